This is an optimization exercise on Yosys and OpenROAD, whose aim is a short achievable clock period and few clock cycles, not a production implementation. Only simulation tests tie the RTL to the original design; equivalence was not proved. Order is by start time. A run may have started before the one above it ended, and the first run may already hold edits. The series may have gaps, and a smaller design here may also do less where the tests do not look. No activity file was given, so power comes from the tool's default toggle rates.

### flow/design.v
`default_nettype none
`timescale 1ns/100ps
package mips_pkg;
  localparam int xlen       = 32;   
  localparam int reg_addr_w = 5;    
  typedef enum logic [5:0] {
    op_rtype = 6'h00,
    op_beq   = 6'h04,
    op_bne   = 6'h05,
    op_addi  = 6'h08,
    op_addiu = 6'h09,
    op_ori   = 6'h0d,
    op_lui   = 6'h0f,
    op_lw    = 6'h23,
    op_sw    = 6'h2b
  } opcode_e;
  typedef enum logic [5:0] {
    f_add  = 6'h20,
    f_addu = 6'h21,
    f_sub  = 6'h22,
    f_subu = 6'h23,
    f_and  = 6'h24,
    f_or   = 6'h25,
    f_slt  = 6'h2a
  } funct_e;
  typedef enum logic [2:0] {
    alu_and = 3'b000,
    alu_or  = 3'b001,
    alu_add = 3'b010,
    alu_sub = 3'b110,
    alu_slt = 3'b111
  } alu_op_e;
  typedef enum logic [1:0] {
    fwd_none = 2'b00,   
    fwd_wb   = 2'b01,
    fwd_mem  = 2'b10
  } fwd_sel_e;
  typedef struct packed {
    logic    regwrite;
    logic    regdst;
    logic    alusrc;
    logic    memwrite;
    logic    memtoreg;
    logic    branch;
    logic    branch_ne;   
    logic    signext;
    logic    shiftl16;
    alu_op_e alu_op;
  } ctrl_t;
  typedef struct packed {
    logic            valid;
    logic [xlen-1:0] instr;
    logic [xlen-1:0] pc_plus4;
  } if_id_t;
  typedef struct packed {
    ctrl_t                 ctrl;
    logic [xlen-1:0]       pc_plus4;
    logic [xlen-1:0]       rd1;
    logic [xlen-1:0]       rd2;
    logic [xlen-1:0]       imm;   
    logic [reg_addr_w-1:0] rs;
    logic [reg_addr_w-1:0] rt;
    logic [reg_addr_w-1:0] rd;
  } id_ex_t;
  typedef struct packed {
    logic                  regwrite;
    logic                  memtoreg;
    logic                  memwrite;
    logic                  branch;
    logic                  branch_ne;
    logic [xlen-1:0]       target;
    logic [xlen-1:0]       alu_result;
    logic                  zero;
    logic [xlen-1:0]       store_data;
    logic [reg_addr_w-1:0] dst;
  } ex_mem_t;
  typedef struct packed {
    logic                  regwrite;
    logic                  memtoreg;
    logic [xlen-1:0]       alu_result;
    logic [xlen-1:0]       read_data;
    logic [reg_addr_w-1:0] dst;
  } mem_wb_t;
endpackage
`default_nettype wire
`timescale 1ns/100ps
`default_nettype none
import mips_pkg::*;
module alu (
  input  logic [mips_pkg::xlen-1:0] a,
  input  logic [mips_pkg::xlen-1:0] b,
  input  mips_pkg::alu_op_e         op,
  output logic [mips_pkg::xlen-1:0] result,
  output logic                      zero
);
  logic less;
  assign less = ($signed(a) < $signed(b));   
  always_comb
  begin
    case (op)
      alu_and: result = a & b;
      alu_or:  result = a | b;
      alu_add: result = a + b;
      alu_sub: result = a - b;
      alu_slt: result = {{(xlen-1){1'b0}}, less};
      default: result = '0;
    endcase
  end
  assign zero = (result == '0);   
endmodule
`default_nettype wire
`timescale 1ns/100ps
`default_nettype none
import mips_pkg::*;
module register_file (
  input  logic                            clk,
  input  logic                            reset,
  input  logic                            we,
  input  logic [mips_pkg::reg_addr_w-1:0] ra1,
  input  logic [mips_pkg::reg_addr_w-1:0] ra2,
  input  logic [mips_pkg::reg_addr_w-1:0] wa,
  input  logic [mips_pkg::xlen-1:0]       wd,
  output logic [mips_pkg::xlen-1:0]       rd1,
  output logic [mips_pkg::xlen-1:0]       rd2
);
  logic [xlen-1:0] regs [1:31];   
  always_ff @(posedge clk)
  begin
    if (reset)
    begin
      for (int i = 1; i < 32; i++)
        regs[i] <= '0;   
    end
    else if (we && (wa != '0))
      regs[wa] <= wd;
  end
  assign rd1 = (ra1 == '0) ? '0 : (we && (wa == ra1)) ? wd : regs[ra1];
  assign rd2 = (ra2 == '0) ? '0 : (we && (wa == ra2)) ? wd : regs[ra2];
endmodule
`default_nettype wire
`timescale 1ns/100ps
`default_nettype none
import mips_pkg::*;
module hazard_unit (
  input  logic [mips_pkg::reg_addr_w-1:0] ex_rs,
  input  logic [mips_pkg::reg_addr_w-1:0] ex_rt,
  input  logic [mips_pkg::reg_addr_w-1:0] mem_dst,
  input  logic [mips_pkg::reg_addr_w-1:0] wb_dst,
  input  logic [mips_pkg::reg_addr_w-1:0] id_rs,
  input  logic [mips_pkg::reg_addr_w-1:0] id_rt,
  input  logic                            mem_regwrite,
  input  logic                            wb_regwrite,
  input  logic                            ex_memtoreg,
  output logic [1:0]                      fwd_a,
  output logic [1:0]                      fwd_b,
  output logic                            stall
);
  function automatic logic [1:0] fwd_select(
    input logic [reg_addr_w-1:0] src,
    input logic                  m_we,
    input logic [reg_addr_w-1:0] m_dst,
    input logic                  w_we,
    input logic [reg_addr_w-1:0] w_dst
  );
    if (m_we && (m_dst != '0) && (m_dst == src))
      fwd_select = fwd_mem;
    else if (w_we && (w_dst != '0) && (w_dst == src))
      fwd_select = fwd_wb;
    else
      fwd_select = fwd_none;
  endfunction
  assign fwd_a = fwd_select(ex_rs, mem_regwrite, mem_dst, wb_regwrite, wb_dst);
  assign fwd_b = fwd_select(ex_rt, mem_regwrite, mem_dst, wb_regwrite, wb_dst);
  assign stall = ex_memtoreg && ((ex_rt == id_rs) || (ex_rt == id_rt));
endmodule
`default_nettype wire
`timescale 1ns/100ps
`default_nettype none
import mips_pkg::*;
module control_decoder (
  input  mips_pkg::opcode_e opcode,
  input  mips_pkg::funct_e  funct,
  output mips_pkg::ctrl_t   ctrl
);
  always_comb
  begin
    ctrl = '0;   
    case (opcode)
      op_rtype:
      begin
        ctrl.regwrite = 1'b1;
        ctrl.regdst   = 1'b1;
        case (funct)
          f_add, f_addu: ctrl.alu_op = alu_add;   
          f_sub, f_subu: ctrl.alu_op = alu_sub;
          f_and:         ctrl.alu_op = alu_and;
          f_or:          ctrl.alu_op = alu_or;
          f_slt:         ctrl.alu_op = alu_slt;
          default:       ctrl        = '0;        
        endcase
      end
      op_lw:
      begin
        ctrl.regwrite = 1'b1;
        ctrl.alusrc   = 1'b1;
        ctrl.memtoreg = 1'b1;
        ctrl.signext  = 1'b1;
        ctrl.alu_op   = alu_add;
      end
      op_sw:
      begin
        ctrl.alusrc   = 1'b1;
        ctrl.memwrite = 1'b1;
        ctrl.signext  = 1'b1;
        ctrl.alu_op   = alu_add;
      end
      op_beq, op_bne:
      begin
        ctrl.branch    = 1'b1;
        ctrl.branch_ne = (opcode == op_bne);
        ctrl.signext   = 1'b1;
        ctrl.alu_op    = alu_sub;   
      end
      op_addi, op_addiu:
      begin
        ctrl.regwrite = 1'b1;
        ctrl.alusrc   = 1'b1;
        ctrl.signext  = 1'b1;
        ctrl.alu_op   = alu_add;
      end
      op_ori:
      begin
        ctrl.regwrite = 1'b1;
        ctrl.alusrc   = 1'b1;
        ctrl.alu_op   = alu_or;   
      end
      op_lui:
      begin
        ctrl.regwrite = 1'b1;
        ctrl.alusrc   = 1'b1;
        ctrl.shiftl16 = 1'b1;
        ctrl.alu_op   = alu_add;   
      end
      default: ctrl = '0;
    endcase
  end
endmodule
`default_nettype wire
`timescale 1ns/100ps
`default_nettype none
import mips_pkg::*;
module mips_pipeline #(
  parameter logic [mips_pkg::xlen-1:0] reset_pc = '0
) (
  input  logic                      clk,
  input  logic                      reset,
  output logic [mips_pkg::xlen-1:0] pc,
  input  logic [mips_pkg::xlen-1:0] instr,
  output logic                      memwrite,
  output logic [mips_pkg::xlen-1:0] memaddr,
  output logic [mips_pkg::xlen-1:0] memwritedata,
  input  logic [mips_pkg::xlen-1:0] memreaddata
);
  mips_pkg::if_id_t          if_id;
  mips_pkg::id_ex_t          id_ex, id_ex_d;
  mips_pkg::ex_mem_t         ex_mem, ex_mem_d;
  mips_pkg::mem_wb_t         mem_wb, mem_wb_d;
  mips_pkg::ctrl_t           dec_ctrl, id_ctrl;
  logic [1:0]                fwd_a, fwd_b;
  logic [xlen-1:0] pc_plus4, id_rd1, id_rd2, id_imm;
  logic [xlen-1:0] src_a, src_b_reg, src_b, alu_result, wb_result;
  logic [15:0]     imm16;
  logic            alu_zero, stall, pcsrc;
  function automatic logic [xlen-1:0] fwd_mux(
    input logic [1:0]                sel,
    input logic [xlen-1:0] reg_val,
    input logic [xlen-1:0] mem_val,
    input logic [xlen-1:0] wb_val
  );
    case (sel)
      fwd_mem: fwd_mux = mem_val;
      fwd_wb:  fwd_mux = wb_val;
      default: fwd_mux = reg_val;
    endcase
  endfunction
  assign pc_plus4 = pc + xlen'(4);
  always_ff @(posedge clk)
  begin
    if (reset)
      pc <= reset_pc;
    else if (pcsrc)
      pc <= ex_mem.target;   
    else if (!stall)
      pc <= pc_plus4;
  end
  always_ff @(posedge clk)
  begin
    if (!stall)
    begin
      if_id.valid    <= 1'b1;
      if_id.instr    <= instr;
      if_id.pc_plus4 <= pc_plus4;
    end
    if (reset || pcsrc)
      if_id.valid <= 1'b0;
  end
  control_decoder u_dec (
    .opcode (mips_pkg::opcode_e'(if_id.instr[31:26])),
    .funct  (mips_pkg::funct_e'(if_id.instr[5:0])),
    .ctrl   (dec_ctrl)
  );
  assign id_ctrl = if_id.valid ? dec_ctrl : '0;
  assign imm16   = if_id.instr[15:0];
  always_comb
  begin
    if (id_ctrl.shiftl16)
      id_imm = {imm16, {(xlen-16){1'b0}}};   
    else if (id_ctrl.signext)
      id_imm = {{(xlen-16){imm16[15]}}, imm16};
    else
      id_imm = {{(xlen-16){1'b0}}, imm16};
  end
  register_file u_rf (
    .clk   (clk),
    .reset (reset),
    .we    (mem_wb.regwrite),
    .ra1   (if_id.instr[25:21]),
    .ra2   (if_id.instr[20:16]),
    .wa    (mem_wb.dst),
    .wd    (wb_result),
    .rd1   (id_rd1),
    .rd2   (id_rd2)
  );
  hazard_unit u_hz (
    .ex_rs        (id_ex.rs),
    .ex_rt        (id_ex.rt),
    .mem_dst      (ex_mem.dst),
    .wb_dst       (mem_wb.dst),
    .id_rs        (if_id.instr[25:21]),
    .id_rt        (if_id.instr[20:16]),
    .mem_regwrite (ex_mem.regwrite),
    .wb_regwrite  (mem_wb.regwrite),
    .ex_memtoreg  (id_ex.ctrl.memtoreg),
    .fwd_a        (fwd_a),
    .fwd_b        (fwd_b),
    .stall        (stall)
  );
  always_comb
  begin
    id_ex_d.ctrl     = id_ctrl;
    id_ex_d.pc_plus4 = if_id.pc_plus4;
    id_ex_d.rd1      = id_rd1;
    id_ex_d.rd2      = id_rd2;
    id_ex_d.imm      = id_imm;
    id_ex_d.rs       = if_id.instr[25:21];
    id_ex_d.rt       = if_id.instr[20:16];
    id_ex_d.rd       = if_id.instr[15:11];
  end
  always_ff @(posedge clk)
  begin
    id_ex <= id_ex_d;
    if (reset || pcsrc || stall)
      id_ex.ctrl <= '0;   
  end
  assign src_a     = fwd_mux(fwd_a, id_ex.rd1, ex_mem.alu_result, wb_result);
  assign src_b_reg = fwd_mux(fwd_b, id_ex.rd2, ex_mem.alu_result, wb_result);
  assign src_b     = id_ex.ctrl.alusrc ? id_ex.imm : src_b_reg;
  alu u_alu (
    .a      (src_a),
    .b      (src_b),
    .op     (id_ex.ctrl.alu_op),
    .result (alu_result),
    .zero   (alu_zero)
  );
  always_comb
  begin
    ex_mem_d.regwrite   = id_ex.ctrl.regwrite;
    ex_mem_d.memtoreg   = id_ex.ctrl.memtoreg;
    ex_mem_d.memwrite   = id_ex.ctrl.memwrite;
    ex_mem_d.branch     = id_ex.ctrl.branch;
    ex_mem_d.branch_ne  = id_ex.ctrl.branch_ne;
    ex_mem_d.target     = id_ex.pc_plus4 + {id_ex.imm[xlen-3:0], 2'b00};
    ex_mem_d.alu_result = alu_result;
    ex_mem_d.zero       = alu_zero;
    ex_mem_d.store_data = src_b_reg;   
    ex_mem_d.dst        = id_ex.ctrl.regdst ? id_ex.rd : id_ex.rt;
  end
  always_ff @(posedge clk)
  begin
    ex_mem <= ex_mem_d;
    if (reset || pcsrc)
    begin
      ex_mem.regwrite  <= 1'b0;
      ex_mem.memtoreg  <= 1'b0;
      ex_mem.memwrite  <= 1'b0;
      ex_mem.branch    <= 1'b0;
      ex_mem.branch_ne <= 1'b0;
    end
  end
  assign pcsrc        = ex_mem.branch && (ex_mem.zero != ex_mem.branch_ne);
  assign memwrite     = ex_mem.memwrite;
  assign memaddr      = ex_mem.alu_result;
  assign memwritedata = ex_mem.store_data;
  always_comb
  begin
    mem_wb_d.regwrite   = ex_mem.regwrite;
    mem_wb_d.memtoreg   = ex_mem.memtoreg;
    mem_wb_d.alu_result = ex_mem.alu_result;
    mem_wb_d.read_data  = memreaddata;
    mem_wb_d.dst        = ex_mem.dst;
  end
  always_ff @(posedge clk)
  begin
    mem_wb <= mem_wb_d;
    if (reset)
    begin
      mem_wb.regwrite <= 1'b0;
      mem_wb.memtoreg <= 1'b0;
    end
  end
  assign wb_result = mem_wb.memtoreg ? mem_wb.read_data : mem_wb.alu_result;
endmodule
`default_nettype wire
### flow/config.mk
export PLATFORM = sky130hd
export DESIGN_NAME = mips_pipeline
export DESIGN_NICKNAME = mips_pipeline
export VERILOG_FILES = /design/flow/design.v
export SDC_FILE = /design/flow/constraint.sdc
export NUM_CORES = 4
export LEC_CHECK = 0
export CAP_MARGIN = 20
export CORE_MARGIN = 2
export CORE_UTILIZATION = 40
export SLEW_MARGIN = 20
### flow/constraint.sdc
create_clock -name core_clock -period 6.5 [get_ports {clk}]
set_input_delay 1.3000 -clock core_clock [delete_from_list [all_inputs] [get_ports {clk}]]
set_output_delay 1.3000 -clock core_clock [all_outputs]
set_load 0.01 [all_outputs]
### flow/run.sh
#!/bin/bash
# synth_recipe.tcl (not shown) runs the flow's synth.tcl, then flattens the netlist and writes it again
# the make line also repeats each setting of config.mk as NAME=value (left out here)
make -C /OpenROAD-flow-scripts/flow DESIGN_CONFIG=/design/flow/config.mk WORK_HOME=/design/flow/orfs CLKGATE_MAP_FILE= SYNTH_SCRIPT=/design/flow/synth_recipe.tcl finish
==> metrics.md, run 1 <==
| Metric | Value |
|---|---|
| P&R area growth vs syn | `13.5%` |
| Final hold violation count | `0` |
| Sequential area share after synthesis | `between 50% and 60%` |
| Initial antenna violation count | `5` |
| Worst path bufs/invs | `2` |
| Postcts setup bufs | `0` |
| Row Count | `157` |
| Final setup violation count | `0` |
| Share of layout cells above drive strength 1 | `21.6%` |
| Initial Utilization | `40.2%` |
| Leading area contributor after synthesis | `edfxtp_1` |
| Drt wl/cell | `29.9 microns` |
| Mapped Area | `73500 sq um` |
| Hold Startpoint | `id_ex[111]$_DFF_P_` |
| Post-synthesis adder-cell area fraction | `2.26%` |
| CP endpoint kind | `flip-flop` |
| Proportion of synthesized area in mux cells | `between 20% and 30%` |
| Placed Cells incl. Taps | `7931` |
| Maximum VDD drop | `about 0.28 mV` |
| Max cap viols | `0` |
| Detailed Route WL | `246 mm` |
| Die area | `between 150000 and 200000 sq um` |
| Xor/xnor share of the synthesized area | `about 1.4%` |
| Die height | `roughly 430 microns` |
| Max Slew Vio Count | `0` |
| Post-synth EDFFs | `around 1100` |
| Port Buffer Count | `about 160` |
| Tcrit/Tclk final | `93.5%` |
| Slew HR | `between 20% and 30%` |
| Primary FF master, synth | `edfxtp_1` |
| CP Launch Type | `flip-flop` |
| Post-Syn Instances | `5637` |
| Least-Margin Pin Slew | `1.15 ns` |
| Commonest cells in the netlist | `nor2_1 (1135), edfxtp_1 (1088), mux4_2 (640), clkbuf_1 (420), dfxtp_1 (374)` |
| Critical Path RT | `between 7 and 8 ns` |
| Slowest library cell on the worst path | `nor4_2` |
| Die X | `433 microns` |
| Clock sinks | `1462` |
| Simple-gate share of the synthesized area | `10.4%` |
| DP HPWL | `around 150 mm` |
| Via density | `6.06` |
| Num CTS Buffers | `160` |
| CP arrival | `around 6.8 ns` |
| ANT nets after route | `0` |
| Final Net Count | `5826` |
| Outcome | `finished clean` |
| Drc violations | `0` |
| CP most frequent cell | `nor4_2` |
| Setup Crit Path Kind | `flip-flop to flip-flop` |
| GRT overflow | `0` |
| Most instantiated library cell after synthesis | `nor2_1` |
| Gr usage total | `26.1%` |
| CP Cell Sequence | `buf_4, xnor2_1, nand3_1, nor4_2, buf_12, nand2_1, o21ai_0, o21ai_0, mux2_2, ha_1, fa_1, or2_4, a221oi_4, o311a_4, nor4_2, o41a_1, or4_1, a221o_1, a211o_1, nor4_2, nand4_1, nor4_2` |
| CTS clock-pin slew for the worst setup and hold paths | `0.06 ns` |
| CTS tree | `built` |
| Setup TNS | `0 ns` |
| Crit path launch | `mem_wb[3]$_DFF_P_` |
| Vias in the first global route | `48800` |
| Worst R2R Start | `mem_wb[3]$_DFF_P_` |
| Total number of vias | `around 50000` |
| First-pass GRT wire length | `350 mm` |
| Main area contributors after synthesis | `edfxtp_1 (44%), mux4_2 (20%), dfxtp_1 (10%)` |
| Final critical-path required period | `6.08 ns` |
| Initial drt markers | `6586` |
| Ys Warns | `5` |
| Area of the core | `183000 sq um` |
| RD Place Congestion | `0.962` |
| Post-CTS Resized | `0` |
| Post-Layout Cell Count | `8228` |
| H-tree levels | `4` |
| Main combinational cell family by area after synthesis | `multiplexers` |
| Max incr delay on CP | `0.50 ns` |
| Synth unique cells | `81` |
| Worst-path maximum fanout | `43` |
| Lkg Pwr | `between 20 and 30 nW` |
| Seq cells post-synth | `1462` |
| Ports | `about 160` |
| Type of the worst min-delay path | `flip-flop to flip-flop` |
| Hold buffers post-CTS | `0` |
| Fmax | `between 150 and 200 MHz` |
| Cell family with most CP delay | `simple AND/OR/NAND/NOR gates` |
| Largest net degree at the start of global routing | `115` |
| Syn Area/Cell | `between 10 and 15 sq um` |
| RSZ-0062 raised after global routing | `no` |
| Compound-Gate Fraction of Synth Area | `about 6.3%` |
| Number of detailed-route iterations in the first pass | `6` |
| FFs w/ async S/R, synth | `0%` |
| Clock latency on the worst-skew pair | `0.83 ns` |
| Clock Skews | `0.0442 ns` |
| CTS max path bufs | `3` |
| PD cells | `roughly 280 nW/um^2` |
| Area fraction of the dominant cell type after synthesis | `44.5%` |
| Clk root buf | `clkbuf_16` |
[state kept, by name (all words and copies together), names as in the netlist, named ones only]
register,flops
id_ex,153
if_id,65
pc,32
u_rf.regs,1024
mem_wb,71
ex_mem,107
[worst paths after layout]
path / endpoint / slack, ns / cells past startpoint
worst max-delay path: ex_mem[37]$_DFF_P_ / 0.42 / 22
worst min-delay path: ex_mem[70]$_DFF_P_ / 0.33 / 0
worst max register to register: ex_mem[37]$_DFF_P_ / 0.42 / 22
worst min register to register: ex_mem[70]$_DFF_P_ / 0.33 / 0
[routing by layer]
layer	routed length [microns]	GRT usage (%)	share of wire [%]	vias up
li1	-	-	-	21000
met1	92800	34.2	38	25500
met2	118000	42.5	48	2841
met3	24900	5.39	10	522
met4	9990	10.1	4.1	6
met5	39	0	0.016	-
[area by class of cell]
class,count,area [sq um]
Fill cell,16200,99500
Sequential cell,1462,40200
Multi-Input combinational cell,3505,31200
Clock buffer,217,4410
Timing Repair Buffer,351,3260
Tap cell,2464,3080
Clock inverter,75,697
Inverter,149,561
Antenna cell,5,12.5
[stage by stage]
stage               hold slack (ns)  utilization (%)  worst slack (ns)  area, sq um  total power, mW
detailed placement            0.312             42.8             0.544        78300             14.3
global placement              0.310             42.8             0.572        78300             14.3
finish                        0.326             45.6             0.424        83400             23.1
CTS                           0.325             45.6             0.476        83400             23.1
global route                  0.331             45.6             0.111        83400             23.8
floorplan                     0.310                -             0.904        73600             13.0
[kinds of logic (layout without fill, tap and decap cells)]
kind of cell             count (synthesis)  after routing
buffers and inverters                  701            792
XOR/XNOR                               120            120
AO/OA/AOI/OAI                          698            698
multiplexers                           738            738
AND/OR/NAND/NOR                       1786           1786
flip-flops                            1462           1462
other                                    1             37
adder cells (fa/ha/maj)                131            131
[worst reg2reg max path, delay by kind of cell, from the launching register on]
| family | cells | cell delay, ns |
|---|---|---|
| simple gates | 9 | 1.98 |
| flops | 1 | 0.37 |
| buf+inv | 2 | 0.46 |
| mux | 1 | 0.36 |
| xor+xnor | 1 | 0.14 |
| compound gates | 7 | 1.92 |
| fa+ha+maj | 2 | 0.74 |
[placed cells by master, fill, tap and decap left out, types with 23 or more instances in the layout]
master and count:
nor2_1 1132, edfxtp_1 1088, mux4_2 640, dfxtp_1 361
nand2_1 241, o21ai_0 192, buf_4 171, clkbuf_16 163
a211oi_1 162, clkdlybuf4s50_1 161, inv_1 146, ha_1 128
a21oi_1 108, nor2b_1 98, xnor2_1 76, nor3_1 60
xor2_1 44, mux2_2 44, nand3_1 42, a21o_1 40
clkbuf_1 40, mux2i_4 32, conb_1 32, nand2b_2 31
o21a_1 30, o211ai_1 25, and3_1 23
[power breakdown]
group / leakage, nW / internal (mW) / total, mW / switching, mW
clock: 2.46 / 5.00 / 8.96 / 3.96
combinational: 12.0 / 1.36 / 3.36 / 2.00
sequential: 14.4 / 10.4 / 10.8 / 0.356
total: 28.9 / 16.8 / 23.1 / 6.31
Testbench counts, summed over its fixed seeds: cycles 63,627.
==> inputs of run 2 (changes only) <==
==> flow/design.v (replaced) <==
`default_nettype none
`timescale 1ns/100ps
package mips_pkg;
  localparam int xlen       = 32;   
  localparam int reg_addr_w = 5;    
  localparam logic [5:0] op_rtype = 6'h00;
  localparam logic [5:0] op_beq   = 6'h04;
  localparam logic [5:0] op_bne   = 6'h05;
  localparam logic [5:0] op_addi  = 6'h08;
  localparam logic [5:0] op_addiu = 6'h09;
  localparam logic [5:0] op_ori   = 6'h0d;
  localparam logic [5:0] op_lui   = 6'h0f;
  localparam logic [5:0] op_lw    = 6'h23;
  localparam logic [5:0] op_sw    = 6'h2b;
  localparam logic [5:0] f_add  = 6'h20;
  localparam logic [5:0] f_addu = 6'h21;
  localparam logic [5:0] f_sub  = 6'h22;
  localparam logic [5:0] f_subu = 6'h23;
  localparam logic [5:0] f_and  = 6'h24;
  localparam logic [5:0] f_or   = 6'h25;
  localparam logic [5:0] f_slt  = 6'h2a;
  typedef struct packed {
    logic regwrite;    
    logic uses_rs;     
    logic uses_rt;     
    logic alusrc;      
    logic load;
    logic store;
    logic branch;
    logic branch_ne;
    logic op_add;      
    logic op_sub;
    logic op_and;
    logic op_or;
    logic op_slt;
  } ctrl_t;
endpackage
`default_nettype wire
`timescale 1ns/100ps
`default_nettype none
import mips_pkg::*;
module alu (
  input  logic [mips_pkg::xlen-1:0] a,
  input  logic [mips_pkg::xlen-1:0] b,
  input  logic                      op_add,
  input  logic                      op_sub,
  input  logic                      op_and,
  input  logic                      op_or,
  input  logic                      op_slt,
  output logic [mips_pkg::xlen-1:0] result
);
  logic [xlen-1:0] bx, sum;
  logic            less;
  assign bx   = (op_sub | op_slt) ? ~b : b;
  assign sum  = a + bx + xlen'(op_sub | op_slt);
  assign less = (a[xlen-1] ^ b[xlen-1]) ? a[xlen-1] : sum[xlen-1];
  assign result = ({xlen{op_add | op_sub}} & sum)
                | ({xlen{op_and}} & (a & b))
                | ({xlen{op_or}}  & (a | b))
                | {{(xlen-1){1'b0}}, op_slt & less};
endmodule
`default_nettype wire
`timescale 1ns/100ps
`default_nettype none
import mips_pkg::*;
module register_file (
  input  logic                            clk,
  input  logic                            reset,
  input  logic                            we,
  input  logic [mips_pkg::reg_addr_w-1:0] ra1,
  input  logic [mips_pkg::reg_addr_w-1:0] ra2,
  input  logic [mips_pkg::reg_addr_w-1:0] wa,
  input  logic [mips_pkg::xlen-1:0]       wd,
  output logic [mips_pkg::xlen-1:0]       rd1,
  output logic [mips_pkg::xlen-1:0]       rd2
);
  logic [xlen-1:0] regs [1:31];   
  always_ff @(posedge clk)
  begin
    if (reset)
    begin
      for (int i = 1; i < 32; i++)
        regs[i] <= '0;
    end
    else if (we)
      regs[wa] <= wd;   
  end
  assign rd1 = (ra1 == '0) ? '0 : (we && (wa == ra1)) ? wd : regs[ra1];
  assign rd2 = (ra2 == '0) ? '0 : (we && (wa == ra2)) ? wd : regs[ra2];
endmodule
`default_nettype wire
`timescale 1ns/100ps
`default_nettype none
import mips_pkg::*;
module hazard_unit (
  input  logic                            ex_regwrite,
  input  logic                            ex_load,
  input  logic [mips_pkg::reg_addr_w-1:0] ex_dst,
  input  logic [mips_pkg::reg_addr_w-1:0] id_rs,
  input  logic [mips_pkg::reg_addr_w-1:0] id_rt,
  input  logic                            id_uses_rs,
  input  logic                            id_uses_rt,
  input  logic                            id_alusrc,
  output logic                            fwd_a,
  output logic                            fwd_b,
  output logic                            fwd_sd,
  output logic                            stall
);
  logic hit_rs, hit_rt;
  assign hit_rs = ex_regwrite && (ex_dst == id_rs);
  assign hit_rt = ex_regwrite && (ex_dst == id_rt);
  assign fwd_a  = hit_rs;
  assign fwd_b  = hit_rt && !id_alusrc;
  assign fwd_sd = hit_rt;
  assign stall  = ex_load && ((hit_rs && id_uses_rs) || (hit_rt && id_uses_rt));
endmodule
`default_nettype wire
`timescale 1ns/100ps
`default_nettype none
import mips_pkg::*;
module control_decoder (
  input  logic [31:0]       instr,
  output mips_pkg::ctrl_t   ctrl,
  output logic [4:0]        dst,
  output logic [31:0]       imm
);
  logic [5:0] opcode, funct;
  logic [4:0] dst_raw;
  logic       wr;
  assign opcode = instr[31:26];
  assign funct  = instr[5:0];
  always_comb
  begin
    ctrl    = '0;   
    wr      = 1'b0;
    dst_raw = instr[20:16];
    case (opcode)
      op_rtype:
      begin
        dst_raw = instr[15:11];
        case (funct)
          f_add, f_addu: begin wr = 1'b1; ctrl.op_add = 1'b1; end
          f_sub, f_subu: begin wr = 1'b1; ctrl.op_sub = 1'b1; end
          f_and:         begin wr = 1'b1; ctrl.op_and = 1'b1; end
          f_or:          begin wr = 1'b1; ctrl.op_or  = 1'b1; end
          f_slt:         begin wr = 1'b1; ctrl.op_slt = 1'b1; end
          default:       ;
        endcase
        ctrl.uses_rs = wr;
        ctrl.uses_rt = wr;
      end
      op_lw:
      begin
        wr           = 1'b1;
        ctrl.uses_rs = 1'b1;
        ctrl.alusrc  = 1'b1;
        ctrl.load    = 1'b1;
        ctrl.op_add  = 1'b1;
      end
      op_sw:
      begin
        ctrl.uses_rs = 1'b1;
        ctrl.alusrc  = 1'b1;
        ctrl.store   = 1'b1;
        ctrl.op_add  = 1'b1;
      end
      op_beq, op_bne:
      begin
        ctrl.uses_rs   = 1'b1;
        ctrl.uses_rt   = 1'b1;
        ctrl.branch    = (instr[15:0] != 16'h0);   
        ctrl.branch_ne = opcode[0];
      end
      op_addi, op_addiu, op_lui:
      begin
        wr           = 1'b1;
        ctrl.uses_rs = 1'b1;
        ctrl.alusrc  = 1'b1;
        ctrl.op_add  = 1'b1;
      end
      op_ori:
      begin
        wr           = 1'b1;
        ctrl.uses_rs = 1'b1;
        ctrl.alusrc  = 1'b1;
        ctrl.op_or   = 1'b1;
      end
      default: ;
    endcase
    ctrl.regwrite = wr && (dst_raw != 5'd0);
  end
  assign dst = dst_raw;
  always_comb
  begin
    if (opcode == op_lui)
      imm = {instr[15:0], 16'h0};
    else if (opcode == op_ori)
      imm = {16'h0, instr[15:0]};
    else
      imm = {{16{instr[15]}}, instr[15:0]};
  end
endmodule
`default_nettype wire
`timescale 1ns/100ps
`default_nettype none
import mips_pkg::*;
module mips_pipeline #(
  parameter logic [mips_pkg::xlen-1:0] reset_pc = '0
) (
  input  logic                      clk,
  input  logic                      reset,
  output logic [mips_pkg::xlen-1:0] pc,
  input  logic [mips_pkg::xlen-1:0] instr,
  output logic                      memwrite,
  output logic [mips_pkg::xlen-1:0] memaddr,
  output logic [mips_pkg::xlen-1:0] memwritedata,
  input  logic [mips_pkg::xlen-1:0] memreaddata
);
  localparam int bw = 10;   
  logic            d_valid;
  logic [31:0]     d_instr;
  logic [31:0]     d_pc4;
  logic            d_pred;
  mips_pkg::ctrl_t e_ctrl;
  logic [31:0]     e_a, e_b, e_sd;
  logic            e_fa, e_fb, e_fsd;
  logic [4:0]      e_dst;
  logic [31:0]     e_alt;    
  logic            e_pred;
  logic            m_regwrite, m_load, m_store;
  logic [31:0]     m_result, m_sd;
  logic [4:0]      m_dst;
  logic [31:0]     pc_plus4, f_target;
  logic            f_pred, f_fits, f_taken_guess;
  logic [bw:0]     f_lo;
  logic [31:bw+2]  pc_hi_p1, pc_hi_m1;
  logic            redirect, stall;
  logic [31:0]     redirect_pc;
  assign pc_plus4 = pc + 32'd4;
  assign f_taken_guess = (instr[31:27] == 5'b00010) &&
                         (instr[26] ^ (instr[25:21] == instr[20:16]));
  assign f_fits = (instr[15:bw-1] == '0) || (instr[15:bw-1] == '1);
  assign f_pred = f_taken_guess && f_fits;
  assign f_lo     = {1'b0, pc[bw+1:2]} + {1'b0, instr[bw-1:0]} + (bw+1)'(1);
  assign pc_hi_p1 = pc[31:bw+2] + 1'b1;
  assign pc_hi_m1 = pc[31:bw+2] - 1'b1;
  always_comb
  begin
    case ({f_lo[bw], instr[15]})
      2'b10:   f_target[31:bw+2] = pc_hi_p1;
      2'b01:   f_target[31:bw+2] = pc_hi_m1;
      default: f_target[31:bw+2] = pc[31:bw+2];
    endcase
    f_target[bw+1:0] = {f_lo[bw-1:0], pc[1:0]};
  end
  always_ff @(posedge clk)
  begin
    if (reset)
      pc <= reset_pc;
    else if (redirect)
      pc <= redirect_pc;
    else if (!stall)
      pc <= f_pred ? f_target : pc_plus4;
  end
  always_ff @(posedge clk)
  begin
    if (!stall)
    begin
      d_valid <= 1'b1;
      d_instr <= instr;
      d_pc4   <= pc_plus4;
      d_pred  <= f_pred;
    end
    if (reset || redirect)
      d_valid <= 1'b0;
  end
  mips_pkg::ctrl_t dec_ctrl, id_ctrl;
  logic [4:0]      id_dst, id_rs, id_rt;
  logic [31:0]     id_imm, id_rs_val, id_rt_val, id_target, m_value;
  logic            id_fa, id_fb, id_fsd, hz_stall;
  assign id_rs = d_instr[25:21];
  assign id_rt = d_instr[20:16];
  control_decoder u_dec (
    .instr (d_instr),
    .ctrl  (dec_ctrl),
    .dst   (id_dst),
    .imm   (id_imm)
  );
  assign id_ctrl = d_valid ? dec_ctrl : '0;
  assign m_value = m_load ? memreaddata : m_result;
  register_file u_rf (
    .clk   (clk),
    .reset (reset),
    .we    (m_regwrite),
    .ra1   (id_rs),
    .ra2   (id_rt),
    .wa    (m_dst),
    .wd    (m_value),
    .rd1   (id_rs_val),
    .rd2   (id_rt_val)
  );
  hazard_unit u_hz (
    .ex_regwrite (e_ctrl.regwrite),
    .ex_load     (e_ctrl.load),
    .ex_dst      (e_dst),
    .id_rs       (id_rs),
    .id_rt       (id_rt),
    .id_uses_rs  (id_ctrl.uses_rs),
    .id_uses_rt  (id_ctrl.uses_rt),
    .id_alusrc   (id_ctrl.alusrc),
    .fwd_a       (id_fa),
    .fwd_b       (id_fb),
    .fwd_sd      (id_fsd),
    .stall       (hz_stall)
  );
  assign stall = hz_stall;
  assign id_target = d_pc4 + {id_imm[29:0], 2'b00};
  always_ff @(posedge clk)
  begin
    e_a    <= id_rs_val;
    e_b    <= id_ctrl.alusrc ? id_imm : id_rt_val;
    e_sd   <= id_rt_val;
    e_fa   <= id_fa;
    e_fb   <= id_fb;
    e_fsd  <= id_fsd;
    e_dst  <= id_dst;
    e_alt  <= d_pred ? d_pc4 : id_target;
    e_pred <= d_pred;
    e_ctrl <= id_ctrl;
    if (reset || redirect || stall)
      e_ctrl <= '0;   
  end
  logic [31:0] ex_a, ex_b, ex_result, ex_sd;
  logic        ex_eq, ex_taken;
  assign ex_a  = e_fa ? m_result : e_a;
  assign ex_b  = e_fb ? m_result : e_b;
  assign ex_sd = e_fsd ? m_value : e_sd;
  alu u_alu (
    .a      (ex_a),
    .b      (ex_b),
    .op_add (e_ctrl.op_add),
    .op_sub (e_ctrl.op_sub),
    .op_and (e_ctrl.op_and),
    .op_or  (e_ctrl.op_or),
    .op_slt (e_ctrl.op_slt),
    .result (ex_result)
  );
  assign ex_eq       = (ex_a == ex_b);
  assign ex_taken    = ex_eq ^ e_ctrl.branch_ne;
  assign redirect    = e_ctrl.branch && (ex_taken != e_pred);
  assign redirect_pc = e_alt;
  always_ff @(posedge clk)
  begin
    m_result   <= ex_result;
    m_sd       <= ex_sd;
    m_dst      <= e_dst;
    m_regwrite <= e_ctrl.regwrite;
    m_load     <= e_ctrl.load;
    m_store    <= e_ctrl.store;
    if (reset)
    begin
      m_regwrite <= 1'b0;
      m_load     <= 1'b0;
      m_store    <= 1'b0;
    end
  end
  assign memwrite     = m_store;
  assign memaddr      = m_result;
  assign memwritedata = m_sd;
endmodule
`default_nettype wire
==> run 2 against run 1 <==
Clock power down 4.7%; area after synthesis down 4.5%; sequential share of layout area down 0.65 points; largest cell class unchanged; clock skew down 0.0065 ns; still clean; count of clock-buffer cells in the layout down 23; utilization up 0.30 points; largest power group unchanged; combinational power down 26%; highest routed layer unchanged; synthesized cell count down 6.8%; worst setup slack better by 0.46 ns; final area down 4.2%; cell count down 6.0%; sequential cell count down 111.
==> metrics.md, run 2 <==
| Metric | Value |
|---|---|
| Outcome | `finished clean` |
| Cell family with most CP delay | `compound AO/OA/AOI/OAI gates` |
| Dpl ws | `approximately 0.15 ns` |
| Vias in the first global route | `47200` |
| Max cap viols | `0` |
| Area of the core | `around 170000 sq um` |
| CTS tree | `built` |
| First-pass GRT wire length | `334 mm` |
| Post-synth EDFFs | `between 1000 and 1500` |
| Leading area contributor after synthesis | `edfxtp_1` |
| Post-CTS Resized | `0` |
| Critical Path RT | `7.21 ns` |
| Drt wl/cell | `30.2 microns` |
| Final Net Count | `5502` |
| CP arrival | `6.33 ns` |
| Slew HR | `24.4%` |
| Worst reg2reg path depth | `23` |
| Commonest non-fill, non-tap cells in the layout | `nor2_1 (1155), edfxtp_1 (1089), mux4_2 (640)` |
| Final critical-path required period | `5.62 ns` |
| Die height | `423 microns` |
| Synth unique cells | `81` |
| Most flops, register | `u_rf.regs` |
| Setup TNS | `0 ns` |
| CP Launch Type | `input pin` |
| Worst-path maximum fanout | `4` |
| Commonest non-fill, non-tap cell in the layout | `nor2_1` |
| Postcts setup bufs | `0` |
| Max reg flops | `~1000` |
| Clock latency on the worst-skew pair | `0.80 ns` |
| Initial antenna violation count | `11` |
| Total number of vias | `47500` |
| RSZ-0062 raised after global routing | `no` |
| Fmax | `178 MHz` |
| Clk root buf | `clkbuf_16` |
| Max Slew Vio Count | `0` |
| Lkg Pwr | `27.4 nW` |
| Final hold violation count | `0` |
| DP HPWL | `146 mm` |
| Type of the worst min-delay path | `flip-flop to flip-flop` |
| FFs w/ async S/R, synth | `0%` |
| Clock Skews | `0.0377 ns` |
| CP Cell Sequence | `clkdlybuf4s50_1, inv_1, ha_1, inv_1, fa_1, a21o_1, a21oi_1, o21bai_1, a2111oi_0, nor2_1, a21o_1, a21oi_1, buf_4, ha_1, inv_1, fa_1, nor2b_1, o21ai_0, a21oi_1, o2111ai_1, a31oi_1, o21ai_0, xor2_1, a211oi_1` |
| Ports | `163` |
| Setup Crit Path Kind | `input pin to flip-flop` |
| Die X | `423 microns` |
| Slowest library cell on the worst path | `clkdlybuf4s50_1` |
| Syn Area/Cell | `13.4 sq um` |
| PD cells | `263 nW/um^2` |
| Worst path bufs/invs | `5` |
| Tcrit/Tclk final | `86.4%` |
| Mapped Area | `70200 sq um` |
| Die area | `179000 sq um` |
| ANT nets after route | `0` |
| Area fraction of the dominant cell type after synthesis | `46.6%` |
| Via density | `about 6.1` |
| Setup slack, reg-to-reg | `1.41 ns` |
| Initial drt markers | `6156` |
| Commonest cells in the netlist | `nor2_1 (1159), edfxtp_1 (1089), mux4_2 (640), clkbuf_1 (353), dfxtp_1 (262)` |
| Share of layout cells above drive strength 1 | `21.8%` |
| RD Place Congestion | `0.873` |
| Hold buffers post-CTS | `0` |
| Hold Startpoint | `d_pc4[0]$_DFFE_PN_` |
| CTS max path bufs | `3` |
| Port Buffer Count | `162` |
| Maximum VDD drop | `about 0.24 mV` |
| H-tree levels | `4` |
| Max incr delay on CP | `approximately 0.43 ns` |
| Hold Path Stages | `0` |
| Largest net degree at the start of global routing | `between 100 and 150` |
| Number of detailed-route iterations in the first pass | `6` |
| Final setup violation count | `0` |
| Most instantiated library cell after synthesis | `nor2_1` |
| Least-Margin Pin Slew | `1.13 ns` |
| P&R area growth vs syn | `13.8%` |
| Initial Utilization | `just over 40%` |
| Worst R2R Start | `pc[2]$_SDFFE_PP0P_` |
| Hold path endpoint | `e_alt[0]$_DFF_P_` |
| Post-Syn Instances | `5252` |
| Num CTS Buffers | `149` |
| Primary FF master, synth | `edfxtp_1` |
| Seq cells post-synth | `1351` |
| Clock sinks | `around 1400` |
| CTS clock-pin slew for the worst setup and hold paths | `roughly 0.06 ns` |
| CP endpoint kind | `flip-flop` |
| Drc violations | `0` |
| Detailed Route WL | `233 mm` |
| Row Count | `153` |
| Ys Warns | `3` |
| Gr usage total | `roughly a quarter` |
| GRT overflow | `0` |
| Main area contributors after synthesis | `edfxtp_1 (47%), mux4_2 (21%), dfxtp_1 (7.5%)` |
| Setup ws final | `0.882 ns` |
| Worst R2R End | `pc[30]$_SDFFE_PP0P_` |
| Sequential area share after synthesis | `54.1%` |
==> run 2: cell count changes after synthesis, sizes merged, moves of 45 or more <==
cell    previous run  this run
dfxtp            374       262
mux2i             54       119
a211oi           162       111
o21ai            192       106
nand2            263       218
clkbuf           420       354
==> run 2: worst max-delay path by stage <==
stage	from	end	slack, ns	cells after the start
floorplan	instr[0]	pc[24]$_SDFFE_PP0P_	0.94	23
global placement	instr[0]	pc[28]$_SDFFE_PP0P_	0.09	24
detailed placement	instr[0]	pc[30]$_SDFFE_PP0P_	0.15	24
CTS	instr[0]	pc[30]$_SDFFE_PP0P_	1.00	24
global route	instr[0]	pc[31]$_SDFFE_PP0P_	0.46	26
finish	instr[0]	pc[30]$_SDFFE_PP0P_	0.88	24
==> run 2: cell families (layout without fill, tap and decap cells) <==
group	count (synthesis)	count (layout)	synth area share (%)
buffers and inverters	589	741	3.27
adder cells (fa/ha/maj)	157	157	2.84
multiplexers	793	793	22.8
AND/OR/NAND/NOR	1647	1647	9.80
flip-flops	1351	1351	54.1
XOR/XNOR	159	159	1.98
AO/OA/AOI/OAI	556	556	5.26
other	0	2	0
==> run 2: stage by stage <==
| stage | utilization [%] | total power [mW] | std cells | hold slack [ns] | cell area [sq um] |
|---|---|---|---|---|---|
| finish | 45.9 | 21.0 | 7731 | 0.342 | 79900 |
| global route | 45.9 | 21.5 | 7730 | 0.363 | 79900 |
| CTS | 45.9 | 21.0 | 7729 | 0.345 | 79900 |
| detailed placement | 43.1 | 12.6 | 7453 | 0.332 | 75000 |
| global placement | 43.1 | 12.5 | 7452 | 0.332 | 75000 |
| floorplan | - | 11.6 | 5252 | 0.323 | 70200 |
==> run 2: final cells by class <==
| cell class | count | area [sq um] |
|---|---|---|
| diodes | 2 | 5.00 |
| clock buffers | 194 | 4120 |
| clock inverters | 82 | 748 |
| fillers | 15200 | 94200 |
| inverters | 140 | 526 |
| multi-input cells | 3312 | 30500 |
| flip-flops and latches | 1351 | 38000 |
| well taps | 2325 | 2910 |
| repair buffers | 325 | 3030 |
==> run 2: routing by layer <==
metal  up-vias  wire length, microns  GRT usage, %  share of wire [%]
li1      19900                     -             -                  -
met4         6                  8570          9.29                3.7
met1     24600                 88600          33.7                 38
met2      2596                113000          42.1                 48
met5         -                    29             0              0.012
met3       463                 23500          5.59                 10
==> run 2: power by group <==
group          switching (mW)  internal (mW)  total [mW]
Combinational            1.39           1.09        2.48
Clock                    3.62           4.92        8.54
Sequential              0.259           9.69        9.95
Total                    5.27           15.7        21.0
==> run 2: worst register-to-register path, stage by stage (launching register included) <==
cell and delay, ns:
dfxtp_1 0.35, inv_1 0.11, ha_1 0.18, inv_1 0.06, fa_1 0.40, a21o_1 0.20, a21oi_1 0.22, o21bai_1 0.12
a2111oi_0 0.39, nor2_1 0.14, a21o_1 0.19, a21oi_1 0.13, buf_4 0.14, ha_1 0.17, inv_1 0.06, fa_1 0.37
nor2b_1 0.17, o21ai_0 0.13, a21oi_1 0.34, o2111ai_1 0.19, a31oi_1 0.38, o21ai_0 0.17, xor2_1 0.17, a211oi_1 0.23
Testbench counts for the RTL of run 2, summed over its fixed seeds: cycles 51,992.
==> inputs of run 3 (changes only) <==
--- a/flow/config.mk
+++ b/flow/config.mk
@@ -5,7 +5,9 @@
 export SDC_FILE = /design/flow/constraint.sdc
 export NUM_CORES = 4
 export LEC_CHECK = 0
+export ABC_CLOCK_PERIOD_IN_PS = 2500
 export CAP_MARGIN = 20
 export CORE_MARGIN = 2
 export CORE_UTILIZATION = 40
+export SETUP_SLACK_MARGIN = 3.5
 export SLEW_MARGIN = 20
==> run 3 against run 2 <==
Clock power increased by 3.0%; synthesized cell count unchanged; clock skew decreased by 0.0080 ns; sequential cell count unchanged; worst setup slack improved by 1.0 ns; global-route usage increased by 2.1 points; via count increased by 5.4%; wire length increased by 12%; critical endpoint is now pc[22]$_SDFFE_PP0P_; cell count increased by 2.8%; sequential share of layout area decreased by 3.1 points.
==> metrics.md, run 3 <==
| Metric | Value |
|---|---|
| Die area | `179000 sq um` |
| H-tree levels | `4` |
| Area of the multi-input gates | `33600 sq um` |
| Clock latency on the worst-skew pair | `about 0.8 ns` |
| Die X | `approximately 420 microns` |
| CP Launch Type | `input pin` |
| Crit path launch | `instr[0]` |
| Post-synth EDFFs | `1089` |
| Mapped Area | `~70000 sq um` |
| Primary FF master, synth | `edfxtp_1` |
| Final hold violation count | `0` |
| Hold buffers post-CTS | `0` |
| Tcrit/Tclk final | `70.8%` |
| DP HPWL | `142 mm` |
| Max reg flops | `1024` |
| Placed Cells incl. Taps | `7417` |
| Ports | `163` |
| Final critical-path required period | `4.60 ns` |
| CTS max path bufs | `3` |
| Worst R2R Start | `pc[2]$_SDFFE_PP0P_` |
| Initial drt markers | `6638` |
| RD Place Congestion | `0.889` |
| Clock Skews | `roughly 0.030 ns` |
| Initial antenna violation count | `10` |
| Psw | `5.64 mW` |
| Share of layout cells above drive strength 1 | `between 30% and 40%` |
| Final Net Count | `5719` |
| Die height | `423 microns` |
| Outcome | `finished clean` |
| Ys Warns | `3` |
| Vias in the first global route | `approximately 49000` |
| Fmax | `217 MHz` |
| Sequential area share after synthesis | `54.1%` |
| Slew HR | `30.9%` |
| Maximum VDD drop | `0.234 mV` |
| Setup Crit Path Kind | `input pin to flip-flop` |
| Via density | `approximately 6.3` |
| Least-Margin Pin Slew | `1.04 ns` |
| CP arrival | `5.31 ns` |
| Sw frac | `about 26%` |
| RSZ-0062 raised after global routing | `yes` |
| Commonest non-fill, non-tap cell in the layout | `nor2_1` |
| ANT nets after route | `0` |
| Area of the core | `~170000 sq um` |
| Filler instances | `14600` |
| Max cap viols | `0` |
| Final setup violation count | `0` |
| Commonest cells in the netlist | `nor2_1 (1159), edfxtp_1 (1089), mux4_2 (640), clkbuf_1 (353), dfxtp_1 (262)` |
| Hold WS | `0.349 ns` |
| P&R area growth vs syn | `22.2%` |
| Main area contributors after synthesis | `edfxtp_1 (47%), mux4_2 (21%), dfxtp_1 (7.5%)` |
| Leading area contributor after synthesis | `edfxtp_1` |
| Seq cells post-synth | `1351` |
| Initial Utilization | `40.3%` |
| FF+latch area | `38200 sq um` |
| GRT overflow | `0` |
| Cell family with most CP delay | `compound AO/OA/AOI/OAI gates` |
| Commonest non-fill, non-tap cells in the layout | `nor2_1 (1142), edfxtp_1 (1089), mux4_2 (640)` |
| Row Count | `153` |
| Clk root buf | `clkbuf_16` |
| Area fraction of the dominant cell type after synthesis | `46.6%` |
| Synth unique cells | `81` |
| FFs w/ async S/R, synth | `0%` |
| Clock Power Share | `40.4%` |
| Lkg Pwr | `30.0 nW` |
| Max incr delay on CP | `about 0.36 ns` |
| Number of detailed-route iterations in the first pass | `6` |
| Clock sinks | `1351` |
| Most instantiated library cell after synthesis | `nor2_1` |
| Total number of vias | `50100` |
| Sequential fraction of design power | `45.6%` |
| First-pass GRT wire length | `357 mm` |
| Type of the worst min-delay path | `flip-flop to flip-flop` |
| Internal power | `between 15 and 20 mW` |
| Setup TNS | `0 ns` |
| Critical Path RT | `7.21 ns` |
| Most flops, register | `u_rf.regs` |
| CP endpoint kind | `flip-flop` |
| Hold Startpoint | `d_pc4[1]$_DFFE_PN_` |
| Worst-path maximum fanout | `6` |
| Slowest library cell on the worst path | `fa_2` |
| Comb power frac | `14.0%` |
| Gr usage total | `27.9%` |
| CTS clock-pin slew for the worst setup and hold paths | `0.06 ns` |
| Detailed Route WL | `~260 mm` |
| Max Slew Vio Count | `0` |
| Drc violations | `0` |
| Port Buffer Count | `162` |
| Post-Syn Instances | `5252` |
| Post-Layout Cell Count | `7945` |
| Power, Total | `~22 mW` |
| Num CTS Buffers | `approximately 150` |
| Worst path bufs/invs | `5` |
| Syn Area/Cell | `13.4 sq um` |
| Drt wl/cell | `32.8 microns` |
| Largest net degree at the start of global routing | `65` |
| PD cells | `254 nW/um^2` |
| CTS tree | `built` |
-- run 3: cell counts after synthesis --
Identical to the previous run, type by type.
-- run 3: through the flow --
stage	setup slack (ns)	area [sq um]	util, %
2_1_floorplan	1.55	70900	-
3_3_place_gp	0.304	75200	43.2
3_5_place_dp	0.314	75300	43.3
4_1_cts	1.87	83900	48.2
5_1_grt	1.64	85800	49.3
6_report	1.90	85800	49.3
-- run 3: kinds of logic (layout without fill, tap and decap cells) --
| kind of cell | Yosys count | in the layout | synth area share [%] |
|---|---|---|---|
| fa+ha+maj | 157 | 157 | 2.84 |
| buf+inv | 589 | 926 | 3.27 |
| xor+xnor | 159 | 159 | 1.98 |
| mux | 793 | 793 | 22.8 |
| compound gates | 556 | 556 | 5.26 |
| other cells | 0 | 3 | 0 |
| simple gates | 1647 | 1675 | 9.80 |
| flops | 1351 | 1351 | 54.1 |
-- run 3: worst reg2reg max path, stage by stage, from the launching register on --
cell       delay, ns
dfxtp_1         0.35
inv_1           0.16
ha_4            0.16
inv_2           0.03
fa_2            0.33
a21o_1          0.18
a21oi_2         0.16
o21bai_1        0.10
a2111oi_1       0.34
nor2_1          0.12
a21o_1          0.22
a21oi_4         0.20
ha_4            0.18
buf_12          0.14
inv_4           0.04
fa_2            0.36
nor2b_4         0.15
o21ai_4         0.08
a21oi_4         0.22
o21ai_2         0.10
o21ai_1         0.19
a21oi_2         0.08
xnor2_1         0.17
mux2i_1         0.09
o32ai_1         0.26
-- run 3: cell type report --
class                      instances  share of cell area (%)
inverter                         140                   0.652
clock inverter                    87                    1.22
multi-input combinational       3340                    39.1
antenna                            3                 0.00875
clock buffer                     185                    4.59
sequential                      1351                    44.5
tap                             2325                    3.39
timing repair buffer             514                    6.52
-- run 3: final timing paths --
| path | slack (ns) | end | cells after the start |
|---|---|---|---|
| worst min-delay path | 0.35 | e_alt[1]$_DFF_P_ | 0 |
| worst max-delay path | 1.90 | pc[22]$_SDFFE_PP0P_ | 25 |
| worst min register to register | 0.35 | e_alt[1]$_DFF_P_ | 0 |
| worst max register to register | 1.99 | pc[22]$_SDFFE_PP0P_ | 24 |
-- run 3: power by group through the flow --
stage	sequential [mW]	combinational, mW	clock [mW]
floorplan	9.99	1.65	0
global placement	10.1	2.45	0
detailed placement	10.1	2.47	0
CTS	9.92	2.79	8.84
global route	9.95	3.19	9.16
finish	9.92	3.05	8.80
-- run 3: timing repair --
| item | 4_1_cts | 5_1_grt |
|---|---|---|
| resized for setup | 545 | 196 |
| pin swaps | 118 | 134 |
| setup buffers | 147 | 62 |
| endpoints found under the setup margin | 1565 | 1008 |
| gates cloned | 23 | 20 |
| hold endpoints to repair | 0 | 0 |
-- run 3: per-layer routing --
layer	part of all wire, %	vias up	global-route usage [%]
met3	11	738	6.40
met1	35	25600	34.6
met2	48	3397	46.1
li1	-	20400	-
met4	5.7	0	13.2
met5	0	-	0
==> inputs of run 4 (changes only) <==
--- a/flow/design.v
+++ b/flow/design.v
@@ -29,7 +29,7 @@
     logic branch;
     logic branch_ne;
     logic op_add;      
-    logic op_sub;
+    logic op_sub;      
     logic op_and;
     logic op_or;
     logic op_slt;
@@ -39,22 +39,68 @@
 `timescale 1ns/100ps
 `default_nettype none
 import mips_pkg::*;
+module ks_adder #(
+  parameter int n      = 32,
+  parameter int levels = 5     
+) (
+  input  logic [n-1:0] a,
+  input  logic [n-1:0] b,
+  input  logic         cin,
+  output logic [n-1:0] s,
+  output logic         cout
+);
+  logic [n-1:0] p0, g0;
+  logic [n-1:0] gl [0:levels];
+  logic [n-1:0] pl [0:levels];
+  assign p0 = a ^ b;
+  assign g0 = a & b;
+  always_comb
+  begin
+    gl[0] = g0;
+    pl[0] = p0;
+    gl[0][0] = g0[0] | (p0[0] & cin);
+    for (int l = 0; l < levels; l++)
+    begin
+      for (int i = 0; i < n; i++)
+      begin
+        if (i >= (1 << l))
+        begin
+          gl[l+1][i] = gl[l][i] | (pl[l][i] & gl[l][i-(1<<l)]);
+          pl[l+1][i] = pl[l][i] & pl[l][i-(1<<l)];
+        end
+        else
+        begin
+          gl[l+1][i] = gl[l][i];
+          pl[l+1][i] = pl[l][i];
+        end
+      end
+    end
+  end
+  assign s    = p0 ^ {gl[levels][n-2:0], cin};
+  assign cout = gl[levels][n-1];
+endmodule
 module alu (
   input  logic [mips_pkg::xlen-1:0] a,
   input  logic [mips_pkg::xlen-1:0] b,
   input  logic                      op_add,
-  input  logic                      op_sub,
+  input  logic                      op_sub,    
   input  logic                      op_and,
   input  logic                      op_or,
   input  logic                      op_slt,
   output logic [mips_pkg::xlen-1:0] result
 );
   logic [xlen-1:0] bx, sum;
-  logic            less;
-  assign bx   = (op_sub | op_slt) ? ~b : b;
-  assign sum  = a + bx + xlen'(op_sub | op_slt);
+  logic            less, cout;
+  assign bx = op_sub ? ~b : b;
+  ks_adder #(.n(xlen)) u_add (
+    .a    (a),
+    .b    (bx),
+    .cin  (op_sub),
+    .s    (sum),
+    .cout (cout)
+  );
   assign less = (a[xlen-1] ^ b[xlen-1]) ? a[xlen-1] : sum[xlen-1];
-  assign result = ({xlen{op_add | op_sub}} & sum)
+  assign result = ({xlen{op_add}} & sum)
                 | ({xlen{op_and}} & (a & b))
                 | ({xlen{op_or}}  & (a | b))
                 | {{(xlen-1){1'b0}}, op_slt & less};
@@ -140,10 +186,10 @@
         dst_raw = instr[15:11];
         case (funct)
           f_add, f_addu: begin wr = 1'b1; ctrl.op_add = 1'b1; end
-          f_sub, f_subu: begin wr = 1'b1; ctrl.op_sub = 1'b1; end
+          f_sub, f_subu: begin wr = 1'b1; ctrl.op_add = 1'b1; ctrl.op_sub = 1'b1; end
           f_and:         begin wr = 1'b1; ctrl.op_and = 1'b1; end
           f_or:          begin wr = 1'b1; ctrl.op_or  = 1'b1; end
-          f_slt:         begin wr = 1'b1; ctrl.op_slt = 1'b1; end
+          f_slt:         begin wr = 1'b1; ctrl.op_sub = 1'b1; ctrl.op_slt = 1'b1; end
           default:       ;
         endcase
         ctrl.uses_rs = wr;
@@ -241,26 +287,36 @@
                          (instr[26] ^ (instr[25:21] == instr[20:16]));
   assign f_fits = (instr[15:bw-1] == '0) || (instr[15:bw-1] == '1);
   assign f_pred = f_taken_guess && f_fits;
-  assign f_lo     = {1'b0, pc[bw+1:2]} + {1'b0, instr[bw-1:0]} + (bw+1)'(1);
+  ks_adder #(.n(bw), .levels(4)) u_flo (
+    .a    (pc[bw+1:2]),
+    .b    (instr[bw-1:0]),
+    .cin  (1'b1),
+    .s    (f_lo[bw-1:0]),
+    .cout (f_lo[bw])
+  );
   assign pc_hi_p1 = pc[31:bw+2] + 1'b1;
   assign pc_hi_m1 = pc[31:bw+2] - 1'b1;
-  always_comb
-  begin
-    case ({f_lo[bw], instr[15]})
-      2'b10:   f_target[31:bw+2] = pc_hi_p1;
-      2'b01:   f_target[31:bw+2] = pc_hi_m1;
-      default: f_target[31:bw+2] = pc[31:bw+2];
-    endcase
-    f_target[bw+1:0] = {f_lo[bw-1:0], pc[1:0]};
-  end
+  logic f_up, f_dn, f_same_hi;
+  assign f_up      = f_lo[bw] & ~instr[15];
+  assign f_dn      = ~f_lo[bw] & instr[15];
+  assign f_same_hi = ~(f_up | f_dn);
+  assign f_target  = {({(30-bw){f_up}} & pc_hi_p1) | ({(30-bw){f_dn}} & pc_hi_m1) |
+                      ({(30-bw){f_same_hi}} & pc[31:bw+2]),
+                      f_lo[bw-1:0], pc[1:0]};
+  logic sel_redir, sel_hold, sel_tgt, sel_seq;
+  logic [31:0] pc_next;
+  assign sel_redir = redirect;
+  assign sel_hold  = ~redirect & stall;
+  assign sel_tgt   = ~redirect & ~stall & f_pred;
+  assign sel_seq   = ~redirect & ~stall & ~f_pred;
+  assign pc_next   = ({32{sel_redir}} & redirect_pc) | ({32{sel_hold}} & pc) |
+                     ({32{sel_tgt}} & f_target) | ({32{sel_seq}} & pc_plus4);
   always_ff @(posedge clk)
   begin
     if (reset)
       pc <= reset_pc;
-    else if (redirect)
-      pc <= redirect_pc;
-    else if (!stall)
-      pc <= f_pred ? f_target : pc_plus4;
+    else
+      pc <= pc_next;
   end
   always_ff @(posedge clk)
   begin
@@ -314,7 +370,14 @@
     .stall       (hz_stall)
   );
   assign stall = hz_stall;
-  assign id_target = d_pc4 + {id_imm[29:0], 2'b00};
+  ks_adder #(.n(30), .levels(5)) u_tgt (
+    .a    (d_pc4[31:2]),
+    .b    (id_imm[29:0]),
+    .cin  (1'b0),
+    .s    (id_target[31:2]),
+    .cout ()
+  );
+  assign id_target[1:0] = d_pc4[1:0];
   always_ff @(posedge clk)
   begin
     e_a    <= id_rs_val;
--- a/flow/config.mk
+++ b/flow/config.mk
@@ -5,9 +5,8 @@
 export SDC_FILE = /design/flow/constraint.sdc
 export NUM_CORES = 4
 export LEC_CHECK = 0
-export ABC_CLOCK_PERIOD_IN_PS = 2500
 export CAP_MARGIN = 20
 export CORE_MARGIN = 2
 export CORE_UTILIZATION = 40
-export SETUP_SLACK_MARGIN = 3.5
+export SETUP_SLACK_MARGIN = 4
 export SLEW_MARGIN = 20
==> run 4 against run 3 <==
Still clean on timing, DRC and antenna; fmax increased by 23%; synthesized cell count is 1.4% higher; worst setup slack gained 0.87 ns; worst hold slack got worse by 0.0065 ns; die area grew 0.51%; first-iteration DRC count is 28% higher; highest routed layer is now met5.
==> metrics.md, run 4 <==
| Metric | Value |
|---|---|
| Outcome | `finished clean` |
| Synth unique cells | `80` |
| PD cells | `238 nW/um^2` |
| Final critical-path required period | `3.73 ns` |
| Die height | `between 400 and 500 microns` |
| Commonest non-fill, non-tap cell in the layout | `nor2_1` |
| Final instance area | `93000 sq um` |
| Max incr delay on CP | `between 0.3 and 0.4 ns` |
| Leading area contributor after synthesis | `edfxtp_1` |
| Cell family with most CP delay | `buffers and inverters` |
| Power, Total | `22.1 mW` |
| Dpl ws | `1.13 ns` |
| Clock sinks | `around 1400` |
| Setup slack, reg-to-reg | `2.78 ns` |
| CP endpoint kind | `flip-flop` |
| GRT overflow | `0` |
| Most instantiated library cell after synthesis | `nor2_1` |
| CTS tree | `built` |
| Number of detailed-route iterations in the first pass | `8` |
| RD Place Congestion | `0.893` |
| Hold buffers post-CTS | `0` |
| Port Buffer Count | `162` |
| Post-synth EDFFs | `1089` |
| Placed Cells incl. Taps | `7477` |
| RSZ-0062 raised after global routing | `yes` |
| Area fraction of the dominant cell type after synthesis | `46.4%` |
| Worst path bufs/invs | `15` |
| Largest net degree at the start of global routing | `99` |
| Num CTS Buffers | `147` |
| Area of the core | `approximately 180000 sq um` |
| Final hold violation count | `0` |
| CTS clock-pin slew for the worst setup and hold paths | `0.06 ns` |
| Total number of vias | `between 50000 and 60000` |
| Worst-path maximum fanout | `2` |
| CP Launch Type | `input pin` |
| Clock Skews | `approximately 0.054 ns` |
| Most flops, register | `u_rf.regs` |
| ANT nets after route | `0` |
| Syn Area/Cell | `13.2 sq um` |
| Hold WS | `0.343 ns` |
| Seq cells post-synth | `1351` |
| Least-Margin Pin Slew | `between 1 and 1.5 ns` |
| Main area contributors after synthesis | `edfxtp_1 (46%), mux4_2 (20%), dfxtp_1 (7.4%)` |
| CP most frequent cell | `buf_6` |
| Commonest non-fill, non-tap cells in the layout | `nor2_1 (1107), edfxtp_1 (1089), mux4_2 (640)` |
| CP arrival | `4.47 ns` |
| Final Net Count | `just over 6000` |
| First-pass GRT wire length | `388 mm` |
| P&R area growth vs syn | `31.8%` |
| Maximum VDD drop | `0.244 mV` |
| Sequential area share after synthesis | `53.8%` |
| H-tree levels | `4` |
| Setup Crit Path Kind | `input pin to flip-flop` |
| Clk root buf | `clkbuf_16` |
| Max Slew Vio Count | `0` |
| Slowest library cell on the worst path | `fa_2` |
| Max reg flops | `1024` |
| Row Count | `154` |
| Post-Syn Instances | `5328` |
| FFs w/ async S/R, synth | `0%` |
| Initial drt markers | `between 8000 and 9000` |
| Max cap viols | `0` |
| Primary FF master, synth | `edfxtp_1` |
| Critical Path RT | `around 7.2 ns` |
| Ys Warns | `12` |
| Clock latency on the worst-skew pair | `around 0.83 ns` |
| Post-Layout Cell Count | `8409` |
| Setup TNS | `0 ns` |
| Die X | `424 microns` |
| Type of the worst min-delay path | `flip-flop to flip-flop` |
| Setup ws final | `2.77 ns` |
| Vias in the first global route | `52600` |
| Drt wl/cell | `33.3 microns` |
| Drc violations | `0` |
| Share of layout cells above drive strength 1 | `41.1%` |
| Ports | `163` |
| Commonest cells in the netlist | `nor2_1 (1123), edfxtp_1 (1089), mux4_2 (640), clkbuf_1 (378), dfxtp_1 (262)` |
| Initial Utilization | `40.1%` |
| Gr usage total | `30.4%` |
| Initial antenna violation count | `5` |
| Via density | `6.42` |
| Final setup violation count | `0` |
| Fmax | `~270 MHz` |
| Tcrit/Tclk final | `57.4%` |
| Slew HR | `19.0%` |
| Filler instances | `14100` |
| Mapped Area | `70500 sq um` |
| CTS max path bufs | `3` |
| Die area | `180000 sq um` |
| Util after Layout | `52.9%` |
| Detailed Route WL | `280 mm` |
| DP HPWL | `between 100 and 150 mm` |
| Lkg Pwr | `33.5 nW` |
| Placed Area | `75900 sq um` |
[run 4: cell types whose count changed after synthesis, moves of 11 or more]
cell / before / now
a211oi_1: 110 / 138
nor2_1: 1159 / 1123
nand2b_1: 18 / 43
xor2_1: 85 / 51
o211ai_1: 13 / 26
nor2b_1: 80 / 91
ha_1: 153 / 138
nor3_1: 19 / 31
a221oi_1: 2 / 16
mux2i_1: 119 / 97
xnor2_1: 74 / 86
clkbuf_1: 353 / 378
[run 4: where the power goes]
| group | total (mW) | internal (mW) | switching, mW |
|---|---|---|---|
| Combinational | 3.58 | 1.77 | 1.81 |
| Clock | 8.58 | 4.85 | 3.73 |
| Sequential | 9.93 | 9.66 | 0.272 |
| Total | 22.1 | 16.3 | 5.81 |
[run 4: logic make-up (layout without fill, tap and decap cells)]
family / count (synthesis) / count (layout) / share of synthesized area, %
simple gates: 1689 / 1723 / 10.2
flops: 1351 / 1351 / 53.8
mux: 776 / 776 / 22.4
buf+inv: 622 / 1326 / 3.47
compound gates: 612 / 612 / 5.84
fa+ha+maj: 141 / 141 / 2.53
xor+xnor: 137 / 137 / 1.70
other cells: 0 / 3 / 0
[run 4: routing by layer]
metal	GRT usage (%)	part of all wire, %	wire [microns]
met1	39.7	36	100000
met2	46.2	45	127000
met4	17.8	6.9	19400
met5	0	0.0039	11
met3	7.25	12	34300
[run 4: what timing repair did]
action / in CTS / in global routing
resized for setup: 1362 / 306
setup buffers: 395 / 174
setup endpoints to repair: 1598 / 1149
pin swaps: 239 / 191
gates cloned: 79 / 5
[run 4: area by class of cell]
cell class	instances	area (sq um)	share of cell area, %
flip-flops and latches	1351	38300	41.2
multi-input cells	3389	35200	37.9
well taps	2340	2930	3.15
diodes	3	7.51	0.00807
repair buffers	909	11100	12.0
clock buffers	197	4050	4.35
clock inverters	78	800	0.860
inverters	140	554	0.596
repair inverters	2	32.5	0.0350
[run 4: path summary, 6_finish.rpt]
kind / startpoint / end / cells after the start
hold reg to reg: d_pc4[0]$_DFFE_PN_ / e_alt[0]$_DFF_P_ / 0
setup reg to reg: d_instr[31]$_DFFE_PN_ / e_alt[29]$_DFF_P_ / 16
hold / removal: d_pc4[0]$_DFFE_PN_ / e_alt[0]$_DFF_P_ / 0
setup / recovery: instr[0] / pc[10]$_SDFF_PP0_ / 26
Testbench counts for the RTL of run 4, summed over its fixed seeds: cycles 51,992.
==> inputs of run 5 (changes only) <==
--- a/flow/design.v
+++ b/flow/design.v
@@ -128,8 +128,8 @@
       for (int i = 1; i < 32; i++)
         regs[i] <= '0;
     end
-    else if (we)
-      regs[wa] <= wd;   
+    else if (we && (wa != '0))
+      regs[wa] <= wd;
   end
   assign rd1 = (ra1 == '0) ? '0 : (we && (wa == ra1)) ? wd : regs[ra1];
   assign rd2 = (ra2 == '0) ? '0 : (we && (wa == ra2)) ? wd : regs[ra2];
@@ -262,7 +262,7 @@
   output logic [mips_pkg::xlen-1:0] memwritedata,
   input  logic [mips_pkg::xlen-1:0] memreaddata
 );
-  localparam int bw = 10;   
+  localparam int bw = 6;    
   logic            d_valid;
   logic [31:0]     d_instr;
   logic [31:0]     d_pc4;
@@ -273,44 +273,31 @@
   logic [4:0]      e_dst;
   logic [31:0]     e_alt;    
   logic            e_pred;
+  logic            e_nep;    
   logic            m_regwrite, m_load, m_store;
   logic [31:0]     m_result, m_sd;
   logic [4:0]      m_dst;
-  logic [31:0]     pc_plus4, f_target;
-  logic            f_pred, f_fits, f_taken_guess;
-  logic [bw:0]     f_lo;
-  logic [31:bw+2]  pc_hi_p1, pc_hi_m1;
+  logic [31:0]     pc_plus4;
+  logic            f_pred;
   logic            redirect, stall;
   logic [31:0]     redirect_pc;
-  assign pc_plus4 = pc + 32'd4;
-  assign f_taken_guess = (instr[31:27] == 5'b00010) &&
-                         (instr[26] ^ (instr[25:21] == instr[20:16]));
-  assign f_fits = (instr[15:bw-1] == '0) || (instr[15:bw-1] == '1);
-  assign f_pred = f_taken_guess && f_fits;
-  ks_adder #(.n(bw), .levels(4)) u_flo (
-    .a    (pc[bw+1:2]),
-    .b    (instr[bw-1:0]),
-    .cin  (1'b1),
-    .s    (f_lo[bw-1:0]),
-    .cout (f_lo[bw])
-  );
+  assign pc_plus4 = {pc[31:2] + 30'd1, pc[1:0]};
+  logic [31:0] pc_next;
+  logic [31:bw+2] pc_hi_p1, pc_hi_m1;
   assign pc_hi_p1 = pc[31:bw+2] + 1'b1;
   assign pc_hi_m1 = pc[31:bw+2] - 1'b1;
-  logic f_up, f_dn, f_same_hi;
-  assign f_up      = f_lo[bw] & ~instr[15];
-  assign f_dn      = ~f_lo[bw] & instr[15];
-  assign f_same_hi = ~(f_up | f_dn);
-  assign f_target  = {({(30-bw){f_up}} & pc_hi_p1) | ({(30-bw){f_dn}} & pc_hi_m1) |
-                      ({(30-bw){f_same_hi}} & pc[31:bw+2]),
-                      f_lo[bw-1:0], pc[1:0]};
-  logic sel_redir, sel_hold, sel_tgt, sel_seq;
-  logic [31:0] pc_next;
-  assign sel_redir = redirect;
-  assign sel_hold  = ~redirect & stall;
-  assign sel_tgt   = ~redirect & ~stall & f_pred;
-  assign sel_seq   = ~redirect & ~stall & ~f_pred;
-  assign pc_next   = ({32{sel_redir}} & redirect_pc) | ({32{sel_hold}} & pc) |
-                     ({32{sel_tgt}} & f_target) | ({32{sel_seq}} & pc_plus4);
+  fetch_unit #(.bw(bw)) u_fetch (
+    .pc          (pc),
+    .hi_p1       (pc_hi_p1),
+    .hi_m1       (pc_hi_m1),
+    .pc_plus4    (pc_plus4),
+    .instr       (instr),
+    .redirect    (redirect),
+    .redirect_pc (redirect_pc),
+    .stall       (stall),
+    .pred        (f_pred),
+    .pc_next     (pc_next)
+  );
   always_ff @(posedge clk)
   begin
     if (reset)
@@ -372,7 +359,7 @@
   assign stall = hz_stall;
   ks_adder #(.n(30), .levels(5)) u_tgt (
     .a    (d_pc4[31:2]),
-    .b    (id_imm[29:0]),
+    .b    ({{14{d_instr[15]}}, d_instr[15:0]}),
     .cin  (1'b0),
     .s    (id_target[31:2]),
     .cout ()
@@ -389,6 +376,7 @@
     e_dst  <= id_dst;
     e_alt  <= d_pred ? d_pc4 : id_target;
     e_pred <= d_pred;
+    e_nep  <= id_ctrl.branch_ne ^ d_pred;
     e_ctrl <= id_ctrl;
     if (reset || redirect || stall)
       e_ctrl <= '0;   
@@ -408,9 +396,21 @@
     .op_slt (e_ctrl.op_slt),
     .result (ex_result)
   );
-  assign ex_eq       = (ex_a == ex_b);
+  logic eq_rr, eq_mr, eq_rm;
+  assign eq_rr = (e_a == e_b);
+  assign eq_mr = (m_result == e_b);
+  assign eq_rm = (e_a == m_result);
+  always_comb
+  begin
+    case ({e_fa, e_fb})
+      2'b00:   ex_eq = eq_rr;
+      2'b10:   ex_eq = eq_mr;
+      2'b01:   ex_eq = eq_rm;
+      default: ex_eq = 1'b1;   
+    endcase
+  end
   assign ex_taken    = ex_eq ^ e_ctrl.branch_ne;
-  assign redirect    = e_ctrl.branch && (ex_taken != e_pred);
+  assign redirect    = e_ctrl.branch && (ex_eq ^ e_nep);
   assign redirect_pc = e_alt;
   always_ff @(posedge clk)
   begin
@@ -432,3 +432,49 @@
   assign memwritedata = m_sd;
 endmodule
 `default_nettype wire
+`timescale 1ns/100ps
+`default_nettype none
+module fetch_unit #(
+  parameter int bw = 10
+) (
+  input  logic [31:0] pc,
+  input  logic [31:bw+2] hi_p1,    
+  input  logic [31:bw+2] hi_m1,    
+  input  logic [31:0] pc_plus4,
+  input  logic [31:0] instr,
+  input  logic        redirect,
+  input  logic [31:0] redirect_pc,
+  input  logic        stall,
+  output logic        pred,
+  output logic [31:0] pc_next
+);
+  logic           taken_guess, fits;
+  logic [bw:0]    lo;
+  logic [31:0]    target;
+  logic           up, dn, same_hi;
+  logic           sel_redir, sel_hold, sel_tgt, sel_seq;
+  assign taken_guess = (instr[31:27] == 5'b00010) &&
+                       (instr[26] ^ (instr[25:21] == instr[20:16]));
+  assign fits = (instr[15:bw-1] == '0) || (instr[15:bw-1] == '1);
+  assign pred = taken_guess && fits;
+  ks_adder #(.n(bw), .levels(3)) u_lo (
+    .a    (pc[bw+1:2]),
+    .b    (instr[bw-1:0]),
+    .cin  (1'b1),
+    .s    (lo[bw-1:0]),
+    .cout (lo[bw])
+  );
+  assign up      = lo[bw] & ~instr[15];
+  assign dn      = ~lo[bw] & instr[15];
+  assign same_hi = ~(up | dn);
+  assign target  = {({(30-bw){up}} & hi_p1) | ({(30-bw){dn}} & hi_m1) |
+                    ({(30-bw){same_hi}} & pc[31:bw+2]),
+                    lo[bw-1:0], pc[1:0]};
+  assign sel_redir = redirect;
+  assign sel_hold  = ~redirect & stall;
+  assign sel_tgt   = ~redirect & ~stall & pred;
+  assign sel_seq   = ~redirect & ~stall & ~pred;
+  assign pc_next   = ({32{sel_redir}} & redirect_pc) | ({32{sel_hold}} & pc) |
+                     ({32{sel_tgt}} & target) | ({32{sel_seq}} & pc_plus4);
+endmodule
+`default_nettype wire
==> run 5 against run 4 <==
Non-clock buffer count rose by 3; count of clock-buffer cells in the layout shrank 1; register-to-register slack better by 0.28 ns; sequential power barely moved; sequential cell count fell by 1; via count rose by 1.5%; cell count increased by 1.3%; largest cell class unchanged.
==> metrics.md, run 5 <==
| Metric | Value |
|---|---|
| Commonest non-fill, non-tap cell in the layout | `nor2_1` |
| Primary FF master, synth | `edfxtp_1` |
| Area of the core | `176000 sq um` |
| Initial antenna violation count | `1` |
| FFs w/ async S/R, synth | `0%` |
| H-tree levels | `4` |
| Outcome | `finished clean` |
| Cell family with most CP delay | `compound AO/OA/AOI/OAI gates` |
| CTS max path bufs | `3` |
| Initial drt markers | `8428` |
| Worst path bufs/invs | `4` |
| Lkg Pwr | `33.2 nW` |
| Die area | `180000 sq um` |
| CP most frequent cell | `buf_6` |
| CTS tree | `built` |
| Least-Margin Pin Slew | `roughly 1.2 ns` |
| CP arrival | `4.10 ns` |
| Seq cells post-synth | `1350` |
| Max Slew Vio Count | `0` |
| Clk root buf | `clkbuf_16` |
| Area of the multi-input gates | `35000 sq um` |
| Detailed Route WL | `283 mm` |
| GRT overflow | `0` |
| Drt wl/cell | `33.2 microns` |
| Worst-path maximum fanout | `8` |
| CTS clock-pin slew for the worst setup and hold paths | `0.06 ns` |
| Port Buffer Count | `162` |
| RD Place Congestion | `0.929` |
| CP endpoint kind | `flip-flop` |
| Commonest cells in the netlist | `nor2_1 (1135), edfxtp_1 (1089), mux4_2 (640), clkbuf_1 (413), dfxtp_1 (261)` |
| CP Launch Type | `flip-flop` |
| Clock Skews | `around 0.058 ns` |
| Ports | `163` |
| Num CTS Buffers | `150` |
| Main area contributors after synthesis | `edfxtp_1 (46%), mux4_2 (20%), dfxtp_1 (7.4%)` |
| Final hold violation count | `0` |
| Gr usage total | `30.4%` |
| Vias in the first global route | `roughly 53000` |
| Slew HR | `21.9%` |
| Most instantiated library cell after synthesis | `nor2_1` |
| Clock sinks | `1350` |
| Final Net Count | `6194` |
| Synth unique cells | `82` |
| DP HPWL | `about 150 mm` |
| Via density | `6.43` |
| Leading area contributor after synthesis | `edfxtp_1` |
| RSZ-0062 raised after global routing | `yes` |
| Power, Total | `22.3 mW` |
| Clock latency on the worst-skew pair | `between 0.8 and 0.9 ns` |
| Initial Utilization | `40.2%` |
| Commonest non-fill, non-tap cells in the layout | `nor2_1 (1125), edfxtp_1 (1089), mux4_2 (640)` |
| Critical Path RT | `7.16 ns` |
| Fmax | `291 MHz` |
| Drc violations | `0` |
| Syn Area/Cell | `about 13 sq um` |
| Area fraction of the dominant cell type after synthesis | `46.2%` |
| Ys Warns | `12` |
| Max reg flops | `1024` |
| P&R area growth vs syn | `31.6%` |
| ANT nets after route | `0` |
| Largest net degree at the start of global routing | `69` |
| Post-synth EDFFs | `1089` |
| Die height | `between 400 and 500 microns` |
| FF+latch area | `38300 sq um` |
| Setup Crit Path Kind | `flip-flop to flip-flop` |
| Type of the worst min-delay path | `flip-flop to flip-flop` |
| Mapped Area | `~70000 sq um` |
| Maximum VDD drop | `0.207 mV` |
| First-pass GRT wire length | `390 mm` |
| CP Cell Sequence | `buf_6, buf_6, mux2_4, xnor2_4, ha_4, a21oi_4, nor3b_2, o31a_1, a211oi_2, buf_4, o2111a_2, buf_6, nor2_4, a31oi_2, xor2_1, o21ai_1` |
| Slowest library cell on the worst path | `dfxtp_4` |
| Row Count | `154` |
| Most flops, register | `u_rf.regs` |
| Final setup violation count | `0` |
| Tcrit/Tclk final | `between 50 and 60%` |
| Max cap viols | `0` |
| Die X | `425 microns` |
| Filler instances | `14200` |
| Sequential area share after synthesis | `53.6%` |
| Final critical-path required period | `3.44 ns` |
| Post-Syn Instances | `between 5000 and 6000` |
| Share of layout cells above drive strength 1 | `39.5%` |
| PD cells | `~240 nW/um^2` |
| Max incr delay on CP | `0.49 ns` |
| Total number of vias | `54800` |
| Number of detailed-route iterations in the first pass | `6` |
| Setup TNS | `0 ns` |
==> run 5: logic make-up (layout without fill, tap and decap cells) <==
family                     after synthesis  after routing  synth area share (%)
buffers and inverters                  576           1273                  3.15
DFF                                   1350           1350                  53.6
AOI/OAI and AO/OA                      645            645                  5.98
adders and majority gates               75             75                  1.36
muxes                                  780            780                  22.4
xor gates and xnor gates               195            195                  2.44
and+or+nand+nor                       1797           1829                  11.0
other                                    1             33               0.00530
==> run 5: report_power, final <==
group / internal [mW] / switching [mW]
registers: 9.67 / 0.348
clock network: 4.87 / 3.82
logic: 1.78 / 1.81
total: 16.3 / 5.98
==> run 5: cell type report <==
cell class	instances	area share [%]
Antenna cell	1	0.00269
Clock buffer	196	4.37
Clock inverter	82	0.957
Inverter	82	0.403
Multi-Input combinational cell	3556	37.6
Sequential cell	1350	41.1
Tap cell	2340	3.15
Timing Repair Buffer	912	12.4
Timing Repair inverter	1	0.0121
==> run 5: what timing repair did <==
| item | CTS | global route |
|---|---|---|
| pin swaps | 193 | 188 |
| gates cloned | 73 | 11 |
| resized for setup | 1328 | 299 |
| hold buffers | 0 | 0 |
| setup buffers | 425 | 140 |
| endpoints found under the setup margin | 2083 | 776 |
==> run 5: final timing paths <==
path	from	to	slack, ns	depth (start not counted)
worst max-delay path	e_fb$_DFF_P_	m_result[25]$_DFF_P_	3.06	16
worst min-delay path	d_pc4[0]$_DFFE_PN_	e_alt[0]$_DFF_P_	0.35	0
worst max register to register	e_fb$_DFF_P_	m_result[25]$_DFF_P_	3.06	16
worst min register to register	d_pc4[0]$_DFFE_PN_	e_alt[0]$_DFF_P_	0.35	0
==> run 5: worst reg2reg max path, stage by stage (launching register included) <==
cell	delay [ns]
dfxtp_4	0.49
buf_6	0.15
buf_6	0.11
mux2_4	0.34
xnor2_4	0.18
ha_4	0.23
a21oi_4	0.13
nor3b_2	0.06
o31a_1	0.25
a211oi_2	0.19
buf_4	0.20
o2111a_2	0.33
buf_6	0.13
nor2_4	0.03
a31oi_2	0.20
xor2_1	0.17
o21ai_1	0.08
==> run 5: stage by stage <==
| stage | util [%] | hold WS, ns | std cells | cell area (sq um) | setup WS, ns |
|---|---|---|---|---|---|
| final | 52.9 | 0.354 | 8520 | 93100 | 3.06 |
| after global routing | 52.9 | 0.355 | 8520 | 93100 | 3.00 |
| after CTS | 51.3 | 0.353 | 8366 | 90300 | 3.14 |
| after detailed placement | 43.2 | 0.339 | 7590 | 76000 | 1.52 |
| after global placement | 43.2 | 0.326 | 7589 | 76000 | 1.50 |
| after floorplan | - | 0.323 | 5450 | 72200 | 2.83 |
==> run 5: routing by layer <==
metal  wire (microns)  vias to the layer above  track usage (%)  part of all wire [%]
li1                 -                    21900                -                     -
met1           101000                    27900             40.0                    36
met2           126000                     4176             45.9                    45
met3            35400                      906             7.65                    13
met4            19900                        0             17.7                   7.0
met5                0                        -                0                     0
Testbench counts for the RTL of run 5, summed over its fixed seeds: cycles 51,992.
==> inputs of run 6 (changes only) <==
--- a/flow/design.v
+++ b/flow/design.v
@@ -81,7 +81,7 @@
 endmodule
 module alu (
   input  logic [mips_pkg::xlen-1:0] a,
-  input  logic [mips_pkg::xlen-1:0] b,
+  input  logic [mips_pkg::xlen-1:0] b,         
   input  logic                      op_add,
   input  logic                      op_sub,    
   input  logic                      op_and,
@@ -89,17 +89,16 @@
   input  logic                      op_slt,
   output logic [mips_pkg::xlen-1:0] result
 );
-  logic [xlen-1:0] bx, sum;
+  logic [xlen-1:0] sum;
   logic            less, cout;
-  assign bx = op_sub ? ~b : b;
   ks_adder #(.n(xlen)) u_add (
     .a    (a),
-    .b    (bx),
+    .b    (b),
     .cin  (op_sub),
     .s    (sum),
     .cout (cout)
   );
-  assign less = (a[xlen-1] ^ b[xlen-1]) ? a[xlen-1] : sum[xlen-1];
+  assign less = (a[xlen-1] == b[xlen-1]) ? a[xlen-1] : sum[xlen-1];
   assign result = ({xlen{op_add}} & sum)
                 | ({xlen{op_and}} & (a & b))
                 | ({xlen{op_or}}  & (a | b))
@@ -120,19 +119,21 @@
   output logic [mips_pkg::xlen-1:0]       rd1,
   output logic [mips_pkg::xlen-1:0]       rd2
 );
-  logic [xlen-1:0] regs [1:31];   
+  logic [31:1][xlen-1:0] regs;   
+  logic [31:0][xlen-1:0] view;
   always_ff @(posedge clk)
   begin
-    if (reset)
+    for (int i = 1; i < 32; i++)
     begin
-      for (int i = 1; i < 32; i++)
+      if (reset)
         regs[i] <= '0;
+      else if (we && (wa == 5'(i)))
+        regs[i] <= wd;
     end
-    else if (we && (wa != '0))
-      regs[wa] <= wd;
   end
-  assign rd1 = (ra1 == '0) ? '0 : (we && (wa == ra1)) ? wd : regs[ra1];
-  assign rd2 = (ra2 == '0) ? '0 : (we && (wa == ra2)) ? wd : regs[ra2];
+  assign view = {regs, {xlen{1'b0}}};
+  assign rd1 = (we && (wa == ra1) && (ra1 != '0)) ? wd : view[ra1];
+  assign rd2 = (we && (wa == ra2) && (ra2 != '0)) ? wd : view[ra2];
 endmodule
 `default_nettype wire
 `timescale 1ns/100ps
@@ -268,14 +269,15 @@
   logic [31:0]     d_pc4;
   logic            d_pred;
   mips_pkg::ctrl_t e_ctrl;
-  logic [31:0]     e_a, e_b, e_sd;
+  logic [31:0]     e_a, e_b, e_sd;   
   logic            e_fa, e_fb, e_fsd;
+  logic            e_fbp, e_fbn;     
   logic [4:0]      e_dst;
   logic [31:0]     e_alt;    
   logic            e_pred;
   logic            e_nep;    
   logic            m_regwrite, m_load, m_store;
-  logic [31:0]     m_result, m_sd;
+  logic [31:0]     m_result, m_result_n, m_sd, m_addr;
   logic [4:0]      m_dst;
   logic [31:0]     pc_plus4;
   logic            f_pred;
@@ -298,12 +300,14 @@
     .pred        (f_pred),
     .pc_next     (pc_next)
   );
+  logic [31:2] pc_q;
+  assign pc = {pc_q, reset_pc[1:0]};   
   always_ff @(posedge clk)
   begin
     if (reset)
-      pc <= reset_pc;
+      pc_q <= reset_pc[31:2];
     else
-      pc <= pc_next;
+      pc_q <= pc_next[31:2];
   end
   always_ff @(posedge clk)
   begin
@@ -367,11 +371,13 @@
   assign id_target[1:0] = d_pc4[1:0];
   always_ff @(posedge clk)
   begin
-    e_a    <= id_rs_val;
-    e_b    <= id_ctrl.alusrc ? id_imm : id_rt_val;
+    e_a    <= id_fa ? '0 : id_rs_val;
+    e_b    <= id_fb ? '0 : ((id_ctrl.alusrc ? id_imm : id_rt_val) ^ {32{id_ctrl.op_sub}});
     e_sd   <= id_rt_val;
     e_fa   <= id_fa;
     e_fb   <= id_fb;
+    e_fbp  <= id_fb & ~id_ctrl.op_sub;
+    e_fbn  <= id_fb & id_ctrl.op_sub;
     e_fsd  <= id_fsd;
     e_dst  <= id_dst;
     e_alt  <= d_pred ? d_pc4 : id_target;
@@ -383,8 +389,8 @@
   end
   logic [31:0] ex_a, ex_b, ex_result, ex_sd;
   logic        ex_eq, ex_taken;
-  assign ex_a  = e_fa ? m_result : e_a;
-  assign ex_b  = e_fb ? m_result : e_b;
+  assign ex_a  = e_a | ({32{e_fa}} & m_result);
+  assign ex_b  = e_b | ({32{e_fbp}} & m_result) | ({32{e_fbn}} & m_result_n);
   assign ex_sd = e_fsd ? m_value : e_sd;
   alu u_alu (
     .a      (ex_a),
@@ -398,8 +404,8 @@
   );
   logic eq_rr, eq_mr, eq_rm;
   assign eq_rr = (e_a == e_b);
-  assign eq_mr = (m_result == e_b);
-  assign eq_rm = (e_a == m_result);
+  assign eq_mr = &(m_result_n ^ e_b);
+  assign eq_rm = &(m_result_n ^ e_a);
   always_comb
   begin
     case ({e_fa, e_fb})
@@ -415,6 +421,9 @@
   always_ff @(posedge clk)
   begin
     m_result   <= ex_result;
+    m_result_n <= ~ex_result;
+    if (e_ctrl.load || e_ctrl.store)
+      m_addr   <= ex_result;   
     m_sd       <= ex_sd;
     m_dst      <= e_dst;
     m_regwrite <= e_ctrl.regwrite;
@@ -428,7 +437,7 @@
     end
   end
   assign memwrite     = m_store;
-  assign memaddr      = m_result;
+  assign memaddr      = m_addr;
   assign memwritedata = m_sd;
 endmodule
 `default_nettype wire
==> run 6 against run 5 <==
Critical endpoint is now m_addr[28]$_DFFE_PP_; synthesized cell count is 25% higher; highest routed layer is now met5; fmax is 7.3% lower; wire length is 1.7% lower; sequential cell count is 18 higher; clock skew is 0.016 ns lower; sequential power is 14% lower; count of clock-buffer cells in the layout is 5 higher; critical path depth is 1 lower; die area is 1.5% lower; area after synthesis is 1.5% lower; via count is 11% higher.
==> metrics.md, run 6 <==
| Metric | Value |
|---|---|
| Post-synth EDFFs | `95` |
| Mapped Area | `69700 sq um` |
| Final Net Count | `7220` |
| Outcome | `finished clean` |
| Lkg Pwr | `about 31 nW` |
| GRT met3 Usage | `7.12%` |
| Commonest cells in the netlist | `dfxtp_1 (1273), nor2_1 (1242), a211oi_1 (1020), clkbuf_1 (564), mux4_2 (538)` |
| Max cap viols | `0` |
| CTS clock-pin slew for the worst setup and hold paths | `0.06 ns` |
| Initial antenna violation count | `8` |
| Ports | `around 160` |
| Total number of vias | `60900` |
| Commonest non-fill, non-tap cell in the layout | `dfxtp_1` |
| Setup slack, reg-to-reg | `2.79 ns` |
| Least-Margin Pin Slew | `about 1.2 ns` |
| Power, Total | `~19 mW` |
| Slew HR | `19.2%` |
| FFs w/ async S/R, synth | `0%` |
| Routing usage on met2 | `43.4%` |
| First-pass GRT wire length | `393 mm` |
| Busiest layer in global routing | `met2` |
| Die area | `178000 sq um` |
| Area fraction of the dominant cell type after synthesis | `a little over a third` |
| Setup TNS | `0 ns` |
| GR Layer Usage met1 | `between 30% and 40%` |
| P&R area growth vs syn | `29.8%` |
| Main area contributors after synthesis | `dfxtp_1 (37%), mux4_2 (17%), a211oi_1 (11%)` |
| Clock Power Share | `45.9%` |
| PD cells | `210 nW/um^2` |
| Die height | `roughly 420 microns` |
| Critical Path RT | `7.06 ns` |
| Primary FF master, synth | `dfxtp_1` |
| Final critical-path required period | `roughly 3.7 ns` |
| Drc violations | `0` |
| Sequential fraction of design power | `45.1%` |
| Clk root buf | `clkbuf_16` |
| Sequential area share after synthesis | `40.7%` |
| Row Count | `about 150` |
| CP arrival | `4.27 ns` |
| Synth unique cells | `81` |
| Final hold violation count | `0` |
| Internal power | `14.3 mW` |
| Vias in the first global route | `57200` |
| Via density | `6.42` |
| Filler instances | `14700` |
| Clock latency on the worst-skew pair | `0.82 ns` |
| ANT nets after route | `0` |
| FF+latch area | `28500 sq um` |
| Worst-path maximum fanout | `2` |
| Fmax | `269 MHz` |
| H-tree levels | `4` |
| Initial drt markers | `8133` |
| Tcrit/Tclk final | `57.1%` |
| Initial Utilization | `40.2%` |
| Type of the worst min-delay path | `flip-flop to flip-flop` |
| CTS tree | `built` |
| Max Slew Vio Count | `0` |
| Maximum VDD drop | `0.208 mV` |
| Psw | `between 4 and 5 mW` |
| Number of detailed-route iterations in the first pass | `6` |
| CP endpoint kind | `flip-flop` |
| DP HPWL | `about 140 mm` |
| Area of the multi-input gates | `42400 sq um` |
| Clock Skews | `~0.042 ns` |
| Commonest non-fill, non-tap cells in the layout | `dfxtp_1 (1186), nor2_1 (1163), a211oi_1 (1002)` |
| Sw frac | `between 20 and 25%` |
| Clock sinks | `roughly 1400` |
| Post-Syn Instances | `~6800` |
| CTS max path bufs | `3` |
| Port Buffer Count | `160` |
| Leading area contributor after synthesis | `dfxtp_1` |
| Comb power frac | `under 10%` |
| Ys Warns | `12` |
| RD Place Congestion | `0.989` |
| Num CTS Buffers | `147` |
| Setup Crit Path Kind | `flip-flop to flip-flop` |
| Syn Area/Cell | `10.3 sq um` |
| Max reg flops | `992` |
| Most instantiated library cell after synthesis | `dfxtp_1` |
| Final setup violation count | `0` |
| RSZ-0062 raised after global routing | `yes` |
| Drt wl/cell | `29.3 microns` |
| Largest net degree at the start of global routing | `240` |
| Most flops, register | `u_rf.regs` |
| Seq cells post-synth | `around 1400` |
| Share of layout cells above drive strength 1 | `32.2%` |
| Die X | `421 microns` |
| Detailed Route WL | `278 mm` |
| Gr usage total | `29.5%` |
| GRT overflow | `0` |
| CP Launch Type | `flip-flop` |
| Area of the core | `173000 sq um` |
[run 6: cell types whose count changed after synthesis, sizes merged, moves of 69 or more]
cell	before	now
a22o	1	70
dfxtp	261	1273
mux2	49	121
nand2	243	146
clkbuf	413	565
mux4	640	538
nor2	1136	1242
edfxtp	1089	95
a211oi	149	1020
nor2b	87	17
[run 6: through the flow]
stage	worst slack (ns)	cells	instance area [sq um]	util, %	hold WS, ns
CTS	2.88	9351	87300	50.3	0.390
finish	2.79	9493	90500	52.2	0.395
detailed placement	1.25	8673	73700	42.5	0.391
global placement	1.23	8672	73700	42.5	0.396
global route	2.69	9490	90400	52.1	0.407
floorplan	2.88	6760	70500	-	0.373
[run 6: worst max-delay path: stages, from the launching register on]
cell,delay [ns]
dfxtp_4,0.36
buf_12,0.12
a221o_1,0.33
inv_2,0.08
fa_2,0.26
inv_2,0.05
fa_2,0.36
a21o_1,0.18
a21oi_2,0.15
or4_4,0.16
a31oi_4,0.08
o2111a_2,0.36
o211ai_1,0.24
nand3b_1,0.16
mux2i_1,0.16
or3_4,0.38
[run 6: layout make-up]
type	count	share of cell area, %
clock buffers	201	4.62
clock inverters	66	0.820
flip-flops and latches	1368	31.6
diodes	4	0.0111
well taps	2325	3.22
inverters	124	0.618
multi-input cells	4574	46.9
repair buffers	831	12.3
[run 6: timing repair]
action | 4_1_cts | 5_1_grt
pin swaps | 207 | 209
setup endpoints to repair | 1267 | 1144
setup buffers | 306 | 122
hold buffers | 0 | 0
gates cloned | 105 | 15
gates resized for setup | 1310 | 378
[run 6: worst paths after layout]
kind | startpoint | end | cells after the start
setup / recovery | e_fbn$_DFF_P_ | m_addr[28]$_DFFE_PP_ | 15
hold / removal | e_dst[2]$_DFF_P_ | m_dst[2]$_DFF_P_ | 0
setup reg to reg | e_fbn$_DFF_P_ | m_addr[28]$_DFFE_PP_ | 15
hold reg to reg | e_dst[2]$_DFF_P_ | m_dst[2]$_DFF_P_ | 0
[run 6: metal layers]
metal	wire (microns)	vias up	share of wire (%)
met3	31700	825	11
met5	58	-	0.021
met2	121000	3806	43
li1	-	26100	-
met1	109000	30200	39
met4	16700	8	6.0
[run 6: cell families (layout without fill, tap and decap cells)]
family	count (synthesis)	count (layout)	share of synthesized area, %
muxes	813	816	21.5
AOI/OAI and AO/OA	1727	1729	18.0
other	1	6	0.00538
DFF	1368	1368	40.7
adders and majority gates	108	108	1.98
xor gates and xnor gates	244	244	3.07
buffers and inverters	831	1222	4.81
and+or+nand+nor	1667	1675	9.96
[run 6: power groups by stage]
| stage | combinational [mW] | clock (mW) | sequential [mW] |
|---|---|---|---|
| 2_1_floorplan | 0.722 | 0 | 8.74 |
| 3_3_place_gp | 1.02 | 0 | 8.79 |
| 3_5_place_dp | 1.02 | 0 | 8.79 |
| 4_1_cts | 1.51 | 8.75 | 8.57 |
| 5_1_grt | 1.74 | 9.11 | 8.57 |
| 6_report | 1.70 | 8.73 | 8.57 |
Testbench counts for the RTL of run 6, summed over its fixed seeds: cycles 51,992.
==> inputs of run 7 (changes only) <==
==> flow/flow/run.sh (new file) <==
#!/bin/bash
# Standard layout, except that Yosys does not map adders to the library's
# full- and half-adder cells (their carry outputs are slow); ABC maps that
# logic with the rest. Registers are untouched.
set -euo pipefail
bash standard.sh ADDER_MAP_FILE= finish > standard_flow.log 2>&1
==> flow/standard.sh (new file) <==
#!/bin/bash
# synth_recipe.tcl (not shown) runs the flow's synth.tcl, then flattens the netlist and writes it again
# the make line also repeats each setting of config.mk as NAME=value (left out here)
make -C /OpenROAD-flow-scripts/flow DESIGN_CONFIG=/design/flow/config.mk WORK_HOME=/design/flow/orfs CLKGATE_MAP_FILE= SYNTH_SCRIPT=/design/flow/synth_recipe.tcl "${@:-finish}"
removed: flow/run.sh
==> run 7 against run 6 <==
Sequential power hardly changed; via count is 2.0% lower; critical path type unchanged; sequential cell count stayed put; sequential share of layout area is 0.74 points higher; largest power group unchanged; critical path depth stayed put.
==> metrics.md, run 7 <==
| Metric | Value |
|---|---|
| PD cells | `216 nW/um^2` |
| Die height | `414 microns` |
| Share of layout cells above drive strength 1 | `34.9%` |
| Initial antenna violation count | `3` |
| Placed Area | `71400 sq um` |
| Max Slew Vio Count | `0` |
| Initial drt markers | `about 8100` |
| DP HPWL | `between 100 and 150 mm` |
| Sequential area share after synthesis | `42.1%` |
| Psw | `4.70 mW` |
| Max cap viols | `0` |
| Number of detailed-route iterations in the first pass | `6` |
| Row Count | `150` |
| FF+latch area | `28600 sq um` |
| GRT overflow | `0` |
| Area of the multi-input gates | `between 40000 and 50000 sq um` |
| GR Layer Usage met1 | `39.5%` |
| Final setup violation count | `0` |
| Internal power | `approximately 14 mW` |
| P&R area growth vs syn | `31.4%` |
| Hold WS | `around 0.4 ns` |
| Commonest non-fill, non-tap cells in the layout | `nor2_1 (1174), dfxtp_1 (1164), a211oi_1 (996)` |
| Final instance area | `around 89000 sq um` |
| CP arrival | `4.25 ns` |
| Ys Warns | `12` |
| Final Net Count | `just under 7000` |
| Post-Layout Cell Count | `9194` |
| H-tree levels | `4` |
| Util after Layout | `about 53%` |
| Detailed Route WL | `281 mm` |
| Setup TNS | `0 ns` |
| Final critical-path required period | `approximately 3.7 ns` |
| Outcome | `finished clean` |
| CP Launch Type | `flip-flop` |
| Post-synth EDFFs | `95` |
| Filler instances | `about 14000` |
| Main area contributors after synthesis | `dfxtp_1 (38%), mux4_2 (18%), a211oi_1 (11%)` |
| Sw frac | `roughly 25%` |
| Area fraction of the dominant cell type after synthesis | `37.8%` |
| Clock latency on the worst-skew pair | `0.82 ns` |
| ANT nets after route | `0` |
| Primary FF master, synth | `dfxtp_1` |
| Most instantiated library cell after synthesis | `nor2_1` |
| Busiest layer in global routing | `met2` |
| Tcrit/Tclk final | `between 50% and 60%` |
| Worst-path maximum fanout | `8` |
| Sequential fraction of design power | `between 40% and 50%` |
| Lkg Pwr | `about 30 nW` |
| Synth unique cells | `80` |
| Drc violations | `0` |
| Critical Path RT | `7.05 ns` |
| Maximum VDD drop | `0.301 mV` |
| FFs w/ async S/R, synth | `0%` |
| Placed Cells incl. Taps | `8341` |
| Setup Crit Path Kind | `flip-flop to flip-flop` |
| Fmax | `271 MHz` |
| Type of the worst min-delay path | `flip-flop to flip-flop` |
| Post-Syn Instances | `6538` |
| Power, Total | `19.2 mW` |
| CP endpoint kind | `flip-flop` |
| Mapped Area | `~67000 sq um` |
| Slew HR | `a little over a fifth` |
| Comb power frac | `8.4%` |
| Largest net degree at the start of global routing | `182` |
| Initial Utilization | `40.3%` |
| Total number of vias | `~60000` |
| Area of the core | `167000 sq um` |
| Seq cells post-synth | `1368` |
| Hold buffers post-CTS | `0` |
| CTS max path bufs | `3` |
| CTS clock-pin slew for the worst setup and hold paths | `0.06 ns` |
| Leading area contributor after synthesis | `dfxtp_1` |
| Ports | `163` |
| Clock Power Share | `a little under half` |
| Die area | `172000 sq um` |
| Most flops, register | `u_rf.regs` |
| Clock Skews | `around 0.032 ns` |
| Final hold violation count | `0` |
| Vias in the first global route | `57600` |
| Port Buffer Count | `160` |
| GRT met3 Usage | `7.56%` |
| Syn Area/Cell | `10.3 sq um` |
| Setup ws final | `between 2 and 3 ns` |
| Via density | `6.50` |
| Die X | `414 microns` |
| RD Place Congestion | `0.978` |
| Num CTS Buffers | `152` |
| Routing usage on met2 | `47.2%` |
| First-pass GRT wire length | `between 400 and 500 mm` |
| Least-Margin Pin Slew | `1.18 ns` |
| Dpl ws | `1.77 ns` |
| Clk root buf | `clkbuf_16` |
| RSZ-0062 raised after global routing | `yes` |
| Max reg flops | `between 900 and 1000` |
| Gr usage total | `31.6%` |
| Commonest non-fill, non-tap cell in the layout | `nor2_1` |
| CTS tree | `built` |
| Commonest cells in the netlist | `nor2_1 (1302), dfxtp_1 (1273), a211oi_1 (1011), clkbuf_1 (604), mux4_2 (532)` |
| Clock sinks | `1368` |
| Drt wl/cell | `30.6 microns` |
-- run 7: final timing paths --
path	start	endpoint	slack [ns]	cells past startpoint
worst min-delay path	e_dst[0]$_DFF_P_	m_dst[0]$_DFF_P_	0.40	0
worst max register to register	e_fbp$_DFF_P_	m_addr[30]$_DFFE_PP_	2.80	15
worst min register to register	e_dst[0]$_DFF_P_	m_dst[0]$_DFF_P_	0.40	0
worst max-delay path	e_fbp$_DFF_P_	m_addr[30]$_DFFE_PP_	2.80	15
-- run 7: layer usage --
metal	vias up	wire, microns
li1	25300	-
met1	29500	105000
met2	3882	123000
met3	1097	29400
met4	6	24500
met5	-	46
-- run 7: cell families (layout without fill, tap and decap cells) --
group,Yosys count,count (layout),synth area share (%)
XOR/XNOR,319,319,4.15
buffers and inverters,753,1187,4.29
adder cells (fa/ha/maj),28,28,0.418
AO/OA/AOI/OAI,1584,1584,17.1
multiplexers,774,775,21.7
flip-flops,1368,1368,42.1
other,1,4,0.00557
AND/OR/NAND/NOR,1711,1725,10.3
-- run 7: cell type report --
cell class                 count  share of cell area, %
clock inverter                52                  0.632
sequential                  1368                   32.3
inverter                      57                  0.260
multi-input combinational   4433                   45.8
antenna                        2                0.00565
timing repair buffer         850                   12.7
clock buffer                 224                   5.16
timing repair inverter         4                 0.0509
tap                         2204                   3.12
-- run 7: power by group through the flow --
stage	clock network (mW)	registers [mW]	logic (mW)
after floorplan	0	8.74	0.702
after global placement	0	8.80	0.949
after detailed placement	0	8.80	0.954
after CTS	8.98	8.59	1.48
after global routing	9.34	8.59	1.64
final	8.95	8.60	1.61
-- run 7: critical path, stage by stage, from the launching register on --
cell and delay (ns):
dfxtp_4 0.40, buf_12 0.17, a221oi_4 0.37, buf_4 0.19
nor3_2 0.05, nor3_2 0.18, a21oi_2 0.12, a221oi_2 0.32
buf_4 0.18, o211ai_4 0.12, a211oi_4 0.33, o211a_1 0.21
o32ai_2 0.10, xnor2_1 0.17, a222oi_1 0.41, inv_1 0.10
-- run 7: repair_timing --
item                       in CTS  in global routing
gates cloned                  117                  6
hold endpoints to repair        0                  0
pin swaps                     237                154
setup endpoints to repair    1136                982
resized for setup            1503                337
setup buffers                 361                 91
==> inputs of run 8 (changes only) <==
--- a/flow/design.v
+++ b/flow/design.v
@@ -272,12 +272,13 @@
   logic [31:0]     e_a, e_b, e_sd;   
   logic            e_fa, e_fb, e_fsd;
   logic            e_fbp, e_fbn;     
+  logic            e_fac;            
   logic [4:0]      e_dst;
   logic [31:0]     e_alt;    
   logic            e_pred;
   logic            e_nep;    
   logic            m_regwrite, m_load, m_store;
-  logic [31:0]     m_result, m_result_n, m_sd, m_addr;
+  logic [31:0]     m_result, m_result_n, m_sd;
   logic [4:0]      m_dst;
   logic [31:0]     pc_plus4;
   logic            f_pred;
@@ -334,6 +335,8 @@
     .imm   (id_imm)
   );
   assign id_ctrl = d_valid ? dec_ctrl : '0;
+  logic dec_branch_any;
+  assign dec_branch_any = d_instr[31:27] == 5'b00010;
   assign m_value = m_load ? memreaddata : m_result;
   register_file u_rf (
     .clk   (clk),
@@ -374,10 +377,11 @@
     e_a    <= id_fa ? '0 : id_rs_val;
     e_b    <= id_fb ? '0 : ((id_ctrl.alusrc ? id_imm : id_rt_val) ^ {32{id_ctrl.op_sub}});
     e_sd   <= id_rt_val;
-    e_fa   <= id_fa;
-    e_fb   <= id_fb;
-    e_fbp  <= id_fb & ~id_ctrl.op_sub;
-    e_fbn  <= id_fb & id_ctrl.op_sub;
+    e_fa   <= id_fa & dec_branch_any;    
+    e_fb   <= id_fb & dec_branch_any;
+    e_fac  <= id_fa & ~dec_branch_any;   
+    e_fbp  <= id_fb & ~dec_branch_any & ~id_ctrl.op_sub;
+    e_fbn  <= id_fb & ~dec_branch_any & id_ctrl.op_sub;
     e_fsd  <= id_fsd;
     e_dst  <= id_dst;
     e_alt  <= d_pred ? d_pc4 : id_target;
@@ -389,7 +393,7 @@
   end
   logic [31:0] ex_a, ex_b, ex_result, ex_sd;
   logic        ex_eq, ex_taken;
-  assign ex_a  = e_a | ({32{e_fa}} & m_result);
+  assign ex_a  = e_a | ({32{e_fac}} & m_result);
   assign ex_b  = e_b | ({32{e_fbp}} & m_result) | ({32{e_fbn}} & m_result_n);
   assign ex_sd = e_fsd ? m_value : e_sd;
   alu u_alu (
@@ -422,8 +426,6 @@
   begin
     m_result   <= ex_result;
     m_result_n <= ~ex_result;
-    if (e_ctrl.load || e_ctrl.store)
-      m_addr   <= ex_result;   
     m_sd       <= ex_sd;
     m_dst      <= e_dst;
     m_regwrite <= e_ctrl.regwrite;
@@ -437,7 +439,7 @@
     end
   end
   assign memwrite     = m_store;
-  assign memaddr      = m_addr;
+  assign memaddr      = m_result;
   assign memwritedata = m_sd;
 endmodule
 `default_nettype wire
==> flow/run.sh (new file) <==
#!/bin/bash
# synth_recipe.tcl (not shown) runs the flow's synth.tcl, then flattens the netlist and writes it again
# the make line also repeats each setting of config.mk as NAME=value (left out here)
make -C /OpenROAD-flow-scripts/flow DESIGN_CONFIG=/design/flow/config.mk WORK_HOME=/design/flow/orfs CLKGATE_MAP_FILE= SYNTH_SCRIPT=/design/flow/synth_recipe.tcl finish
removed: flow/flow/run.sh
removed: flow/standard.sh
==> run 8 against run 7 <==
Sequential cell count fell by 31; combinational power rose by 6%; clock power fell by 4.2%; sequential power fell by 2.9%; critical endpoint is now m_result[26]$_DFF_P_; clock skew rose by 0.0047 ns.
==> metrics.md, run 8 <==
| Metric | Value |
|---|---|
| Outcome | `finished clean` |
| Max incr delay on CP | `0.42 ns` |
| Comb power frac | `a little under a tenth` |
| Psw | `4.73 mW` |
| Slowest library cell on the worst path | `ha_1` |
| Maximum VDD drop | `0.300 mV` |
| Post-synth EDFFs | `between 60 and 70` |
| Slew HR | `a little over a fifth` |
| Primary FF master, synth | `dfxtp_1` |
| GRT overflow | `0` |
| Share of layout cells above drive strength 1 | `33.2%` |
| CTS max path bufs | `3` |
| RD Place Congestion | `0.945` |
| RSZ-0062 raised after global routing | `yes` |
| Internal power | `13.9 mW` |
| Max reg flops | `approximately 990` |
| Sequential fraction of design power | `44.8%` |
| Commonest non-fill, non-tap cells in the layout | `nor2_1 (1182), dfxtp_1 (1162), a211oi_1 (997)` |
| Final critical-path required period | `3.55 ns` |
| Die height | `419 microns` |
| Worst-path maximum fanout | `7` |
| Commonest cells in the netlist | `dfxtp_1 (1274), nor2_1 (1259), a211oi_1 (1015), clkbuf_1 (538), mux4_2 (525)` |
| Post-synthesis adder-cell area fraction | `~2%` |
| Row Count | `152` |
| Final hold violation count | `0` |
| Commonest non-fill, non-tap cell in the layout | `nor2_1` |
| Setup Crit Path Kind | `flip-flop to flip-flop` |
| Ys Warns | `12` |
| CP arrival | `4.23 ns` |
| Final setup violation count | `0` |
| First-pass GRT wire length | `~400 mm` |
| ANT nets after route | `0` |
| Drt wl/cell | `30.7 microns` |
| Area of the core | `171000 sq um` |
| Ports | `163` |
| Xor/xnor share of the synthesized area | `roughly 3%` |
| Clock Skews | `0.0363 ns` |
| CP most frequent cell | `buf_4` |
| H-tree levels | `4` |
| Tcrit/Tclk final | `54.5%` |
| Seq cells post-synth | `1337` |
| Max cap viols | `0` |
| Number of detailed-route iterations in the first pass | `8` |
| Most flops, register | `u_rf.regs` |
| Type of the worst min-delay path | `flip-flop to flip-flop` |
| Detailed Route WL | `~290 mm` |
| Fmax | `282 MHz` |
| Post-Syn Instances | `6696` |
| PD cells | `207 nW/um^2` |
| Compound-Gate Fraction of Synth Area | `18.3%` |
| CP endpoint kind | `flip-flop` |
| Clk root buf | `clkbuf_16` |
| Hold buffers post-CTS | `0` |
| Sw frac | `25.4%` |
| Leading area contributor after synthesis | `dfxtp_1` |
| Least-Margin Pin Slew | `around 1.2 ns` |
| Setup TNS | `0 ns` |
| Clock Power Share | `46.0%` |
| Largest net degree at the start of global routing | `240` |
| Initial antenna violation count | `15` |
| Hold WS | `0.387 ns` |
| Mapped Area | `68800 sq um` |
| Num CTS Buffers | `between 100 and 150` |
| Total number of vias | `61700` |
| Synth unique cells | `93` |
| Most instantiated library cell after synthesis | `dfxtp_1` |
| Critical Path RT | `a little over 7 ns` |
| Proportion of synthesized area in mux cells | `21.7%` |
| Clock sinks | `1337` |
| Main area contributors after synthesis | `dfxtp_1 (37%), mux4_2 (17%), a211oi_1 (11%)` |
| CP Launch Type | `flip-flop` |
| CP Cell Sequence | `buf_12, buf_4, buf_4, a221o_1, ha_1, a21o_1, a21o_1, a21oi_1, o221ai_2, a211oi_4, buf_4, nor2_2, xnor2_2, a221oi_2, inv_1` |
| Syn Area/Cell | `10.3 sq um` |
| Via density | `around 6.5` |
| Final Net Count | `7270` |
| Simple-gate share of the synthesized area | `10.2%` |
| Lkg Pwr | `31.8 nW` |
| Area fraction of the dominant cell type after synthesis | `37.1%` |
| Die X | `419 microns` |
| CTS clock-pin slew for the worst setup and hold paths | `0.06 ns` |
| Die area | `175000 sq um` |
| Main combinational cell family by area after synthesis | `multiplexers` |
| P&R area growth vs syn | `31.0%` |
| DP HPWL | `~140 mm` |
| Initial Utilization | `40.2%` |
| Drc violations | `0` |
| Sequential area share after synthesis | `about two fifths` |
| FFs w/ async S/R, synth | `0%` |
| Clock latency on the worst-skew pair | `0.80 ns` |
| Max Slew Vio Count | `0` |
| Gr usage total | `31.3%` |
| Initial drt markers | `8538` |
| Port Buffer Count | `160` |
| CTS tree | `built` |
| Vias in the first global route | `58100` |
==> run 8: cell types whose count changed in the layout (fill, tap and decap cells not counted), moves of 38 or more <==
cell / delta
xnor2_1: -87
buf_6: +85
inv_1: +81
ha_1: +70
a21o_1: +58
a221o_1: +49
nor2_2: -49
mux2i_1: +41
mux2_4: -38
==> run 8: power groups by stage <==
stage          Clock [mW]  Combinational [mW]  Sequential (mW)
2_1_floorplan           0               0.699             8.52
3_3_place_gp            0               0.997             8.57
3_5_place_dp            0               0.999             8.56
4_1_cts              8.57                1.51             8.34
5_1_grt              8.93                1.74             8.35
6_report             8.57                1.71             8.35
==> run 8: through the flow <==
stage,utilization [%],std cells,power [mW],worst slack (ns),instance area (sq um)
after detailed placement,42.5,8519,9.56,1.43,72700
final,52.7,9451,18.6,2.95,90200
after floorplan,-,6697,9.22,2.82,69400
after CTS,50.9,9286,18.4,3.06,87200
after global placement,42.4,8513,9.56,1.40,72500
after global routing,52.7,9447,19.0,2.85,90100
==> run 8: routing by layer <==
metal  up-vias  track usage [%]  routed length [microns]
li1      26100                -                        -
met1     30400             39.7                   107000
met2      4083             47.4                   127000
met3      1184             7.36                    32500
met4        14             21.0                    22600
met5         -                0                      130
==> run 8: area by class of cell <==
class	instances	area, sq um
repair inverters	2	23.8
well taps	2233	2790
repair buffers	929	12200
clock inverters	49	527
flip-flops and latches	1337	27700
clock buffers	220	4340
multi-input cells	4536	42000
inverters	141	594
fillers	14300	81000
diodes	4	10.0
==> run 8: final timing paths <==
kind	cells after the start	to	startpoint	slack (ns)
max	15	m_result[26]$_DFF_P_	e_fbn$_DFF_P_	2.95
min	0	m_dst[2]$_DFF_P_	e_dst[2]$_DFF_P_	0.39
max reg2reg	15	m_result[26]$_DFF_P_	e_fbn$_DFF_P_	2.95
min reg2reg	0	m_dst[2]$_DFF_P_	e_dst[2]$_DFF_P_	0.39
==> run 8: repair_timing <==
item	4_1_cts	5_1_grt
cloned	103	7
setup buffers	395	149
resized for setup	1387	357
pin swaps	250	229
setup endpoints to repair	1179	1211
==> run 8: worst max-delay path: cells and delay by family, from the launching register on <==
family	cells	cell delay [ns]
compound gates	7	1.83
xor+xnor	1	0.15
fa+ha+maj	1	0.42
buf+inv	5	0.63
flops	1	0.35
simple gates	1	0.04
==> run 8: logic make-up after synthesis <==
family,count (synthesis)
AO/OA/AOI/OAI,1681
XOR/XNOR,234
adder cells (fa/ha/maj),108
buffers and inverters,838
flip-flops,1337
multiplexers,822
other,1
AND/OR/NAND/NOR,1675
Testbench counts for the RTL of run 8, summed over its fixed seeds: cycles 51,992.
==> inputs of run 9 (changes only) <==
--- a/flow/design.v
+++ b/flow/design.v
@@ -81,7 +81,7 @@
 endmodule
 module alu (
   input  logic [mips_pkg::xlen-1:0] a,
-  input  logic [mips_pkg::xlen-1:0] b,         
+  input  logic [mips_pkg::xlen-1:0] b,
   input  logic                      op_add,
   input  logic                      op_sub,    
   input  logic                      op_and,
@@ -89,16 +89,17 @@
   input  logic                      op_slt,
   output logic [mips_pkg::xlen-1:0] result
 );
-  logic [xlen-1:0] sum;
+  logic [xlen-1:0] bx, sum;
   logic            less, cout;
+  assign bx = op_sub ? ~b : b;
   ks_adder #(.n(xlen)) u_add (
     .a    (a),
-    .b    (b),
+    .b    (bx),
     .cin  (op_sub),
     .s    (sum),
     .cout (cout)
   );
-  assign less = (a[xlen-1] == b[xlen-1]) ? a[xlen-1] : sum[xlen-1];
+  assign less = (a[xlen-1] ^ b[xlen-1]) ? a[xlen-1] : sum[xlen-1];
   assign result = ({xlen{op_add}} & sum)
                 | ({xlen{op_and}} & (a & b))
                 | ({xlen{op_or}}  & (a | b))
@@ -269,16 +270,15 @@
   logic [31:0]     d_pc4;
   logic            d_pred;
   mips_pkg::ctrl_t e_ctrl;
-  logic [31:0]     e_a, e_b, e_sd;   
+  logic [31:0]     e_a, e_b, e_sd;
   logic            e_fa, e_fb, e_fsd;
-  logic            e_fbp, e_fbn;     
-  logic            e_fac;            
   logic [4:0]      e_dst;
   logic [31:0]     e_alt;    
   logic            e_pred;
   logic            e_nep;    
+  logic            e_fac, e_fbc;   
   logic            m_regwrite, m_load, m_store;
-  logic [31:0]     m_result, m_result_n, m_sd;
+  logic [31:0]     m_result, m_sd;
   logic [4:0]      m_dst;
   logic [31:0]     pc_plus4;
   logic            f_pred;
@@ -374,14 +374,13 @@
   assign id_target[1:0] = d_pc4[1:0];
   always_ff @(posedge clk)
   begin
-    e_a    <= id_fa ? '0 : id_rs_val;
-    e_b    <= id_fb ? '0 : ((id_ctrl.alusrc ? id_imm : id_rt_val) ^ {32{id_ctrl.op_sub}});
+    e_a    <= id_rs_val;
+    e_b    <= id_ctrl.alusrc ? id_imm : id_rt_val;
     e_sd   <= id_rt_val;
-    e_fa   <= id_fa & dec_branch_any;    
-    e_fb   <= id_fb & dec_branch_any;
-    e_fac  <= id_fa & ~dec_branch_any;   
-    e_fbp  <= id_fb & ~dec_branch_any & ~id_ctrl.op_sub;
-    e_fbn  <= id_fb & ~dec_branch_any & id_ctrl.op_sub;
+    e_fa   <= id_fa & ~dec_branch_any;
+    e_fb   <= id_fb & ~dec_branch_any;
+    e_fac  <= id_fa & dec_branch_any;
+    e_fbc  <= id_fb & dec_branch_any;
     e_fsd  <= id_fsd;
     e_dst  <= id_dst;
     e_alt  <= d_pred ? d_pc4 : id_target;
@@ -393,8 +392,8 @@
   end
   logic [31:0] ex_a, ex_b, ex_result, ex_sd;
   logic        ex_eq, ex_taken;
-  assign ex_a  = e_a | ({32{e_fac}} & m_result);
-  assign ex_b  = e_b | ({32{e_fbp}} & m_result) | ({32{e_fbn}} & m_result_n);
+  assign ex_a  = e_fa ? m_result : e_a;
+  assign ex_b  = e_fb ? m_result : e_b;
   assign ex_sd = e_fsd ? m_value : e_sd;
   alu u_alu (
     .a      (ex_a),
@@ -408,11 +407,11 @@
   );
   logic eq_rr, eq_mr, eq_rm;
   assign eq_rr = (e_a == e_b);
-  assign eq_mr = &(m_result_n ^ e_b);
-  assign eq_rm = &(m_result_n ^ e_a);
+  assign eq_mr = (m_result == e_b);
+  assign eq_rm = (e_a == m_result);
   always_comb
   begin
-    case ({e_fa, e_fb})
+    case ({e_fac, e_fbc})
       2'b00:   ex_eq = eq_rr;
       2'b10:   ex_eq = eq_mr;
       2'b01:   ex_eq = eq_rm;
@@ -425,7 +424,6 @@
   always_ff @(posedge clk)
   begin
     m_result   <= ex_result;
-    m_result_n <= ~ex_result;
     m_sd       <= ex_sd;
     m_dst      <= e_dst;
     m_regwrite <= e_ctrl.regwrite;
==> run 9 against run 8 <==
Largest cell class unchanged; via count down 4.1%; highest routed layer unchanged; register-to-register slack improved by 0.24 ns; combinational power fell by 15%.
==> metrics.md, run 9 <==
| Metric | Value |
|---|---|
| Hold buffers post-CTS | `0` |
| Slew HR | `29.2%` |
| Commonest non-fill, non-tap cells in the layout | `nor2_1 (1151), dfxtp_1 (1143), a211oi_1 (998)` |
| Hold Startpoint | `e_dst[3]$_DFF_P_` |
| Setup slack, reg-to-reg | `3.20 ns` |
| Worst-path maximum fanout | `9` |
| First-pass GRT wire length | `388 mm` |
| FFs w/ async S/R, synth | `0%` |
| Critical Path Stages | `13` |
| Post-synth EDFFs | `63` |
| H-tree levels | `4` |
| Mapped Area | `67100 sq um` |
| Setup ws final | `around 3.2 ns` |
| Drc violations | `0` |
| Dpl ws | `approximately 1.5 ns` |
| Final Net Count | `6972` |
| Sequential area share after synthesis | `39.9%` |
| Gr usage total | `~31%` |
| P&R area growth vs syn | `28.9%` |
| Worst reg2reg path depth | `13` |
| RD Place Congestion | `0.934` |
| Final critical-path required period | `3.30 ns` |
| Hold Path Stages | `0` |
| Area fraction of the dominant cell type after synthesis | `37.0%` |
| Max cap viols | `0` |
| Via density | `6.47` |
| Setup Crit Path Kind | `flip-flop to flip-flop` |
| Clock latency on the worst-skew pair | `0.81 ns` |
| CTS clock-pin slew for the worst setup and hold paths | `0.07 ns` |
| Clock Skews | `0.0356 ns` |
| Setup TNS | `0 ns` |
| Share of layout cells above drive strength 1 | `33.3%` |
| GRT overflow | `0` |
| Max incr delay on CP | `0.44 ns` |
| Detailed Route WL | `275 mm` |
| Commonest non-fill, non-tap cell in the layout | `nor2_1` |
| Clk root buf | `clkbuf_16` |
| Drt wl/cell | `30.1 microns` |
| Most instantiated library cell after synthesis | `nor2_1` |
| Initial drt markers | `7817` |
| Worst path bufs/invs | `2` |
| CTS tree | `built` |
| Clock sinks | `1304` |
| Die height | `approximately 410 microns` |
| Outcome | `finished clean` |
| Fmax | `roughly 300 MHz` |
| Max Slew Vio Count | `0` |
| Port Buffer Count | `160` |
| ANT nets after route | `0` |
| Main area contributors after synthesis | `dfxtp_1 (37%), mux4_2 (19%), a211oi_1 (11%)` |
| Max reg flops | `~990` |
| CP Launch Type | `flip-flop` |
| PD cells | `~210 nW/um^2` |
| Critical Path RT | `just over 7 ns` |
| Total number of vias | `59200` |
| Least-Margin Pin Slew | `roughly 1.1 ns` |
| Primary FF master, synth | `dfxtp_1` |
| Final hold violation count | `0` |
| Lkg Pwr | `29.6 nW` |
| Final setup violation count | `0` |
| Type of the worst min-delay path | `flip-flop to flip-flop` |
| Slowest library cell on the worst path | `dfxtp_4` |
| Most flops, register | `u_rf.regs` |
| Post-Syn Instances | `about 6500` |
| Worst R2R End | `m_result[22]$_DFF_P_` |
| Ports | `approximately 160` |
| Cell family with most CP delay | `compound AO/OA/AOI/OAI gates` |
| Syn Area/Cell | `10.3 sq um` |
| Largest net degree at the start of global routing | `197` |
| Synth unique cells | `82` |
| Vias in the first global route | `55900` |
| Ys Warns | `12` |
| CP Cell Sequence | `buf_8, mux2_2, xnor2_1, ha_1, buf_4, o21a_1, o21a_1, o22ai_4, o22ai_4, or2_4, a31oi_4, xor2_1, o221ai_1` |
| Initial Utilization | `40.2%` |
| RSZ-0062 raised after global routing | `yes` |
| Filler instances | `~14000` |
| Row Count | `150` |
| Power, Total | `18.1 mW` |
| Die area | `about 170000 sq um` |
| CP arrival | `3.94 ns` |
| Hold path endpoint | `m_dst[3]$_DFF_P_` |
| CP endpoint kind | `flip-flop` |
| Die X | `414 microns` |
| Leading area contributor after synthesis | `dfxtp_1` |
| Initial antenna violation count | `8` |
| DP HPWL | `about 140 mm` |
| Worst R2R Start | `e_fb$_DFF_P_` |
| Tcrit/Tclk final | `approximately half` |
| Maximum VDD drop | `about 0.34 mV` |
| Seq cells post-synth | `between 1000 and 1500` |
| Area of the core | `167000 sq um` |
| Number of detailed-route iterations in the first pass | `7` |
| Num CTS Buffers | `145` |
| CTS max path bufs | `3` |
| Commonest cells in the netlist | `nor2_1 (1250), dfxtp_1 (1241), a211oi_1 (1012), clkbuf_1 (617), mux4_2 (572)` |
[run 9: through the flow]
stage                     utilization (%)  hold WS (ns)  std cells  cell area [sq um]
after global routing                 51.8         0.397       9148              86500
after CTS                            50.2         0.393       9025              83800
final                                51.8         0.376       9149              86500
after floorplan                         -         0.373       6542              67900
after detailed placement             42.6         0.388       8340              71100
after global placement               42.5         0.387       8334              70900
[run 9: power by group]
group / switching [mW] / internal (mW) / total [mW]
logic: 0.815 / 0.643 / 1.46
clock network: 3.62 / 4.89 / 8.51
registers: 0.0560 / 8.07 / 8.13
total: 4.49 / 13.6 / 18.1
[run 9: what timing repair did]
| action | CTS | global route |
|---|---|---|
| resized for setup | 1231 | 307 |
| setup buffers | 338 | 101 |
| setup endpoints to repair | 958 | 644 |
| cloned | 89 | 20 |
| pin swaps | 160 | 142 |
[run 9: final cells by class]
cell class | count | area [sq um] | area share (%)
Timing Repair inverter | 2 | 20.0 | 0.0231
Clock buffer | 207 | 4150 | 4.80
Sequential cell | 1304 | 27000 | 31.3
Timing Repair Buffer | 822 | 10400 | 12.0
Clock inverter | 51 | 703 | 0.813
Tap cell | 2204 | 2760 | 3.19
Inverter | 56 | 283 | 0.327
Antenna cell | 3 | 7.51 | 0.00868
Multi-Input combinational cell | 4500 | 41100 | 47.6
[run 9: routing by layer]
metal	wire length, microns	share of wire (%)	vias up	GRT usage [%]
met1	105000	38	29200	40.4
met4	18900	6.9	12	18.0
met5	74	0.027	-	0
met3	30500	11	915	7.40
met2	121000	44	3719	46.1
li1	-	-	25300	-
[run 9: cells by family after synthesis]
group,share of synthesized area (%)
and+or+nand+nor,10.6
AOI/OAI and AO/OA,17.3
DFF,39.9
muxes,23.8
buffers and inverters,4.39
xor gates and xnor gates,2.55
adders and majority gates,1.43
other,0.00559
[run 9: how the worst max path moves through the flow]
| stage | startpoint | endpoint | slack (ns) |
|---|---|---|---|
| 6_report | e_fb$_DFF_P_ | m_result[22]$_DFF_P_ | 3.20 |
| 5_1_grt | e_fb$_DFF_P_ | m_result[30]$_DFF_P_ | 3.09 |
| 4_1_cts | e_fb$_DFF_P_ | m_result[22]$_DFF_P_ | 3.25 |
| 3_5_place_dp | instr[0] | pc_q[25]$_SDFF_PP0_ | 1.46 |
| 3_3_place_gp | instr[0] | pc_q[11]$_SDFF_PP0_ | 1.40 |
| 2_1_floorplan | instr[0] | pc_q[18]$_SDFF_PP0_ | 2.78 |
Testbench counts for the RTL of run 9, summed over its fixed seeds: cycles 51,992.
==> inputs of run 10 (changes only) <==
--- a/flow/design.v
+++ b/flow/design.v
@@ -47,6 +47,7 @@
   input  logic [n-1:0] b,
   input  logic         cin,
   output logic [n-1:0] s,
+  output logic [n-1:0] c,       
   output logic         cout
 );
   logic [n-1:0] p0, g0;
@@ -76,11 +77,12 @@
       end
     end
   end
-  assign s    = p0 ^ {gl[levels][n-2:0], cin};
+  assign c    = {gl[levels][n-2:0], cin};
+  assign s    = p0 ^ c;
   assign cout = gl[levels][n-1];
 endmodule
 module alu (
-  input  logic [mips_pkg::xlen-1:0] a,
+  input  logic [mips_pkg::xlen-1:0] a,         
   input  logic [mips_pkg::xlen-1:0] b,
   input  logic                      op_add,
   input  logic                      op_sub,    
@@ -89,18 +91,20 @@
   input  logic                      op_slt,
   output logic [mips_pkg::xlen-1:0] result
 );
-  logic [xlen-1:0] bx, sum;
-  logic            less, cout;
-  assign bx = op_sub ? ~b : b;
+  logic [xlen-1:0] p, c, diff_or_sum;
+  logic            less;
   ks_adder #(.n(xlen)) u_add (
     .a    (a),
-    .b    (bx),
-    .cin  (op_sub),
-    .s    (sum),
-    .cout (cout)
+    .b    (b),
+    .cin  (1'b0),
+    .s    (),
+    .c    (c),
+    .cout ()
   );
-  assign less = (a[xlen-1] ^ b[xlen-1]) ? a[xlen-1] : sum[xlen-1];
-  assign result = ({xlen{op_add}} & sum)
+  assign p           = a ^ b;
+  assign diff_or_sum = (p ^ {xlen{op_sub}}) ^ c;
+  assign less = (~a[xlen-1] == b[xlen-1]) ? diff_or_sum[xlen-1] : ~a[xlen-1];
+  assign result = ({xlen{op_add}} & diff_or_sum)
                 | ({xlen{op_and}} & (a & b))
                 | ({xlen{op_or}}  & (a | b))
                 | {{(xlen-1){1'b0}}, op_slt & less};
@@ -270,13 +274,12 @@
   logic [31:0]     d_pc4;
   logic            d_pred;
   mips_pkg::ctrl_t e_ctrl;
-  logic [31:0]     e_a, e_b, e_sd;
-  logic            e_fa, e_fb, e_fsd;
+  logic [31:0]     e_a, e_b, e_sd;   
+  logic            e_fsdl;
   logic [4:0]      e_dst;
   logic [31:0]     e_alt;    
   logic            e_pred;
   logic            e_nep;    
-  logic            e_fac, e_fbc;   
   logic            m_regwrite, m_load, m_store;
   logic [31:0]     m_result, m_sd;
   logic [4:0]      m_dst;
@@ -369,19 +372,22 @@
     .b    ({{14{d_instr[15]}}, d_instr[15:0]}),
     .cin  (1'b0),
     .s    (id_target[31:2]),
+    .c    (),
     .cout ()
   );
   assign id_target[1:0] = d_pc4[1:0];
+  logic [31:0] id_a_pre, ex_result;
+  logic        id_fap, id_fan;
+  assign id_a_pre = id_rs_val ^ {32{id_ctrl.op_sub}};
+  assign id_fap   = id_fa & ~id_ctrl.op_sub;
+  assign id_fan   = id_fa & id_ctrl.op_sub;
   always_ff @(posedge clk)
   begin
-    e_a    <= id_rs_val;
-    e_b    <= id_ctrl.alusrc ? id_imm : id_rt_val;
-    e_sd   <= id_rt_val;
-    e_fa   <= id_fa & ~dec_branch_any;
-    e_fb   <= id_fb & ~dec_branch_any;
-    e_fac  <= id_fa & dec_branch_any;
-    e_fbc  <= id_fb & dec_branch_any;
-    e_fsd  <= id_fsd;
+    e_a    <= ({32{id_fap}} & ex_result) | ({32{id_fan}} & ~ex_result) |
+              ({32{~id_fa}} & id_a_pre);
+    e_b    <= id_fb ? ex_result : (id_ctrl.alusrc ? id_imm : id_rt_val);
+    e_sd   <= id_fsd ? ex_result : id_rt_val;
+    e_fsdl <= id_fsd & e_ctrl.load;   
     e_dst  <= id_dst;
     e_alt  <= d_pred ? d_pc4 : id_target;
     e_pred <= d_pred;
@@ -390,14 +396,12 @@
     if (reset || redirect || stall)
       e_ctrl <= '0;   
   end
-  logic [31:0] ex_a, ex_b, ex_result, ex_sd;
-  logic        ex_eq, ex_taken;
-  assign ex_a  = e_fa ? m_result : e_a;
-  assign ex_b  = e_fb ? m_result : e_b;
-  assign ex_sd = e_fsd ? m_value : e_sd;
+  logic [31:0] ex_sd;
+  logic        ex_eq;
+  assign ex_sd = e_fsdl ? memreaddata : e_sd;
   alu u_alu (
-    .a      (ex_a),
-    .b      (ex_b),
+    .a      (e_a),
+    .b      (e_b),
     .op_add (e_ctrl.op_add),
     .op_sub (e_ctrl.op_sub),
     .op_and (e_ctrl.op_and),
@@ -405,21 +409,8 @@
     .op_slt (e_ctrl.op_slt),
     .result (ex_result)
   );
-  logic eq_rr, eq_mr, eq_rm;
-  assign eq_rr = (e_a == e_b);
-  assign eq_mr = (m_result == e_b);
-  assign eq_rm = (e_a == m_result);
-  always_comb
-  begin
-    case ({e_fac, e_fbc})
-      2'b00:   ex_eq = eq_rr;
-      2'b10:   ex_eq = eq_mr;
-      2'b01:   ex_eq = eq_rm;
-      default: ex_eq = 1'b1;   
-    endcase
-  end
-  assign ex_taken    = ex_eq ^ e_ctrl.branch_ne;
-  assign redirect    = e_ctrl.branch && (ex_eq ^ e_nep);
+  assign ex_eq    = (e_a == e_b);   
+  assign redirect = e_ctrl.branch && (ex_eq ^ e_nep);
   assign redirect_pc = e_alt;
   always_ff @(posedge clk)
   begin
@@ -471,6 +462,7 @@
     .b    (instr[bw-1:0]),
     .cin  (1'b1),
     .s    (lo[bw-1:0]),
+    .c    (),
     .cout (lo[bw])
   );
   assign up      = lo[bw] & ~instr[15];
==> run 10 against run 9 <==
First-iteration DRC count rose by 11%; area after synthesis shrank 0.33%; sequential cell count fell by 4; via count increased by 2.4%; wire length grew 3.6%; fmax is 4.5% lower; clock power grew 3.4%; cell count is 1.3% higher; count of clock-buffer cells in the layout down 5; clock skew up 0.0094 ns; register-to-register slack got worse by 0.15 ns; total power grew 3.0%; critical path type unchanged; highest routed layer unchanged.
==> metrics.md, run 10 <==
| Metric | Value |
|---|---|
| Outcome | `finished clean` |
| Ys Warns | `12` |
| Critical Path Stages | `11` |
| Commonest non-fill, non-tap cells in the layout | `dfxtp_1 (1141), nor2_1 (1106), a211oi_1 (1001)` |
| Fmax | `between 200 and 300 MHz` |
| Worst-path maximum fanout | `9` |
| Max Slew Vio Count | `0` |
| Syn Area/Cell | `10.2 sq um` |
| Clock sinks | `1300` |
| Final Net Count | `7113` |
| Setup TNS | `0 ns` |
| Initial antenna violation count | `10` |
| DP HPWL | `about 140 mm` |
| Final instance area | `88600 sq um` |
| RD Place Congestion | `0.935` |
| Detailed Route WL | `285 mm` |
| CTS clock-pin slew for the worst setup and hold paths | `0.06 ns` |
| P&R area growth vs syn | `32.5%` |
| CTS tree | `built` |
| Total number of vias | `60600` |
| Max incr delay on CP | `0.89 ns` |
| Post-Syn Instances | `6567` |
| H-tree levels | `4` |
| CP endpoint kind | `flip-flop` |
| First-pass GRT wire length | `about 400 mm` |
| Leading area contributor after synthesis | `dfxtp_1` |
| CTS max path bufs | `3` |
| Area fraction of the dominant cell type after synthesis | `a little under two fifths` |
| Hold WS | `0.397 ns` |
| Clk root buf | `clkbuf_16` |
| Power, Total | `18.6 mW` |
| Worst R2R Start | `d_instr[21]$_DFFE_PN_` |
| Clock Power Share | `47.2%` |
| Clock latency on the worst-skew pair | `between 0.8 and 0.9 ns` |
| Port Buffer Count | `160` |
| Final hold violation count | `0` |
| Clock Skews | `0.0450 ns` |
| Comb power frac | `a little under a tenth` |
| Commonest non-fill, non-tap cell in the layout | `dfxtp_1` |
| Max cap viols | `0` |
| CP Launch Type | `flip-flop` |
| Worst reg2reg path depth | `11` |
| Primary FF master, synth | `dfxtp_1` |
| Max reg flops | `992` |
| CP Capture Point | `e_a[12]$_DFF_P_` |
| Commonest cells in the netlist | `dfxtp_1 (1237), nor2_1 (1187), a211oi_1 (1034), mux4_2 (556), clkbuf_1 (555)` |
| Psw | `4.65 mW` |
| Vias in the first global route | `57000` |
| Lkg Pwr | `30.5 nW` |
| RSZ-0062 raised after global routing | `yes` |
| Num CTS Buffers | `145` |
| Placed Area | `a little over 70000 sq um` |
| Post-synth EDFFs | `63` |
| Final critical-path required period | `3.46 ns` |
| Die area | `170000 sq um` |
| CP most frequent cell | `o211ai_1` |
| Slew HR | `21.3%` |
| Drt wl/cell | `30.8 microns` |
| Sequential fraction of design power | `43.6%` |
| Internal power | `approximately 14 mW` |
| Initial drt markers | `8650` |
| Worst path bufs/invs | `4` |
| Drc violations | `0` |
| PD cells | `210 nW/um^2` |
| Slowest library cell on the worst path | `o211ai_1` |
| CP Cell Sequence | `buf_12, buf_16, buf_4, nor2b_4, buf_6, a22o_1, mux4_2, o211ai_1, o211ai_1, o21ai_1, xor2_1` |
| Sequential area share after synthesis | `39.9%` |
| Worst R2R End | `e_a[12]$_DFF_P_` |
| Setup slack, reg-to-reg | `slightly above 3 ns` |
| FFs w/ async S/R, synth | `0%` |
| Least-Margin Pin Slew | `1.16 ns` |
| Largest net degree at the start of global routing | `206` |
| Ports | `163` |
| Filler instances | `13800` |
| Hold buffers post-CTS | `0` |
| Number of detailed-route iterations in the first pass | `8` |
| Type of the worst min-delay path | `flip-flop to flip-flop` |
| ANT nets after route | `0` |
| Cell family with most CP delay | `compound AO/OA/AOI/OAI gates` |
| Critical Path RT | `7.14 ns` |
| Share of layout cells above drive strength 1 | `between 30% and 40%` |
| Crit path launch | `d_instr[21]$_DFFE_PN_` |
| Via density | `around 6.5` |
| Die height | `413 microns` |
| Gr usage total | `31.7%` |
| Setup Crit Path Kind | `flip-flop to flip-flop` |
| Initial Utilization | `around two fifths` |
| Die X | `approximately 410 microns` |
| Maximum VDD drop | `0.296 mV` |
| Synth unique cells | `86` |
| GRT overflow | `0` |
| Row Count | `150` |
| Mapped Area | `66900 sq um` |
| Most flops, register | `u_rf.regs` |
| Tcrit/Tclk final | `between 50 and 60%` |
| Main area contributors after synthesis | `dfxtp_1 (37%), mux4_2 (19%), a211oi_1 (12%)` |
| Final setup violation count | `0` |
| Area of the core | `167000 sq um` |
| Most instantiated library cell after synthesis | `dfxtp_1` |
| Seq cells post-synth | `1300` |
| CP arrival | `4.10 ns` |
| Sw frac | `24.9%` |
run 10: cell count changes after synthesis, sizes merged, moves of 19 or more:
cell    before   now
buf         86   161
nand2      184   206
o21ai      109   132
clkbuf     617   555
mux2       176   129
a21oi      250   193
inv         53   117
o22ai        6    30
mux2i      111    92
a221oi      13    34
a211oi    1014  1035
nor2      1250  1187
ha          72   104
run 10: kinds of logic after synthesis:
family                   share of synthesized area (%)
AND/OR/NAND/NOR                                   10.5
AO/OA/AOI/OAI                                     18.0
flip-flops                                        39.9
buffers and inverters                             5.01
multiplexers                                      22.3
XOR/XNOR                                          2.31
adder cells (fa/ha/maj)                           2.01
other                                          0.00561
run 10: power by group through the flow:
stage	Combinational, mW	Sequential, mW	Clock [mW]
after floorplan	0.693	8.29	0
after global routing	1.75	8.12	9.15
after detailed placement	1.00	8.32	0
final	1.71	8.12	8.80
after global placement	0.998	8.32	0
after CTS	1.54	8.12	8.81
run 10: area by class of cell:
| type | instances | area [sq um] | share of cell area (%) |
|---|---|---|---|
| Clock inverter | 62 | 781 | 0.882 |
| Inverter | 118 | 492 | 0.555 |
| Antenna cell | 3 | 7.51 | 0.00848 |
| Sequential cell | 1300 | 26900 | 30.4 |
| Clock buffer | 202 | 4250 | 4.80 |
| Timing Repair inverter | 1 | 8.76 | 0.00989 |
| Tap cell | 2204 | 2760 | 3.11 |
| Timing Repair Buffer | 918 | 11900 | 13.4 |
| Multi-Input combinational cell | 4457 | 41500 | 46.9 |
run 10: worst register-to-register path, delay by kind of cell (launching register included):
| kind | cells | cell delay (ns) |
|---|---|---|
| compound gates | 4 | 1.71 |
| flops | 1 | 0.39 |
| buf+inv | 4 | 0.62 |
| mux | 1 | 0.44 |
| simple gates | 1 | 0.07 |
| xor+xnor | 1 | 0.08 |
run 10: metrics by stage:
stage                     utilization, %  setup slack (ns)  instances
after global routing                53.1              3.10       9262
after floorplan                        -              2.80       6568
after CTS                           51.1              3.35       9103
after detailed placement            42.4              1.67       8357
final                               53.1              3.04       9265
after global placement              42.2              1.59       8349
run 10: worst min path at each step:
stage                             endpoint        startpoint  slack, ns  cells after the start
after floorplan           m_dst[1]$_DFF_P_  e_dst[1]$_DFF_P_       0.37                      0
after global placement    m_dst[3]$_DFF_P_  e_dst[3]$_DFF_P_       0.39                      0
after detailed placement  m_dst[3]$_DFF_P_  e_dst[3]$_DFF_P_       0.39                      0
after CTS                 m_dst[3]$_DFF_P_  e_dst[3]$_DFF_P_       0.39                      0
after global routing      m_dst[4]$_DFF_P_  e_dst[4]$_DFF_P_       0.41                      0
final                     m_dst[4]$_DFF_P_  e_dst[4]$_DFF_P_       0.40                      0
run 10: repair_timing:
action                     in CTS  in global routing
setup buffers                 373                137
setup endpoints to repair    1122               1040
gates resized for setup      1421                362
pin swaps                     244                206
cloned                        109                 19
run 10: routing by layer:
metal	track usage (%)	share of wire [%]	wire, microns
met1	41.3	38	107000
met2	46.5	43	122000
met4	20.2	7.5	21500
met3	8.56	12	34900
met5	0	0.021	61
Testbench counts for the RTL of run 10, summed over its fixed seeds: cycles 51,992.
==> inputs of run 11 (changes only) <==
--- a/flow/design.v
+++ b/flow/design.v
@@ -268,7 +268,7 @@
   output logic [mips_pkg::xlen-1:0] memwritedata,
   input  logic [mips_pkg::xlen-1:0] memreaddata
 );
-  localparam int bw = 6;    
+  localparam int bw = 5;    
   logic            d_valid;
   logic [31:0]     d_instr;
   logic [31:0]     d_pc4;
@@ -290,8 +290,8 @@
   assign pc_plus4 = {pc[31:2] + 30'd1, pc[1:0]};
   logic [31:0] pc_next;
   logic [31:bw+2] pc_hi_p1, pc_hi_m1;
-  assign pc_hi_p1 = pc[31:bw+2] + 1'b1;
-  assign pc_hi_m1 = pc[31:bw+2] - 1'b1;
+  assign pc_hi_p1 = pc_plus4[31:bw+2] + 1'b1;
+  assign pc_hi_m1 = pc_plus4[31:bw+2] - 1'b1;
   fetch_unit #(.bw(bw)) u_fetch (
     .pc          (pc),
     .hi_p1       (pc_hi_p1),
@@ -338,8 +338,6 @@
     .imm   (id_imm)
   );
   assign id_ctrl = d_valid ? dec_ctrl : '0;
-  logic dec_branch_any;
-  assign dec_branch_any = d_instr[31:27] == 5'b00010;
   assign m_value = m_load ? memreaddata : m_result;
   register_file u_rf (
     .clk   (clk),
@@ -458,9 +456,9 @@
   assign fits = (instr[15:bw-1] == '0) || (instr[15:bw-1] == '1);
   assign pred = taken_guess && fits;
   ks_adder #(.n(bw), .levels(3)) u_lo (
-    .a    (pc[bw+1:2]),
+    .a    (pc_plus4[bw+1:2]),
     .b    (instr[bw-1:0]),
-    .cin  (1'b1),
+    .cin  (1'b0),
     .s    (lo[bw-1:0]),
     .c    (),
     .cout (lo[bw])
@@ -469,7 +467,7 @@
   assign dn      = ~lo[bw] & instr[15];
   assign same_hi = ~(up | dn);
   assign target  = {({(30-bw){up}} & hi_p1) | ({(30-bw){dn}} & hi_m1) |
-                    ({(30-bw){same_hi}} & pc[31:bw+2]),
+                    ({(30-bw){same_hi}} & pc_plus4[31:bw+2]),
                     lo[bw-1:0], pc[1:0]};
   assign sel_redir = redirect;
   assign sel_hold  = ~redirect & stall;
==> run 11 against run 10 <==
Worst setup slack worse by 0.11 ns; highest routed layer unchanged; sequential share of layout area is 0.42 points lower; clock skew is 0.0019 ns lower; register-to-register slack worse by 0.11 ns; still clean; largest power group is now sequential cells; fmax is 3.1% lower; critical path type unchanged; die area is 1.4% higher; largest cell class unchanged; via count is 1.6% higher.
==> metrics.md, run 11 <==
| Metric | Value |
|---|---|
| Area of the core | `between 150000 and 200000 sq um` |
| Final instance area | `89900 sq um` |
| Row Count | `between 150 and 200` |
| DP HPWL | `140 mm` |
| Drc violations | `0` |
| Clock sinks | `1300` |
| Post-Syn Instances | `approximately 6600` |
| Critical Path RT | `approximately 7.2 ns` |
| CP Launch Type | `flip-flop` |
| Compound-Gate Fraction of Synth Area | `17.5%` |
| H-tree levels | `4` |
| Hold WS | `between 0.4 and 0.5 ns` |
| FFs w/ async S/R, synth | `0%` |
| Final critical-path required period | `3.57 ns` |
| Final setup violation count | `0` |
| Die X | `416 microns` |
| Type of the worst min-delay path | `flip-flop to flip-flop` |
| CTS clock-pin slew for the worst setup and hold paths | `0.06 ns` |
| Drt wl/cell | `30.5 microns` |
| Post-synth EDFFs | `63` |
| Vias in the first global route | `57600` |
| Setup Crit Path Kind | `flip-flop to flip-flop` |
| Initial drt markers | `between 8000 and 9000` |
| CP arrival | `4.23 ns` |
| Least-Margin Pin Slew | `1.24 ns` |
| Max cap viols | `0` |
| Hold buffers post-CTS | `0` |
| Worst reg2reg path depth | `13` |
| Clk root buf | `clkbuf_16` |
| Share of layout cells above drive strength 1 | `35.7%` |
| Slew HR | `17.1%` |
| Main area contributors after synthesis | `dfxtp_1 (37%), mux4_2 (19%), a211oi_1 (11%)` |
| Lkg Pwr | `31.4 nW` |
| Proportion of synthesized area in mux cells | `22.7%` |
| Placed Cells incl. Taps | `8475` |
| Die area | `173000 sq um` |
| Final hold violation count | `0` |
| Total number of vias | `61500` |
| Initial Utilization | `between 40% and 50%` |
| Synth unique cells | `between 100 and 150` |
| Most instantiated library cell after synthesis | `dfxtp_1` |
| Area fraction of the dominant cell type after synthesis | `36.5%` |
| Ports | `163` |
| Leading area contributor after synthesis | `dfxtp_1` |
| Main combinational cell family by area after synthesis | `multiplexers` |
| Via density | `6.54` |
| Post-Layout Cell Count | `9410` |
| PD cells | `199 nW/um^2` |
| Initial antenna violation count | `5` |
| Hold Path Stages | `1` |
| Max reg flops | `992` |
| First-pass GRT wire length | `around 400 mm` |
| Ys Warns | `12` |
| Filler instances | `14100` |
| Mapped Area | `67800 sq um` |
| Setup TNS | `0 ns` |
| Final Net Count | `7248` |
| GRT overflow | `0` |
| Max Slew Vio Count | `0` |
| Die height | `416 microns` |
| Outcome | `finished clean` |
| Sequential area share after synthesis | `39.3%` |
| RSZ-0062 raised after global routing | `yes` |
| Clock Skews | `0.0431 ns` |
| RD Place Congestion | `0.938` |
| Syn Area/Cell | `a little over 10 sq um` |
| Port Buffer Count | `160` |
| Maximum VDD drop | `about 0.24 mV` |
| Commonest non-fill, non-tap cell in the layout | `dfxtp_1` |
| Commonest non-fill, non-tap cells in the layout | `dfxtp_1 (1123), nor2_1 (1105), a211oi_1 (1004)` |
| CTS tree | `built` |
| Simple-gate share of the synthesized area | `11.5%` |
| Commonest cells in the netlist | `dfxtp_1 (1237), nor2_1 (1178), a211oi_1 (1017), mux4_2 (573), clkbuf_1 (560)` |
| CTS max path bufs | `3` |
| Fmax | `280 MHz` |
| Detailed Route WL | `287 mm` |
| Seq cells post-synth | `1300` |
| CP endpoint kind | `flip-flop` |
| P&R area growth vs syn | `32.6%` |
| ANT nets after route | `0` |
| Number of detailed-route iterations in the first pass | `9` |
| Tcrit/Tclk final | `54.9%` |
| Primary FF master, synth | `dfxtp_1` |
| Worst-path maximum fanout | `5` |
| Gr usage total | `between 30% and 40%` |
| Placed Area | `72000 sq um` |
| Num CTS Buffers | `approximately 140` |
| Most flops, register | `u_rf.regs` |
| Post-synthesis adder-cell area fraction | `1.96%` |
| Xor/xnor share of the synthesized area | `2.34%` |
| Clock latency on the worst-skew pair | `roughly 0.8 ns` |
| Largest net degree at the start of global routing | `226` |
[run 11: cell types whose count changed after synthesis, moves of 18 or more]
cell / delta
nor3_1: +22
nand2_1: +49
buf_1: +43
xor2_1: -32
buf_2: -62
xnor2_1: +21
a221oi_1: -18
[run 11: layer usage]
metal | GRT usage [%] | vias up | part of all wire (%)
met4 | 20.2 | 8 | 8.1
met5 | 0 | - | 0.015
met1 | 39.6 | 30100 | 36
met3 | 7.63 | 1219 | 12
met2 | 46.5 | 4288 | 43
li1 | - | 26000 | -
[run 11: worst max-delay path: stages, from the launching register on]
cell      delay [ns]
dfxtp_4         0.40
ha_4            0.16
and4_4          0.24
nand2_4         0.09
xor2_4          0.24
ha_4            0.19
nand4_1         0.10
o22ai_2         0.25
o211ai_1        0.24
or3_4           0.44
or3_1           0.36
o31ai_1         0.25
a21oi_1         0.11
o41ai_1         0.34
[run 11: power by group]
part	internal [mW]	total, mW	leakage [nW]	switching [mW]
Clock	4.54	8.09	2.24	3.55
Combinational	0.784	1.70	18.4	0.915
Sequential	8.06	8.12	10.8	0.0578
[run 11: logic make-up after synthesis]
group           count (synthesis)
simple gates                 1795
compound gates               1657
flops                        1300
buf+inv                       818
mux                           801
xor+xnor                      171
fa+ha+maj                     105
other cells                     1
[run 11: area by class of cell]
type                            count  area, sq um  share of cell area (%)
Multi-Input combinational cell   4546        42500                    47.3
Sequential cell                  1300        26900                    29.9
Timing Repair Buffer              961        12500                    14.0
Clock buffer                      208         4130                    4.59
Tap cell                         2218         2780                    3.09
Inverter                          124          527                   0.586
Clock inverter                     47          439                   0.489
Timing Repair inverter              3         31.3                  0.0348
Antenna cell                        3         7.51                 0.00835
[run 11: repair_timing]
action | CTS | global route
setup buffers | 383 | 158
pin swaps | 246 | 214
cloned | 98 | 37
resized for setup | 1419 | 435
setup endpoints to repair | 1039 | 783
[run 11: through the flow]
stage               utilization [%]  setup slack, ns  total power [mW]
floorplan                         -             3.31              8.99
global placement               42.5             1.57              9.29
detailed placement             42.6             1.63              9.30
CTS                            50.9             3.31              17.7
global route                   53.2             2.90              18.3
finish                         53.2             2.93              17.9
[run 11: path summary, 6_finish.rpt]
path,endpoint,start,slack (ns)
worst max register to register,pc_q[23]$_SDFF_PP0_,pc_q[2]$_SDFF_PP0_,2.93
worst min register to register,m_sd[10]$_DFF_P_,e_sd[10]$_DFF_P_,0.45
worst min-delay path,m_sd[10]$_DFF_P_,e_sd[10]$_DFF_P_,0.45
worst max-delay path,pc_q[23]$_SDFF_PP0_,pc_q[2]$_SDFF_PP0_,2.93
Testbench counts for the RTL of run 11, summed over its fixed seeds: cycles 51,992.
==> inputs of run 12 (changes only) <==
--- a/flow/design.v
+++ b/flow/design.v
@@ -364,7 +364,43 @@
     .fwd_sd      (id_fsd),
     .stall       (hz_stall)
   );
-  assign stall = hz_stall;
+  logic stall_q, f_uses_rs, f_uses_rt, id_writes_load;
+  always_comb
+  begin
+    f_uses_rs = 1'b0;
+    f_uses_rt = 1'b0;
+    case (instr[31:26])
+      op_rtype:
+      begin
+        case (instr[5:0])
+          f_add, f_addu, f_sub, f_subu, f_and, f_or, f_slt:
+          begin
+            f_uses_rs = 1'b1;
+            f_uses_rt = 1'b1;
+          end
+          default: ;
+        endcase
+      end
+      op_beq, op_bne:
+      begin
+        f_uses_rs = 1'b1;
+        f_uses_rt = 1'b1;
+      end
+      op_lw, op_sw, op_addi, op_addiu, op_ori, op_lui: f_uses_rs = 1'b1;
+      default: ;
+    endcase
+  end
+  assign id_writes_load = id_ctrl.load && id_ctrl.regwrite;
+  always_ff @(posedge clk)
+  begin
+    if (reset || redirect || stall_q)
+      stall_q <= 1'b0;
+    else
+      stall_q <= id_writes_load &&
+                 ((f_uses_rs && (instr[25:21] == id_dst)) ||
+                  (f_uses_rt && (instr[20:16] == id_dst)));
+  end
+  assign stall = stall_q;
   ks_adder #(.n(30), .levels(5)) u_tgt (
     .a    (d_pc4[31:2]),
     .b    ({{14{d_instr[15]}}, d_instr[15:0]}),
==> run 12 against run 11 <==
Total power grew 1.5%; die area is essentially flat; sequential power grew 0.5%; global-route usage shrank 1.7 points; critical endpoint is now pc_q[27]$_SDFF_PP0_; clock skew shrank 0.017 ns; final area shrank 1.9%; highest routed layer unchanged; largest power group is now clock.
==> metrics.md, run 12 <==
| Metric | Value |
|---|---|
| Ys Warns | `12` |
| Setup TNS | `0 ns` |
| CP endpoint kind | `flip-flop` |
| Post-synth EDFFs | `63` |
| First-pass GRT wire length | `382 mm` |
| Initial antenna violation count | `6` |
| Drc violations | `0` |
| Gr usage total | `slightly below 30%` |
| Filler instances | `~15000` |
| Clk root buf | `clkbuf_16` |
| Via density | `6.36` |
| Final setup violation count | `0` |
| RD Place Congestion | `0.956` |
| Hold buffers post-CTS | `0` |
| PD cells | `206 nW/um^2` |
| Sequential area share after synthesis | `between 30% and 40%` |
| CTS max path bufs | `3` |
| Fmax | `305 MHz` |
| Ports | `between 150 and 200` |
| Syn Area/Cell | `10.2 sq um` |
| Slew HR | `24.5%` |
| Die height | `416 microns` |
| Commonest cells in the netlist | `dfxtp_1 (1238), nor2_1 (1139), a211oi_1 (1019), clkbuf_1 (589), mux4_2 (562)` |
| Port Buffer Count | `160` |
| CP Launch Type | `flip-flop` |
| Largest net degree at the start of global routing | `230` |
| Mapped Area | `67800 sq um` |
| Clock sinks | `1301` |
| Seq cells post-synth | `1301` |
| Total number of vias | `approximately 59000` |
| CTS tree | `built` |
| Most flops, register | `u_rf.regs` |
| Post-Layout Cell Count | `9349` |
| Synth unique cells | `94` |
| Least-Margin Pin Slew | `between 1 and 1.5 ns` |
| Lkg Pwr | `30.4 nW` |
| Outcome | `finished clean` |
| Type of the worst min-delay path | `flip-flop to flip-flop` |
| Post-Syn Instances | `6673` |
| FFs w/ async S/R, synth | `0%` |
| Die X | `between 400 and 500 microns` |
| Max Slew Vio Count | `0` |
| Row Count | `around 150` |
| CTS clock-pin slew for the worst setup and hold paths | `0.06 ns` |
| Num CTS Buffers | `140` |
| RSZ-0062 raised after global routing | `yes` |
| DP HPWL | `141 mm` |
| Clock latency on the worst-skew pair | `0.80 ns` |
| Commonest non-fill, non-tap cell in the layout | `dfxtp_1` |
| Most instantiated library cell after synthesis | `dfxtp_1` |
| Area of the core | `169000 sq um` |
| Drt wl/cell | `28.3 microns` |
| Vias in the first global route | `between 50000 and 60000` |
| Initial drt markers | `7389` |
| CP arrival | `3.91 ns` |
| GRT overflow | `0` |
| Primary FF master, synth | `dfxtp_1` |
| Leading area contributor after synthesis | `dfxtp_1` |
| Die area | `between 150000 and 200000 sq um` |
| Final hold violation count | `0` |
| Setup Crit Path Kind | `flip-flop to flip-flop` |
| Placed Cells incl. Taps | `between 8000 and 9000` |
| Initial Utilization | `40.1%` |
| Maximum VDD drop | `0.215 mV` |
| Clock Skews | `0.0263 ns` |
| Commonest non-fill, non-tap cells in the layout | `dfxtp_1 (1138), nor2_1 (1092), a211oi_1 (1001)` |
| Util after Layout | `~52%` |
| Hold WS | `0.387 ns` |
| Main area contributors after synthesis | `dfxtp_1 (37%), mux4_2 (19%), a211oi_1 (11%)` |
| ANT nets after route | `0` |
| Worst-path maximum fanout | `5` |
| Area fraction of the dominant cell type after synthesis | `36.6%` |
| Max reg flops | `about 990` |
| Share of layout cells above drive strength 1 | `35.1%` |
| Final Net Count | `7189` |
| Number of detailed-route iterations in the first pass | `6` |
| Final critical-path required period | `3.28 ns` |
| Tcrit/Tclk final | `50.5%` |
| Detailed Route WL | `265 mm` |
| P&R area growth vs syn | `30.1%` |
| Critical Path RT | `7.13 ns` |
| H-tree levels | `4` |
| Max cap viols | `0` |
[run 12: changes by cell type after synthesis, sizes merged, moves of 10 or more]
cell	previous run	this run
a21o	50	35
a21oi	188	128
o21ai	137	181
mux2i	85	67
nand2b	19	40
a2111oi	6	16
buf	129	118
mux4	573	562
o21a	15	28
clkbuf	564	592
xor2	50	71
nor2	1178	1139
[run 12: area by class of cell]
type | count | area [sq um] | share of cell area, %
multi-input cells | 4542 | 42400 | 48.0
flip-flops and latches | 1301 | 26900 | 30.5
repair buffers | 900 | 10900 | 12.3
clock buffers | 198 | 4020 | 4.55
well taps | 2218 | 2780 | 3.15
clock inverters | 55 | 714 | 0.810
inverters | 132 | 534 | 0.606
diodes | 3 | 7.51 | 0.00852
[run 12: through the flow]
step | setup slack, ns | power [mW] | instance area, sq um
global route | 3.12 | 18.6 | 88200
detailed placement | 1.92 | 9.43 | 71800
CTS | 3.31 | 18.1 | 85100
floorplan | 3.28 | 9.06 | 68800
finish | 3.22 | 18.2 | 88200
global placement | 1.92 | 9.42 | 71600
[run 12: cell families after synthesis]
family	Yosys count	synth area share [%]
AND/OR/NAND/NOR	1780	11.4
multiplexers	771	22.0
adder cells (fa/ha/maj)	106	1.98
flip-flops	1301	39.4
other	1	0.00553
XOR/XNOR	186	2.44
buffers and inverters	842	4.87
AO/OA/AOI/OAI	1686	17.9
[run 12: timing repair]
action                                   CTS  global route
endpoints found under the setup margin  1030           853
setup buffers                            381           137
pin swaps                                205           186
resized for setup                       1449           373
gates cloned                              72             9
[run 12: final timing paths]
path                                          from  cells past startpoint                   to  slack, ns
worst max-delay path            pc_q[6]$_SDFF_PP0_                     16  pc_q[27]$_SDFF_PP0_       3.22
worst min-delay path              e_dst[0]$_DFF_P_                      0     m_dst[0]$_DFF_P_       0.39
worst max register to register  pc_q[6]$_SDFF_PP0_                     16  pc_q[27]$_SDFF_PP0_       3.22
worst min register to register    e_dst[0]$_DFF_P_                      0     m_dst[0]$_DFF_P_       0.39
[run 12: critical path, cell delays in order (launching register included)]
cell and delay [ns]:
dfxtp_4 0.41, and3_4 0.26, nand3_2 0.09, xnor2_1 0.14, buf_4 0.16, inv_4 0.06, ha_4 0.16, nand2b_1 0.08
a21oi_1 0.15, o211ai_1 0.20, buf_4 0.23, nor4_4 0.19, nand4_4 0.26, nor4_4 0.22, xnor2_1 0.13, a221oi_2 0.24
o22ai_1 0.13
[run 12: report_power, final]
part	switching [mW]	internal [mW]
Sequential	0.0689	8.09
Clock	3.53	4.82
Combinational	0.915	0.750
Total	4.51	13.7
[run 12: per-layer routing]
metal / share of wire, % / GRT usage [%]
met5: 0.010 / 0
met4: 6.0 / 14.9
met3: 10 / 6.14
met2: 45 / 46.0
met1: 39 / 38.0
Testbench counts for the RTL of run 12, summed over its fixed seeds: cycles 51,992.
==> inputs of run 13 (changes only) <==
--- a/flow/design.v
+++ b/flow/design.v
@@ -119,6 +119,8 @@
   input  logic                            we,
   input  logic [mips_pkg::reg_addr_w-1:0] ra1,
   input  logic [mips_pkg::reg_addr_w-1:0] ra2,
+  input  logic [31:0]                     rsel1,   
+  input  logic [31:0]                     rsel2,   
   input  logic [mips_pkg::reg_addr_w-1:0] wa,
   input  logic [mips_pkg::xlen-1:0]       wd,
   output logic [mips_pkg::xlen-1:0]       rd1,
@@ -137,8 +139,19 @@
     end
   end
   assign view = {regs, {xlen{1'b0}}};
-  assign rd1 = (we && (wa == ra1) && (ra1 != '0)) ? wd : view[ra1];
-  assign rd2 = (we && (wa == ra2) && (ra2 != '0)) ? wd : view[ra2];
+  logic [xlen-1:0] sel_val1, sel_val2;
+  always_comb
+  begin
+    sel_val1 = '0;
+    sel_val2 = '0;
+    for (int i = 1; i < 32; i++)
+    begin
+      sel_val1 = sel_val1 | ({xlen{rsel1[i]}} & view[i]);
+      sel_val2 = sel_val2 | ({xlen{rsel2[i]}} & view[i]);
+    end
+  end
+  assign rd1 = (we && (wa == ra1) && (ra1 != '0)) ? wd : sel_val1;
+  assign rd2 = (we && (wa == ra2) && (ra2 != '0)) ? wd : sel_val2;
 endmodule
 `default_nettype wire
 `timescale 1ns/100ps
@@ -272,6 +285,7 @@
   logic            d_valid;
   logic [31:0]     d_instr;
   logic [31:0]     d_pc4;
+  logic [31:0]     d_rs_sel, d_rt_sel;   
   logic            d_pred;
   mips_pkg::ctrl_t e_ctrl;
   logic [31:0]     e_a, e_b, e_sd;   
@@ -320,6 +334,8 @@
       d_valid <= 1'b1;
       d_instr <= instr;
       d_pc4   <= pc_plus4;
+      d_rs_sel <= 32'd1 << instr[25:21];
+      d_rt_sel <= 32'd1 << instr[20:16];
       d_pred  <= f_pred;
     end
     if (reset || redirect)
@@ -345,6 +361,8 @@
     .we    (m_regwrite),
     .ra1   (id_rs),
     .ra2   (id_rt),
+    .rsel1 (d_rs_sel),
+    .rsel2 (d_rt_sel),
     .wa    (m_dst),
     .wd    (m_value),
     .rd1   (id_rs_val),
==> run 13 against run 12 <==
Critical path depth fell by 2; clock skew rose by 0.0092 ns; wire length rose by 35%; die area fell by 6.0%; count of clock-buffer cells in the layout rose by 18; utilization rose by 0.87 points; area after synthesis fell by 6.0%; highest routed layer unchanged; register-to-register slack improved by 0.10 ns; critical path type unchanged; largest cell class unchanged; non-clock buffer count rose by 58.
==> metrics.md, run 13 <==
| Metric | Value |
|---|---|
| Final Net Count | `7647` |
| Area fraction of the dominant cell type after synthesis | `just under 40%` |
| CP endpoint kind | `flip-flop` |
| PD cells | `between 200 and 250 nW/um^2` |
| RD Place Congestion | `0.958` |
| Setup Crit Path Kind | `flip-flop to flip-flop` |
| CP Launch Type | `flip-flop` |
| Vias in the first global route | `61600` |
| Outcome | `finished clean` |
| Type of the worst min-delay path | `flip-flop to flip-flop` |
| RSZ-0062 raised after global routing | `yes` |
| Least-Margin Pin Slew | `1.22 ns` |
| Detailed Route WL | `356 mm` |
| GRT overflow | `0` |
| Power, Total | `18.2 mW` |
| Final critical-path required period | `3.18 ns` |
| Maximum VDD drop | `roughly 0.2 mV` |
| Clock latency on the worst-skew pair | `around 0.8 ns` |
| Clock Skews | `0.0355 ns` |
| Max cap viols | `0` |
| Setup TNS | `0 ns` |
| FFs w/ async S/R, synth | `0%` |
| Fmax | `315 MHz` |
| Tcrit/Tclk final | `~50%` |
| CTS tree | `built` |
| Clk root buf | `clkbuf_16` |
| H-tree levels | `4` |
| Port Buffer Count | `160` |
| Commonest non-fill, non-tap cells in the layout | `nor2_1 (1128), dfxtp_1 (1122), a211oi_1 (1010)` |
| Initial drt markers | `14700` |
| Number of detailed-route iterations in the first pass | `13` |
| Synth unique cells | `88` |
| Max reg flops | `around 1000` |
| Critical Path RT | `7.21 ns` |
| CTS clock-pin slew for the worst setup and hold paths | `around 0.06 ns` |
| Ports | `163` |
| Most flops, register | `u_rf.regs` |
| Setup ws final | `approximately 3.3 ns` |
| Ys Warns | `12` |
| Worst-path maximum fanout | `4` |
| Via density | `7.16` |
| DP HPWL | `183 mm` |
| Final setup violation count | `0` |
| Seq cells post-synth | `1363` |
| Final instance area | `83900 sq um` |
| First-pass GRT wire length | `474 mm` |
| Commonest non-fill, non-tap cell in the layout | `nor2_1` |
| P&R area growth vs syn | `31.8%` |
| Sequential area share after synthesis | `44.8%` |
| Share of layout cells above drive strength 1 | `25.4%` |
| CP most frequent cell | `inv_1` |
| CTS max path bufs | `3` |
| Clock sinks | `1363` |
| Die height | `403 microns` |
| Most instantiated library cell after synthesis | `dfxtp_1` |
| Util after Layout | `53.1%` |
| Drc violations | `0` |
| Slowest library cell on the worst path | `dfxtp_4` |
| Primary FF master, synth | `dfxtp_1` |
| Main area contributors after synthesis | `dfxtp_1 (39%), a211oi_1 (12%), nor2_1 (7.0%)` |
| Dpl ws | `1.93 ns` |
| Die area | `162000 sq um` |
| Final hold violation count | `0` |
| Post-Syn Instances | `7064` |
| Max incr delay on CP | `0.38 ns` |
| Area of the core | `158000 sq um` |
| Die X | `403 microns` |
| Slew HR | `between 15 and 20%` |
| Filler instances | `13600` |
| ANT nets after route | `0` |
| Gr usage total | `40.7%` |
| Placed Area | `68100 sq um` |
| Drt wl/cell | `36.9 microns` |
| Syn Area/Cell | `9.02 sq um` |
| Leading area contributor after synthesis | `dfxtp_1` |
| Max Slew Vio Count | `0` |
| Mapped Area | `63700 sq um` |
| Largest net degree at the start of global routing | `211` |
| Lkg Pwr | `about 29 nW` |
| CP arrival | `~3.9 ns` |
| CP Cell Sequence | `ha_4, and4_1, nand2_1, xnor2_2, inv_1, ha_1, inv_1, nor4b_4, nor3b_4, buf_4, a21oi_1, o31a_1, o311a_1, a211oi_2` |
| Initial Utilization | `40.3%` |
| Initial antenna violation count | `20` |
| Row Count | `146` |
| Num CTS Buffers | `149` |
| Post-synth EDFFs | `125` |
| Total number of vias | `approximately 69000` |
| Commonest cells in the netlist | `dfxtp_1 (1238), nor2_1 (1185), a211oi_1 (1029), clkbuf_1 (653), a22oi_1 (385)` |
[run 13: metrics by stage]
stage / instances / hold WS, ns
detailed placement: 8799 / 0.388
global placement: 8791 / 0.389
CTS: 9424 / 0.392
floorplan: 7065 / 0.373
finish: 9671 / 0.396
global route: 9659 / 0.402
[run 13: cell type report]
class / instances / area [sq um] / share of cell area [%]
multi-input cells: 4873 / 36800 / 43.8
flip-flops and latches: 1363 / 28800 / 34.3
repair buffers: 958 / 10400 / 12.3
clock buffers: 216 / 4310 / 5.13
well taps: 2072 / 2590 / 3.09
clock inverters: 43 / 542 / 0.645
inverters: 131 / 514 / 0.613
diodes: 15 / 37.5 / 0.0447
[run 13: metal layers]
| layer | up-vias | part of all wire, % | track usage (%) |
|---|---|---|---|
| met3 | 2050 | 16 | 17.8 |
| li1 | 27700 | - | - |
| met5 | - | 0.13 | 0.922 |
| met4 | 26 | 9.8 | 30.0 |
| met1 | 32900 | 35 | 50.1 |
| met2 | 6555 | 39 | 55.8 |
[run 13: timing repair]
| action | in CTS | in global routing |
|---|---|---|
| pin swaps | 243 | 247 |
| resized for setup | 1327 | 545 |
| hold buffers | 0 | 0 |
| setup buffers | 341 | 216 |
| endpoints found under the setup margin | 1100 | 942 |
| gates cloned | 25 | 15 |
[run 13: logic make-up after synthesis]
group | share of synthesized area, %
multiplexers | 1.96
adder cells (fa/ha/maj) | 2.09
flip-flops | 44.8
AO/OA/AOI/OAI | 29.5
other | 0.00589
XOR/XNOR | 3.02
buffers and inverters | 5.05
AND/OR/NAND/NOR | 13.6
[run 13: report_power, final]
group	total, mW	internal (mW)	switching [mW]
Clock	8.71	4.99	3.71
Combinational	0.984	0.326	0.658
Sequential	8.55	8.50	0.0533
[run 13: critical path: cells and delay by family, from the launching register on]
kind / cells / cell delay, ns
buffers and inverters: 3 / 0.40
and+or+nand+nor: 4 / 1.08
adders and majority gates: 2 / 0.40
xor gates and xnor gates: 1 / 0.21
DFF: 1 / 0.38
AOI/OAI and AO/OA: 4 / 0.62
[run 13: final timing paths]
kind,from,endpoint,slack [ns],cells after the start
worst min-delay path,e_dst[1]$_DFF_P_,m_dst[1]$_DFF_P_,0.40,0
worst max register to register,pc_q[2]$_SDFF_PP0_,pc_q[29]$_SDFF_PP0_,3.32,14
worst max-delay path,pc_q[2]$_SDFF_PP0_,pc_q[29]$_SDFF_PP0_,3.32,14
worst min register to register,e_dst[1]$_DFF_P_,m_dst[1]$_DFF_P_,0.40,0
Testbench counts for the RTL of run 13, summed over its fixed seeds: cycles 51,992.
==> inputs of run 14 (changes only) <==
--- a/flow/design.v
+++ b/flow/design.v
@@ -303,13 +303,18 @@
   logic [31:0]     redirect_pc;
   assign pc_plus4 = {pc[31:2] + 30'd1, pc[1:0]};
   logic [31:0] pc_next;
-  logic [31:bw+2] pc_hi_p1, pc_hi_m1;
-  assign pc_hi_p1 = pc_plus4[31:bw+2] + 1'b1;
-  assign pc_hi_m1 = pc_plus4[31:bw+2] - 1'b1;
+  logic [31:bw+2] pc_hi_m1, pc_hi_p1, pc_hi_p2;
+  logic           pc4_carry;
+  assign pc_hi_m1  = pc[31:bw+2] - 1'b1;
+  assign pc_hi_p1  = pc[31:bw+2] + 1'b1;
+  assign pc_hi_p2  = pc[31:bw+2] + 2'd2;
+  assign pc4_carry = &pc[bw+1:2];
   fetch_unit #(.bw(bw)) u_fetch (
     .pc          (pc),
-    .hi_p1       (pc_hi_p1),
     .hi_m1       (pc_hi_m1),
+    .hi_p1       (pc_hi_p1),
+    .hi_p2       (pc_hi_p2),
+    .pc4_carry   (pc4_carry),
     .pc_plus4    (pc_plus4),
     .instr       (instr),
     .redirect    (redirect),
@@ -490,8 +495,10 @@
   parameter int bw = 10
 ) (
   input  logic [31:0] pc,
-  input  logic [31:bw+2] hi_p1,    
   input  logic [31:bw+2] hi_m1,    
+  input  logic [31:bw+2] hi_p1,    
+  input  logic [31:bw+2] hi_p2,    
+  input  logic           pc4_carry,   
   input  logic [31:0] pc_plus4,
   input  logic [31:0] instr,
   input  logic        redirect,
@@ -503,7 +510,6 @@
   logic           taken_guess, fits;
   logic [bw:0]    lo;
   logic [31:0]    target;
-  logic           up, dn, same_hi;
   logic           sel_redir, sel_hold, sel_tgt, sel_seq;
   assign taken_guess = (instr[31:27] == 5'b00010) &&
                        (instr[26] ^ (instr[25:21] == instr[20:16]));
@@ -517,12 +523,28 @@
     .c    (),
     .cout (lo[bw])
   );
-  assign up      = lo[bw] & ~instr[15];
-  assign dn      = ~lo[bw] & instr[15];
-  assign same_hi = ~(up | dn);
-  assign target  = {({(30-bw){up}} & hi_p1) | ({(30-bw){dn}} & hi_m1) |
-                    ({(30-bw){same_hi}} & pc_plus4[31:bw+2]),
-                    lo[bw-1:0], pc[1:0]};
+  logic [1:0] hi_inc;   
+  logic       h_m1, h_0, h_p1, h_p2;
+  always_comb
+  begin
+    case ({pc4_carry, lo[bw], instr[15]})
+      3'b001:  hi_inc = 2'd0;
+      3'b000,
+      3'b011,
+      3'b101:  hi_inc = 2'd1;
+      3'b010,
+      3'b100,
+      3'b111:  hi_inc = 2'd2;
+      default: hi_inc = 2'd3;   
+    endcase
+  end
+  assign h_m1   = (hi_inc == 2'd0);
+  assign h_0    = (hi_inc == 2'd1);
+  assign h_p1   = (hi_inc == 2'd2);
+  assign h_p2   = (hi_inc == 2'd3);
+  assign target = {({(30-bw){h_m1}} & hi_m1) | ({(30-bw){h_0}} & pc[31:bw+2]) |
+                   ({(30-bw){h_p1}} & hi_p1) | ({(30-bw){h_p2}} & hi_p2),
+                   lo[bw-1:0], pc[1:0]};
   assign sel_redir = redirect;
   assign sel_hold  = ~redirect & stall;
   assign sel_tgt   = ~redirect & ~stall & pred;
==> run 14 against run 13 <==
Clock power is 2% higher; clock skew is 0.0036 ns higher; sequential share of layout area hardly changed; sequential power hardly changed; synthesized cell count is 1.6% higher; utilization is 0.57 points lower; first-iteration DRC count is 6.1% higher; cell count is 0.86% higher; die area is 0.93% higher; wire length is 0.90% higher.
==> metrics.md, run 14 <==
| Metric | Value |
|---|---|
| RSZ-0062 raised after global routing | `yes` |
| Max cap viols | `0` |
| Syn Area/Cell | `between 8 and 9 sq um` |
| Clk root buf | `clkbuf_16` |
| Die area | `164000 sq um` |
| Max reg flops | `992` |
| Outcome | `finished clean` |
| Worst-path maximum fanout | `7` |
| Clock sinks | `approximately 1400` |
| Commonest non-fill, non-tap cell in the layout | `nor2_1` |
| Least-Margin Pin Slew | `1.09 ns` |
| Post-synth EDFFs | `between 100 and 150` |
| Main area contributors after synthesis | `dfxtp_1 (39%), a211oi_1 (12%), nor2_1 (7.0%)` |
| Seq cells post-synth | `1363` |
| Fmax | `322 MHz` |
| Leading area contributor after synthesis | `dfxtp_1` |
| Critical Path RT | `slightly above 7 ns` |
| Lkg Pwr | `29.1 nW` |
| CTS tree | `built` |
| Primary FF master, synth | `dfxtp_1` |
| Ports | `roughly 160` |
| FFs w/ async S/R, synth | `0%` |
| Mapped Area | `64300 sq um` |
| CP Launch Type | `flip-flop` |
| GRT overflow | `0` |
| Detailed Route WL | `360 mm` |
| Initial drt markers | `15600` |
| Area of the multi-input gates | `~37000 sq um` |
| Area of the core | `approximately 160000 sq um` |
| Num CTS Buffers | `147` |
| Die X | `about 400 microns` |
| Via density | `just over 7` |
| FF+latch area | `between 20000 and 30000 sq um` |
| Ys Warns | `13` |
| Maximum VDD drop | `0.297 mV` |
| Post-Syn Instances | `7176` |
| Slew HR | `26.1%` |
| Gr usage total | `around 41%` |
| Initial antenna violation count | `30` |
| CP arrival | `3.83 ns` |
| ANT nets after route | `0` |
| Most flops, register | `u_rf.regs` |
| Max Slew Vio Count | `0` |
| Drc violations | `0` |
| Hold buffers post-CTS | `0` |
| Largest net degree at the start of global routing | `234` |
| Clock Skews | `between 0.03 and 0.04 ns` |
| Share of layout cells above drive strength 1 | `24.5%` |
| Filler instances | `14100` |
| Final hold violation count | `0` |
| CTS max path bufs | `3` |
| Setup slack, reg-to-reg | `3.39 ns` |
| Row Count | `147` |
| CP endpoint kind | `flip-flop` |
| CTS clock-pin slew for the worst setup and hold paths | `0.06 ns` |
| Synth unique cells | `82` |
| Setup Crit Path Kind | `flip-flop to flip-flop` |
| P&R area growth vs syn | `30.7%` |
| Commonest non-fill, non-tap cells in the layout | `nor2_1 (1151), dfxtp_1 (1125), a211oi_1 (1000)` |
| H-tree levels | `4` |
| Final setup violation count | `0` |
| Final critical-path required period | `3.11 ns` |
| Hold WS | `approximately 0.39 ns` |
| Number of detailed-route iterations in the first pass | `15` |
| Setup TNS | `0 ns` |
| Sequential area share after synthesis | `44.4%` |
| Most instantiated library cell after synthesis | `dfxtp_1` |
| Die height | `approximately 400 microns` |
| First-pass GRT wire length | `484 mm` |
| RD Place Congestion | `around 0.95` |
| Clock latency on the worst-skew pair | `0.83 ns` |
| Drt wl/cell | `approximately 37 microns` |
| Final Net Count | `7695` |
| Commonest cells in the netlist | `dfxtp_1 (1238), nor2_1 (1195), a211oi_1 (1007), clkbuf_1 (671), a22oi_1 (388)` |
| Total number of vias | `70800` |
| Initial Utilization | `40.2%` |
| Type of the worst min-delay path | `flip-flop to flip-flop` |
| Port Buffer Count | `160` |
| Power, Total | `approximately 19 mW` |
| DP HPWL | `187 mm` |
| Vias in the first global route | `63600` |
| Tcrit/Tclk final | `47.8%` |
| Area fraction of the dominant cell type after synthesis | `38.6%` |
| PD cells | `221 nW/um^2` |
run 14: cell families (layout without fill, tap and decap cells):
logic type                 after synthesis  after routing  synth area share (%)
buffers and inverters                  857           1294                  5.04
AOI/OAI and AO/OA                     2515           2517                  29.9
other                                    1             35               0.00583
and+or+nand+nor                       1997           2010                  13.6
DFF                                   1363           1363                  44.4
adders and majority gates              109            109                  2.14
xor gates and xnor gates               175            175                  2.38
muxes                                  159            165                  2.56
run 14: timing repair:
action                      CTS  global route
gates cloned                 34             7
gates resized for setup    1458           408
pin swaps                   258           192
setup endpoints to repair  1109           971
setup buffers               357           147
run 14: worst max-delay path: stages, from the launching register on:
cell and delay [ns]:
dfxtp_2 0.35, inv_2 0.05, ha_4 0.24, nor4_4 0.35
nand4_1 0.36, nor2_4 0.35, xor2_4 0.13, nand2_4 0.15
buf_12 0.14, nand3_4 0.17, or4_4 0.51, a31oi_4 0.19
run 14: worst paths after layout:
path                    startpoint                  end  depth (start not counted)
setup / recovery   e_b[11]$_DFF_P_  pc_q[12]$_SDFF_PP0_                         11
setup reg to reg   e_b[11]$_DFF_P_  pc_q[12]$_SDFF_PP0_                         11
hold / removal    e_dst[0]$_DFF_P_     m_dst[0]$_DFF_P_                          0
hold reg to reg   e_dst[0]$_DFF_P_     m_dst[0]$_DFF_P_                          0
run 14: power breakdown:
part	internal (mW)	total (mW)	switching, mW	leakage (nW)
sequential	8.50	8.57	0.0663	11.5
combinational	0.372	1.08	0.713	15.1
clock	5.10	8.89	3.78	2.42
total	14.0	18.5	4.56	29.1
run 14: final cells by class:
| cell class | count | share of cell area [%] |
|---|---|---|
| Antenna cell | 33 | 0.0983 |
| Clock buffer | 209 | 5.03 |
| Clock inverter | 53 | 0.858 |
| Inverter | 129 | 0.615 |
| Multi-Input combinational cell | 4978 | 44.4 |
| Sequential cell | 1363 | 34.3 |
| Tap cell | 2086 | 3.11 |
| Timing Repair Buffer | 903 | 11.6 |
run 14: routing by layer:
metal / global-route usage [%] / routed length (microns)
met1: 51.3 / 127000
met2: 54.4 / 135000
met3: 19.6 / 62100
met4: 30.2 / 35200
met5: 0.446 / 147
run 14: through the flow:
| stage | setup WS (ns) | instances | instance area, sq um | util [%] |
|---|---|---|---|---|
| 3_5_place_dp | 1.49 | 8909 | 68600 | 42.9 |
| 3_3_place_gp | 1.51 | 8902 | 68500 | 42.8 |
| 5_1_grt | 3.36 | 9723 | 83900 | 52.5 |
| 4_1_cts | 3.45 | 9562 | 80700 | 50.4 |
| 2_1_floorplan | 3.06 | 7177 | 64900 | - |
| 6_report | 3.39 | 9754 | 84000 | 52.5 |
Testbench counts for the RTL of run 14, summed over its fixed seeds: cycles 51,992.

re-timing with driven ports:
In the flow no input, the clock included, has a driving cell. The finished layouts below were timed again as built, in two steps. Step 1: set_driving_cell puts a clkbuf_16 on clk and a buf_2 on each other input, an assumption about the parent block. Step 2 moves the port delays by t, midway between the first and last clock arrival at a register: inputs arrive t later, outputs are due t later. That takes back most of the time a late clock gives input paths. Three values: ideal, step 1, step 2; two values: the first two.
| run | t, ns | setup slack, ns | hold slack, ns | worst data-port slew with drivers (ns) |
|---|---|---|---|---|
| run 1 | 0.891 | 0.424 / 0.424 / 0.424 | 0.326 / 0.326 / 0.326 | 0.09 |
| run 2 | 0.877 | 0.882 / 0.944 / 0.068 | 0.342 / 0.342 / 0.342 | 0.14 |
| run 3 | 0.883 | 1.896 / 1.929 / 1.046 | 0.349 / 0.349 / 0.349 | 0.13 |
| run 4 | 0.888 | 2.770 / 2.782 / 1.918 | 0.343 / 0.343 / 0.343 | 0.06 |
| run 5 | 0.886 | 3.062 / 3.062 / 2.442 | 0.354 / 0.354 / 0.354 | 0.40 |
| run 6 | 0.883 | 2.789 / 2.789 / 2.446 | 0.395 / 0.395 / 0.395 | 0.06 |
| run 7 | 0.891 | 2.805 / 2.805 / 2.568 | 0.398 / 0.398 / 0.398 | 0.08 |
| run 8 | 0.881 | 2.955 / 2.955 / 2.367 | 0.387 / 0.387 / 0.387 | 0.07 |
| run 9 | 0.883 | 3.199 / 3.199 / 2.406 | 0.376 / 0.376 / 0.376 | 0.06 |
| run 10 | 0.875 | 3.044 / 3.044 / 2.385 | 0.397 / 0.397 / 0.397 | 0.09 |
| run 11 | 0.877 | 2.934 / 2.934 / 2.667 | 0.451 / 0.451 / 0.451 | 0.08 |
| run 12 | 0.868 | 3.220 / 3.220 / 2.643 | 0.387 / 0.387 / 0.387 | 0.05 |
| run 13 | 0.882 | 3.321 / 3.321 / 2.504 | 0.396 / 0.396 / 0.396 | 0.15 |
| run 14 | 0.897 | 3.393 / 3.393 / 2.575 | 0.386 / 0.386 / 0.386 | 0.13 |
After both steps setup and hold are still met in every run listed. For run 4, which loses most, drivers alone change the setup slack by +0.012 ns; drivers and shift together by -0.852 ns.
